This design comes from an exercise in tuning for small area on the open sky130 flow, not from production work. The RTL was checked by simulation tests, not by an equivalence proof against the original design. Order is by start time. A run may have started before the one above it ended, and the first run may already hold edits. Not every run is shown, and edits may drop behaviour that the tests do not exercise. Power figures rest on the tool's default switching activity, not on a simulated workload.

`design/flow/run.sh`:
```
#!/bin/bash
# synth_recipe.tcl (not shown) runs the flow's synth.tcl, then flattens the netlist and writes it again
# the make line also repeats each setting of config.mk as NAME=value (left out here)
make -C /OpenROAD-flow-scripts/flow DESIGN_CONFIG=/design/flow/config.mk WORK_HOME=/design/flow/orfs CLKGATE_MAP_FILE= SYNTH_SCRIPT=/design/flow/synth_recipe.tcl finish
```
`design/flow/config.mk`:
```
export PLATFORM = sky130hd
export DESIGN_NAME = jpeg_pixel_capture
export DESIGN_NICKNAME = jpeg_pixel_capture
export VERILOG_FILES = /design/flow/design.v
export SDC_FILE = /design/flow/constraint.sdc
export NUM_CORES = 4
export LEC_CHECK = 0
export CAP_MARGIN = 20
export CORE_MARGIN = 2
export CORE_UTILIZATION = 40
export SLEW_MARGIN = 20
```
`design/flow/constraint.sdc`:
```
create_clock -name core_clock -period 12.0 [get_ports {clk}]
set_input_delay 2.4000 -clock core_clock [delete_from_list [all_inputs] [get_ports {clk}]]
set_output_delay 2.4000 -clock core_clock [all_outputs]
set_load 0.01 [all_outputs]
```
`design/flow/design.v`:
```
package jpeg_capture_pkg;
    localparam logic FMT_RGB888 = 1'b0;
    localparam logic FMT_RGB565 = 1'b1;
    typedef enum logic [1:0] {
        ST_IDLE   = 2'd0,
        ST_ACTIVE = 2'd1,
        ST_DRAIN  = 2'd2
    } frame_state_t;
    localparam logic [31:0] CRC_POLY = 32'h04C11DB7;
    localparam logic [31:0] CRC_INIT = 32'hFFFFFFFF;
    function automatic logic [15:0] pack_rgb565(input logic [7:0] r, input logic [7:0] g,
                                                input logic [7:0] b);
        pack_rgb565 = {r[7:3], g[7:2], b[7:3]};
    endfunction
    function automatic logic [31:0] crc32_rgb(input logic [31:0] crc, input logic [23:0] rgb);
        logic [31:0] c;
        c = crc;
        for (int i = 23; i >= 0; i--) begin
            if (c[31] ^ rgb[i]) c = {c[30:0], 1'b0} ^ CRC_POLY;
            else                c = {c[30:0], 1'b0};
        end
        crc32_rgb = c;
    endfunction
endpackage
module jpeg_capture_fifo #(
    parameter int WIDTH = 8,
    parameter int DEPTH = 16
) (
    input  logic             clk,
    input  logic             rst,
    input  logic             push,
    input  logic             pop,
    input  logic [WIDTH-1:0] wdata,
    output logic [WIDTH-1:0] rdata,
    output logic             full,
    output logic             empty
);
    localparam int AW = $clog2(DEPTH);
    logic [WIDTH-1:0] store [DEPTH];
    logic [AW:0]      wr_ptr;
    logic [AW:0]      rd_ptr;
    logic             do_push;
    logic             do_pop;
    assign empty   = (wr_ptr == rd_ptr);
    assign full    = (wr_ptr[AW] != rd_ptr[AW]) && (wr_ptr[AW-1:0] == rd_ptr[AW-1:0]);
    assign do_pop  = pop && !empty;
    assign do_push = push && (!full || do_pop);
    assign rdata   = store[rd_ptr[AW-1:0]];
    always_ff @(posedge clk) begin
        if (rst) begin
            wr_ptr <= '0;
            rd_ptr <= '0;
        end else begin
            if (do_push) wr_ptr <= wr_ptr + (AW+1)'(1);
            if (do_pop)  rd_ptr <= rd_ptr + (AW+1)'(1);
        end
    end
    always_ff @(posedge clk) begin
        if (do_push) store[wr_ptr[AW-1:0]] <= wdata;
    end
endmodule
module jpeg_pixel_capture #(
    parameter int ADDR_W     = 24,
    parameter int FIFO_DEPTH = 16,
    parameter int DIM_W      = 16
) (
    input  logic                 clk,
    input  logic                 rst,
    input  logic                 FrameStart,
    input  logic                 Format,
    input  logic [ADDR_W-1:0]    BaseAddr,
    input  logic                 PixEnable,
    input  logic [DIM_W-1:0]     PixWidth,
    input  logic [DIM_W-1:0]     PixHeight,
    input  logic [DIM_W-1:0]     PixX,
    input  logic [DIM_W-1:0]     PixY,
    input  logic [7:0]           PixR,
    input  logic [7:0]           PixG,
    input  logic [7:0]           PixB,
    output logic                 MemValid,
    input  logic                 MemReady,
    output logic [ADDR_W-1:0]    MemAddr,
    output logic [31:0]          MemData,
    output logic [3:0]           MemStrb,
    output logic                 Busy,
    output logic                 FrameDone,
    output logic                 Overflow,
    output logic                 RangeErr,
    output logic [2*DIM_W-1:0]   PixCount,
    output logic [31:0]          FrameCrc
);
    localparam int IW = 2 * DIM_W;
    localparam int EW = ADDR_W + 36;
    logic              fmt_q;
    logic [ADDR_W-1:0] base_q;
    logic              in_range;
    logic              s1_valid, s2_valid;
    logic [DIM_W-1:0]  s1_x, s1_y, s1_w;
    logic [23:0]       s1_rgb, s2_rgb;
    logic [IW-1:0]     s2_idx;
    logic [ADDR_W-1:0] s3_addr;
    logic [31:0]       s3_data;
    logic [3:0]        s3_strb;
    logic              push, pop, push_ok;
    logic              fifo_full, fifo_empty;
    logic [EW-1:0]     fifo_rdata;
    logic [IW-1:0]     frame_total;
    jpeg_capture_pkg::frame_state_t      state_q, state_d;
    logic              done_d;
    assign in_range = (PixX < PixWidth) && (PixY < PixHeight);
    always_ff @(posedge clk) begin
        if (rst) begin
            fmt_q  <= jpeg_capture_pkg::FMT_RGB888;
            base_q <= '0;
        end else if (FrameStart) begin
            fmt_q  <= Format;
            base_q <= BaseAddr;
        end
    end
    always_ff @(posedge clk) begin
        if (rst) begin
            s1_valid <= 1'b0;
            s2_valid <= 1'b0;
        end else begin
            s1_valid <= PixEnable && in_range;
            s2_valid <= s1_valid && !FrameStart;
        end
    end
    always_ff @(posedge clk) begin
        s1_x   <= PixX;
        s1_y   <= PixY;
        s1_w   <= PixWidth;
        s1_rgb <= {PixR, PixG, PixB};
        s2_idx <= IW'(s1_w) * IW'(s1_y) + IW'(s1_x);
        s2_rgb <= s1_rgb;
    end
    always_comb begin
        s3_addr = base_q + ADDR_W'(s2_idx);
        s3_data = {8'h00, s2_rgb};
        s3_strb = 4'hF;
        if (fmt_q == jpeg_capture_pkg::FMT_RGB565) begin
            s3_addr = base_q + ADDR_W'(s2_idx >> 1);
            s3_data = {2{jpeg_capture_pkg::pack_rgb565(s2_rgb[23:16], s2_rgb[15:8], s2_rgb[7:0])}};
            s3_strb = s2_idx[0] ? 4'b1100 : 4'b0011;
        end
    end
    assign push    = s2_valid && !FrameStart;
    assign pop     = !fifo_empty && MemReady;
    assign push_ok = push && (!fifo_full || pop);
    jpeg_capture_fifo #(.WIDTH(EW), .DEPTH(FIFO_DEPTH)) u_fifo (
        .clk   (clk),
        .rst   (rst),
        .push  (push),
        .pop   (pop),
        .wdata ({s3_addr, s3_data, s3_strb}),
        .rdata (fifo_rdata),
        .full  (fifo_full),
        .empty (fifo_empty)
    );
    assign MemValid = !fifo_empty;
    assign MemAddr  = fifo_empty ? '0 : fifo_rdata[EW-1 -: ADDR_W];
    assign MemData  = fifo_empty ? '0 : fifo_rdata[35:4];
    assign MemStrb  = fifo_empty ? '0 : fifo_rdata[3:0];
    assign Busy         = s1_valid || s2_valid || !fifo_empty;
    always_ff @(posedge clk) begin
        if (rst) begin
            PixCount <= '0;
            Overflow <= 1'b0;
            RangeErr <= 1'b0;
        end else if (FrameStart) begin
            PixCount <= '0;
            Overflow <= 1'b0;
            RangeErr <= PixEnable && !in_range;
        end else begin
            if (push_ok)               PixCount <= PixCount + IW'(1);
            if (push && !push_ok)      Overflow <= 1'b1;
            if (PixEnable && !in_range) RangeErr <= 1'b1;
        end
    end
    assign frame_total = IW'(PixWidth) * IW'(PixHeight);
    always_ff @(posedge clk) begin
        if (rst) begin
            state_q   <= jpeg_capture_pkg::ST_IDLE;
            FrameDone <= 1'b0;
        end else begin
            state_q   <= state_d;
            FrameDone <= done_d;
        end
    end
    always_comb begin
        state_d = state_q;
        done_d  = 1'b0;
        unique case (state_q)
            jpeg_capture_pkg::ST_IDLE:   state_d = jpeg_capture_pkg::ST_IDLE;
            jpeg_capture_pkg::ST_ACTIVE: if (PixCount == frame_total) state_d = jpeg_capture_pkg::ST_DRAIN;
            jpeg_capture_pkg::ST_DRAIN: begin
                if (!Busy) begin
                    state_d = jpeg_capture_pkg::ST_IDLE;
                    done_d  = 1'b1;
                end
            end
            default:   state_d = jpeg_capture_pkg::ST_IDLE;
        endcase
        if (FrameStart) begin
            state_d = jpeg_capture_pkg::ST_ACTIVE;
            done_d  = 1'b0;
        end
    end
    logic [31:0] crc_q;
    always_ff @(posedge clk) begin
        if (rst)             crc_q <= '0;
        else if (FrameStart) crc_q <= jpeg_capture_pkg::CRC_INIT;
        else if (push_ok)    crc_q <= jpeg_capture_pkg::crc32_rgb(crc_q, s2_rgb);
    end
    assign FrameCrc = crc_q;
endmodule
```
==> run notes, run 1 <==
status finished clean; Synth Warn # 2; reg-to-reg startpoint s1_y[1]$_DFF_P_; WS Path Type in -> reg; Final #Nets 5361; worst endpoint data arrival time about 10 ns; DIE AREA between 0.15 and 0.2 mm²; fill cell count 13.7k; Worst R2R Path Depth 22; Avg WL per Cell 24.3 µm; CP Data Required Time about 13 ns; Post-synth EDFFs roughly 930; clk buf depth 3; clock root cell clkbuf_16; r2r setup slk 5.55 ns; Antenna diodes 0; die height 400 µm; gpl congestion 0.930; PD cells approximately 260 mW/mm²; vias in the first global route 37.1k; Cell Rows between 100 and 150; most used flip-flop cell after synthesis edfxtp_1; unrepaired setup endpoints after global routing false; CP max-delay cell clkdlybuf4s50_1; CTS Buf Count 119; worst path cell trace clkdlybuf4s50_1 -> nand2_1 -> fa_1 -> fa_1 -> fa_1 -> fa_1 -> fa_1 -> fa_1 -> inv_1 -> ha_1 -> nand4_1 -> a211oi_1 -> nand2_1 -> a21boi_0 -> mux2_2 -> nor4_1 -> nand4_1 -> nand4b_1 -> nor4_1 -> a22o_1; Port-buffer cells about 250; P&R area growth vs syn 14.5%; via count between 30k and 40k; H-tree levels 3; largest net degree at the start of global routing 105; # DRC 0; hold buffers post-CTS 0; Rel. slew slack 24.9%; Initial Util between 40% and 50%; DP HPWL ~110 mm; CP Buf/Inv Count 2; Avg Vias per Cell 5.31; CP delay by family, top adder cells; drt pass-1 iters 5; reg2reg end s2_idx[24]$_DFF_P_; Seq/Total Area, Yosys 51.9%; WL met3 between 10 and 15 mm; highest routing layer actually used met5; final WL ~160 mm; cells after synthesis 4379; die outline width approximately 400 µm; clock sinks 1159; worst vdd ir between 200 and 300 µV; Crit. End Element flip-flop; Worst Hold End s2_rgb[1]$_DFF_P_; most common cell after layout, fill and taps aside edfxtp_1; CP max FO 17; CTS clk-pin slew, worst paths 0.06 ns; Seq cells post-synth 1159; final hold viol count 0; global-route wire length before repair 244 mm; Syn Std Cell Area approximately 0.063 mm²; Syn Area/Cell 14.3 µm²; Min-Delay Path Depth 0; core area between 0.15 and 0.2 mm²; final worst path period share 77.4%; Skew-Pair Late Insertion Delay 0.74 ns; postcts setup bufs 0; initial antenna violation count 14; # IOs between 200 and 250; Worst-Margin Slew 1.12 ns; Async SR Flop Fraction 0%; synth unique cells 69; GRT overflow 0; Max-Cap Viols 0; synthesized net count between 5k and 6k; most frequent cells in the layout 928 x edfxtp_1, 473 x inv_1, 399 x nand2_1, 386 x fa_1, 290 x mux4_2; antenna-violating nets left 0; LEAKAGE 0.0260 µW; total power 18700 µW; Worst Hold Class reg -> reg; # setup viols final 0; GRT Total Usage between 20% and 30%; Max Clk Rate 0.108 GHz; CP most frequent cell fa_1; share of cells above drive strength 1 13.9%; Setup crit start kind input pin; wire length on met2 approximately 80 mm; CP max stage delay 1.08 ns; initial DRC count between 3k and 4k; Fin Clk Skew 0.0542 ns; minimum clock period 9.29 ns; Setup TNS 0 ns; CTS resizes 0; M1 WL 69.6 mm; fin. max-slew vios 0; CTS tree done; Hold Path Origin s1_rgb[1]$_DFF_P_
[registers in the layout (all words and copies together) (netlist names), named ones only]
| register | flops |
|---|---|
| fmt_q | 1 |
| PixCount | 32 |
| s1_y | 16 |
| s1_x | 16 |
| u_fifo.store | 928 |
| s1_valid | 1 |
| base_q | 24 |
| s1_rgb | 24 |
| crc_q | 32 |
| state_q | 2 |
| FrameDone | 1 |
| s2_idx | 25 |
| RangeErr | 1 |
| s2_rgb | 24 |
| s1_w | 16 |
| Overflow | 1 |
| u_fifo.wr_ptr | 5 |
| s2_valid | 1 |
| u_fifo.rd_ptr | 5 |
[per-layer routing]
metal  up-vias  track usage [%]
li1      15800                -
met1     18800             28.1
met2      1128             34.3
met3       226             3.66
met4        18             5.67
met5         -                0
[where the power goes]
| group | leakage (µW) | internal (µW) | switching, µW |
|---|---|---|---|
| Clock | 0.00196 | 2180 | 1580 |
| Combinational | 0.0138 | 4280 | 5790 |
| Sequential | 0.0103 | 4820 | 94.7 |
[Yosys cell counts, types with 4 or more instances]
master | count | area [µm²]
buf_1 | 23 | 86.3
xor2_1 | 95 | 832
a21o_1 | 30 | 225
o31ai_1 | 4 | 30.0
xor2_2 | 9 | 146
nor2_1 | 214 | 803
xnor2_2 | 13 | 211
nand3_1 | 36 | 180
xnor2_4 | 14 | 385
a211oi_1 | 39 | 293
o211ai_1 | 6 | 45.0
mux2_2 | 31 | 349
clkinv_1 | 9 | 33.8
or3_1 | 8 | 50.1
o22ai_1 | 5 | 31.3
mux4_2 | 290 | 6530
a21oi_1 | 63 | 315
o21bai_1 | 5 | 37.5
inv_1 | 473 | 1780
nor2b_1 | 74 | 463
a31oi_1 | 7 | 43.8
dfxtp_1 | 231 | 4620
xnor2_1 | 204 | 1790
and2_1 | 105 | 657
nor4_1 | 6 | 37.5
o21ai_0 | 58 | 290
nor3_1 | 61 | 305
a2111oi_0 | 6 | 52.6
fa_1 | 386 | 7730
mux2i_1 | 34 | 340
and3_1 | 19 | 119
o2111ai_1 | 4 | 35.0
nand2_1 | 399 | 1500
clkbuf_1 | 160 | 601
nand2b_1 | 13 | 81.3
o21a_1 | 10 | 75.1
edfxtp_1 | 928 | 27900
xor2_4 | 4 | 110
ha_1 | 237 | 2970
a21boi_0 | 4 | 30.0
nand4_1 | 13 | 81.3
[kinds of logic (layout without fill, tap and decap cells)]
logic type | count (synthesis) | after routing | share of synthesized area (%)
multiplexers | 355 | 355 | 11.5
XOR/XNOR | 342 | 342 | 5.65
flip-flops | 1159 | 1159 | 51.9
AO/OA/AOI/OAI | 265 | 265 | 2.76
AND/OR/NAND/NOR | 965 | 965 | 7.04
buffers and inverters | 670 | 1010 | 4.03
adder cells (fa/ha/maj) | 623 | 623 | 17.1
[metrics by stage]
stage	instance area (µm²)	utilization, %	cells	hold slack [ns]	setup slack, ns
global route	71700	46.0	6777	0.327	2.42
global placement	67500	43.3	6556	0.313	2.33
detailed placement	67500	43.3	6557	0.312	2.08
floorplan	62600	-	4379	0.310	3.29
CTS	71600	45.9	6777	0.321	2.87
finish	71700	46.0	6777	0.319	2.71
[worst max-delay path by stage]
stage	cells after the start	startpoint	slack (ns)	endpoint
after floorplan	22	PixWidth[5]	3.29	state_q[1]$_SDFFE_PP0P_
after global placement	22	PixHeight[1]	2.33	state_q[0]$_SDFFE_PP0P_
after detailed placement	20	PixWidth[7]	2.08	state_q[1]$_SDFFE_PP0P_
after CTS	20	PixWidth[7]	2.87	state_q[1]$_SDFFE_PP0P_
after global routing	20	PixWidth[5]	2.42	state_q[0]$_SDFFE_PP0P_
final	20	PixWidth[7]	2.71	state_q[1]$_SDFFE_PP0P_
[worst reg2reg max path, stage by stage, from the launching register on]
cell	delay (ns)
dfxtp_1	0.73
nand2_1	0.20
fa_1	0.59
inv_1	0.06
fa_1	0.53
inv_1	0.05
fa_1	0.52
inv_1	0.06
fa_1	0.52
inv_1	0.05
fa_1	0.47
inv_1	0.05
fa_1	0.43
ha_1	0.33
and3_1	0.24
and3_1	0.20
a21oi_1	0.18
a31oi_1	0.16
a41oi_1	0.32
a21oi_1	0.15
a21o_1	0.19
a21oi_1	0.17
xnor2_1	0.08
[cell type report]
class	instances	area [µm²]	area share, %
Inverter	484	1820	2.53
Clock buffer	167	3350	4.67
Tap cell	2058	2570	3.59
Sequential cell	1159	32500	45.4
Clock inverter	53	696	0.970
Multi-Input combinational cell	2550	27800	38.8
Timing Repair Buffer	306	2920	4.07
==> inputs of run 2 (changes only) <==
==> design/flow/design.v (replaced) <==
package jpeg_capture_pkg;
    localparam logic FMT_RGB888 = 1'b0;
    localparam logic FMT_RGB565 = 1'b1;
    typedef enum logic [1:0] {
        ST_IDLE   = 2'd0,
        ST_ACTIVE = 2'd1,
        ST_DRAIN  = 2'd2
    } frame_state_t;
    localparam logic [31:0] CRC_POLY = 32'h04C11DB7;
    localparam logic [31:0] CRC_INIT = 32'hFFFFFFFF;
    function automatic logic [15:0] pack_rgb565(input logic [7:0] r, input logic [7:0] g,
                                                input logic [7:0] b);
        pack_rgb565 = {r[7:3], g[7:2], b[7:3]};
    endfunction
    function automatic logic [31:0] crc32_rgb(input logic [31:0] crc, input logic [23:0] rgb);
        logic [31:0] c;
        c = crc;
        for (int i = 23; i >= 0; i--) begin
            if (c[31] ^ rgb[i]) c = {c[30:0], 1'b0} ^ CRC_POLY;
            else                c = {c[30:0], 1'b0};
        end
        crc32_rgb = c;
    endfunction
    function automatic logic lt16(input logic [15:0] a, input logic [15:0] b);
        logic bw;
        bw = 1'b0;
        for (int i = 0; i < 16; i++) bw = (~a[i] & b[i]) | (~(a[i] ^ b[i]) & bw);
        lt16 = bw;
    endfunction
    function automatic logic [31:0] inc32(input logic [31:0] a);
        logic        cy;
        logic [31:0] r;
        cy = 1'b1;
        for (int i = 0; i < 32; i++) begin
            r[i] = a[i] ^ cy;
            cy = cy & a[i];
        end
        inc32 = r;
    endfunction
endpackage
module jpeg_capture_addr (
    input  logic [15:0] w,
    input  logic [15:0] y,
    input  logic [15:0] x,
    input  logic [23:0] base,
    input  logic        fmt,
    output logic [24:0] sum
);
    logic [15:0] pp [16];
    logic [24:0] b;
    logic s1;
    logic c2;
    logic s3;
    logic c4;
    logic s5;
    logic c6;
    logic s7;
    logic c8;
    logic s9;
    logic c10;
    logic s11;
    logic c12;
    logic s13;
    logic c14;
    logic s15;
    logic c16;
    logic s17;
    logic c18;
    logic s19;
    logic c20;
    logic s21;
    logic c22;
    logic s23;
    logic c24;
    logic s25;
    logic c26;
    logic s27;
    logic c28;
    logic s29;
    logic c30;
    logic s31;
    logic c32;
    logic s33;
    logic c34;
    logic s35;
    logic c36;
    logic s37;
    logic c38;
    logic s39;
    logic c40;
    logic s41;
    logic c42;
    logic s43;
    logic c44;
    logic s45;
    logic c46;
    logic s47;
    logic c48;
    logic s49;
    logic c50;
    logic s51;
    logic c52;
    logic s53;
    logic c54;
    logic s55;
    logic c56;
    logic s57;
    logic c58;
    logic s59;
    logic c60;
    logic s61;
    logic c62;
    logic s63;
    logic c64;
    logic s65;
    logic c66;
    logic s67;
    logic c68;
    logic s69;
    logic c70;
    logic s71;
    logic c72;
    logic s73;
    logic c74;
    logic s75;
    logic c76;
    logic s77;
    logic c78;
    logic s79;
    logic c80;
    logic s81;
    logic c82;
    logic s83;
    logic c84;
    logic s85;
    logic c86;
    logic s87;
    logic c88;
    logic s89;
    logic c90;
    logic s91;
    logic c92;
    logic s93;
    logic c94;
    logic s95;
    logic c96;
    logic s97;
    logic c98;
    logic s99;
    logic c100;
    logic s101;
    logic c102;
    logic s103;
    logic c104;
    logic s105;
    logic c106;
    logic s107;
    logic c108;
    logic s109;
    logic c110;
    logic s111;
    logic c112;
    logic s113;
    logic c114;
    logic s115;
    logic c116;
    logic s117;
    logic c118;
    logic s119;
    logic c120;
    logic s121;
    logic c122;
    logic s123;
    logic c124;
    logic s125;
    logic c126;
    logic s127;
    logic c128;
    logic s129;
    logic c130;
    logic s131;
    logic c132;
    logic s133;
    logic c134;
    logic s135;
    logic c136;
    logic s137;
    logic c138;
    logic s139;
    logic c140;
    logic s141;
    logic c142;
    logic s143;
    logic c144;
    logic s145;
    logic c146;
    logic s147;
    logic c148;
    logic s149;
    logic c150;
    logic s151;
    logic c152;
    logic s153;
    logic c154;
    logic s155;
    logic c156;
    logic s157;
    logic c158;
    logic s159;
    logic c160;
    logic s161;
    logic c162;
    logic s163;
    logic c164;
    logic s165;
    logic c166;
    logic s167;
    logic c168;
    logic s169;
    logic c170;
    logic s171;
    logic c172;
    logic s173;
    logic c174;
    logic s175;
    logic c176;
    logic s177;
    logic c178;
    logic s179;
    logic c180;
    logic s181;
    logic c182;
    logic s183;
    logic c184;
    logic s185;
    logic c186;
    logic s187;
    logic c188;
    logic s189;
    logic c190;
    logic s191;
    logic c192;
    logic s193;
    logic c194;
    logic s195;
    logic c196;
    logic s197;
    logic c198;
    logic s199;
    logic c200;
    logic s201;
    logic c202;
    logic s203;
    logic c204;
    logic s205;
    logic c206;
    logic s207;
    logic c208;
    logic s209;
    logic c210;
    logic s211;
    logic c212;
    logic s213;
    logic c214;
    logic s215;
    logic c216;
    logic s217;
    logic c218;
    logic s219;
    logic c220;
    logic s221;
    logic c222;
    logic s223;
    logic c224;
    logic s225;
    logic c226;
    logic s227;
    logic c228;
    logic s229;
    logic c230;
    logic s231;
    logic c232;
    logic s233;
    logic c234;
    logic s235;
    logic c236;
    logic s237;
    logic c238;
    logic s239;
    logic c240;
    logic s241;
    logic c242;
    logic s243;
    logic c244;
    logic s245;
    logic c246;
    logic s247;
    logic c248;
    logic s249;
    logic c250;
    logic s251;
    logic c252;
    logic s253;
    logic c254;
    logic s255;
    logic c256;
    logic s257;
    logic c258;
    logic s259;
    logic c260;
    logic s261;
    logic c262;
    logic s263;
    logic c264;
    logic s265;
    logic c266;
    logic s267;
    logic c268;
    logic s269;
    logic c270;
    logic s271;
    logic c272;
    logic s273;
    logic c274;
    logic s275;
    logic c276;
    logic s277;
    logic c278;
    logic s279;
    logic c280;
    logic s281;
    logic c282;
    logic s283;
    logic c284;
    logic s285;
    logic c286;
    logic s287;
    logic c288;
    logic s289;
    logic c290;
    logic s291;
    logic c292;
    logic s293;
    logic c294;
    logic s295;
    logic c296;
    logic s297;
    logic c298;
    logic s299;
    logic c300;
    logic s301;
    logic c302;
    logic s303;
    logic c304;
    logic s305;
    logic c306;
    logic s307;
    logic c308;
    logic s309;
    logic c310;
    logic s311;
    logic c312;
    logic s313;
    logic c314;
    logic s315;
    logic c316;
    logic s317;
    logic c318;
    logic s319;
    logic c320;
    logic s321;
    logic c322;
    logic s323;
    logic c324;
    logic s325;
    logic c326;
    logic s327;
    logic c328;
    logic s329;
    logic c330;
    logic s331;
    logic c332;
    logic s333;
    logic c334;
    logic s335;
    logic c336;
    logic s337;
    logic c338;
    logic s339;
    logic c340;
    logic s341;
    logic c342;
    logic s343;
    logic c344;
    logic s345;
    logic c346;
    logic s347;
    logic c348;
    logic s349;
    logic c350;
    logic s351;
    logic c352;
    logic s353;
    logic c354;
    logic s355;
    logic c356;
    logic s357;
    logic c358;
    logic s359;
    logic c360;
    logic s361;
    logic c362;
    logic s363;
    logic c364;
    logic s365;
    logic c366;
    logic s367;
    logic c368;
    logic s369;
    logic c370;
    logic s371;
    logic c372;
    logic s373;
    logic c374;
    logic s375;
    logic c376;
    logic s377;
    logic c378;
    logic s379;
    logic c380;
    logic s381;
    logic c382;
    logic s383;
    logic c384;
    logic s385;
    logic c386;
    logic s387;
    logic c388;
    logic s389;
    logic c390;
    logic s391;
    logic c392;
    logic s393;
    logic c394;
    logic s395;
    logic c396;
    logic s397;
    logic c398;
    logic s399;
    logic c400;
    logic s401;
    logic c402;
    logic s403;
    logic c404;
    logic s405;
    logic c406;
    logic s407;
    logic c408;
    logic s409;
    logic c410;
    logic s411;
    logic c412;
    logic s413;
    logic c414;
    logic s415;
    logic c416;
    logic s417;
    logic c418;
    logic s419;
    logic c420;
    logic s421;
    logic c422;
    logic s423;
    logic c424;
    logic s425;
    logic c426;
    logic s427;
    logic c428;
    logic s429;
    logic c430;
    logic s431;
    logic c432;
    logic s433;
    logic c434;
    logic s435;
    logic c436;
    logic s437;
    logic c438;
    logic s439;
    logic c440;
    logic s441;
    logic c442;
    logic s443;
    logic c444;
    logic s445;
    logic c446;
    logic s447;
    logic c448;
    logic s449;
    logic c450;
    logic s451;
    logic c452;
    logic s453;
    logic c454;
    logic s455;
    logic c456;
    logic s457;
    logic c458;
    logic s459;
    logic c460;
    logic s461;
    logic c462;
    logic s463;
    logic c464;
    logic s465;
    logic c466;
    logic s467;
    logic c468;
    logic s469;
    logic c470;
    logic s471;
    logic c472;
    logic s473;
    logic s474;
    logic s475;
    logic s476;
    logic s477;
    logic s478;
    logic s479;
    logic s480;
    always_comb for (int i = 0; i < 16; i++) pp[i] = w & {16{y[i]}};
    assign b = fmt ? {base, 1'b0} : {1'b0, base};
    assign s1 = x[0] ^ pp[0][0] ^ b[0];
    assign c2 = (x[0] & pp[0][0]) | (b[0] & (x[0] ^ pp[0][0]));
    assign s3 = x[1] ^ pp[0][1] ^ pp[1][0];
    assign c4 = (x[1] & pp[0][1]) | (pp[1][0] & (x[1] ^ pp[0][1]));
    assign s5 = b[1] ^ c2 ^ s3;
    assign c6 = (b[1] & c2) | (s3 & (b[1] ^ c2));
    assign s7 = x[2] ^ pp[0][2] ^ pp[1][1];
    assign c8 = (x[2] & pp[0][2]) | (pp[1][1] & (x[2] ^ pp[0][2]));
    assign s9 = pp[2][0] ^ b[2] ^ c4;
    assign c10 = (pp[2][0] & b[2]) | (c4 & (pp[2][0] ^ b[2]));
    assign s11 = s7 ^ c6 ^ s9;
    assign c12 = (s7 & c6) | (s9 & (s7 ^ c6));
    assign s13 = x[3] ^ pp[0][3] ^ pp[1][2];
    assign c14 = (x[3] & pp[0][3]) | (pp[1][2] & (x[3] ^ pp[0][3]));
    assign s15 = pp[2][1] ^ pp[3][0] ^ b[3];
    assign c16 = (pp[2][1] & pp[3][0]) | (b[3] & (pp[2][1] ^ pp[3][0]));
    assign s17 = c8 ^ s13 ^ s15;
    assign c18 = (c8 & s13) | (s15 & (c8 ^ s13));
    assign s19 = c10 ^ s17 ^ c12;
    assign c20 = (c10 & s17) | (c12 & (c10 ^ s17));
    assign s21 = x[4] ^ pp[0][4] ^ pp[1][3];
    assign c22 = (x[4] & pp[0][4]) | (pp[1][3] & (x[4] ^ pp[0][4]));
    assign s23 = pp[2][2] ^ pp[3][1] ^ pp[4][0];
    assign c24 = (pp[2][2] & pp[3][1]) | (pp[4][0] & (pp[2][2] ^ pp[3][1]));
    assign s25 = b[4] ^ c14 ^ c16;
    assign c26 = (b[4] & c14) | (c16 & (b[4] ^ c14));
    assign s27 = s21 ^ s23 ^ c18;
    assign c28 = (s21 & s23) | (c18 & (s21 ^ s23));
    assign s29 = s25 ^ s27 ^ c20;
    assign c30 = (s25 & s27) | (c20 & (s25 ^ s27));
    assign s31 = x[5] ^ pp[0][5] ^ pp[1][4];
    assign c32 = (x[5] & pp[0][5]) | (pp[1][4] & (x[5] ^ pp[0][5]));
    assign s33 = pp[2][3] ^ pp[3][2] ^ pp[4][1];
    assign c34 = (pp[2][3] & pp[3][2]) | (pp[4][1] & (pp[2][3] ^ pp[3][2]));
    assign s35 = pp[5][0] ^ b[5] ^ c22;
    assign c36 = (pp[5][0] & b[5]) | (c22 & (pp[5][0] ^ b[5]));
    assign s37 = c24 ^ s31 ^ s33;
    assign c38 = (c24 & s31) | (s33 & (c24 ^ s31));
    assign s39 = c26 ^ s35 ^ s37;
    assign c40 = (c26 & s35) | (s37 & (c26 ^ s35));
    assign s41 = c28 ^ s39 ^ c30;
    assign c42 = (c28 & s39) | (c30 & (c28 ^ s39));
    assign s43 = x[6] ^ pp[0][6] ^ pp[1][5];
    assign c44 = (x[6] & pp[0][6]) | (pp[1][5] & (x[6] ^ pp[0][6]));
    assign s45 = pp[2][4] ^ pp[3][3] ^ pp[4][2];
    assign c46 = (pp[2][4] & pp[3][3]) | (pp[4][2] & (pp[2][4] ^ pp[3][3]));
    assign s47 = pp[5][1] ^ pp[6][0] ^ b[6];
    assign c48 = (pp[5][1] & pp[6][0]) | (b[6] & (pp[5][1] ^ pp[6][0]));
    assign s49 = c32 ^ c34 ^ s43;
    assign c50 = (c32 & c34) | (s43 & (c32 ^ c34));
    assign s51 = s45 ^ s47 ^ c36;
    assign c52 = (s45 & s47) | (c36 & (s45 ^ s47));
    assign s53 = c38 ^ s49 ^ c40;
    assign c54 = (c38 & s49) | (c40 & (c38 ^ s49));
    assign s55 = s51 ^ s53 ^ c42;
    assign c56 = (s51 & s53) | (c42 & (s51 ^ s53));
    assign s57 = x[7] ^ pp[0][7] ^ pp[1][6];
    assign c58 = (x[7] & pp[0][7]) | (pp[1][6] & (x[7] ^ pp[0][7]));
    assign s59 = pp[2][5] ^ pp[3][4] ^ pp[4][3];
    assign c60 = (pp[2][5] & pp[3][4]) | (pp[4][3] & (pp[2][5] ^ pp[3][4]));
    assign s61 = pp[5][2] ^ pp[6][1] ^ pp[7][0];
    assign c62 = (pp[5][2] & pp[6][1]) | (pp[7][0] & (pp[5][2] ^ pp[6][1]));
    assign s63 = b[7] ^ c44 ^ c46;
    assign c64 = (b[7] & c44) | (c46 & (b[7] ^ c44));
    assign s65 = c48 ^ s57 ^ s59;
    assign c66 = (c48 & s57) | (s59 & (c48 ^ s57));
    assign s67 = s61 ^ c50 ^ s63;
    assign c68 = (s61 & c50) | (s63 & (s61 ^ c50));
    assign s69 = s65 ^ c52 ^ s67;
    assign c70 = (s65 & c52) | (s67 & (s65 ^ c52));
    assign s71 = c54 ^ s69 ^ c56;
    assign c72 = (c54 & s69) | (c56 & (c54 ^ s69));
    assign s73 = x[8] ^ pp[0][8] ^ pp[1][7];
    assign c74 = (x[8] & pp[0][8]) | (pp[1][7] & (x[8] ^ pp[0][8]));
    assign s75 = pp[2][6] ^ pp[3][5] ^ pp[4][4];
    assign c76 = (pp[2][6] & pp[3][5]) | (pp[4][4] & (pp[2][6] ^ pp[3][5]));
    assign s77 = pp[5][3] ^ pp[6][2] ^ pp[7][1];
    assign c78 = (pp[5][3] & pp[6][2]) | (pp[7][1] & (pp[5][3] ^ pp[6][2]));
    assign s79 = pp[8][0] ^ b[8] ^ c58;
    assign c80 = (pp[8][0] & b[8]) | (c58 & (pp[8][0] ^ b[8]));
    assign s81 = c60 ^ c62 ^ s73;
    assign c82 = (c60 & c62) | (s73 & (c60 ^ c62));
    assign s83 = s75 ^ s77 ^ c64;
    assign c84 = (s75 & s77) | (c64 & (s75 ^ s77));
    assign s85 = c66 ^ s79 ^ s81;
    assign c86 = (c66 & s79) | (s81 & (c66 ^ s79));
    assign s87 = c68 ^ s83 ^ s85;
    assign c88 = (c68 & s83) | (s85 & (c68 ^ s83));
    assign s89 = c70 ^ s87 ^ c72;
    assign c90 = (c70 & s87) | (c72 & (c70 ^ s87));
    assign s91 = x[9] ^ pp[0][9] ^ pp[1][8];
    assign c92 = (x[9] & pp[0][9]) | (pp[1][8] & (x[9] ^ pp[0][9]));
    assign s93 = pp[2][7] ^ pp[3][6] ^ pp[4][5];
    assign c94 = (pp[2][7] & pp[3][6]) | (pp[4][5] & (pp[2][7] ^ pp[3][6]));
    assign s95 = pp[5][4] ^ pp[6][3] ^ pp[7][2];
    assign c96 = (pp[5][4] & pp[6][3]) | (pp[7][2] & (pp[5][4] ^ pp[6][3]));
    assign s97 = pp[8][1] ^ pp[9][0] ^ b[9];
    assign c98 = (pp[8][1] & pp[9][0]) | (b[9] & (pp[8][1] ^ pp[9][0]));
    assign s99 = c74 ^ c76 ^ c78;
    assign c100 = (c74 & c76) | (c78 & (c74 ^ c76));
    assign s101 = s91 ^ s93 ^ s95;
    assign c102 = (s91 & s93) | (s95 & (s91 ^ s93));
    assign s103 = s97 ^ c80 ^ c82;
    assign c104 = (s97 & c80) | (c82 & (s97 ^ c80));
    assign s105 = s99 ^ s101 ^ c84;
    assign c106 = (s99 & s101) | (c84 & (s99 ^ s101));
    assign s107 = c86 ^ s103 ^ c88;
    assign c108 = (c86 & s103) | (c88 & (c86 ^ s103));
    assign s109 = s105 ^ s107 ^ c90;
    assign c110 = (s105 & s107) | (c90 & (s105 ^ s107));
    assign s111 = x[10] ^ pp[0][10] ^ pp[1][9];
    assign c112 = (x[10] & pp[0][10]) | (pp[1][9] & (x[10] ^ pp[0][10]));
    assign s113 = pp[2][8] ^ pp[3][7] ^ pp[4][6];
    assign c114 = (pp[2][8] & pp[3][7]) | (pp[4][6] & (pp[2][8] ^ pp[3][7]));
    assign s115 = pp[5][5] ^ pp[6][4] ^ pp[7][3];
    assign c116 = (pp[5][5] & pp[6][4]) | (pp[7][3] & (pp[5][5] ^ pp[6][4]));
    assign s117 = pp[8][2] ^ pp[9][1] ^ pp[10][0];
    assign c118 = (pp[8][2] & pp[9][1]) | (pp[10][0] & (pp[8][2] ^ pp[9][1]));
    assign s119 = b[10] ^ c92 ^ c94;
    assign c120 = (b[10] & c92) | (c94 & (b[10] ^ c92));
    assign s121 = c96 ^ c98 ^ s111;
    assign c122 = (c96 & c98) | (s111 & (c96 ^ c98));
    assign s123 = s113 ^ s115 ^ s117;
    assign c124 = (s113 & s115) | (s117 & (s113 ^ s115));
    assign s125 = c100 ^ c102 ^ s119;
    assign c126 = (c100 & c102) | (s119 & (c100 ^ c102));
    assign s127 = s121 ^ s123 ^ c104;
    assign c128 = (s121 & s123) | (c104 & (s121 ^ s123));
    assign s129 = s125 ^ c106 ^ s127;
    assign c130 = (s125 & c106) | (s127 & (s125 ^ c106));
    assign s131 = c108 ^ s129 ^ c110;
    assign c132 = (c108 & s129) | (c110 & (c108 ^ s129));
    assign s133 = x[11] ^ pp[0][11] ^ pp[1][10];
    assign c134 = (x[11] & pp[0][11]) | (pp[1][10] & (x[11] ^ pp[0][11]));
    assign s135 = pp[2][9] ^ pp[3][8] ^ pp[4][7];
    assign c136 = (pp[2][9] & pp[3][8]) | (pp[4][7] & (pp[2][9] ^ pp[3][8]));
    assign s137 = pp[5][6] ^ pp[6][5] ^ pp[7][4];
    assign c138 = (pp[5][6] & pp[6][5]) | (pp[7][4] & (pp[5][6] ^ pp[6][5]));
    assign s139 = pp[8][3] ^ pp[9][2] ^ pp[10][1];
    assign c140 = (pp[8][3] & pp[9][2]) | (pp[10][1] & (pp[8][3] ^ pp[9][2]));
    assign s141 = pp[11][0] ^ b[11] ^ c112;
    assign c142 = (pp[11][0] & b[11]) | (c112 & (pp[11][0] ^ b[11]));
    assign s143 = c114 ^ c116 ^ c118;
    assign c144 = (c114 & c116) | (c118 & (c114 ^ c116));
    assign s145 = s133 ^ s135 ^ s137;
    assign c146 = (s133 & s135) | (s137 & (s133 ^ s135));
    assign s147 = s139 ^ c120 ^ c122;
    assign c148 = (s139 & c120) | (c122 & (s139 ^ c120));
    assign s149 = c124 ^ s141 ^ s143;
    assign c150 = (c124 & s141) | (s143 & (c124 ^ s141));
    assign s151 = s145 ^ c126 ^ s147;
    assign c152 = (s145 & c126) | (s147 & (s145 ^ c126));
    assign s153 = s149 ^ c128 ^ s151;
    assign c154 = (s149 & c128) | (s151 & (s149 ^ c128));
    assign s155 = c130 ^ s153 ^ c132;
    assign c156 = (c130 & s153) | (c132 & (c130 ^ s153));
    assign s157 = x[12] ^ pp[0][12] ^ pp[1][11];
    assign c158 = (x[12] & pp[0][12]) | (pp[1][11] & (x[12] ^ pp[0][12]));
    assign s159 = pp[2][10] ^ pp[3][9] ^ pp[4][8];
    assign c160 = (pp[2][10] & pp[3][9]) | (pp[4][8] & (pp[2][10] ^ pp[3][9]));
    assign s161 = pp[5][7] ^ pp[6][6] ^ pp[7][5];
    assign c162 = (pp[5][7] & pp[6][6]) | (pp[7][5] & (pp[5][7] ^ pp[6][6]));
    assign s163 = pp[8][4] ^ pp[9][3] ^ pp[10][2];
    assign c164 = (pp[8][4] & pp[9][3]) | (pp[10][2] & (pp[8][4] ^ pp[9][3]));
    assign s165 = pp[11][1] ^ pp[12][0] ^ b[12];
    assign c166 = (pp[11][1] & pp[12][0]) | (b[12] & (pp[11][1] ^ pp[12][0]));
    assign s167 = c134 ^ c136 ^ c138;
    assign c168 = (c134 & c136) | (c138 & (c134 ^ c136));
    assign s169 = c140 ^ s157 ^ s159;
    assign c170 = (c140 & s157) | (s159 & (c140 ^ s157));
    assign s171 = s161 ^ s163 ^ s165;
    assign c172 = (s161 & s163) | (s165 & (s161 ^ s163));
    assign s173 = c142 ^ c144 ^ c146;
    assign c174 = (c142 & c144) | (c146 & (c142 ^ c144));
    assign s175 = s167 ^ s169 ^ s171;
    assign c176 = (s167 & s169) | (s171 & (s167 ^ s169));
    assign s177 = c148 ^ c150 ^ s173;
    assign c178 = (c148 & c150) | (s173 & (c148 ^ c150));
    assign s179 = s175 ^ c152 ^ s177;
    assign c180 = (s175 & c152) | (s177 & (s175 ^ c152));
    assign s181 = c154 ^ s179 ^ c156;
    assign c182 = (c154 & s179) | (c156 & (c154 ^ s179));
    assign s183 = x[13] ^ pp[0][13] ^ pp[1][12];
    assign c184 = (x[13] & pp[0][13]) | (pp[1][12] & (x[13] ^ pp[0][13]));
    assign s185 = pp[2][11] ^ pp[3][10] ^ pp[4][9];
    assign c186 = (pp[2][11] & pp[3][10]) | (pp[4][9] & (pp[2][11] ^ pp[3][10]));
    assign s187 = pp[5][8] ^ pp[6][7] ^ pp[7][6];
    assign c188 = (pp[5][8] & pp[6][7]) | (pp[7][6] & (pp[5][8] ^ pp[6][7]));
    assign s189 = pp[8][5] ^ pp[9][4] ^ pp[10][3];
    assign c190 = (pp[8][5] & pp[9][4]) | (pp[10][3] & (pp[8][5] ^ pp[9][4]));
    assign s191 = pp[11][2] ^ pp[12][1] ^ pp[13][0];
    assign c192 = (pp[11][2] & pp[12][1]) | (pp[13][0] & (pp[11][2] ^ pp[12][1]));
    assign s193 = b[13] ^ c158 ^ c160;
    assign c194 = (b[13] & c158) | (c160 & (b[13] ^ c158));
    assign s195 = c162 ^ c164 ^ c166;
    assign c196 = (c162 & c164) | (c166 & (c162 ^ c164));
    assign s197 = s183 ^ s185 ^ s187;
    assign c198 = (s183 & s185) | (s187 & (s183 ^ s185));
    assign s199 = s189 ^ s191 ^ c168;
    assign c200 = (s189 & s191) | (c168 & (s189 ^ s191));
    assign s201 = c170 ^ c172 ^ s193;
    assign c202 = (c170 & c172) | (s193 & (c170 ^ c172));
    assign s203 = s195 ^ s197 ^ c174;
    assign c204 = (s195 & s197) | (c174 & (s195 ^ s197));
    assign s205 = c176 ^ s199 ^ s201;
    assign c206 = (c176 & s199) | (s201 & (c176 ^ s199));
    assign s207 = c178 ^ s203 ^ s205;
    assign c208 = (c178 & s203) | (s205 & (c178 ^ s203));
    assign s209 = c180 ^ s207 ^ c182;
    assign c210 = (c180 & s207) | (c182 & (c180 ^ s207));
    assign s211 = x[14] ^ pp[0][14] ^ pp[1][13];
    assign c212 = (x[14] & pp[0][14]) | (pp[1][13] & (x[14] ^ pp[0][14]));
    assign s213 = pp[2][12] ^ pp[3][11] ^ pp[4][10];
    assign c214 = (pp[2][12] & pp[3][11]) | (pp[4][10] & (pp[2][12] ^ pp[3][11]));
    assign s215 = pp[5][9] ^ pp[6][8] ^ pp[7][7];
    assign c216 = (pp[5][9] & pp[6][8]) | (pp[7][7] & (pp[5][9] ^ pp[6][8]));
    assign s217 = pp[8][6] ^ pp[9][5] ^ pp[10][4];
    assign c218 = (pp[8][6] & pp[9][5]) | (pp[10][4] & (pp[8][6] ^ pp[9][5]));
    assign s219 = pp[11][3] ^ pp[12][2] ^ pp[13][1];
    assign c220 = (pp[11][3] & pp[12][2]) | (pp[13][1] & (pp[11][3] ^ pp[12][2]));
    assign s221 = pp[14][0] ^ b[14] ^ c184;
    assign c222 = (pp[14][0] & b[14]) | (c184 & (pp[14][0] ^ b[14]));
    assign s223 = c186 ^ c188 ^ c190;
    assign c224 = (c186 & c188) | (c190 & (c186 ^ c188));
    assign s225 = c192 ^ s211 ^ s213;
    assign c226 = (c192 & s211) | (s213 & (c192 ^ s211));
    assign s227 = s215 ^ s217 ^ s219;
    assign c228 = (s215 & s217) | (s219 & (s215 ^ s217));
    assign s229 = c194 ^ c196 ^ c198;
    assign c230 = (c194 & c196) | (c198 & (c194 ^ c196));
    assign s231 = s221 ^ s223 ^ s225;
    assign c232 = (s221 & s223) | (s225 & (s221 ^ s223));
    assign s233 = s227 ^ c200 ^ c202;
    assign c234 = (s227 & c200) | (c202 & (s227 ^ c200));
    assign s235 = s229 ^ s231 ^ c204;
    assign c236 = (s229 & s231) | (c204 & (s229 ^ s231));
    assign s237 = c206 ^ s233 ^ c208;
    assign c238 = (c206 & s233) | (c208 & (c206 ^ s233));
    assign s239 = s235 ^ s237 ^ c210;
    assign c240 = (s235 & s237) | (c210 & (s235 ^ s237));
    assign s241 = x[15] ^ pp[0][15] ^ pp[1][14];
    assign c242 = (x[15] & pp[0][15]) | (pp[1][14] & (x[15] ^ pp[0][15]));
    assign s243 = pp[2][13] ^ pp[3][12] ^ pp[4][11];
    assign c244 = (pp[2][13] & pp[3][12]) | (pp[4][11] & (pp[2][13] ^ pp[3][12]));
    assign s245 = pp[5][10] ^ pp[6][9] ^ pp[7][8];
    assign c246 = (pp[5][10] & pp[6][9]) | (pp[7][8] & (pp[5][10] ^ pp[6][9]));
    assign s247 = pp[8][7] ^ pp[9][6] ^ pp[10][5];
    assign c248 = (pp[8][7] & pp[9][6]) | (pp[10][5] & (pp[8][7] ^ pp[9][6]));
    assign s249 = pp[11][4] ^ pp[12][3] ^ pp[13][2];
    assign c250 = (pp[11][4] & pp[12][3]) | (pp[13][2] & (pp[11][4] ^ pp[12][3]));
    assign s251 = pp[14][1] ^ pp[15][0] ^ b[15];
    assign c252 = (pp[14][1] & pp[15][0]) | (b[15] & (pp[14][1] ^ pp[15][0]));
    assign s253 = c212 ^ c214 ^ c216;
    assign c254 = (c212 & c214) | (c216 & (c212 ^ c214));
    assign s255 = c218 ^ c220 ^ s241;
    assign c256 = (c218 & c220) | (s241 & (c218 ^ c220));
    assign s257 = s243 ^ s245 ^ s247;
    assign c258 = (s243 & s245) | (s247 & (s243 ^ s245));
    assign s259 = s249 ^ s251 ^ c222;
    assign c260 = (s249 & s251) | (c222 & (s249 ^ s251));
    assign s261 = c224 ^ c226 ^ c228;
    assign c262 = (c224 & c226) | (c228 & (c224 ^ c226));
    assign s263 = s253 ^ s255 ^ s257;
    assign c264 = (s253 & s255) | (s257 & (s253 ^ s255));
    assign s265 = c230 ^ c232 ^ s259;
    assign c266 = (c230 & c232) | (s259 & (c230 ^ c232));
    assign s267 = s261 ^ s263 ^ c234;
    assign c268 = (s261 & s263) | (c234 & (s261 ^ s263));
    assign s269 = s265 ^ c236 ^ s267;
    assign c270 = (s265 & c236) | (s267 & (s265 ^ c236));
    assign s271 = c238 ^ s269 ^ c240;
    assign c272 = (c238 & s269) | (c240 & (c238 ^ s269));
    assign s273 = pp[1][15] ^ pp[2][14] ^ pp[3][13];
    assign c274 = (pp[1][15] & pp[2][14]) | (pp[3][13] & (pp[1][15] ^ pp[2][14]));
    assign s275 = pp[4][12] ^ pp[5][11] ^ pp[6][10];
    assign c276 = (pp[4][12] & pp[5][11]) | (pp[6][10] & (pp[4][12] ^ pp[5][11]));
    assign s277 = pp[7][9] ^ pp[8][8] ^ pp[9][7];
    assign c278 = (pp[7][9] & pp[8][8]) | (pp[9][7] & (pp[7][9] ^ pp[8][8]));
    assign s279 = pp[10][6] ^ pp[11][5] ^ pp[12][4];
    assign c280 = (pp[10][6] & pp[11][5]) | (pp[12][4] & (pp[10][6] ^ pp[11][5]));
    assign s281 = pp[13][3] ^ pp[14][2] ^ pp[15][1];
    assign c282 = (pp[13][3] & pp[14][2]) | (pp[15][1] & (pp[13][3] ^ pp[14][2]));
    assign s283 = b[16] ^ c242 ^ c244;
    assign c284 = (b[16] & c242) | (c244 & (b[16] ^ c242));
    assign s285 = c246 ^ c248 ^ c250;
    assign c286 = (c246 & c248) | (c250 & (c246 ^ c248));
    assign s287 = c252 ^ s273 ^ s275;
    assign c288 = (c252 & s273) | (s275 & (c252 ^ s273));
    assign s289 = s277 ^ s279 ^ s281;
    assign c290 = (s277 & s279) | (s281 & (s277 ^ s279));
    assign s291 = c254 ^ c256 ^ c258;
    assign c292 = (c254 & c256) | (c258 & (c254 ^ c256));
    assign s293 = s283 ^ s285 ^ s287;
    assign c294 = (s283 & s285) | (s287 & (s283 ^ s285));
    assign s295 = s289 ^ c260 ^ c262;
    assign c296 = (s289 & c260) | (c262 & (s289 ^ c260));
    assign s297 = c264 ^ s291 ^ s293;
    assign c298 = (c264 & s291) | (s293 & (c264 ^ s291));
    assign s299 = c266 ^ s295 ^ s297;
    assign c300 = (c266 & s295) | (s297 & (c266 ^ s295));
    assign s301 = c268 ^ s299 ^ c270;
    assign c302 = (c268 & s299) | (c270 & (c268 ^ s299));
    assign s303 = s301 ^ c272;
    assign c304 = s301 & c272;
    assign s305 = pp[2][15] ^ pp[3][14] ^ pp[4][13];
    assign c306 = (pp[2][15] & pp[3][14]) | (pp[4][13] & (pp[2][15] ^ pp[3][14]));
    assign s307 = pp[5][12] ^ pp[6][11] ^ pp[7][10];
    assign c308 = (pp[5][12] & pp[6][11]) | (pp[7][10] & (pp[5][12] ^ pp[6][11]));
    assign s309 = pp[8][9] ^ pp[9][8] ^ pp[10][7];
    assign c310 = (pp[8][9] & pp[9][8]) | (pp[10][7] & (pp[8][9] ^ pp[9][8]));
    assign s311 = pp[11][6] ^ pp[12][5] ^ pp[13][4];
    assign c312 = (pp[11][6] & pp[12][5]) | (pp[13][4] & (pp[11][6] ^ pp[12][5]));
    assign s313 = pp[14][3] ^ pp[15][2] ^ b[17];
    assign c314 = (pp[14][3] & pp[15][2]) | (b[17] & (pp[14][3] ^ pp[15][2]));
    assign s315 = c274 ^ c276 ^ c278;
    assign c316 = (c274 & c276) | (c278 & (c274 ^ c276));
    assign s317 = c280 ^ c282 ^ s305;
    assign c318 = (c280 & c282) | (s305 & (c280 ^ c282));
    assign s319 = s307 ^ s309 ^ s311;
    assign c320 = (s307 & s309) | (s311 & (s307 ^ s309));
    assign s321 = s313 ^ c284 ^ c286;
    assign c322 = (s313 & c284) | (c286 & (s313 ^ c284));
    assign s323 = c288 ^ c290 ^ s315;
    assign c324 = (c288 & c290) | (s315 & (c288 ^ c290));
    assign s325 = s317 ^ s319 ^ c292;
    assign c326 = (s317 & s319) | (c292 & (s317 ^ s319));
    assign s327 = c294 ^ s321 ^ s323;
    assign c328 = (c294 & s321) | (s323 & (c294 ^ s321));
    assign s329 = c296 ^ c298 ^ s325;
    assign c330 = (c296 & c298) | (s325 & (c296 ^ c298));
    assign s331 = s327 ^ c300 ^ s329;
    assign c332 = (s327 & c300) | (s329 & (s327 ^ c300));
    assign s333 = s331 ^ c302 ^ c304;
    assign c334 = (s331 & c302) | (c304 & (s331 ^ c302));
    assign s335 = pp[3][15] ^ pp[4][14] ^ pp[5][13];
    assign c336 = (pp[3][15] & pp[4][14]) | (pp[5][13] & (pp[3][15] ^ pp[4][14]));
    assign s337 = pp[6][12] ^ pp[7][11] ^ pp[8][10];
    assign c338 = (pp[6][12] & pp[7][11]) | (pp[8][10] & (pp[6][12] ^ pp[7][11]));
    assign s339 = pp[9][9] ^ pp[10][8] ^ pp[11][7];
    assign c340 = (pp[9][9] & pp[10][8]) | (pp[11][7] & (pp[9][9] ^ pp[10][8]));
    assign s341 = pp[12][6] ^ pp[13][5] ^ pp[14][4];
    assign c342 = (pp[12][6] & pp[13][5]) | (pp[14][4] & (pp[12][6] ^ pp[13][5]));
    assign s343 = pp[15][3] ^ b[18] ^ c306;
    assign c344 = (pp[15][3] & b[18]) | (c306 & (pp[15][3] ^ b[18]));
    assign s345 = c308 ^ c310 ^ c312;
    assign c346 = (c308 & c310) | (c312 & (c308 ^ c310));
    assign s347 = c314 ^ s335 ^ s337;
    assign c348 = (c314 & s335) | (s337 & (c314 ^ s335));
    assign s349 = s339 ^ s341 ^ c316;
    assign c350 = (s339 & s341) | (c316 & (s339 ^ s341));
    assign s351 = c318 ^ c320 ^ s343;
    assign c352 = (c318 & c320) | (s343 & (c318 ^ c320));
    assign s353 = s345 ^ s347 ^ c322;
    assign c354 = (s345 & s347) | (c322 & (s345 ^ s347));
    assign s355 = c324 ^ s349 ^ s351;
    assign c356 = (c324 & s349) | (s351 & (c324 ^ s349));
    assign s357 = c326 ^ c328 ^ s353;
    assign c358 = (c326 & c328) | (s353 & (c326 ^ c328));
    assign s359 = s355 ^ c330 ^ s357;
    assign c360 = (s355 & c330) | (s357 & (s355 ^ c330));
    assign s361 = c332 ^ s359 ^ c334;
    assign c362 = (c332 & s359) | (c334 & (c332 ^ s359));
    assign s363 = pp[4][15] ^ pp[5][14] ^ pp[6][13];
    assign c364 = (pp[4][15] & pp[5][14]) | (pp[6][13] & (pp[4][15] ^ pp[5][14]));
    assign s365 = pp[7][12] ^ pp[8][11] ^ pp[9][10];
    assign c366 = (pp[7][12] & pp[8][11]) | (pp[9][10] & (pp[7][12] ^ pp[8][11]));
    assign s367 = pp[10][9] ^ pp[11][8] ^ pp[12][7];
    assign c368 = (pp[10][9] & pp[11][8]) | (pp[12][7] & (pp[10][9] ^ pp[11][8]));
    assign s369 = pp[13][6] ^ pp[14][5] ^ pp[15][4];
    assign c370 = (pp[13][6] & pp[14][5]) | (pp[15][4] & (pp[13][6] ^ pp[14][5]));
    assign s371 = b[19] ^ c336 ^ c338;
    assign c372 = (b[19] & c336) | (c338 & (b[19] ^ c336));
    assign s373 = c340 ^ c342 ^ s363;
    assign c374 = (c340 & c342) | (s363 & (c340 ^ c342));
    assign s375 = s365 ^ s367 ^ s369;
    assign c376 = (s365 & s367) | (s369 & (s365 ^ s367));
    assign s377 = c344 ^ c346 ^ c348;
    assign c378 = (c344 & c346) | (c348 & (c344 ^ c346));
    assign s379 = s371 ^ s373 ^ s375;
    assign c380 = (s371 & s373) | (s375 & (s371 ^ s373));
    assign s381 = c350 ^ c352 ^ s377;
    assign c382 = (c350 & c352) | (s377 & (c350 ^ c352));
    assign s383 = s379 ^ c354 ^ c356;
    assign c384 = (s379 & c354) | (c356 & (s379 ^ c354));
    assign s385 = s381 ^ c358 ^ s383;
    assign c386 = (s381 & c358) | (s383 & (s381 ^ c358));
    assign s387 = c360 ^ s385 ^ c362;
    assign c388 = (c360 & s385) | (c362 & (c360 ^ s385));
    assign s389 = pp[5][15] ^ pp[6][14] ^ pp[7][13];
    assign c390 = (pp[5][15] & pp[6][14]) | (pp[7][13] & (pp[5][15] ^ pp[6][14]));
    assign s391 = pp[8][12] ^ pp[9][11] ^ pp[10][10];
    assign c392 = (pp[8][12] & pp[9][11]) | (pp[10][10] & (pp[8][12] ^ pp[9][11]));
    assign s393 = pp[11][9] ^ pp[12][8] ^ pp[13][7];
    assign c394 = (pp[11][9] & pp[12][8]) | (pp[13][7] & (pp[11][9] ^ pp[12][8]));
    assign s395 = pp[14][6] ^ pp[15][5] ^ b[20];
    assign c396 = (pp[14][6] & pp[15][5]) | (b[20] & (pp[14][6] ^ pp[15][5]));
    assign s397 = c364 ^ c366 ^ c368;
    assign c398 = (c364 & c366) | (c368 & (c364 ^ c366));
    assign s399 = c370 ^ s389 ^ s391;
    assign c400 = (c370 & s389) | (s391 & (c370 ^ s389));
    assign s401 = s393 ^ s395 ^ c372;
    assign c402 = (s393 & s395) | (c372 & (s393 ^ s395));
    assign s403 = c374 ^ c376 ^ s397;
    assign c404 = (c374 & c376) | (s397 & (c374 ^ c376));
    assign s405 = s399 ^ c378 ^ c380;
    assign c406 = (s399 & c378) | (c380 & (s399 ^ c378));
    assign s407 = s401 ^ s403 ^ c382;
    assign c408 = (s401 & s403) | (c382 & (s401 ^ s403));
    assign s409 = s405 ^ c384 ^ s407;
    assign c410 = (s405 & c384) | (s407 & (s405 ^ c384));
    assign s411 = c386 ^ s409 ^ c388;
    assign c412 = (c386 & s409) | (c388 & (c386 ^ s409));
    assign s413 = pp[6][15] ^ pp[7][14] ^ pp[8][13];
    assign c414 = (pp[6][15] & pp[7][14]) | (pp[8][13] & (pp[6][15] ^ pp[7][14]));
    assign s415 = pp[9][12] ^ pp[10][11] ^ pp[11][10];
    assign c416 = (pp[9][12] & pp[10][11]) | (pp[11][10] & (pp[9][12] ^ pp[10][11]));
    assign s417 = pp[12][9] ^ pp[13][8] ^ pp[14][7];
    assign c418 = (pp[12][9] & pp[13][8]) | (pp[14][7] & (pp[12][9] ^ pp[13][8]));
    assign s419 = pp[15][6] ^ b[21] ^ c390;
    assign c420 = (pp[15][6] & b[21]) | (c390 & (pp[15][6] ^ b[21]));
    assign s421 = c392 ^ c394 ^ c396;
    assign c422 = (c392 & c394) | (c396 & (c392 ^ c394));
    assign s423 = s413 ^ s415 ^ s417;
    assign c424 = (s413 & s415) | (s417 & (s413 ^ s415));
    assign s425 = c398 ^ c400 ^ s419;
    assign c426 = (c398 & c400) | (s419 & (c398 ^ c400));
    assign s427 = s421 ^ s423 ^ c402;
    assign c428 = (s421 & s423) | (c402 & (s421 ^ s423));
    assign s429 = c404 ^ s425 ^ c406;
    assign c430 = (c404 & s425) | (c406 & (c404 ^ s425));
    assign s431 = s427 ^ c408 ^ s429;
    assign c432 = (s427 & c408) | (s429 & (s427 ^ c408));
    assign s433 = c410 ^ s431 ^ c412;
    assign c434 = (c410 & s431) | (c412 & (c410 ^ s431));
    assign s435 = pp[7][15] ^ pp[8][14] ^ pp[9][13];
    assign c436 = (pp[7][15] & pp[8][14]) | (pp[9][13] & (pp[7][15] ^ pp[8][14]));
    assign s437 = pp[10][12] ^ pp[11][11] ^ pp[12][10];
    assign c438 = (pp[10][12] & pp[11][11]) | (pp[12][10] & (pp[10][12] ^ pp[11][11]));
    assign s439 = pp[13][9] ^ pp[14][8] ^ pp[15][7];
    assign c440 = (pp[13][9] & pp[14][8]) | (pp[15][7] & (pp[13][9] ^ pp[14][8]));
    assign s441 = b[22] ^ c414 ^ c416;
    assign c442 = (b[22] & c414) | (c416 & (b[22] ^ c414));
    assign s443 = c418 ^ s435 ^ s437;
    assign c444 = (c418 & s435) | (s437 & (c418 ^ s435));
    assign s445 = s439 ^ c420 ^ c422;
    assign c446 = (s439 & c420) | (c422 & (s439 ^ c420));
    assign s447 = c424 ^ s441 ^ s443;
    assign c448 = (c424 & s441) | (s443 & (c424 ^ s441));
    assign s449 = c426 ^ s445 ^ s447;
    assign c450 = (c426 & s445) | (s447 & (c426 ^ s445));
    assign s451 = c428 ^ s449 ^ c430;
    assign c452 = (c428 & s449) | (c430 & (c428 ^ s449));
    assign s453 = c432 ^ s451 ^ c434;
    assign c454 = (c432 & s451) | (c434 & (c432 ^ s451));
    assign s455 = pp[8][15] ^ pp[9][14] ^ pp[10][13];
    assign c456 = (pp[8][15] & pp[9][14]) | (pp[10][13] & (pp[8][15] ^ pp[9][14]));
    assign s457 = pp[11][12] ^ pp[12][11] ^ pp[13][10];
    assign c458 = (pp[11][12] & pp[12][11]) | (pp[13][10] & (pp[11][12] ^ pp[12][11]));
    assign s459 = pp[14][9] ^ pp[15][8] ^ b[23];
    assign c460 = (pp[14][9] & pp[15][8]) | (b[23] & (pp[14][9] ^ pp[15][8]));
    assign s461 = c436 ^ c438 ^ c440;
    assign c462 = (c436 & c438) | (c440 & (c436 ^ c438));
    assign s463 = s455 ^ s457 ^ s459;
    assign c464 = (s455 & s457) | (s459 & (s455 ^ s457));
    assign s465 = c442 ^ c444 ^ s461;
    assign c466 = (c442 & c444) | (s461 & (c442 ^ c444));
    assign s467 = s463 ^ c446 ^ c448;
    assign c468 = (s463 & c446) | (c448 & (s463 ^ c446));
    assign s469 = s465 ^ c450 ^ s467;
    assign c470 = (s465 & c450) | (s467 & (s465 ^ c450));
    assign s471 = s469 ^ c452 ^ c454;
    assign c472 = (s469 & c452) | (c454 & (s469 ^ c452));
    assign s473 = pp[9][15] ^ pp[10][14] ^ pp[11][13];
    assign s474 = pp[12][12] ^ pp[13][11] ^ pp[14][10];
    assign s475 = pp[15][9] ^ b[24] ^ c456;
    assign s476 = c458 ^ c460 ^ s473;
    assign s477 = s474 ^ c462 ^ c464;
    assign s478 = s475 ^ s476 ^ c466;
    assign s479 = s477 ^ c468 ^ s478;
    assign s480 = c470 ^ s479 ^ c472;
    assign sum[0] = s1;
    assign sum[1] = s5;
    assign sum[2] = s11;
    assign sum[3] = s19;
    assign sum[4] = s29;
    assign sum[5] = s41;
    assign sum[6] = s55;
    assign sum[7] = s71;
    assign sum[8] = s89;
    assign sum[9] = s109;
    assign sum[10] = s131;
    assign sum[11] = s155;
    assign sum[12] = s181;
    assign sum[13] = s209;
    assign sum[14] = s239;
    assign sum[15] = s271;
    assign sum[16] = s303;
    assign sum[17] = s333;
    assign sum[18] = s361;
    assign sum[19] = s387;
    assign sum[20] = s411;
    assign sum[21] = s433;
    assign sum[22] = s453;
    assign sum[23] = s471;
    assign sum[24] = s480;
endmodule
module jpeg_capture_area_eq (
    input  logic [15:0] w,
    input  logic [15:0] h,
    input  logic [31:0] c,
    output logic        eq
);
    logic [15:0] pp [16];
    logic [31:0] cn, ra, rb;
    logic s1;
    logic c2;
    logic s3;
    logic c4;
    logic s5;
    logic c6;
    logic s7;
    logic c8;
    logic s9;
    logic c10;
    logic s11;
    logic c12;
    logic s13;
    logic c14;
    logic s15;
    logic c16;
    logic s17;
    logic c18;
    logic s19;
    logic c20;
    logic s21;
    logic c22;
    logic s23;
    logic c24;
    logic s25;
    logic c26;
    logic s27;
    logic c28;
    logic s29;
    logic c30;
    logic s31;
    logic c32;
    logic s33;
    logic c34;
    logic s35;
    logic c36;
    logic s37;
    logic c38;
    logic s39;
    logic c40;
    logic s41;
    logic c42;
    logic s43;
    logic c44;
    logic s45;
    logic c46;
    logic s47;
    logic c48;
    logic s49;
    logic c50;
    logic s51;
    logic c52;
    logic s53;
    logic c54;
    logic s55;
    logic c56;
    logic s57;
    logic c58;
    logic s59;
    logic c60;
    logic s61;
    logic c62;
    logic s63;
    logic c64;
    logic s65;
    logic c66;
    logic s67;
    logic c68;
    logic s69;
    logic c70;
    logic s71;
    logic c72;
    logic s73;
    logic c74;
    logic s75;
    logic c76;
    logic s77;
    logic c78;
    logic s79;
    logic c80;
    logic s81;
    logic c82;
    logic s83;
    logic c84;
    logic s85;
    logic c86;
    logic s87;
    logic c88;
    logic s89;
    logic c90;
    logic s91;
    logic c92;
    logic s93;
    logic c94;
    logic s95;
    logic c96;
    logic s97;
    logic c98;
    logic s99;
    logic c100;
    logic s101;
    logic c102;
    logic s103;
    logic c104;
    logic s105;
    logic c106;
    logic s107;
    logic c108;
    logic s109;
    logic c110;
    logic s111;
    logic c112;
    logic s113;
    logic c114;
    logic s115;
    logic c116;
    logic s117;
    logic c118;
    logic s119;
    logic c120;
    logic s121;
    logic c122;
    logic s123;
    logic c124;
    logic s125;
    logic c126;
    logic s127;
    logic c128;
    logic s129;
    logic c130;
    logic s131;
    logic c132;
    logic s133;
    logic c134;
    logic s135;
    logic c136;
    logic s137;
    logic c138;
    logic s139;
    logic c140;
    logic s141;
    logic c142;
    logic s143;
    logic c144;
    logic s145;
    logic c146;
    logic s147;
    logic c148;
    logic s149;
    logic c150;
    logic s151;
    logic c152;
    logic s153;
    logic c154;
    logic s155;
    logic c156;
    logic s157;
    logic c158;
    logic s159;
    logic c160;
    logic s161;
    logic c162;
    logic s163;
    logic c164;
    logic s165;
    logic c166;
    logic s167;
    logic c168;
    logic s169;
    logic c170;
    logic s171;
    logic c172;
    logic s173;
    logic c174;
    logic s175;
    logic c176;
    logic s177;
    logic c178;
    logic s179;
    logic c180;
    logic s181;
    logic c182;
    logic s183;
    logic c184;
    logic s185;
    logic c186;
    logic s187;
    logic c188;
    logic s189;
    logic c190;
    logic s191;
    logic c192;
    logic s193;
    logic c194;
    logic s195;
    logic c196;
    logic s197;
    logic c198;
    logic s199;
    logic c200;
    logic s201;
    logic c202;
    logic s203;
    logic c204;
    logic s205;
    logic c206;
    logic s207;
    logic c208;
    logic s209;
    logic c210;
    logic s211;
    logic c212;
    logic s213;
    logic c214;
    logic s215;
    logic c216;
    logic s217;
    logic c218;
    logic s219;
    logic c220;
    logic s221;
    logic c222;
    logic s223;
    logic c224;
    logic s225;
    logic c226;
    logic s227;
    logic c228;
    logic s229;
    logic c230;
    logic s231;
    logic c232;
    logic s233;
    logic c234;
    logic s235;
    logic c236;
    logic s237;
    logic c238;
    logic s239;
    logic c240;
    logic s241;
    logic c242;
    logic s243;
    logic c244;
    logic s245;
    logic c246;
    logic s247;
    logic c248;
    logic s249;
    logic c250;
    logic s251;
    logic c252;
    logic s253;
    logic c254;
    logic s255;
    logic c256;
    logic s257;
    logic c258;
    logic s259;
    logic c260;
    logic s261;
    logic c262;
    logic s263;
    logic c264;
    logic s265;
    logic c266;
    logic s267;
    logic c268;
    logic s269;
    logic c270;
    logic s271;
    logic c272;
    logic s273;
    logic c274;
    logic s275;
    logic c276;
    logic s277;
    logic c278;
    logic s279;
    logic c280;
    logic s281;
    logic c282;
    logic s283;
    logic c284;
    logic s285;
    logic c286;
    logic s287;
    logic c288;
    logic s289;
    logic c290;
    logic s291;
    logic c292;
    logic s293;
    logic c294;
    logic s295;
    logic c296;
    logic s297;
    logic c298;
    logic s299;
    logic c300;
    logic s301;
    logic c302;
    logic s303;
    logic c304;
    logic s305;
    logic c306;
    logic s307;
    logic c308;
    logic s309;
    logic c310;
    logic s311;
    logic c312;
    logic s313;
    logic c314;
    logic s315;
    logic c316;
    logic s317;
    logic c318;
    logic s319;
    logic c320;
    logic s321;
    logic c322;
    logic s323;
    logic c324;
    logic s325;
    logic c326;
    logic s327;
    logic c328;
    logic s329;
    logic c330;
    logic s331;
    logic c332;
    logic s333;
    logic c334;
    logic s335;
    logic c336;
    logic s337;
    logic c338;
    logic s339;
    logic c340;
    logic s341;
    logic c342;
    logic s343;
    logic c344;
    logic s345;
    logic c346;
    logic s347;
    logic c348;
    logic s349;
    logic c350;
    logic s351;
    logic c352;
    logic s353;
    logic c354;
    logic s355;
    logic c356;
    logic s357;
    logic c358;
    logic s359;
    logic c360;
    logic s361;
    logic c362;
    logic s363;
    logic c364;
    logic s365;
    logic c366;
    logic s367;
    logic c368;
    logic s369;
    logic c370;
    logic s371;
    logic c372;
    logic s373;
    logic c374;
    logic s375;
    logic c376;
    logic s377;
    logic c378;
    logic s379;
    logic c380;
    logic s381;
    logic c382;
    logic s383;
    logic c384;
    logic s385;
    logic c386;
    logic s387;
    logic c388;
    logic s389;
    logic c390;
    logic s391;
    logic c392;
    logic s393;
    logic c394;
    logic s395;
    logic c396;
    logic s397;
    logic c398;
    logic s399;
    logic c400;
    logic s401;
    logic c402;
    logic s403;
    logic c404;
    logic s405;
    logic c406;
    logic s407;
    logic c408;
    logic s409;
    logic c410;
    logic s411;
    logic c412;
    logic s413;
    logic c414;
    logic s415;
    logic c416;
    logic s417;
    logic c418;
    logic s419;
    logic c420;
    logic s421;
    logic c422;
    logic s423;
    logic c424;
    logic s425;
    logic c426;
    logic s427;
    logic c428;
    logic s429;
    logic c430;
    logic s431;
    logic c432;
    logic s433;
    logic c434;
    logic s435;
    logic c436;
    logic s437;
    logic c438;
    logic s439;
    logic c440;
    logic s441;
    logic c442;
    logic s443;
    logic c444;
    logic s445;
    logic c446;
    logic s447;
    logic c448;
    logic s449;
    logic c450;
    logic s451;
    logic c452;
    logic s453;
    logic c454;
    logic s455;
    logic c456;
    logic s457;
    logic c458;
    logic s459;
    logic c460;
    logic s461;
    logic c462;
    logic s463;
    logic c464;
    logic s465;
    logic c466;
    logic s467;
    logic c468;
    logic s469;
    logic c470;
    logic s471;
    logic c472;
    logic s473;
    logic c474;
    logic s475;
    logic c476;
    logic s477;
    logic c478;
    logic s479;
    logic c480;
    always_comb for (int i = 0; i < 16; i++) pp[i] = w & {16{h[i]}};
    assign cn = ~c;
    assign s1 = pp[0][1] ^ pp[1][0] ^ cn[1];
    assign c2 = (pp[0][1] & pp[1][0]) | (cn[1] & (pp[0][1] ^ pp[1][0]));
    assign s3 = pp[0][2] ^ pp[1][1] ^ pp[2][0];
    assign c4 = (pp[0][2] & pp[1][1]) | (pp[2][0] & (pp[0][2] ^ pp[1][1]));
    assign s5 = cn[2] ^ c2 ^ s3;
    assign c6 = (cn[2] & c2) | (s3 & (cn[2] ^ c2));
    assign s7 = pp[0][3] ^ pp[1][2] ^ pp[2][1];
    assign c8 = (pp[0][3] & pp[1][2]) | (pp[2][1] & (pp[0][3] ^ pp[1][2]));
    assign s9 = pp[3][0] ^ cn[3] ^ c4;
    assign c10 = (pp[3][0] & cn[3]) | (c4 & (pp[3][0] ^ cn[3]));
    assign s11 = s7 ^ c6 ^ s9;
    assign c12 = (s7 & c6) | (s9 & (s7 ^ c6));
    assign s13 = pp[0][4] ^ pp[1][3] ^ pp[2][2];
    assign c14 = (pp[0][4] & pp[1][3]) | (pp[2][2] & (pp[0][4] ^ pp[1][3]));
    assign s15 = pp[3][1] ^ pp[4][0] ^ cn[4];
    assign c16 = (pp[3][1] & pp[4][0]) | (cn[4] & (pp[3][1] ^ pp[4][0]));
    assign s17 = c8 ^ s13 ^ s15;
    assign c18 = (c8 & s13) | (s15 & (c8 ^ s13));
    assign s19 = c10 ^ s17 ^ c12;
    assign c20 = (c10 & s17) | (c12 & (c10 ^ s17));
    assign s21 = pp[0][5] ^ pp[1][4] ^ pp[2][3];
    assign c22 = (pp[0][5] & pp[1][4]) | (pp[2][3] & (pp[0][5] ^ pp[1][4]));
    assign s23 = pp[3][2] ^ pp[4][1] ^ pp[5][0];
    assign c24 = (pp[3][2] & pp[4][1]) | (pp[5][0] & (pp[3][2] ^ pp[4][1]));
    assign s25 = cn[5] ^ c14 ^ c16;
    assign c26 = (cn[5] & c14) | (c16 & (cn[5] ^ c14));
    assign s27 = s21 ^ s23 ^ c18;
    assign c28 = (s21 & s23) | (c18 & (s21 ^ s23));
    assign s29 = s25 ^ s27 ^ c20;
    assign c30 = (s25 & s27) | (c20 & (s25 ^ s27));
    assign s31 = pp[0][6] ^ pp[1][5] ^ pp[2][4];
    assign c32 = (pp[0][6] & pp[1][5]) | (pp[2][4] & (pp[0][6] ^ pp[1][5]));
    assign s33 = pp[3][3] ^ pp[4][2] ^ pp[5][1];
    assign c34 = (pp[3][3] & pp[4][2]) | (pp[5][1] & (pp[3][3] ^ pp[4][2]));
    assign s35 = pp[6][0] ^ cn[6] ^ c22;
    assign c36 = (pp[6][0] & cn[6]) | (c22 & (pp[6][0] ^ cn[6]));
    assign s37 = c24 ^ s31 ^ s33;
    assign c38 = (c24 & s31) | (s33 & (c24 ^ s31));
    assign s39 = c26 ^ s35 ^ s37;
    assign c40 = (c26 & s35) | (s37 & (c26 ^ s35));
    assign s41 = c28 ^ s39 ^ c30;
    assign c42 = (c28 & s39) | (c30 & (c28 ^ s39));
    assign s43 = pp[0][7] ^ pp[1][6] ^ pp[2][5];
    assign c44 = (pp[0][7] & pp[1][6]) | (pp[2][5] & (pp[0][7] ^ pp[1][6]));
    assign s45 = pp[3][4] ^ pp[4][3] ^ pp[5][2];
    assign c46 = (pp[3][4] & pp[4][3]) | (pp[5][2] & (pp[3][4] ^ pp[4][3]));
    assign s47 = pp[6][1] ^ pp[7][0] ^ cn[7];
    assign c48 = (pp[6][1] & pp[7][0]) | (cn[7] & (pp[6][1] ^ pp[7][0]));
    assign s49 = c32 ^ c34 ^ s43;
    assign c50 = (c32 & c34) | (s43 & (c32 ^ c34));
    assign s51 = s45 ^ s47 ^ c36;
    assign c52 = (s45 & s47) | (c36 & (s45 ^ s47));
    assign s53 = c38 ^ s49 ^ c40;
    assign c54 = (c38 & s49) | (c40 & (c38 ^ s49));
    assign s55 = s51 ^ s53 ^ c42;
    assign c56 = (s51 & s53) | (c42 & (s51 ^ s53));
    assign s57 = pp[0][8] ^ pp[1][7] ^ pp[2][6];
    assign c58 = (pp[0][8] & pp[1][7]) | (pp[2][6] & (pp[0][8] ^ pp[1][7]));
    assign s59 = pp[3][5] ^ pp[4][4] ^ pp[5][3];
    assign c60 = (pp[3][5] & pp[4][4]) | (pp[5][3] & (pp[3][5] ^ pp[4][4]));
    assign s61 = pp[6][2] ^ pp[7][1] ^ pp[8][0];
    assign c62 = (pp[6][2] & pp[7][1]) | (pp[8][0] & (pp[6][2] ^ pp[7][1]));
    assign s63 = cn[8] ^ c44 ^ c46;
    assign c64 = (cn[8] & c44) | (c46 & (cn[8] ^ c44));
    assign s65 = c48 ^ s57 ^ s59;
    assign c66 = (c48 & s57) | (s59 & (c48 ^ s57));
    assign s67 = s61 ^ c50 ^ s63;
    assign c68 = (s61 & c50) | (s63 & (s61 ^ c50));
    assign s69 = s65 ^ c52 ^ s67;
    assign c70 = (s65 & c52) | (s67 & (s65 ^ c52));
    assign s71 = c54 ^ s69 ^ c56;
    assign c72 = (c54 & s69) | (c56 & (c54 ^ s69));
    assign s73 = pp[0][9] ^ pp[1][8] ^ pp[2][7];
    assign c74 = (pp[0][9] & pp[1][8]) | (pp[2][7] & (pp[0][9] ^ pp[1][8]));
    assign s75 = pp[3][6] ^ pp[4][5] ^ pp[5][4];
    assign c76 = (pp[3][6] & pp[4][5]) | (pp[5][4] & (pp[3][6] ^ pp[4][5]));
    assign s77 = pp[6][3] ^ pp[7][2] ^ pp[8][1];
    assign c78 = (pp[6][3] & pp[7][2]) | (pp[8][1] & (pp[6][3] ^ pp[7][2]));
    assign s79 = pp[9][0] ^ cn[9] ^ c58;
    assign c80 = (pp[9][0] & cn[9]) | (c58 & (pp[9][0] ^ cn[9]));
    assign s81 = c60 ^ c62 ^ s73;
    assign c82 = (c60 & c62) | (s73 & (c60 ^ c62));
    assign s83 = s75 ^ s77 ^ c64;
    assign c84 = (s75 & s77) | (c64 & (s75 ^ s77));
    assign s85 = c66 ^ s79 ^ s81;
    assign c86 = (c66 & s79) | (s81 & (c66 ^ s79));
    assign s87 = c68 ^ s83 ^ s85;
    assign c88 = (c68 & s83) | (s85 & (c68 ^ s83));
    assign s89 = c70 ^ s87 ^ c72;
    assign c90 = (c70 & s87) | (c72 & (c70 ^ s87));
    assign s91 = pp[0][10] ^ pp[1][9] ^ pp[2][8];
    assign c92 = (pp[0][10] & pp[1][9]) | (pp[2][8] & (pp[0][10] ^ pp[1][9]));
    assign s93 = pp[3][7] ^ pp[4][6] ^ pp[5][5];
    assign c94 = (pp[3][7] & pp[4][6]) | (pp[5][5] & (pp[3][7] ^ pp[4][6]));
    assign s95 = pp[6][4] ^ pp[7][3] ^ pp[8][2];
    assign c96 = (pp[6][4] & pp[7][3]) | (pp[8][2] & (pp[6][4] ^ pp[7][3]));
    assign s97 = pp[9][1] ^ pp[10][0] ^ cn[10];
    assign c98 = (pp[9][1] & pp[10][0]) | (cn[10] & (pp[9][1] ^ pp[10][0]));
    assign s99 = c74 ^ c76 ^ c78;
    assign c100 = (c74 & c76) | (c78 & (c74 ^ c76));
    assign s101 = s91 ^ s93 ^ s95;
    assign c102 = (s91 & s93) | (s95 & (s91 ^ s93));
    assign s103 = s97 ^ c80 ^ c82;
    assign c104 = (s97 & c80) | (c82 & (s97 ^ c80));
    assign s105 = s99 ^ s101 ^ c84;
    assign c106 = (s99 & s101) | (c84 & (s99 ^ s101));
    assign s107 = c86 ^ s103 ^ c88;
    assign c108 = (c86 & s103) | (c88 & (c86 ^ s103));
    assign s109 = s105 ^ s107 ^ c90;
    assign c110 = (s105 & s107) | (c90 & (s105 ^ s107));
    assign s111 = pp[0][11] ^ pp[1][10] ^ pp[2][9];
    assign c112 = (pp[0][11] & pp[1][10]) | (pp[2][9] & (pp[0][11] ^ pp[1][10]));
    assign s113 = pp[3][8] ^ pp[4][7] ^ pp[5][6];
    assign c114 = (pp[3][8] & pp[4][7]) | (pp[5][6] & (pp[3][8] ^ pp[4][7]));
    assign s115 = pp[6][5] ^ pp[7][4] ^ pp[8][3];
    assign c116 = (pp[6][5] & pp[7][4]) | (pp[8][3] & (pp[6][5] ^ pp[7][4]));
    assign s117 = pp[9][2] ^ pp[10][1] ^ pp[11][0];
    assign c118 = (pp[9][2] & pp[10][1]) | (pp[11][0] & (pp[9][2] ^ pp[10][1]));
    assign s119 = cn[11] ^ c92 ^ c94;
    assign c120 = (cn[11] & c92) | (c94 & (cn[11] ^ c92));
    assign s121 = c96 ^ c98 ^ s111;
    assign c122 = (c96 & c98) | (s111 & (c96 ^ c98));
    assign s123 = s113 ^ s115 ^ s117;
    assign c124 = (s113 & s115) | (s117 & (s113 ^ s115));
    assign s125 = c100 ^ c102 ^ s119;
    assign c126 = (c100 & c102) | (s119 & (c100 ^ c102));
    assign s127 = s121 ^ s123 ^ c104;
    assign c128 = (s121 & s123) | (c104 & (s121 ^ s123));
    assign s129 = s125 ^ c106 ^ s127;
    assign c130 = (s125 & c106) | (s127 & (s125 ^ c106));
    assign s131 = c108 ^ s129 ^ c110;
    assign c132 = (c108 & s129) | (c110 & (c108 ^ s129));
    assign s133 = pp[0][12] ^ pp[1][11] ^ pp[2][10];
    assign c134 = (pp[0][12] & pp[1][11]) | (pp[2][10] & (pp[0][12] ^ pp[1][11]));
    assign s135 = pp[3][9] ^ pp[4][8] ^ pp[5][7];
    assign c136 = (pp[3][9] & pp[4][8]) | (pp[5][7] & (pp[3][9] ^ pp[4][8]));
    assign s137 = pp[6][6] ^ pp[7][5] ^ pp[8][4];
    assign c138 = (pp[6][6] & pp[7][5]) | (pp[8][4] & (pp[6][6] ^ pp[7][5]));
    assign s139 = pp[9][3] ^ pp[10][2] ^ pp[11][1];
    assign c140 = (pp[9][3] & pp[10][2]) | (pp[11][1] & (pp[9][3] ^ pp[10][2]));
    assign s141 = pp[12][0] ^ cn[12] ^ c112;
    assign c142 = (pp[12][0] & cn[12]) | (c112 & (pp[12][0] ^ cn[12]));
    assign s143 = c114 ^ c116 ^ c118;
    assign c144 = (c114 & c116) | (c118 & (c114 ^ c116));
    assign s145 = s133 ^ s135 ^ s137;
    assign c146 = (s133 & s135) | (s137 & (s133 ^ s135));
    assign s147 = s139 ^ c120 ^ c122;
    assign c148 = (s139 & c120) | (c122 & (s139 ^ c120));
    assign s149 = c124 ^ s141 ^ s143;
    assign c150 = (c124 & s141) | (s143 & (c124 ^ s141));
    assign s151 = s145 ^ c126 ^ s147;
    assign c152 = (s145 & c126) | (s147 & (s145 ^ c126));
    assign s153 = s149 ^ c128 ^ s151;
    assign c154 = (s149 & c128) | (s151 & (s149 ^ c128));
    assign s155 = c130 ^ s153 ^ c132;
    assign c156 = (c130 & s153) | (c132 & (c130 ^ s153));
    assign s157 = pp[0][13] ^ pp[1][12] ^ pp[2][11];
    assign c158 = (pp[0][13] & pp[1][12]) | (pp[2][11] & (pp[0][13] ^ pp[1][12]));
    assign s159 = pp[3][10] ^ pp[4][9] ^ pp[5][8];
    assign c160 = (pp[3][10] & pp[4][9]) | (pp[5][8] & (pp[3][10] ^ pp[4][9]));
    assign s161 = pp[6][7] ^ pp[7][6] ^ pp[8][5];
    assign c162 = (pp[6][7] & pp[7][6]) | (pp[8][5] & (pp[6][7] ^ pp[7][6]));
    assign s163 = pp[9][4] ^ pp[10][3] ^ pp[11][2];
    assign c164 = (pp[9][4] & pp[10][3]) | (pp[11][2] & (pp[9][4] ^ pp[10][3]));
    assign s165 = pp[12][1] ^ pp[13][0] ^ cn[13];
    assign c166 = (pp[12][1] & pp[13][0]) | (cn[13] & (pp[12][1] ^ pp[13][0]));
    assign s167 = c134 ^ c136 ^ c138;
    assign c168 = (c134 & c136) | (c138 & (c134 ^ c136));
    assign s169 = c140 ^ s157 ^ s159;
    assign c170 = (c140 & s157) | (s159 & (c140 ^ s157));
    assign s171 = s161 ^ s163 ^ s165;
    assign c172 = (s161 & s163) | (s165 & (s161 ^ s163));
    assign s173 = c142 ^ c144 ^ c146;
    assign c174 = (c142 & c144) | (c146 & (c142 ^ c144));
    assign s175 = s167 ^ s169 ^ s171;
    assign c176 = (s167 & s169) | (s171 & (s167 ^ s169));
    assign s177 = c148 ^ c150 ^ s173;
    assign c178 = (c148 & c150) | (s173 & (c148 ^ c150));
    assign s179 = s175 ^ c152 ^ s177;
    assign c180 = (s175 & c152) | (s177 & (s175 ^ c152));
    assign s181 = c154 ^ s179 ^ c156;
    assign c182 = (c154 & s179) | (c156 & (c154 ^ s179));
    assign s183 = pp[0][14] ^ pp[1][13] ^ pp[2][12];
    assign c184 = (pp[0][14] & pp[1][13]) | (pp[2][12] & (pp[0][14] ^ pp[1][13]));
    assign s185 = pp[3][11] ^ pp[4][10] ^ pp[5][9];
    assign c186 = (pp[3][11] & pp[4][10]) | (pp[5][9] & (pp[3][11] ^ pp[4][10]));
    assign s187 = pp[6][8] ^ pp[7][7] ^ pp[8][6];
    assign c188 = (pp[6][8] & pp[7][7]) | (pp[8][6] & (pp[6][8] ^ pp[7][7]));
    assign s189 = pp[9][5] ^ pp[10][4] ^ pp[11][3];
    assign c190 = (pp[9][5] & pp[10][4]) | (pp[11][3] & (pp[9][5] ^ pp[10][4]));
    assign s191 = pp[12][2] ^ pp[13][1] ^ pp[14][0];
    assign c192 = (pp[12][2] & pp[13][1]) | (pp[14][0] & (pp[12][2] ^ pp[13][1]));
    assign s193 = cn[14] ^ c158 ^ c160;
    assign c194 = (cn[14] & c158) | (c160 & (cn[14] ^ c158));
    assign s195 = c162 ^ c164 ^ c166;
    assign c196 = (c162 & c164) | (c166 & (c162 ^ c164));
    assign s197 = s183 ^ s185 ^ s187;
    assign c198 = (s183 & s185) | (s187 & (s183 ^ s185));
    assign s199 = s189 ^ s191 ^ c168;
    assign c200 = (s189 & s191) | (c168 & (s189 ^ s191));
    assign s201 = c170 ^ c172 ^ s193;
    assign c202 = (c170 & c172) | (s193 & (c170 ^ c172));
    assign s203 = s195 ^ s197 ^ c174;
    assign c204 = (s195 & s197) | (c174 & (s195 ^ s197));
    assign s205 = c176 ^ s199 ^ s201;
    assign c206 = (c176 & s199) | (s201 & (c176 ^ s199));
    assign s207 = c178 ^ s203 ^ s205;
    assign c208 = (c178 & s203) | (s205 & (c178 ^ s203));
    assign s209 = c180 ^ s207 ^ c182;
    assign c210 = (c180 & s207) | (c182 & (c180 ^ s207));
    assign s211 = pp[0][15] ^ pp[1][14] ^ pp[2][13];
    assign c212 = (pp[0][15] & pp[1][14]) | (pp[2][13] & (pp[0][15] ^ pp[1][14]));
    assign s213 = pp[3][12] ^ pp[4][11] ^ pp[5][10];
    assign c214 = (pp[3][12] & pp[4][11]) | (pp[5][10] & (pp[3][12] ^ pp[4][11]));
    assign s215 = pp[6][9] ^ pp[7][8] ^ pp[8][7];
    assign c216 = (pp[6][9] & pp[7][8]) | (pp[8][7] & (pp[6][9] ^ pp[7][8]));
    assign s217 = pp[9][6] ^ pp[10][5] ^ pp[11][4];
    assign c218 = (pp[9][6] & pp[10][5]) | (pp[11][4] & (pp[9][6] ^ pp[10][5]));
    assign s219 = pp[12][3] ^ pp[13][2] ^ pp[14][1];
    assign c220 = (pp[12][3] & pp[13][2]) | (pp[14][1] & (pp[12][3] ^ pp[13][2]));
    assign s221 = pp[15][0] ^ cn[15] ^ c184;
    assign c222 = (pp[15][0] & cn[15]) | (c184 & (pp[15][0] ^ cn[15]));
    assign s223 = c186 ^ c188 ^ c190;
    assign c224 = (c186 & c188) | (c190 & (c186 ^ c188));
    assign s225 = c192 ^ s211 ^ s213;
    assign c226 = (c192 & s211) | (s213 & (c192 ^ s211));
    assign s227 = s215 ^ s217 ^ s219;
    assign c228 = (s215 & s217) | (s219 & (s215 ^ s217));
    assign s229 = c194 ^ c196 ^ c198;
    assign c230 = (c194 & c196) | (c198 & (c194 ^ c196));
    assign s231 = s221 ^ s223 ^ s225;
    assign c232 = (s221 & s223) | (s225 & (s221 ^ s223));
    assign s233 = s227 ^ c200 ^ c202;
    assign c234 = (s227 & c200) | (c202 & (s227 ^ c200));
    assign s235 = s229 ^ s231 ^ c204;
    assign c236 = (s229 & s231) | (c204 & (s229 ^ s231));
    assign s237 = c206 ^ s233 ^ c208;
    assign c238 = (c206 & s233) | (c208 & (c206 ^ s233));
    assign s239 = s235 ^ s237 ^ c210;
    assign c240 = (s235 & s237) | (c210 & (s235 ^ s237));
    assign s241 = pp[1][15] ^ pp[2][14] ^ pp[3][13];
    assign c242 = (pp[1][15] & pp[2][14]) | (pp[3][13] & (pp[1][15] ^ pp[2][14]));
    assign s243 = pp[4][12] ^ pp[5][11] ^ pp[6][10];
    assign c244 = (pp[4][12] & pp[5][11]) | (pp[6][10] & (pp[4][12] ^ pp[5][11]));
    assign s245 = pp[7][9] ^ pp[8][8] ^ pp[9][7];
    assign c246 = (pp[7][9] & pp[8][8]) | (pp[9][7] & (pp[7][9] ^ pp[8][8]));
    assign s247 = pp[10][6] ^ pp[11][5] ^ pp[12][4];
    assign c248 = (pp[10][6] & pp[11][5]) | (pp[12][4] & (pp[10][6] ^ pp[11][5]));
    assign s249 = pp[13][3] ^ pp[14][2] ^ pp[15][1];
    assign c250 = (pp[13][3] & pp[14][2]) | (pp[15][1] & (pp[13][3] ^ pp[14][2]));
    assign s251 = cn[16] ^ c212 ^ c214;
    assign c252 = (cn[16] & c212) | (c214 & (cn[16] ^ c212));
    assign s253 = c216 ^ c218 ^ c220;
    assign c254 = (c216 & c218) | (c220 & (c216 ^ c218));
    assign s255 = s241 ^ s243 ^ s245;
    assign c256 = (s241 & s243) | (s245 & (s241 ^ s243));
    assign s257 = s247 ^ s249 ^ c222;
    assign c258 = (s247 & s249) | (c222 & (s247 ^ s249));
    assign s259 = c224 ^ c226 ^ c228;
    assign c260 = (c224 & c226) | (c228 & (c224 ^ c226));
    assign s261 = s251 ^ s253 ^ s255;
    assign c262 = (s251 & s253) | (s255 & (s251 ^ s253));
    assign s263 = c230 ^ c232 ^ s257;
    assign c264 = (c230 & c232) | (s257 & (c230 ^ c232));
    assign s265 = s259 ^ s261 ^ c234;
    assign c266 = (s259 & s261) | (c234 & (s259 ^ s261));
    assign s267 = s263 ^ c236 ^ s265;
    assign c268 = (s263 & c236) | (s265 & (s263 ^ c236));
    assign s269 = c238 ^ s267 ^ c240;
    assign c270 = (c238 & s267) | (c240 & (c238 ^ s267));
    assign s271 = pp[2][15] ^ pp[3][14] ^ pp[4][13];
    assign c272 = (pp[2][15] & pp[3][14]) | (pp[4][13] & (pp[2][15] ^ pp[3][14]));
    assign s273 = pp[5][12] ^ pp[6][11] ^ pp[7][10];
    assign c274 = (pp[5][12] & pp[6][11]) | (pp[7][10] & (pp[5][12] ^ pp[6][11]));
    assign s275 = pp[8][9] ^ pp[9][8] ^ pp[10][7];
    assign c276 = (pp[8][9] & pp[9][8]) | (pp[10][7] & (pp[8][9] ^ pp[9][8]));
    assign s277 = pp[11][6] ^ pp[12][5] ^ pp[13][4];
    assign c278 = (pp[11][6] & pp[12][5]) | (pp[13][4] & (pp[11][6] ^ pp[12][5]));
    assign s279 = pp[14][3] ^ pp[15][2] ^ cn[17];
    assign c280 = (pp[14][3] & pp[15][2]) | (cn[17] & (pp[14][3] ^ pp[15][2]));
    assign s281 = c242 ^ c244 ^ c246;
    assign c282 = (c242 & c244) | (c246 & (c242 ^ c244));
    assign s283 = c248 ^ c250 ^ s271;
    assign c284 = (c248 & c250) | (s271 & (c248 ^ c250));
    assign s285 = s273 ^ s275 ^ s277;
    assign c286 = (s273 & s275) | (s277 & (s273 ^ s275));
    assign s287 = s279 ^ c252 ^ c254;
    assign c288 = (s279 & c252) | (c254 & (s279 ^ c252));
    assign s289 = c256 ^ s281 ^ s283;
    assign c290 = (c256 & s281) | (s283 & (c256 ^ s281));
    assign s291 = s285 ^ c258 ^ c260;
    assign c292 = (s285 & c258) | (c260 & (s285 ^ c258));
    assign s293 = c262 ^ s287 ^ s289;
    assign c294 = (c262 & s287) | (s289 & (c262 ^ s287));
    assign s295 = c264 ^ s291 ^ s293;
    assign c296 = (c264 & s291) | (s293 & (c264 ^ s291));
    assign s297 = c266 ^ s295 ^ c268;
    assign c298 = (c266 & s295) | (c268 & (c266 ^ s295));
    assign s299 = pp[3][15] ^ pp[4][14] ^ pp[5][13];
    assign c300 = (pp[3][15] & pp[4][14]) | (pp[5][13] & (pp[3][15] ^ pp[4][14]));
    assign s301 = pp[6][12] ^ pp[7][11] ^ pp[8][10];
    assign c302 = (pp[6][12] & pp[7][11]) | (pp[8][10] & (pp[6][12] ^ pp[7][11]));
    assign s303 = pp[9][9] ^ pp[10][8] ^ pp[11][7];
    assign c304 = (pp[9][9] & pp[10][8]) | (pp[11][7] & (pp[9][9] ^ pp[10][8]));
    assign s305 = pp[12][6] ^ pp[13][5] ^ pp[14][4];
    assign c306 = (pp[12][6] & pp[13][5]) | (pp[14][4] & (pp[12][6] ^ pp[13][5]));
    assign s307 = pp[15][3] ^ cn[18] ^ c272;
    assign c308 = (pp[15][3] & cn[18]) | (c272 & (pp[15][3] ^ cn[18]));
    assign s309 = c274 ^ c276 ^ c278;
    assign c310 = (c274 & c276) | (c278 & (c274 ^ c276));
    assign s311 = c280 ^ s299 ^ s301;
    assign c312 = (c280 & s299) | (s301 & (c280 ^ s299));
    assign s313 = s303 ^ s305 ^ c282;
    assign c314 = (s303 & s305) | (c282 & (s303 ^ s305));
    assign s315 = c284 ^ c286 ^ s307;
    assign c316 = (c284 & c286) | (s307 & (c284 ^ c286));
    assign s317 = s309 ^ s311 ^ c288;
    assign c318 = (s309 & s311) | (c288 & (s309 ^ s311));
    assign s319 = c290 ^ s313 ^ s315;
    assign c320 = (c290 & s313) | (s315 & (c290 ^ s313));
    assign s321 = c292 ^ c294 ^ s317;
    assign c322 = (c292 & c294) | (s317 & (c292 ^ c294));
    assign s323 = s319 ^ c296 ^ s321;
    assign c324 = (s319 & c296) | (s321 & (s319 ^ c296));
    assign s325 = pp[4][15] ^ pp[5][14] ^ pp[6][13];
    assign c326 = (pp[4][15] & pp[5][14]) | (pp[6][13] & (pp[4][15] ^ pp[5][14]));
    assign s327 = pp[7][12] ^ pp[8][11] ^ pp[9][10];
    assign c328 = (pp[7][12] & pp[8][11]) | (pp[9][10] & (pp[7][12] ^ pp[8][11]));
    assign s329 = pp[10][9] ^ pp[11][8] ^ pp[12][7];
    assign c330 = (pp[10][9] & pp[11][8]) | (pp[12][7] & (pp[10][9] ^ pp[11][8]));
    assign s331 = pp[13][6] ^ pp[14][5] ^ pp[15][4];
    assign c332 = (pp[13][6] & pp[14][5]) | (pp[15][4] & (pp[13][6] ^ pp[14][5]));
    assign s333 = cn[19] ^ c300 ^ c302;
    assign c334 = (cn[19] & c300) | (c302 & (cn[19] ^ c300));
    assign s335 = c304 ^ c306 ^ s325;
    assign c336 = (c304 & c306) | (s325 & (c304 ^ c306));
    assign s337 = s327 ^ s329 ^ s331;
    assign c338 = (s327 & s329) | (s331 & (s327 ^ s329));
    assign s339 = c308 ^ c310 ^ c312;
    assign c340 = (c308 & c310) | (c312 & (c308 ^ c310));
    assign s341 = s333 ^ s335 ^ s337;
    assign c342 = (s333 & s335) | (s337 & (s333 ^ s335));
    assign s343 = c314 ^ c316 ^ s339;
    assign c344 = (c314 & c316) | (s339 & (c314 ^ c316));
    assign s345 = s341 ^ c318 ^ c320;
    assign c346 = (s341 & c318) | (c320 & (s341 ^ c318));
    assign s347 = s343 ^ c322 ^ s345;
    assign c348 = (s343 & c322) | (s345 & (s343 ^ c322));
    assign s349 = pp[5][15] ^ pp[6][14] ^ pp[7][13];
    assign c350 = (pp[5][15] & pp[6][14]) | (pp[7][13] & (pp[5][15] ^ pp[6][14]));
    assign s351 = pp[8][12] ^ pp[9][11] ^ pp[10][10];
    assign c352 = (pp[8][12] & pp[9][11]) | (pp[10][10] & (pp[8][12] ^ pp[9][11]));
    assign s353 = pp[11][9] ^ pp[12][8] ^ pp[13][7];
    assign c354 = (pp[11][9] & pp[12][8]) | (pp[13][7] & (pp[11][9] ^ pp[12][8]));
    assign s355 = pp[14][6] ^ pp[15][5] ^ cn[20];
    assign c356 = (pp[14][6] & pp[15][5]) | (cn[20] & (pp[14][6] ^ pp[15][5]));
    assign s357 = c326 ^ c328 ^ c330;
    assign c358 = (c326 & c328) | (c330 & (c326 ^ c328));
    assign s359 = c332 ^ s349 ^ s351;
    assign c360 = (c332 & s349) | (s351 & (c332 ^ s349));
    assign s361 = s353 ^ s355 ^ c334;
    assign c362 = (s353 & s355) | (c334 & (s353 ^ s355));
    assign s363 = c336 ^ c338 ^ s357;
    assign c364 = (c336 & c338) | (s357 & (c336 ^ c338));
    assign s365 = s359 ^ c340 ^ c342;
    assign c366 = (s359 & c340) | (c342 & (s359 ^ c340));
    assign s367 = s361 ^ s363 ^ c344;
    assign c368 = (s361 & s363) | (c344 & (s361 ^ s363));
    assign s369 = s365 ^ c346 ^ s367;
    assign c370 = (s365 & c346) | (s367 & (s365 ^ c346));
    assign s371 = pp[6][15] ^ pp[7][14] ^ pp[8][13];
    assign c372 = (pp[6][15] & pp[7][14]) | (pp[8][13] & (pp[6][15] ^ pp[7][14]));
    assign s373 = pp[9][12] ^ pp[10][11] ^ pp[11][10];
    assign c374 = (pp[9][12] & pp[10][11]) | (pp[11][10] & (pp[9][12] ^ pp[10][11]));
    assign s375 = pp[12][9] ^ pp[13][8] ^ pp[14][7];
    assign c376 = (pp[12][9] & pp[13][8]) | (pp[14][7] & (pp[12][9] ^ pp[13][8]));
    assign s377 = pp[15][6] ^ cn[21] ^ c350;
    assign c378 = (pp[15][6] & cn[21]) | (c350 & (pp[15][6] ^ cn[21]));
    assign s379 = c352 ^ c354 ^ c356;
    assign c380 = (c352 & c354) | (c356 & (c352 ^ c354));
    assign s381 = s371 ^ s373 ^ s375;
    assign c382 = (s371 & s373) | (s375 & (s371 ^ s373));
    assign s383 = c358 ^ c360 ^ s377;
    assign c384 = (c358 & c360) | (s377 & (c358 ^ c360));
    assign s385 = s379 ^ s381 ^ c362;
    assign c386 = (s379 & s381) | (c362 & (s379 ^ s381));
    assign s387 = c364 ^ s383 ^ c366;
    assign c388 = (c364 & s383) | (c366 & (c364 ^ s383));
    assign s389 = s385 ^ c368 ^ s387;
    assign c390 = (s385 & c368) | (s387 & (s385 ^ c368));
    assign s391 = pp[7][15] ^ pp[8][14] ^ pp[9][13];
    assign c392 = (pp[7][15] & pp[8][14]) | (pp[9][13] & (pp[7][15] ^ pp[8][14]));
    assign s393 = pp[10][12] ^ pp[11][11] ^ pp[12][10];
    assign c394 = (pp[10][12] & pp[11][11]) | (pp[12][10] & (pp[10][12] ^ pp[11][11]));
    assign s395 = pp[13][9] ^ pp[14][8] ^ pp[15][7];
    assign c396 = (pp[13][9] & pp[14][8]) | (pp[15][7] & (pp[13][9] ^ pp[14][8]));
    assign s397 = cn[22] ^ c372 ^ c374;
    assign c398 = (cn[22] & c372) | (c374 & (cn[22] ^ c372));
    assign s399 = c376 ^ s391 ^ s393;
    assign c400 = (c376 & s391) | (s393 & (c376 ^ s391));
    assign s401 = s395 ^ c378 ^ c380;
    assign c402 = (s395 & c378) | (c380 & (s395 ^ c378));
    assign s403 = c382 ^ s397 ^ s399;
    assign c404 = (c382 & s397) | (s399 & (c382 ^ s397));
    assign s405 = c384 ^ s401 ^ s403;
    assign c406 = (c384 & s401) | (s403 & (c384 ^ s401));
    assign s407 = c386 ^ s405 ^ c388;
    assign c408 = (c386 & s405) | (c388 & (c386 ^ s405));
    assign s409 = pp[8][15] ^ pp[9][14] ^ pp[10][13];
    assign c410 = (pp[8][15] & pp[9][14]) | (pp[10][13] & (pp[8][15] ^ pp[9][14]));
    assign s411 = pp[11][12] ^ pp[12][11] ^ pp[13][10];
    assign c412 = (pp[11][12] & pp[12][11]) | (pp[13][10] & (pp[11][12] ^ pp[12][11]));
    assign s413 = pp[14][9] ^ pp[15][8] ^ cn[23];
    assign c414 = (pp[14][9] & pp[15][8]) | (cn[23] & (pp[14][9] ^ pp[15][8]));
    assign s415 = c392 ^ c394 ^ c396;
    assign c416 = (c392 & c394) | (c396 & (c392 ^ c394));
    assign s417 = s409 ^ s411 ^ s413;
    assign c418 = (s409 & s411) | (s413 & (s409 ^ s411));
    assign s419 = c398 ^ c400 ^ s415;
    assign c420 = (c398 & c400) | (s415 & (c398 ^ c400));
    assign s421 = s417 ^ c402 ^ c404;
    assign c422 = (s417 & c402) | (c404 & (s417 ^ c402));
    assign s423 = s419 ^ c406 ^ s421;
    assign c424 = (s419 & c406) | (s421 & (s419 ^ c406));
    assign s425 = pp[9][15] ^ pp[10][14] ^ pp[11][13];
    assign c426 = (pp[9][15] & pp[10][14]) | (pp[11][13] & (pp[9][15] ^ pp[10][14]));
    assign s427 = pp[12][12] ^ pp[13][11] ^ pp[14][10];
    assign c428 = (pp[12][12] & pp[13][11]) | (pp[14][10] & (pp[12][12] ^ pp[13][11]));
    assign s429 = pp[15][9] ^ cn[24] ^ c410;
    assign c430 = (pp[15][9] & cn[24]) | (c410 & (pp[15][9] ^ cn[24]));
    assign s431 = c412 ^ c414 ^ s425;
    assign c432 = (c412 & c414) | (s425 & (c412 ^ c414));
    assign s433 = s427 ^ c416 ^ c418;
    assign c434 = (s427 & c416) | (c418 & (s427 ^ c416));
    assign s435 = s429 ^ s431 ^ c420;
    assign c436 = (s429 & s431) | (c420 & (s429 ^ s431));
    assign s437 = s433 ^ c422 ^ s435;
    assign c438 = (s433 & c422) | (s435 & (s433 ^ c422));
    assign s439 = pp[10][15] ^ pp[11][14] ^ pp[12][13];
    assign c440 = (pp[10][15] & pp[11][14]) | (pp[12][13] & (pp[10][15] ^ pp[11][14]));
    assign s441 = pp[13][12] ^ pp[14][11] ^ pp[15][10];
    assign c442 = (pp[13][12] & pp[14][11]) | (pp[15][10] & (pp[13][12] ^ pp[14][11]));
    assign s443 = cn[25] ^ c426 ^ c428;
    assign c444 = (cn[25] & c426) | (c428 & (cn[25] ^ c426));
    assign s445 = s439 ^ s441 ^ c430;
    assign c446 = (s439 & s441) | (c430 & (s439 ^ s441));
    assign s447 = c432 ^ s443 ^ c434;
    assign c448 = (c432 & s443) | (c434 & (c432 ^ s443));
    assign s449 = s445 ^ c436 ^ s447;
    assign c450 = (s445 & c436) | (s447 & (s445 ^ c436));
    assign s451 = pp[11][15] ^ pp[12][14] ^ pp[13][13];
    assign c452 = (pp[11][15] & pp[12][14]) | (pp[13][13] & (pp[11][15] ^ pp[12][14]));
    assign s453 = pp[14][12] ^ pp[15][11] ^ cn[26];
    assign c454 = (pp[14][12] & pp[15][11]) | (cn[26] & (pp[14][12] ^ pp[15][11]));
    assign s455 = c440 ^ c442 ^ s451;
    assign c456 = (c440 & c442) | (s451 & (c440 ^ c442));
    assign s457 = s453 ^ c444 ^ s455;
    assign c458 = (s453 & c444) | (s455 & (s453 ^ c444));
    assign s459 = c446 ^ s457 ^ c448;
    assign c460 = (c446 & s457) | (c448 & (c446 ^ s457));
    assign s461 = pp[12][15] ^ pp[13][14] ^ pp[14][13];
    assign c462 = (pp[12][15] & pp[13][14]) | (pp[14][13] & (pp[12][15] ^ pp[13][14]));
    assign s463 = pp[15][12] ^ cn[27] ^ c452;
    assign c464 = (pp[15][12] & cn[27]) | (c452 & (pp[15][12] ^ cn[27]));
    assign s465 = c454 ^ s461 ^ c456;
    assign c466 = (c454 & s461) | (c456 & (c454 ^ s461));
    assign s467 = s463 ^ c458 ^ s465;
    assign c468 = (s463 & c458) | (s465 & (s463 ^ c458));
    assign s469 = pp[13][15] ^ pp[14][14] ^ pp[15][13];
    assign c470 = (pp[13][15] & pp[14][14]) | (pp[15][13] & (pp[13][15] ^ pp[14][14]));
    assign s471 = cn[28] ^ c462 ^ s469;
    assign c472 = (cn[28] & c462) | (s469 & (cn[28] ^ c462));
    assign s473 = c464 ^ s471 ^ c466;
    assign c474 = (c464 & s471) | (c466 & (c464 ^ s471));
    assign s475 = pp[14][15] ^ pp[15][14] ^ cn[29];
    assign c476 = (pp[14][15] & pp[15][14]) | (cn[29] & (pp[14][15] ^ pp[15][14]));
    assign s477 = c470 ^ s475 ^ c472;
    assign c478 = (c470 & s475) | (c472 & (c470 ^ s475));
    assign s479 = pp[15][15] ^ cn[30] ^ c476;
    assign c480 = (pp[15][15] & cn[30]) | (c476 & (pp[15][15] ^ cn[30]));
    assign ra[0] = pp[0][0];
    assign rb[0] = cn[0];
    assign ra[1] = s1;
    assign rb[1] = 1'b0;
    assign ra[2] = s5;
    assign rb[2] = 1'b0;
    assign ra[3] = s11;
    assign rb[3] = 1'b0;
    assign ra[4] = s19;
    assign rb[4] = 1'b0;
    assign ra[5] = s29;
    assign rb[5] = 1'b0;
    assign ra[6] = s41;
    assign rb[6] = 1'b0;
    assign ra[7] = s55;
    assign rb[7] = 1'b0;
    assign ra[8] = s71;
    assign rb[8] = 1'b0;
    assign ra[9] = s89;
    assign rb[9] = 1'b0;
    assign ra[10] = s109;
    assign rb[10] = 1'b0;
    assign ra[11] = s131;
    assign rb[11] = 1'b0;
    assign ra[12] = s155;
    assign rb[12] = 1'b0;
    assign ra[13] = s181;
    assign rb[13] = 1'b0;
    assign ra[14] = s209;
    assign rb[14] = 1'b0;
    assign ra[15] = s239;
    assign rb[15] = 1'b0;
    assign ra[16] = s269;
    assign rb[16] = 1'b0;
    assign ra[17] = c270;
    assign rb[17] = s297;
    assign ra[18] = c298;
    assign rb[18] = s323;
    assign ra[19] = c324;
    assign rb[19] = s347;
    assign ra[20] = c348;
    assign rb[20] = s369;
    assign ra[21] = c370;
    assign rb[21] = s389;
    assign ra[22] = c390;
    assign rb[22] = s407;
    assign ra[23] = c408;
    assign rb[23] = s423;
    assign ra[24] = c424;
    assign rb[24] = s437;
    assign ra[25] = c438;
    assign rb[25] = s449;
    assign ra[26] = c450;
    assign rb[26] = s459;
    assign ra[27] = c460;
    assign rb[27] = s467;
    assign ra[28] = c468;
    assign rb[28] = s473;
    assign ra[29] = c474;
    assign rb[29] = s477;
    assign ra[30] = c478;
    assign rb[30] = s479;
    assign ra[31] = cn[31];
    assign rb[31] = c480;
    assign eq = &(ra ^ rb);
endmodule
module jpeg_capture_fifo #(
    parameter int WIDTH = 8,
    parameter int DEPTH = 16
) (
    input  logic             clk,
    input  logic             rst,
    input  logic             push,
    input  logic             pop,
    input  logic [WIDTH-1:0] wdata,
    output logic [WIDTH-1:0] rdata,
    output logic             full,
    output logic             empty,
    output logic             do_push
);
    localparam int AW = $clog2(DEPTH);
    logic [WIDTH-1:0] store [DEPTH];
    logic [AW:0]      wr_ptr;
    logic [AW:0]      rd_ptr;
    logic             do_pop;
    assign empty   = (wr_ptr == rd_ptr);
    assign full    = (wr_ptr[AW] != rd_ptr[AW]) && (wr_ptr[AW-1:0] == rd_ptr[AW-1:0]);
    assign do_pop  = pop && !empty;
    assign do_push = push && (!full || do_pop);
    always_comb begin
        rdata = '0;
        for (int i = 0; i < DEPTH; i++)
            if (!empty && rd_ptr[AW-1:0] == AW'(i)) rdata = rdata | store[i];
    end
    always_ff @(posedge clk) begin
        if (rst) begin
            wr_ptr <= '0;
            rd_ptr <= '0;
        end else begin
            if (do_push) wr_ptr <= wr_ptr + (AW+1)'(1);
            if (do_pop)  rd_ptr <= rd_ptr + (AW+1)'(1);
        end
    end
    always_ff @(posedge clk) begin
        for (int i = 0; i < DEPTH; i++)
            if (do_push && wr_ptr[AW-1:0] == AW'(i)) store[i] <= wdata;
    end
endmodule
module jpeg_pixel_capture #(
    parameter int ADDR_W     = 24,
    parameter int FIFO_DEPTH = 16,
    parameter int DIM_W      = 16
) (
    input  logic                 clk,
    input  logic                 rst,
    input  logic                 FrameStart,
    input  logic                 Format,
    input  logic [ADDR_W-1:0]    BaseAddr,
    input  logic                 PixEnable,
    input  logic [DIM_W-1:0]     PixWidth,
    input  logic [DIM_W-1:0]     PixHeight,
    input  logic [DIM_W-1:0]     PixX,
    input  logic [DIM_W-1:0]     PixY,
    input  logic [7:0]           PixR,
    input  logic [7:0]           PixG,
    input  logic [7:0]           PixB,
    output logic                 MemValid,
    input  logic                 MemReady,
    output logic [ADDR_W-1:0]    MemAddr,
    output logic [31:0]          MemData,
    output logic [3:0]           MemStrb,
    output logic                 Busy,
    output logic                 FrameDone,
    output logic                 Overflow,
    output logic                 RangeErr,
    output logic [2*DIM_W-1:0]   PixCount,
    output logic [31:0]          FrameCrc
);
    localparam int EW = ADDR_W + 25;
    logic              fmt_q;
    logic [ADDR_W-1:0] base_q;
    logic              in_range;
    logic              s1_valid, s2_valid;
    logic [DIM_W-1:0]  s1_x, s1_y, s1_w;
    logic [23:0]       s1_rgb, s2_rgb;
    logic [24:0]       s1_sum;
    logic [ADDR_W-1:0] s2_addr;
    logic              s2_odd;
    logic [15:0]       s2_p;
    logic [23:0]       s2_d;
    logic              push, pop, push_ok;
    logic              fifo_full, fifo_empty;
    logic [EW-1:0]     fifo_rdata;
    logic [ADDR_W-1:0] h_addr;
    logic [23:0]       h_d;
    logic              h_fmt;
    logic              count_eq;
    jpeg_capture_pkg::frame_state_t      state_q, state_d;
    logic              done_d;
    assign in_range = jpeg_capture_pkg::lt16(PixX, PixWidth) && jpeg_capture_pkg::lt16(PixY, PixHeight);
    always_ff @(posedge clk) begin
        if (rst) begin
            fmt_q  <= jpeg_capture_pkg::FMT_RGB888;
            base_q <= '0;
        end else if (FrameStart) begin
            fmt_q  <= Format;
            base_q <= BaseAddr;
        end
    end
    always_ff @(posedge clk) begin
        if (rst) begin
            s1_valid <= 1'b0;
            s2_valid <= 1'b0;
        end else begin
            s1_valid <= PixEnable && in_range;
            s2_valid <= s1_valid && !FrameStart;
        end
    end
    jpeg_capture_addr u_addr (
        .w    (s1_w),
        .y    (s1_y),
        .x    (s1_x),
        .base (base_q),
        .fmt  (fmt_q),
        .sum  (s1_sum)
    );
    always_ff @(posedge clk) begin
        s1_x    <= PixX;
        s1_y    <= PixY;
        s1_w    <= PixWidth;
        s1_rgb  <= {PixR, PixG, PixB};
        s2_addr <= fmt_q ? s1_sum[24:1] : s1_sum[23:0];
        s2_odd  <= s1_sum[0];
        s2_rgb  <= s1_rgb;
    end
    assign s2_p = jpeg_capture_pkg::pack_rgb565(s2_rgb[23:16], s2_rgb[15:8], s2_rgb[7:0]);
    assign s2_d = (fmt_q == jpeg_capture_pkg::FMT_RGB565) ? {s2_p[7:1], s2_odd, s2_p} : s2_rgb;
    assign push = s2_valid && !FrameStart;
    assign pop  = MemReady;
    jpeg_capture_fifo #(.WIDTH(EW), .DEPTH(FIFO_DEPTH)) u_fifo (
        .clk     (clk),
        .rst     (rst),
        .push    (push),
        .pop     (pop),
        .wdata   ({s2_addr, s2_d, fmt_q}),
        .rdata   (fifo_rdata),
        .full    (fifo_full),
        .empty   (fifo_empty),
        .do_push (push_ok)
    );
    assign {h_addr, h_d, h_fmt} = fifo_rdata;
    assign MemValid = !fifo_empty;
    assign MemAddr  = h_addr;
    assign MemData  = {h_d[15:8] & {8{h_fmt}}, h_d[23:17], h_fmt ? h_d[0] : h_d[16], h_d[15:0]};
    assign MemStrb  = {{2{!fifo_empty && !(h_fmt && !h_d[16])}}, {2{!fifo_empty && !(h_fmt && h_d[16])}}};
    assign Busy     = s1_valid || s2_valid || !fifo_empty;
    always_ff @(posedge clk) begin
        if (rst) begin
            PixCount <= '0;
            Overflow <= 1'b0;
            RangeErr <= 1'b0;
        end else if (FrameStart) begin
            PixCount <= '0;
            Overflow <= 1'b0;
            RangeErr <= PixEnable && !in_range;
        end else begin
            if (push_ok)                PixCount <= jpeg_capture_pkg::inc32(PixCount);
            if (push && !push_ok)       Overflow <= 1'b1;
            if (PixEnable && !in_range) RangeErr <= 1'b1;
        end
    end
    jpeg_capture_area_eq u_eq (
        .w  (PixWidth),
        .h  (PixHeight),
        .c  (PixCount),
        .eq (count_eq)
    );
    always_ff @(posedge clk) begin
        if (rst) begin
            state_q   <= jpeg_capture_pkg::ST_IDLE;
            FrameDone <= 1'b0;
        end else begin
            state_q   <= state_d;
            FrameDone <= done_d;
        end
    end
    always_comb begin
        state_d = state_q;
        done_d  = 1'b0;
        unique case (state_q)
            jpeg_capture_pkg::ST_IDLE:   state_d = jpeg_capture_pkg::ST_IDLE;
            jpeg_capture_pkg::ST_ACTIVE: if (count_eq) state_d = jpeg_capture_pkg::ST_DRAIN;
            jpeg_capture_pkg::ST_DRAIN: begin
                if (!Busy) begin
                    state_d = jpeg_capture_pkg::ST_IDLE;
                    done_d  = 1'b1;
                end
            end
            default:   state_d = jpeg_capture_pkg::ST_IDLE;
        endcase
        if (FrameStart) begin
            state_d = jpeg_capture_pkg::ST_ACTIVE;
            done_d  = 1'b0;
        end
    end
    logic [31:0] crc_q;
    always_ff @(posedge clk) begin
        if (rst)             crc_q <= '0;
        else if (FrameStart) crc_q <= jpeg_capture_pkg::CRC_INIT;
        else if (push_ok)    crc_q <= jpeg_capture_pkg::crc32_rgb(crc_q, s2_rgb);
    end
    assign FrameCrc = crc_q;
endmodule
==> run notes, run 2 <==
reg-to-reg startpoint fmt_q$_SDFFE_PP0P_; most frequent cells in the layout 784 x edfxtp_1, 475 x fa_1, 390 x inv_1, 368 x nand2_1, 244 x clkdlybuf4s50_1; mux share of post-synthesis cell area 1.47%; CP Buf/Inv Count 10; Cell Rows about 130; worst endpoint data arrival time 10.76 ns; Final #Nets 4684; Worst Hold End s2_rgb[23]$_DFF_P_; # setup viols final 0; synth unique cells 50; die outline width 365 µm; XOR/XNOR Fraction of Synth Area a little under 5%; clock sinks around 1.0k; Fin Clk Skew 0.0771 ns; GRT overflow 0; # DRC 0; most common cell in the netlist edfxtp_1; most used flip-flop cell after synthesis edfxtp_1; antenna-violating nets left 0; fill cell count 11.4k; share of cells above drive strength 1 under 10%; CP Data Required Time 12.56 ns; drt pass-1 iters 5; minimum clock period 10.21 ns; reg2reg end s2_addr[23]$_DFF_P_; unrepaired setup endpoints after global routing false; Synth Warn # 7; hold buffers post-CTS 0; CP max-delay cell dfxtp_4; Syn Area/Cell 13.7 µm²; Post-synth EDFFs ~780; Seq cells post-synth 1011; synthesized net count 4446; Skew-Pair Late Insertion Delay 0.71 ns; top cell type by total area after synthesis edfxtp_1; main combinational cell family by area after synthesis adder cells; Async SR Flop Fraction 0%; Hold WS 0.299 ns; Avg WL per Cell around 26 µm; vias in the first global route between 30k and 40k; GRT Total Usage a little under a quarter; fin. max-slew vios 0; CTS resizes 0; CTS Buf Count around 100; complex-gate fraction of the synthesized area 7.89%; final hold viol count 0; CP max stage delay 0.97 ns; CP most frequent cell fa_1; Max-Cap Viols 0; simple-gate area share of the yosys netlist 7.48%; CTS clk-pin slew, worst paths approximately 0.070 ns; worst vdd ir 242 µV; PD cells 216 mW/mm²; most common cell after layout, fill and taps aside edfxtp_1; postcts setup bufs 0; WS Path Type reg -> reg; clk buf depth 3; # IOs 247; Initial Util 40.2%; cells after synthesis 3784; Setup TNS 0 ns; die height 365 µm; r2r setup slk 1.79 ns; adder-cell share of the synthesized area 19.9%; Worst R2R Path Depth 40; max FFs per register 784; clock root cell clkbuf_16; CP max FO 66; largest net degree at the start of global routing 95; Rel. slew slack 23.2%; share of the synthesized area in the top cell type 45.3%; DIE AREA 0.133 mm²; P&R area growth vs syn 15.9%; initial DRC count 3325; via count approximately 32k; Syn Std Cell Area 0.0520 mm²; H-tree levels 3; status finished clean; Seq/Total Area, Yosys 54.0%; CP delay by family, top adder cells; Port-buffer cells 246; initial antenna violation count 4; Setup crit start kind flip-flop; Avg Vias per Cell 5.41; Synth area leaders edfxtp_1 45%, fa_1 18%, dfxtp_1 8.7%; Crit. End Element flip-flop; top cells by count, synth 784 x edfxtp_1, 475 x fa_1, 390 x inv_1; Min-Delay Path Depth 0; global-route wire length before repair 224 mm; LEAKAGE 0.0222 µW; Max Clk Rate 0.0980 GHz; final WL about 150 mm; gpl congestion 0.855; CTS tree done; Worst-Margin Slew 1.15 ns; DP HPWL 93.6 mm; core area approximately 0.13 mm²; final worst path period share 85.0%; Hold Path Origin s1_rgb[23]$_DFF_P_; Worst Hold Class reg -> reg
[run 2: logic make-up after synthesis]
kind of cell | Yosys count
flip-flops | 1011
AND/OR/NAND/NOR | 807
multiplexers | 73
adder cells (fa/ha/maj) | 544
buffers and inverters | 585
XOR/XNOR | 251
AO/OA/AOI/OAI | 513
[run 2: area by class of cell]
class	count	area (µm²)	share of cell area, %
Timing Repair Buffer	328	3070	5.09
Multi-Input combinational cell	2188	21900	36.4
Inverter	390	1460	2.43
Clock buffer	146	2910	4.83
Antenna cell	1	2.50	0.00415
Tap cell	1742	2180	3.62
Sequential cell	1011	28100	46.6
Clock inverter	48	613	1.02
[run 2: how the worst max path moves through the flow]
stage	from	slack, ns	to	cells past startpoint
2_1_floorplan	fmt_q$_SDFFE_PP0P_	2.06	s2_addr[23]$_DFF_P_	42
4_1_cts	fmt_q$_SDFFE_PP0P_	1.74	s2_addr[23]$_DFF_P_	40
6_report	fmt_q$_SDFFE_PP0P_	1.79	s2_addr[23]$_DFF_P_	40
3_5_place_dp	PixWidth[2]	1.12	state_q[0]$_SDFFE_PP0P_	26
5_1_grt	fmt_q$_SDFFE_PP0P_	1.17	s2_addr[23]$_DFF_P_	40
3_3_place_gp	PixWidth[2]	1.29	state_q[0]$_SDFFE_PP0P_	25
[run 2: power breakdown]
group | leakage [µW] | switching [µW] | internal (µW)
combinational | 0.0116 | 2970 | 2410
sequential | 0.00894 | 247 | 4090
clock | 0.00171 | 1390 | 1900
total | 0.0222 | 4610 | 8410
[run 2: metrics by stage]
stage | setup WS, ns | total power, µW | instances | area [µm²] | utilization [%]
2_1_floorplan | 2.06 | 8250 | 3784 | 52000 | -
3_3_place_gp | 1.29 | 9800 | 5659 | 56700 | 43.9
3_5_place_dp | 1.12 | 9830 | 5659 | 56700 | 43.9
4_1_cts | 1.74 | 13100 | 5853 | 60300 | 46.6
5_1_grt | 1.17 | 13900 | 5853 | 60300 | 46.6
6_report | 1.79 | 13000 | 5854 | 60300 | 46.6
[run 2: metal layers]
metal / vias to the layer above / GRT usage, % / routed length (µm)
li1: 13700 / - / -
met1: 16500 / 32.3 / 65900
met2: 1312 / 37.5 / 71800
met3: 222 / 3.56 / 11100
met4: 0 / 5.92 / 3770
met5: - / 0 / 0
==> inputs of run 3 (changes only) <==
--- a/design/flow/config.mk
+++ b/design/flow/config.mk
@@ -7,5 +7,6 @@
 export LEC_CHECK = 0
 export CAP_MARGIN = 20
 export CORE_MARGIN = 2
-export CORE_UTILIZATION = 40
+export CORE_UTILIZATION = 65
+export PLACE_DENSITY = 0.75
 export SLEW_MARGIN = 20
==> run notes, run 3 <==
Seq cells post-synth 1011; most common cell after layout, fill and taps aside edfxtp_1; via count 32.1k; placed cell areas around 0.056 mm²; synth unique cells 50; hold buffers post-CTS 0; antenna-violating nets left 0; Crit. End Element flip-flop; Setup TNS 0 ns; Clk pwr share 23.4%; total power 12600 µW; cells after synthesis 3784; share of the synthesized area in the top cell type 45.3%; # setup viols final 0; reg2reg end s2_addr[23]$_DFF_P_; PD cells 214 mW/mm²; CTS clk-pin slew, worst paths 0.06 ns; drt pass-1 iters 6; Fin Clk Skew 0.0564 ns; Syn Area/Cell 13.7 µm²; CP max-delay cell fa_1; final WL ~140 mm; Avg Vias per Cell approximately 6.2; Synth Warn # 7; Net Sw Frac between 30% and 40%; die height 287 µm; Syn Std Cell Area 0.0520 mm²; combinational share of power 42.3%; vias in the first global route 33.2k; # IOs ~250; CTS resizes 0; Seq/Total Area, Yosys 54.0%; final hold viol count 0; reg-to-reg startpoint fmt_q$_SDFFE_PP0P_; top cell type by total area after synthesis edfxtp_1; initial antenna violation count 3; synthesized net count 4446; Rel. slew slack 25.1%; Min-Delay Path Depth 0; top cells by count, synth 784 x edfxtp_1, 475 x fa_1, 390 x inv_1; worst vdd ir 267 µV; DIE AREA 0.0823 mm²; CP Buf/Inv Count 3; Register Area 0.0281 mm²; postcts setup bufs 0; Hold WS around 0.32 ns; Design Area, Final 0.0590 mm²; placed cell count 4971; fin. max-slew vios 0; worst endpoint data arrival time 10.74 ns; CP max stage delay ~0.54 ns; most common cell in the netlist edfxtp_1; WS Path Type in -> reg; r2r setup slk approximately 2.1 ns; Synth area leaders edfxtp_1 45%, fa_1 18%, dfxtp_1 8.7%; most frequent cells in the layout 784 x edfxtp_1, 475 x fa_1, 390 x inv_1, 368 x nand2_1, 244 x clkdlybuf4s50_1; GRT Total Usage 34.1%; Hold Path Origin s1_rgb[5]$_DFF_P_; CP most frequent cell fa_1; CP Data Required Time 12.49 ns; Post-synth EDFFs 784; minimum clock period 10.25 ns; unrepaired setup endpoints after global routing false; initial DRC count 3411; Setup crit start kind input pin; Final #Nets 4679; die outline width about 290 µm; LEAKAGE 0.0220 µW; Max-Cap Viols 0; max FFs per register 784; gpl congestion 0.929; status finished clean; Async SR Flop Fraction 0%; largest net degree at the start of global routing 95; CP delay by family, top adder cells; GRT overflow 0; Net Switching 4480 µW; Cell Rows slightly above 100; P&R area growth vs syn 13.5%; Port-buffer cells 246; clock sinks 1011; Skew-Pair Late Insertion Delay 0.68 ns; H-tree levels 3; CTS Buf Count 94; Worst R2R Path Depth 40; final worst path period share 85.4%; sequential power share 34.3%; most used flip-flop cell after synthesis edfxtp_1; Pint between 8000 and 9000 µW; # DRC 0; CTS tree done; Worst-Margin Slew between 1 and 1.5 ns; Worst Hold End s2_rgb[5]$_DFF_P_; Avg WL per Cell 26.7 µm; area of the multi-input gates 0.0219 mm²; global-route wire length before repair 205 mm; share of cells above drive strength 1 7.91%; DP HPWL 82.5 mm; core area between 0.07 and 0.08 mm²; Worst Hold Class reg -> reg; fill cell count 5041; non-filler cells, final between 5k and 6k; Initial Util between 60 and 70%; clk buf depth 3; clock root cell clkbuf_16; CP max FO 18; Max Clk Rate approximately 0.098 GHz
==> run 3: cell counts after synthesis <==
No cell type changed its count.
==> run 3: worst max path at each step <==
stage                     slack (ns)          startpoint  cells after the start                 endpoint
after floorplan                 2.06  fmt_q$_SDFFE_PP0P_                     42      s2_addr[23]$_DFF_P_
after global placement          1.28         PixWidth[2]                     25  state_q[0]$_SDFFE_PP0P_
after detailed placement        1.16         PixWidth[2]                     26  state_q[0]$_SDFFE_PP0P_
after CTS                       1.83         PixWidth[2]                     26  state_q[0]$_SDFFE_PP0P_
after global routing            1.50        PixHeight[0]                     26  state_q[0]$_SDFFE_PP0P_
final                           1.76         PixWidth[2]                     26  state_q[0]$_SDFFE_PP0P_
==> run 3: cells by family (layout without fill, tap and decap cells) <==
group / after synthesis / count (layout) / synth area share [%]
flops: 1011 / 1011 / 54.0
xor+xnor: 251 / 251 / 4.95
compound gates: 513 / 513 / 7.89
simple gates: 807 / 807 / 7.48
mux: 73 / 73 / 1.47
fa+ha+maj: 544 / 544 / 19.9
other cells: 0 / 1 / 0
buf+inv: 585 / 897 / 4.25
==> run 3: layout make-up <==
| cell class | count | share of cell area (%) |
|---|---|---|
| Timing Repair Buffer | 332 | 5.25 |
| Clock inverter | 48 | 0.912 |
| Multi-Input combinational cell | 2188 | 37.2 |
| Inverter | 390 | 2.48 |
| Antenna cell | 1 | 0.00424 |
| Sequential cell | 1011 | 47.6 |
| Clock buffer | 127 | 4.36 |
| Tap cell | 1050 | 2.23 |
==> run 3: power by group through the flow <==
stage,Sequential [µW],Combinational [µW],Clock (µW)
after floorplan,4280,3960,0
after global placement,4380,5220,0
after detailed placement,4390,5320,0
after CTS,4320,5370,2970
after global routing,4340,5990,3110
final,4330,5340,2950
==> run 3: metal layers <==
metal	part of all wire, %	global-route usage (%)	vias to the layer above
met5	0	0	-
met4	3.5	11.7	0
met2	49	56.3	1947
li1	-	-	13600
met3	11	6.90	294
met1	37	45.8	16300
==> run 3: stage by stage <==
step                util [%]  setup WS, ns
floorplan                  -          2.06
global placement        70.6          1.28
detailed placement      70.6          1.16
CTS                     74.6          1.83
global route            74.6          1.50
finish                  74.6          1.76
## Run 4: large edit since run 3, in outline
design/flow/design.v: 2281 -> 1854 lines; modules unchanged: 1
  jpeg_capture_addr: edited, 998 -> 709 lines, not shown
  jpeg_capture_area_eq: edited, 1036 -> 761 lines, shown in part
  jpeg_capture_crc: new, 132 lines
  jpeg_pixel_capture: edited, 165 -> 170 lines
==> module jpeg_capture_area_eq as of run 4, first 114 of 761 lines <==
module jpeg_capture_area_eq (
    input  logic [15:0] w,
    input  logic [15:0] h,
    input  logic [31:0] c,
    output logic        eq
);
    logic [15:0] pp [16];
    logic [31:0] cn, ra, rb;
    logic s1;
    logic c2;
    logic s3;
    logic c4;
    logic s5;
    logic c6;
    logic s7;
    logic c8;
    logic s9;
    logic c10;
    logic s11;
    logic c12;
    logic s13;
    logic c14;
    logic s15;
    logic c16;
    logic s17;
    logic c18;
    logic s19;
    logic c20;
    logic s21;
    logic c22;
    logic s23;
    logic c24;
    logic s25;
    logic c26;
    logic s27;
    logic c28;
    logic s29;
    logic c30;
    logic s31;
    logic c32;
    logic s33;
    logic c34;
    logic s35;
    logic c36;
    logic s37;
    logic c38;
    logic s39;
    logic c40;
    logic s41;
    logic c42;
    logic s43;
    logic c44;
    logic s45;
    logic c46;
    logic s47;
    logic c48;
    logic s49;
    logic c50;
    logic s51;
    logic c52;
    logic s53;
    logic c54;
    logic s55;
    logic c56;
    logic s57;
    logic c58;
    logic s59;
    logic c60;
    logic s61;
    logic c62;
    logic s63;
    logic c64;
    logic s65;
    logic c66;
    logic s67;
    logic c68;
    logic s69;
    logic c70;
    logic s71;
    logic c72;
    logic s73;
    logic c74;
    logic s75;
    logic c76;
    logic s77;
    logic c78;
    logic s79;
    logic c80;
    logic s81;
    logic c82;
    logic s83;
    logic c84;
    logic s85;
    logic c86;
    logic s87;
    logic c88;
    logic s89;
    logic c90;
    logic s91;
    logic c92;
    logic s93;
    logic c94;
    logic s95;
    logic c96;
    logic s97;
    logic c98;
    logic s99;
    logic c100;
    logic s101;
    logic c102;
    logic s103;
    logic c104;
    logic s105;
    logic c106;
==> module jpeg_capture_crc as of run 4 <==
module jpeg_capture_crc (
    input  logic [31:0] crc,
    input  logic [23:0] rgb,
    output logic [31:0] nxt
);
    logic [23:0] u;
    logic t0;
    logic t1;
    logic t2;
    logic t3;
    logic t4;
    logic t5;
    logic t6;
    logic t7;
    logic t8;
    logic t9;
    logic t10;
    logic t11;
    logic t12;
    logic t13;
    logic t14;
    logic t15;
    logic t16;
    logic t17;
    logic t18;
    logic t19;
    logic t20;
    logic t21;
    logic t22;
    logic t23;
    logic t24;
    logic t25;
    logic t26;
    logic t27;
    logic t28;
    logic t29;
    logic t30;
    logic t31;
    logic t32;
    logic t33;
    logic t34;
    logic t35;
    logic t36;
    logic t37;
    logic t38;
    logic t39;
    logic t40;
    logic t41;
    logic t42;
    logic t43;
    logic t44;
    logic t45;
    assign u = crc[31:8] ^ rgb;
    assign t0 = u[16] ^ u[9];
    assign t1 = u[7] ^ u[8];
    assign t2 = u[2] ^ u[6];
    assign t3 = u[21] ^ u[5];
    assign t4 = u[20] ^ u[4];
    assign t5 = u[19] ^ u[3];
    assign t6 = u[17] ^ u[1];
    assign t7 = u[0] ^ u[12];
    assign t8 = u[22] ^ u[23];
    assign t9 = u[14] ^ u[18];
    assign t10 = u[13] ^ u[9];
    assign t11 = u[11] ^ u[23];
    assign t12 = t1 ^ u[15];
    assign t13 = u[10] ^ u[7];
    assign t14 = u[0] ^ u[13];
    assign t15 = t8 ^ u[10];
    assign t16 = t6 ^ t7;
    assign t17 = t4 ^ t5;
    assign t18 = u[4] ^ u[8];
    assign t19 = u[1] ^ u[5];
    assign t20 = u[17] ^ u[22];
    assign t21 = u[15] ^ u[8];
    assign t22 = t6 ^ t9;
    assign t23 = t5 ^ u[2];
    assign t24 = t3 ^ u[1];
    assign t25 = t2 ^ u[22];
    assign t26 = t12 ^ u[3];
    assign t27 = t10 ^ u[18];
    assign t28 = t0 ^ u[6];
    assign t29 = u[21] ^ u[23];
    assign t30 = u[16] ^ u[2];
    assign t31 = u[15] ^ u[19];
    assign t32 = u[11] ^ u[18];
    assign t33 = t8 ^ u[6];
    assign t34 = t7 ^ u[19];
    assign t35 = t4 ^ u[14];
    assign t36 = t3 ^ u[12];
    assign t37 = t27 ^ u[4];
    assign t38 = t21 ^ t32;
    assign t39 = t2 ^ u[14];
    assign t40 = t19 ^ t9;
    assign t41 = t17 ^ u[6];
    assign t42 = t16 ^ u[3];
    assign t43 = t15 ^ u[0];
    assign t44 = t10 ^ t33;
    assign t45 = t0 ^ t14;
    assign nxt[0] = t28 ^ t7 ^ u[10];
    assign nxt[1] = t16 ^ t28 ^ u[11] ^ u[13] ^ u[7];
    assign nxt[2] = t1 ^ t2 ^ t22 ^ t45;
    assign nxt[3] = t12 ^ t22 ^ t23 ^ u[10] ^ u[9];
    assign nxt[4] = t17 ^ t2 ^ t38 ^ t7;
    assign nxt[5] = t13 ^ t14 ^ t24 ^ t41;
    assign nxt[6] = t1 ^ t24 ^ t25 ^ t35 ^ u[11];
    assign nxt[7] = t26 ^ t3 ^ t30 ^ t43;
    assign nxt[8] = t15 ^ t18 ^ t42 ^ u[11];
    assign nxt[9] = t11 ^ t19 ^ t37 ^ u[12] ^ u[2];
    assign nxt[10] = t23 ^ t45 ^ u[14] ^ u[5];
    assign nxt[11] = t0 ^ t35 ^ t42 ^ u[15];
    assign nxt[12] = t16 ^ t2 ^ t3 ^ t37 ^ u[15];
    assign nxt[13] = t13 ^ t25 ^ t40 ^ t5 ^ u[13] ^ u[16];
    assign nxt[14] = t11 ^ t12 ^ t17 ^ t39 ^ u[17];
    assign nxt[15] = t0 ^ t26 ^ t36 ^ t4 ^ u[18];
    assign nxt[16] = t18 ^ t20 ^ t3 ^ t34 ^ u[13];
    assign nxt[17] = t40 ^ t44 ^ u[20];
    assign nxt[18] = t13 ^ t29 ^ t31 ^ t39;
    assign nxt[19] = t26 ^ u[11] ^ u[16] ^ u[20] ^ u[22];
    assign nxt[20] = t0 ^ t18 ^ t29 ^ u[12] ^ u[17];
    assign nxt[21] = t20 ^ t27 ^ u[10] ^ u[5];
    assign nxt[22] = t0 ^ t11 ^ t34 ^ t9;
    assign nxt[23] = t14 ^ t28 ^ t31 ^ t6 ^ u[20];
    assign nxt[24] = crc[0] ^ t13 ^ t22 ^ t30 ^ u[20] ^ u[21];
    assign nxt[25] = crc[1] ^ t20 ^ t23 ^ t38 ^ u[21];
    assign nxt[26] = crc[2] ^ t41 ^ t43 ^ u[18];
    assign nxt[27] = crc[3] ^ t11 ^ t24 ^ t4 ^ u[19] ^ u[7];
    assign nxt[28] = crc[4] ^ t25 ^ t36 ^ u[20] ^ u[8];
    assign nxt[29] = crc[5] ^ t44 ^ u[21] ^ u[3] ^ u[7];
    assign nxt[30] = crc[6] ^ t1 ^ t15 ^ u[14] ^ u[4];
    assign nxt[31] = crc[7] ^ t11 ^ t21 ^ u[5] ^ u[9];
endmodule
==> module jpeg_pixel_capture, changes in run 4 <==
@@ -155,11 +155,16 @@
             done_d  = 1'b0;
         end
     end
-    logic [31:0] crc_q;
+    logic [31:0] crc_q, crc_nxt;
+    jpeg_capture_crc u_crc (
+        .crc (crc_q),
+        .rgb (s2_rgb),
+        .nxt (crc_nxt)
+    );
     always_ff @(posedge clk) begin
         if (rst)             crc_q <= '0;
         else if (FrameStart) crc_q <= jpeg_capture_pkg::CRC_INIT;
-        else if (push_ok)    crc_q <= jpeg_capture_pkg::crc32_rgb(crc_q, s2_rgb);
+        else if (push_ok)    crc_q <= crc_nxt;
     end
     assign FrameCrc = crc_q;
 endmodule
--- a/design/flow/config.mk
+++ b/design/flow/config.mk
@@ -7,6 +7,5 @@
 export LEC_CHECK = 0
 export CAP_MARGIN = 20
 export CORE_MARGIN = 2
-export CORE_UTILIZATION = 65
-export PLACE_DENSITY = 0.75
+export CORE_UTILIZATION = 40
 export SLEW_MARGIN = 20
==> run notes, run 4 <==
Fin Clk Skew 0.0487 ns; Max-Cap Viols 0; Avg Vias per Cell 5.58; CP delay by family, top adder cells; DIE AREA 0.133 mm²; Synth Warn # 7; most used flip-flop cell after synthesis edfxtp_1; placed cell count 5839; # IOs 247; CP max-delay cell fa_1; Rel. slew slack 23.9%; Initial Util 40.2%; gpl congestion 0.906; Seq/Total Area, Yosys 54.0%; CP Buf/Inv Count 3; die outline width 365 µm; clock root cell clkbuf_16; die height around 360 µm; Setup crit start kind input pin; WS Path Type in -> reg; CP Data Required Time between 10 and 15 ns; core area 0.129 mm²; Worst Hold Class reg -> reg; via count between 30k and 40k; clk buf depth 3; Setup TNS 0 ns; CP max FO 13; non-filler cells, final ~6.0k; top cell type by total area after synthesis edfxtp_1; Async SR Flop Fraction 0%; # DRC 0; # setup viols final 0; Crit. End Element flip-flop; global-route wire length before repair 231 mm; Cell Rows 132; antenna-violating nets left 0; Synth area leaders edfxtp_1 45%, fa_1 12%, dfxtp_1 8.7%; Worst-Margin Slew around 1.1 ns; most common cell in the netlist edfxtp_1; H-tree levels 3; drt pass-1 iters 8; Syn Area/Cell 12.8 µm²; status finished clean; hold buffers post-CTS 0; unrepaired setup endpoints after global routing false; CP most frequent cell fa_1; Final #Nets 4726; synth unique cells 59; clock sinks about 1.0k; postcts setup bufs 0; max FFs per register 784; final hold viol count 0; LEAKAGE ~0.021 µW; CP max stage delay 0.49 ns; GRT overflow 0; CTS clk-pin slew, worst paths 0.06 ns; final worst path period share 88.9%; share of the synthesized area in the top cell type 45.3%; worst endpoint data arrival time 11.25 ns; CTS Buf Count 106; share of cells above drive strength 1 under 10%; CTS resizes 0; top cells by count, synth 784 x edfxtp_1, 509 x a22oi_1, 405 x nand2_1; CTS tree done; largest net degree at the start of global routing between 100 and 150; PD cells about 210 mW/mm²; final WL 158 mm; initial DRC count 3771; worst vdd ir ~230 µV; cells after synthesis 4066; Port-buffer cells 246; P&R area growth vs syn 15.2%; Avg WL per Cell 26.3 µm; GRT Total Usage 23.6%; Seq cells post-synth 1011; most frequent cells in the layout 784 x edfxtp_1, 509 x a22oi_1, 405 x nand2_1, 314 x xnor2_1, 302 x fa_1; DP HPWL about 94 mm; fin. max-slew vios 0; minimum clock period 10.67 ns; Skew-Pair Late Insertion Delay 0.71 ns; most common cell after layout, fill and taps aside edfxtp_1; synthesized net count 4587; vias in the first global route 33.4k; Max Clk Rate 0.0937 GHz; initial antenna violation count 7; Syn Std Cell Area 0.0520 mm²; fill cell count 11.5k; Post-synth EDFFs ~780
==> run 4: final timing paths <==
path                       from                      end  slack, ns  cells after the start
max                PixHeight[2]  state_q[1]$_SDFFE_PP0P_       1.33                     25
min reg2reg  s1_rgb[21]$_DFF_P_       s2_rgb[21]$_DFF_P_       0.31                      0
min          s1_rgb[21]$_DFF_P_       s2_rgb[21]$_DFF_P_       0.31                      0
max reg2reg     s1_y[1]$_DFF_P_      s2_addr[23]$_DFF_P_       1.87                     40
==> run 4: cell type report <==
cell class	count	area, µm²	area share, %
antenna	1	2.50	0.00418
clock buffer	139	2850	4.75
clock inverter	54	603	1.01
inverter	239	897	1.50
multi-input combinational	2504	22100	36.9
sequential	1011	28100	46.9
tap	1742	2180	3.64
timing repair buffer	343	3180	5.31
==> run 4: layer usage <==
metal	vias to the layer above	global-route usage [%]	routed length (µm)
met4	4	6.55	4260
li1	15000	-	-
met5	-	0	28
met2	1496	38.4	74900
met3	245	3.40	12800
met1	17000	33.1	66400
==> run 4: stage by stage <==
step | total power, µW | worst slack (ns) | cell area, µm² | util, % | hold slack, ns
final | 12600 | 1.33 | 59900 | 46.3 | 0.315
after global routing | 13500 | 0.997 | 59900 | 46.3 | 0.332
after CTS | 12700 | 1.42 | 59900 | 46.3 | 0.325
after detailed placement | 9460 | 0.717 | 56400 | 43.6 | 0.312
after global placement | 9370 | 0.853 | 56400 | 43.6 | 0.313
after floorplan | 7740 | 1.34 | 52000 | - | 0.310
==> run 4: cell families (layout without fill, tap and decap cells) <==
logic type | count (synthesis) | after routing | synth area share, %
AO/OA/AOI/OAI | 875 | 875 | 12.2
XOR/XNOR | 461 | 461 | 7.96
adder cells (fa/ha/maj) | 403 | 403 | 14.1
buffers and inverters | 551 | 775 | 4.16
flip-flops | 1011 | 1011 | 54.0
multiplexers | 88 | 88 | 1.76
other | 0 | 1 | 0
AND/OR/NAND/NOR | 677 | 677 | 5.86
==> run 4: where the power goes <==
| part | switching, µW | leakage [µW] | total [µW] | internal, µW |
|---|---|---|---|---|
| Combinational | 2930 | 0.0105 | 5040 | 2110 |
| Sequential | 228 | 0.00894 | 4340 | 4110 |
| Clock | 1390 | 0.00166 | 3260 | 1870 |
==> inputs of run 5 (changes only) <==
--- a/design/flow/design.v
+++ b/design/flow/design.v
@@ -1111,97 +1111,96 @@
     assign bone[7] = h[14] ^ h[13];
     assign btwo[7] = (h[15] & ~h[14] & ~h[13]) | (~h[15] & h[14] & h[13]);
     always_comb for (int i = 0; i < 16; i++) pp[i] = w & {16{h[i]}};
-    assign cn = ~c;
-    assign s1 = bneg[0] ^ cn[0] ^ (((bone[0] & w[0])) ^ bneg[0]);
-    assign c2 = (bneg[0] & cn[0]) | ((((bone[0] & w[0])) ^ bneg[0]) & (bneg[0] ^ cn[0]));
-    assign s3 = cn[1] ^ (((bone[0] & w[1]) | (btwo[0] & w[0])) ^ bneg[0]) ^ c2;
-    assign c4 = (cn[1] & (((bone[0] & w[1]) | (btwo[0] & w[0])) ^ bneg[0])) | (c2 & (cn[1] ^ (((bone[0] & w[1]) | (btwo[0] & w[0])) ^ bneg[0])));
-    assign s5 = bneg[1] ^ cn[2] ^ (((bone[0] & w[2]) | (btwo[0] & w[1])) ^ bneg[0]);
-    assign c6 = (bneg[1] & cn[2]) | ((((bone[0] & w[2]) | (btwo[0] & w[1])) ^ bneg[0]) & (bneg[1] ^ cn[2]));
-    assign s7 = (((bone[1] & w[0])) ^ bneg[1]) ^ s5 ^ c4;
-    assign c8 = ((((bone[1] & w[0])) ^ bneg[1]) & s5) | (c4 & ((((bone[1] & w[0])) ^ bneg[1]) ^ s5));
-    assign s9 = cn[3] ^ (((bone[0] & w[3]) | (btwo[0] & w[2])) ^ bneg[0]) ^ (((bone[1] & w[1]) | (btwo[1] & w[0])) ^ bneg[1]);
-    assign c10 = (cn[3] & (((bone[0] & w[3]) | (btwo[0] & w[2])) ^ bneg[0])) | ((((bone[1] & w[1]) | (btwo[1] & w[0])) ^ bneg[1]) & (cn[3] ^ (((bone[0] & w[3]) | (btwo[0] & w[2])) ^ bneg[0])));
+    assign s1 = ~bneg[0] ^ c[0] ^ (((bone[0] & w[0])) ~^ bneg[0]);
+    assign c2 = (~bneg[0] & c[0]) | ((((bone[0] & w[0])) ~^ bneg[0]) & (~bneg[0] ^ c[0]));
+    assign s3 = c[1] ^ (((bone[0] & w[1]) | (btwo[0] & w[0])) ~^ bneg[0]) ^ c2;
+    assign c4 = (c[1] & (((bone[0] & w[1]) | (btwo[0] & w[0])) ~^ bneg[0])) | (c2 & (c[1] ^ (((bone[0] & w[1]) | (btwo[0] & w[0])) ~^ bneg[0])));
+    assign s5 = ~bneg[1] ^ c[2] ^ (((bone[0] & w[2]) | (btwo[0] & w[1])) ~^ bneg[0]);
+    assign c6 = (~bneg[1] & c[2]) | ((((bone[0] & w[2]) | (btwo[0] & w[1])) ~^ bneg[0]) & (~bneg[1] ^ c[2]));
+    assign s7 = (((bone[1] & w[0])) ~^ bneg[1]) ^ s5 ^ c4;
+    assign c8 = ((((bone[1] & w[0])) ~^ bneg[1]) & s5) | (c4 & ((((bone[1] & w[0])) ~^ bneg[1]) ^ s5));
+    assign s9 = c[3] ^ (((bone[0] & w[3]) | (btwo[0] & w[2])) ~^ bneg[0]) ^ (((bone[1] & w[1]) | (btwo[1] & w[0])) ~^ bneg[1]);
+    assign c10 = (c[3] & (((bone[0] & w[3]) | (btwo[0] & w[2])) ~^ bneg[0])) | ((((bone[1] & w[1]) | (btwo[1] & w[0])) ~^ bneg[1]) & (c[3] ^ (((bone[0] & w[3]) | (btwo[0] & w[2])) ~^ bneg[0])));
     assign s11 = c6 ^ s9 ^ c8;
     assign c12 = (c6 & s9) | (c8 & (c6 ^ s9));
-    assign s13 = bneg[2] ^ cn[4] ^ (((bone[0] & w[4]) | (btwo[0] & w[3])) ^ bneg[0]);
-    assign c14 = (bneg[2] & cn[4]) | ((((bone[0] & w[4]) | (btwo[0] & w[3])) ^ bneg[0]) & (bneg[2] ^ cn[4]));
-    assign s15 = (((bone[1] & w[2]) | (btwo[1] & w[1])) ^ bneg[1]) ^ (((bone[2] & w[0])) ^ bneg[2]) ^ c10;
-    assign c16 = ((((bone[1] & w[2]) | (btwo[1] & w[1])) ^ bneg[1]) & (((bone[2] & w[0])) ^ bneg[2])) | (c10 & ((((bone[1] & w[2]) | (btwo[1] & w[1])) ^ bneg[1]) ^ (((bone[2] & w[0])) ^ bneg[2])));
+    assign s13 = ~bneg[2] ^ c[4] ^ (((bone[0] & w[4]) | (btwo[0] & w[3])) ~^ bneg[0]);
+    assign c14 = (~bneg[2] & c[4]) | ((((bone[0] & w[4]) | (btwo[0] & w[3])) ~^ bneg[0]) & (~bneg[2] ^ c[4]));
+    assign s15 = (((bone[1] & w[2]) | (btwo[1] & w[1])) ~^ bneg[1]) ^ (((bone[2] & w[0])) ~^ bneg[2]) ^ c10;
+    assign c16 = ((((bone[1] & w[2]) | (btwo[1] & w[1])) ~^ bneg[1]) & (((bone[2] & w[0])) ~^ bneg[2])) | (c10 & ((((bone[1] & w[2]) | (btwo[1] & w[1])) ~^ bneg[1]) ^ (((bone[2] & w[0])) ~^ bneg[2])));
     assign s17 = s13 ^ s15 ^ c12;
     assign c18 = (s13 & s15) | (c12 & (s13 ^ s15));
-    assign s19 = cn[5] ^ (((bone[0] & w[5]) | (btwo[0] & w[4])) ^ bneg[0]) ^ (((bone[1] & w[3]) | (btwo[1] & w[2])) ^ bneg[1]);
-    assign c20 = (cn[5] & (((bone[0] & w[5]) | (btwo[0] & w[4])) ^ bneg[0])) | ((((bone[1] & w[3]) | (btwo[1] & w[2])) ^ bneg[1]) & (cn[5] ^ (((bone[0] & w[5]) | (btwo[0] & w[4])) ^ bneg[0])));
-    assign s21 = (((bone[2] & w[1]) | (btwo[2] & w[0])) ^ bneg[2]) ^ c14 ^ s19;
-    assign c22 = ((((bone[2] & w[1]) | (btwo[2] & w[0])) ^ bneg[2]) & c14) | (s19 & ((((bone[2] & w[1]) | (btwo[2] & w[0])) ^ bneg[2]) ^ c14));
+    assign s19 = c[5] ^ (((bone[0] & w[5]) | (btwo[0] & w[4])) ~^ bneg[0]) ^ (((bone[1] & w[3]) | (btwo[1] & w[2])) ~^ bneg[1]);
+    assign c20 = (c[5] & (((bone[0] & w[5]) | (btwo[0] & w[4])) ~^ bneg[0])) | ((((bone[1] & w[3]) | (btwo[1] & w[2])) ~^ bneg[1]) & (c[5] ^ (((bone[0] & w[5]) | (btwo[0] & w[4])) ~^ bneg[0])));
+    assign s21 = (((bone[2] & w[1]) | (btwo[2] & w[0])) ~^ bneg[2]) ^ c14 ^ s19;
+    assign c22 = ((((bone[2] & w[1]) | (btwo[2] & w[0])) ~^ bneg[2]) & c14) | (s19 & ((((bone[2] & w[1]) | (btwo[2] & w[0])) ~^ bneg[2]) ^ c14));
     assign s23 = c16 ^ s21 ^ c18;
     assign c24 = (c16 & s21) | (c18 & (c16 ^ s21));
-    assign s25 = bneg[3] ^ cn[6] ^ (((bone[0] & w[6]) | (btwo[0] & w[5])) ^ bneg[0]);
-    assign c26 = (bneg[3] & cn[6]) | ((((bone[0] & w[6]) | (btwo[0] & w[5])) ^ bneg[0]) & (bneg[3] ^ cn[6]));
-    assign s27 = (((bone[1] & w[4]) | (btwo[1] & w[3])) ^ bneg[1]) ^ (((bone[2] & w[2]) | (btwo[2] & w[1])) ^ bneg[2]) ^ (((bone[3] & w[0])) ^ bneg[3]);
-    assign c28 = ((((bone[1] & w[4]) | (btwo[1] & w[3])) ^ bneg[1]) & (((bone[2] & w[2]) | (btwo[2] & w[1])) ^ bneg[2])) | ((((bone[3] & w[0])) ^ bneg[3]) & ((((bone[1] & w[4]) | (btwo[1] & w[3])) ^ bneg[1]) ^ (((bone[2] & w[2]) | (btwo[2] & w[1])) ^ bneg[2])));
+    assign s25 = ~bneg[3] ^ c[6] ^ (((bone[0] & w[6]) | (btwo[0] & w[5])) ~^ bneg[0]);
+    assign c26 = (~bneg[3] & c[6]) | ((((bone[0] & w[6]) | (btwo[0] & w[5])) ~^ bneg[0]) & (~bneg[3] ^ c[6]));
+    assign s27 = (((bone[1] & w[4]) | (btwo[1] & w[3])) ~^ bneg[1]) ^ (((bone[2] & w[2]) | (btwo[2] & w[1])) ~^ bneg[2]) ^ (((bone[3] & w[0])) ~^ bneg[3]);
+    assign c28 = ((((bone[1] & w[4]) | (btwo[1] & w[3])) ~^ bneg[1]) & (((bone[2] & w[2]) | (btwo[2] & w[1])) ~^ bneg[2])) | ((((bone[3] & w[0])) ~^ bneg[3]) & ((((bone[1] & w[4]) | (btwo[1] & w[3])) ~^ bneg[1]) ^ (((bone[2] & w[2]) | (btwo[2] & w[1])) ~^ bneg[2])));
     assign s29 = c20 ^ s25 ^ s27;
     assign c30 = (c20 & s25) | (s27 & (c20 ^ s25));
     assign s31 = c22 ^ s29 ^ c24;
     assign c32 = (c22 & s29) | (c24 & (c22 ^ s29));
-    assign s33 = cn[7] ^ (((bone[0] & w[7]) | (btwo[0] & w[6])) ^ bneg[0]) ^ (((bone[1] & w[5]) | (btwo[1] & w[4])) ^ bneg[1]);
-    assign c34 = (cn[7] & (((bone[0] & w[7]) | (btwo[0] & w[6])) ^ bneg[0])) | ((((bone[1] & w[5]) | (btwo[1] & w[4])) ^ bneg[1]) & (cn[7] ^ (((bone[0] & w[7]) | (btwo[0] & w[6])) ^ bneg[0])));
-    assign s35 = (((bone[2] & w[3]) | (btwo[2] & w[2])) ^ bneg[2]) ^ (((bone[3] & w[1]) | (btwo[3] & w[0])) ^ bneg[3]) ^ c26;
-    assign c36 = ((((bone[2] & w[3]) | (btwo[2] & w[2])) ^ bneg[2]) & (((bone[3] & w[1]) | (btwo[3] & w[0])) ^ bneg[3])) | (c26 & ((((bone[2] & w[3]) | (btwo[2] & w[2])) ^ bneg[2]) ^ (((bone[3] & w[1]) | (btwo[3] & w[0])) ^ bneg[3])));
+    assign s33 = c[7] ^ (((bone[0] & w[7]) | (btwo[0] & w[6])) ~^ bneg[0]) ^ (((bone[1] & w[5]) | (btwo[1] & w[4])) ~^ bneg[1]);
+    assign c34 = (c[7] & (((bone[0] & w[7]) | (btwo[0] & w[6])) ~^ bneg[0])) | ((((bone[1] & w[5]) | (btwo[1] & w[4])) ~^ bneg[1]) & (c[7] ^ (((bone[0] & w[7]) | (btwo[0] & w[6])) ~^ bneg[0])));
+    assign s35 = (((bone[2] & w[3]) | (btwo[2] & w[2])) ~^ bneg[2]) ^ (((bone[3] & w[1]) | (btwo[3] & w[0])) ~^ bneg[3]) ^ c26;
+    assign c36 = ((((bone[2] & w[3]) | (btwo[2] & w[2])) ~^ bneg[2]) & (((bone[3] & w[1]) | (btwo[3] & w[0])) ~^ bneg[3])) | (c26 & ((((bone[2] & w[3]) | (btwo[2] & w[2])) ~^ bneg[2]) ^ (((bone[3] & w[1]) | (btwo[3] & w[0])) ~^ bneg[3])));
     assign s37 = c28 ^ s33 ^ c30;
     assign c38 = (c28 & s33) | (c30 & (c28 ^ s33));
     assign s39 = s35 ^ s37 ^ c32;
     assign c40 = (s35 & s37) | (c32 & (s35 ^ s37));
-    assign s41 = bneg[4] ^ cn[8] ^ (((bone[0] & w[8]) | (btwo[0] & w[7])) ^ bneg[0]);
-    assign c42 = (bneg[4] & cn[8]) | ((((bone[0] & w[8]) | (btwo[0] & w[7])) ^ bneg[0]) & (bneg[4] ^ cn[8]));
-    assign s43 = (((bone[1] & w[6]) | (btwo[1] & w[5])) ^ bneg[1]) ^ (((bone[2] & w[4]) | (btwo[2] & w[3])) ^ bneg[2]) ^ (((bone[3] & w[2]) | (btwo[3] & w[1])) ^ bneg[3]);
-    assign c44 = ((((bone[1] & w[6]) | (btwo[1] & w[5])) ^ bneg[1]) & (((bone[2] & w[4]) | (btwo[2] & w[3])) ^ bneg[2])) | ((((bone[3] & w[2]) | (btwo[3] & w[1])) ^ bneg[3]) & ((((bone[1] & w[6]) | (btwo[1] & w[5])) ^ bneg[1]) ^ (((bone[2] & w[4]) | (btwo[2] & w[3])) ^ bneg[2])));
-    assign s45 = (((bone[4] & w[0])) ^ bneg[4]) ^ c34 ^ s41;
-    assign c46 = ((((bone[4] & w[0])) ^ bneg[4]) & c34) | (s41 & ((((bone[4] & w[0])) ^ bneg[4]) ^ c34));
+    assign s41 = ~bneg[4] ^ c[8] ^ (((bone[0] & w[8]) | (btwo[0] & w[7])) ~^ bneg[0]);
+    assign c42 = (~bneg[4] & c[8]) | ((((bone[0] & w[8]) | (btwo[0] & w[7])) ~^ bneg[0]) & (~bneg[4] ^ c[8]));
+    assign s43 = (((bone[1] & w[6]) | (btwo[1] & w[5])) ~^ bneg[1]) ^ (((bone[2] & w[4]) | (btwo[2] & w[3])) ~^ bneg[2]) ^ (((bone[3] & w[2]) | (btwo[3] & w[1])) ~^ bneg[3]);
+    assign c44 = ((((bone[1] & w[6]) | (btwo[1] & w[5])) ~^ bneg[1]) & (((bone[2] & w[4]) | (btwo[2] & w[3])) ~^ bneg[2])) | ((((bone[3] & w[2]) | (btwo[3] & w[1])) ~^ bneg[3]) & ((((bone[1] & w[6]) | (btwo[1] & w[5])) ~^ bneg[1]) ^ (((bone[2] & w[4]) | (btwo[2] & w[3])) ~^ bneg[2])));
+    assign s45 = (((bone[4] & w[0])) ~^ bneg[4]) ^ c34 ^ s41;
+    assign c46 = ((((bone[4] & w[0])) ~^ bneg[4]) & c34) | (s41 & ((((bone[4] & w[0])) ~^ bneg[4]) ^ c34));
     assign s47 = s43 ^ c36 ^ s45;
     assign c48 = (s43 & c36) | (s45 & (s43 ^ c36));
     assign s49 = c38 ^ s47 ^ c40;
     assign c50 = (c38 & s47) | (c40 & (c38 ^ s47));
-    assign s51 = cn[9] ^ (((bone[0] & w[9]) | (btwo[0] & w[8])) ^ bneg[0]) ^ (((bone[1] & w[7]) | (btwo[1] & w[6])) ^ bneg[1]);
-    assign c52 = (cn[9] & (((bone[0] & w[9]) | (btwo[0] & w[8])) ^ bneg[0])) | ((((bone[1] & w[7]) | (btwo[1] & w[6])) ^ bneg[1]) & (cn[9] ^ (((bone[0] & w[9]) | (btwo[0] & w[8])) ^ bneg[0])));
-    assign s53 = (((bone[2] & w[5]) | (btwo[2] & w[4])) ^ bneg[2]) ^ (((bone[3] & w[3]) | (btwo[3] & w[2])) ^ bneg[3]) ^ (((bone[4] & w[1]) | (btwo[4] & w[0])) ^ bneg[4]);
-    assign c54 = ((((bone[2] & w[5]) | (btwo[2] & w[4])) ^ bneg[2]) & (((bone[3] & w[3]) | (btwo[3] & w[2])) ^ bneg[3])) | ((((bone[4] & w[1]) | (btwo[4] & w[0])) ^ bneg[4]) & ((((bone[2] & w[5]) | (btwo[2] & w[4])) ^ bneg[2]) ^ (((bone[3] & w[3]) | (btwo[3] & w[2])) ^ bneg[3])));
+    assign s51 = c[9] ^ (((bone[0] & w[9]) | (btwo[0] & w[8])) ~^ bneg[0]) ^ (((bone[1] & w[7]) | (btwo[1] & w[6])) ~^ bneg[1]);
+    assign c52 = (c[9] & (((bone[0] & w[9]) | (btwo[0] & w[8])) ~^ bneg[0])) | ((((bone[1] & w[7]) | (btwo[1] & w[6])) ~^ bneg[1]) & (c[9] ^ (((bone[0] & w[9]) | (btwo[0] & w[8])) ~^ bneg[0])));
+    assign s53 = (((bone[2] & w[5]) | (btwo[2] & w[4])) ~^ bneg[2]) ^ (((bone[3] & w[3]) | (btwo[3] & w[2])) ~^ bneg[3]) ^ (((bone[4] & w[1]) | (btwo[4] & w[0])) ~^ bneg[4]);
+    assign c54 = ((((bone[2] & w[5]) | (btwo[2] & w[4])) ~^ bneg[2]) & (((bone[3] & w[3]) | (btwo[3] & w[2])) ~^ bneg[3])) | ((((bone[4] & w[1]) | (btwo[4] & w[0])) ~^ bneg[4]) & ((((bone[2] & w[5]) | (btwo[2] & w[4])) ~^ bneg[2]) ^ (((bone[3] & w[3]) | (btwo[3] & w[2])) ~^ bneg[3])));
     assign s55 = c42 ^ c44 ^ s51;
     assign c56 = (c42 & c44) | (s51 & (c42 ^ c44));
     assign s57 = s53 ^ c46 ^ s55;
     assign c58 = (s53 & c46) | (s55 & (s53 ^ c46));
     assign s59 = c48 ^ s57 ^ c50;
     assign c60 = (c48 & s57) | (c50 & (c48 ^ s57));
-    assign s61 = bneg[5] ^ cn[10] ^ (((bone[0] & w[10]) | (btwo[0] & w[9])) ^ bneg[0]);
-    assign c62 = (bneg[5] & cn[10]) | ((((bone[0] & w[10]) | (btwo[0] & w[9])) ^ bneg[0]) & (bneg[5] ^ cn[10]));
-    assign s63 = (((bone[1] & w[8]) | (btwo[1] & w[7])) ^ bneg[1]) ^ (((bone[2] & w[6]) | (btwo[2] & w[5])) ^ bneg[2]) ^ (((bone[3] & w[4]) | (btwo[3] & w[3])) ^ bneg[3]);
-    assign c64 = ((((bone[1] & w[8]) | (btwo[1] & w[7])) ^ bneg[1]) & (((bone[2] & w[6]) | (btwo[2] & w[5])) ^ bneg[2])) | ((((bone[3] & w[4]) | (btwo[3] & w[3])) ^ bneg[3]) & ((((bone[1] & w[8]) | (btwo[1] & w[7])) ^ bneg[1]) ^ (((bone[2] & w[6]) | (btwo[2] & w[5])) ^ bneg[2])));
-    assign s65 = (((bone[4] & w[2]) | (btwo[4] & w[1])) ^ bneg[4]) ^ (((bone[5] & w[0])) ^ bneg[5]) ^ c52;
-    assign c66 = ((((bone[4] & w[2]) | (btwo[4] & w[1])) ^ bneg[4]) & (((bone[5] & w[0])) ^ bneg[5])) | (c52 & ((((bone[4] & w[2]) | (btwo[4] & w[1])) ^ bneg[4]) ^ (((bone[5] & w[0])) ^ bneg[5])));
+    assign s61 = ~bneg[5] ^ c[10] ^ (((bone[0] & w[10]) | (btwo[0] & w[9])) ~^ bneg[0]);
+    assign c62 = (~bneg[5] & c[10]) | ((((bone[0] & w[10]) | (btwo[0] & w[9])) ~^ bneg[0]) & (~bneg[5] ^ c[10]));
+    assign s63 = (((bone[1] & w[8]) | (btwo[1] & w[7])) ~^ bneg[1]) ^ (((bone[2] & w[6]) | (btwo[2] & w[5])) ~^ bneg[2]) ^ (((bone[3] & w[4]) | (btwo[3] & w[3])) ~^ bneg[3]);
+    assign c64 = ((((bone[1] & w[8]) | (btwo[1] & w[7])) ~^ bneg[1]) & (((bone[2] & w[6]) | (btwo[2] & w[5])) ~^ bneg[2])) | ((((bone[3] & w[4]) | (btwo[3] & w[3])) ~^ bneg[3]) & ((((bone[1] & w[8]) | (btwo[1] & w[7])) ~^ bneg[1]) ^ (((bone[2] & w[6]) | (btwo[2] & w[5])) ~^ bneg[2])));
+    assign s65 = (((bone[4] & w[2]) | (btwo[4] & w[1])) ~^ bneg[4]) ^ (((bone[5] & w[0])) ~^ bneg[5]) ^ c52;
+    assign c66 = ((((bone[4] & w[2]) | (btwo[4] & w[1])) ~^ bneg[4]) & (((bone[5] & w[0])) ~^ bneg[5])) | (c52 & ((((bone[4] & w[2]) | (btwo[4] & w[1])) ~^ bneg[4]) ^ (((bone[5] & w[0])) ~^ bneg[5])));
     assign s67 = c54 ^ s61 ^ s63;
     assign c68 = (c54 & s61) | (s63 & (c54 ^ s61));
     assign s69 = c56 ^ s65 ^ s67;
     assign c70 = (c56 & s65) | (s67 & (c56 ^ s65));
     assign s71 = c58 ^ s69 ^ c60;
     assign c72 = (c58 & s69) | (c60 & (c58 ^ s69));
-    assign s73 = cn[11] ^ (((bone[0] & w[11]) | (btwo[0] & w[10])) ^ bneg[0]) ^ (((bone[1] & w[9]) | (btwo[1] & w[8])) ^ bneg[1]);
-    assign c74 = (cn[11] & (((bone[0] & w[11]) | (btwo[0] & w[10])) ^ bneg[0])) | ((((bone[1] & w[9]) | (btwo[1] & w[8])) ^ bneg[1]) & (cn[11] ^ (((bone[0] & w[11]) | (btwo[0] & w[10])) ^ bneg[0])));
-    assign s75 = (((bone[2] & w[7]) | (btwo[2] & w[6])) ^ bneg[2]) ^ (((bone[3] & w[5]) | (btwo[3] & w[4])) ^ bneg[3]) ^ (((bone[4] & w[3]) | (btwo[4] & w[2])) ^ bneg[4]);
-    assign c76 = ((((bone[2] & w[7]) | (btwo[2] & w[6])) ^ bneg[2]) & (((bone[3] & w[5]) | (btwo[3] & w[4])) ^ bneg[3])) | ((((bone[4] & w[3]) | (btwo[4] & w[2])) ^ bneg[4]) & ((((bone[2] & w[7]) | (btwo[2] & w[6])) ^ bneg[2]) ^ (((bone[3] & w[5]) | (btwo[3] & w[4])) ^ bneg[3])));
-    assign s77 = (((bone[5] & w[1]) | (btwo[5] & w[0])) ^ bneg[5]) ^ c62 ^ c64;
-    assign c78 = ((((bone[5] & w[1]) | (btwo[5] & w[0])) ^ bneg[5]) & c62) | (c64 & ((((bone[5] & w[1]) | (btwo[5] & w[0])) ^ bneg[5]) ^ c62));
+    assign s73 = c[11] ^ (((bone[0] & w[11]) | (btwo[0] & w[10])) ~^ bneg[0]) ^ (((bone[1] & w[9]) | (btwo[1] & w[8])) ~^ bneg[1]);
+    assign c74 = (c[11] & (((bone[0] & w[11]) | (btwo[0] & w[10])) ~^ bneg[0])) | ((((bone[1] & w[9]) | (btwo[1] & w[8])) ~^ bneg[1]) & (c[11] ^ (((bone[0] & w[11]) | (btwo[0] & w[10])) ~^ bneg[0])));
+    assign s75 = (((bone[2] & w[7]) | (btwo[2] & w[6])) ~^ bneg[2]) ^ (((bone[3] & w[5]) | (btwo[3] & w[4])) ~^ bneg[3]) ^ (((bone[4] & w[3]) | (btwo[4] & w[2])) ~^ bneg[4]);
+    assign c76 = ((((bone[2] & w[7]) | (btwo[2] & w[6])) ~^ bneg[2]) & (((bone[3] & w[5]) | (btwo[3] & w[4])) ~^ bneg[3])) | ((((bone[4] & w[3]) | (btwo[4] & w[2])) ~^ bneg[4]) & ((((bone[2] & w[7]) | (btwo[2] & w[6])) ~^ bneg[2]) ^ (((bone[3] & w[5]) | (btwo[3] & w[4])) ~^ bneg[3])));
+    assign s77 = (((bone[5] & w[1]) | (btwo[5] & w[0])) ~^ bneg[5]) ^ c62 ^ c64;
+    assign c78 = ((((bone[5] & w[1]) | (btwo[5] & w[0])) ~^ bneg[5]) & c62) | (c64 & ((((bone[5] & w[1]) | (btwo[5] & w[0])) ~^ bneg[5]) ^ c62));
     assign s79 = s73 ^ s75 ^ c66;
     assign c80 = (s73 & s75) | (c66 & (s73 ^ s75));
     assign s81 = c68 ^ s77 ^ c70;
     assign c82 = (c68 & s77) | (c70 & (c68 ^ s77));
     assign s83 = s79 ^ s81 ^ c72;
     assign c84 = (s79 & s81) | (c72 & (s79 ^ s81));
-    assign s85 = bneg[6] ^ cn[12] ^ (((bone[0] & w[12]) | (btwo[0] & w[11])) ^ bneg[0]);
-    assign c86 = (bneg[6] & cn[12]) | ((((bone[0] & w[12]) | (btwo[0] & w[11])) ^ bneg[0]) & (bneg[6] ^ cn[12]));
-    assign s87 = (((bone[1] & w[10]) | (btwo[1] & w[9])) ^ bneg[1]) ^ (((bone[2] & w[8]) | (btwo[2] & w[7])) ^ bneg[2]) ^ (((bone[3] & w[6]) | (btwo[3] & w[5])) ^ bneg[3]);
-    assign c88 = ((((bone[1] & w[10]) | (btwo[1] & w[9])) ^ bneg[1]) & (((bone[2] & w[8]) | (btwo[2] & w[7])) ^ bneg[2])) | ((((bone[3] & w[6]) | (btwo[3] & w[5])) ^ bneg[3]) & ((((bone[1] & w[10]) | (btwo[1] & w[9])) ^ bneg[1]) ^ (((bone[2] & w[8]) | (btwo[2] & w[7])) ^ bneg[2])));
-    assign s89 = (((bone[4] & w[4]) | (btwo[4] & w[3])) ^ bneg[4]) ^ (((bone[5] & w[2]) | (btwo[5] & w[1])) ^ bneg[5]) ^ (((bone[6] & w[0])) ^ bneg[6]);
-    assign c90 = ((((bone[4] & w[4]) | (btwo[4] & w[3])) ^ bneg[4]) & (((bone[5] & w[2]) | (btwo[5] & w[1])) ^ bneg[5])) | ((((bone[6] & w[0])) ^ bneg[6]) & ((((bone[4] & w[4]) | (btwo[4] & w[3])) ^ bneg[4]) ^ (((bone[5] & w[2]) | (btwo[5] & w[1])) ^ bneg[5])));
+    assign s85 = ~bneg[6] ^ c[12] ^ (((bone[0] & w[12]) | (btwo[0] & w[11])) ~^ bneg[0]);
+    assign c86 = (~bneg[6] & c[12]) | ((((bone[0] & w[12]) | (btwo[0] & w[11])) ~^ bneg[0]) & (~bneg[6] ^ c[12]));
+    assign s87 = (((bone[1] & w[10]) | (btwo[1] & w[9])) ~^ bneg[1]) ^ (((bone[2] & w[8]) | (btwo[2] & w[7])) ~^ bneg[2]) ^ (((bone[3] & w[6]) | (btwo[3] & w[5])) ~^ bneg[3]);
+    assign c88 = ((((bone[1] & w[10]) | (btwo[1] & w[9])) ~^ bneg[1]) & (((bone[2] & w[8]) | (btwo[2] & w[7])) ~^ bneg[2])) | ((((bone[3] & w[6]) | (btwo[3] & w[5])) ~^ bneg[3]) & ((((bone[1] & w[10]) | (btwo[1] & w[9])) ~^ bneg[1]) ^ (((bone[2] & w[8]) | (btwo[2] & w[7])) ~^ bneg[2])));
+    assign s89 = (((bone[4] & w[4]) | (btwo[4] & w[3])) ~^ bneg[4]) ^ (((bone[5] & w[2]) | (btwo[5] & w[1])) ~^ bneg[5]) ^ (((bone[6] & w[0])) ~^ bneg[6]);
+    assign c90 = ((((bone[4] & w[4]) | (btwo[4] & w[3])) ~^ bneg[4]) & (((bone[5] & w[2]) | (btwo[5] & w[1])) ~^ bneg[5])) | ((((bone[6] & w[0])) ~^ bneg[6]) & ((((bone[4] & w[4]) | (btwo[4] & w[3])) ~^ bneg[4]) ^ (((bone[5] & w[2]) | (btwo[5] & w[1])) ~^ bneg[5])));
     assign s91 = c74 ^ c76 ^ s85;
     assign c92 = (c74 & c76) | (s85 & (c74 ^ c76));
     assign s93 = s87 ^ s89 ^ c78;
@@ -1210,12 +1209,12 @@
     assign c96 = (s91 & c80) | (s93 & (s91 ^ c80));
     assign s97 = c82 ^ s95 ^ c84;
     assign c98 = (c82 & s95) | (c84 & (c82 ^ s95));
-    assign s99 = cn[13] ^ (((bone[0] & w[13]) | (btwo[0] & w[12])) ^ bneg[0]) ^ (((bone[1] & w[11]) | (btwo[1] & w[10])) ^ bneg[1]);
-    assign c100 = (cn[13] & (((bone[0] & w[13]) | (btwo[0] & w[12])) ^ bneg[0])) | ((((bone[1] & w[11]) | (btwo[1] & w[10])) ^ bneg[1]) & (cn[13] ^ (((bone[0] & w[13]) | (btwo[0] & w[12])) ^ bneg[0])));
-    assign s101 = (((bone[2] & w[9]) | (btwo[2] & w[8])) ^ bneg[2]) ^ (((bone[3] & w[7]) | (btwo[3] & w[6])) ^ bneg[3]) ^ (((bone[4] & w[5]) | (btwo[4] & w[4])) ^ bneg[4]);
-    assign c102 = ((((bone[2] & w[9]) | (btwo[2] & w[8])) ^ bneg[2]) & (((bone[3] & w[7]) | (btwo[3] & w[6])) ^ bneg[3])) | ((((bone[4] & w[5]) | (btwo[4] & w[4])) ^ bneg[4]) & ((((bone[2] & w[9]) | (btwo[2] & w[8])) ^ bneg[2]) ^ (((bone[3] & w[7]) | (btwo[3] & w[6])) ^ bneg[3])));
-    assign s103 = (((bone[5] & w[3]) | (btwo[5] & w[2])) ^ bneg[5]) ^ (((bone[6] & w[1]) | (btwo[6] & w[0])) ^ bneg[6]) ^ c86;
-    assign c104 = ((((bone[5] & w[3]) | (btwo[5] & w[2])) ^ bneg[5]) & (((bone[6] & w[1]) | (btwo[6] & w[0])) ^ bneg[6])) | (c86 & ((((bone[5] & w[3]) | (btwo[5] & w[2])) ^ bneg[5]) ^ (((bone[6] & w[1]) | (btwo[6] & w[0])) ^ bneg[6])));
+    assign s99 = c[13] ^ (((bone[0] & w[13]) | (btwo[0] & w[12])) ~^ bneg[0]) ^ (((bone[1] & w[11]) | (btwo[1] & w[10])) ~^ bneg[1]);
+    assign c100 = (c[13] & (((bone[0] & w[13]) | (btwo[0] & w[12])) ~^ bneg[0])) | ((((bone[1] & w[11]) | (btwo[1] & w[10])) ~^ bneg[1]) & (c[13] ^ (((bone[0] & w[13]) | (btwo[0] & w[12])) ~^ bneg[0])));
+    assign s101 = (((bone[2] & w[9]) | (btwo[2] & w[8])) ~^ bneg[2]) ^ (((bone[3] & w[7]) | (btwo[3] & w[6])) ~^ bneg[3]) ^ (((bone[4] & w[5]) | (btwo[4] & w[4])) ~^ bneg[4]);
+    assign c102 = ((((bone[2] & w[9]) | (btwo[2] & w[8])) ~^ bneg[2]) & (((bone[3] & w[7]) | (btwo[3] & w[6])) ~^ bneg[3])) | ((((bone[4] & w[5]) | (btwo[4] & w[4])) ~^ bneg[4]) & ((((bone[2] & w[9]) | (btwo[2] & w[8])) ~^ bneg[2]) ^ (((bone[3] & w[7]) | (btwo[3] & w[6])) ~^ bneg[3])));
+    assign s103 = (((bone[5] & w[3]) | (btwo[5] & w[2])) ~^ bneg[5]) ^ (((bone[6] & w[1]) | (btwo[6] & w[0])) ~^ bneg[6]) ^ c86;
+    assign c104 = ((((bone[5] & w[3]) | (btwo[5] & w[2])) ~^ bneg[5]) & (((bone[6] & w[1]) | (btwo[6] & w[0])) ~^ bneg[6])) | (c86 & ((((bone[5] & w[3]) | (btwo[5] & w[2])) ~^ bneg[5]) ^ (((bone[6] & w[1]) | (btwo[6] & w[0])) ~^ bneg[6])));
     assign s105 = c88 ^ c90 ^ s99;
     assign c106 = (c88 & c90) | (s99 & (c88 ^ c90));
     assign s107 = s101 ^ c92 ^ s103;
@@ -1224,14 +1223,14 @@
     assign c110 = (s105 & c94) | (s107 & (s105 ^ c94));
     assign s111 = c96 ^ s109 ^ c98;
     assign c112 = (c96 & s109) | (c98 & (c96 ^ s109));
-    assign s113 = bneg[7] ^ cn[14] ^ (((bone[0] & w[14]) | (btwo[0] & w[13])) ^ bneg[0]);
-    assign c114 = (bneg[7] & cn[14]) | ((((bone[0] & w[14]) | (btwo[0] & w[13])) ^ bneg[0]) & (bneg[7] ^ cn[14]));
-    assign s115 = (((bone[1] & w[12]) | (btwo[1] & w[11])) ^ bneg[1]) ^ (((bone[2] & w[10]) | (btwo[2] & w[9])) ^ bneg[2]) ^ (((bone[3] & w[8]) | (btwo[3] & w[7])) ^ bneg[3]);
-    assign c116 = ((((bone[1] & w[12]) | (btwo[1] & w[11])) ^ bneg[1]) & (((bone[2] & w[10]) | (btwo[2] & w[9])) ^ bneg[2])) | ((((bone[3] & w[8]) | (btwo[3] & w[7])) ^ bneg[3]) & ((((bone[1] & w[12]) | (btwo[1] & w[11])) ^ bneg[1]) ^ (((bone[2] & w[10]) | (btwo[2] & w[9])) ^ bneg[2])));
-    assign s117 = (((bone[4] & w[6]) | (btwo[4] & w[5])) ^ bneg[4]) ^ (((bone[5] & w[4]) | (btwo[5] & w[3])) ^ bneg[5]) ^ (((bone[6] & w[2]) | (btwo[6] & w[1])) ^ bneg[6]);
-    assign c118 = ((((bone[4] & w[6]) | (btwo[4] & w[5])) ^ bneg[4]) & (((bone[5] & w[4]) | (btwo[5] & w[3])) ^ bneg[5])) | ((((bone[6] & w[2]) | (btwo[6] & w[1])) ^ bneg[6]) & ((((bone[4] & w[6]) | (btwo[4] & w[5])) ^ bneg[4]) ^ (((bone[5] & w[4]) | (btwo[5] & w[3])) ^ bneg[5])));
-    assign s119 = (((bone[7] & w[0])) ^ bneg[7]) ^ c100 ^ c102;
-    assign c120 = ((((bone[7] & w[0])) ^ bneg[7]) & c100) | (c102 & ((((bone[7] & w[0])) ^ bneg[7]) ^ c100));
+    assign s113 = ~bneg[7] ^ c[14] ^ (((bone[0] & w[14]) | (btwo[0] & w[13])) ~^ bneg[0]);
+    assign c114 = (~bneg[7] & c[14]) | ((((bone[0] & w[14]) | (btwo[0] & w[13])) ~^ bneg[0]) & (~bneg[7] ^ c[14]));
+    assign s115 = (((bone[1] & w[12]) | (btwo[1] & w[11])) ~^ bneg[1]) ^ (((bone[2] & w[10]) | (btwo[2] & w[9])) ~^ bneg[2]) ^ (((bone[3] & w[8]) | (btwo[3] & w[7])) ~^ bneg[3]);
+    assign c116 = ((((bone[1] & w[12]) | (btwo[1] & w[11])) ~^ bneg[1]) & (((bone[2] & w[10]) | (btwo[2] & w[9])) ~^ bneg[2])) | ((((bone[3] & w[8]) | (btwo[3] & w[7])) ~^ bneg[3]) & ((((bone[1] & w[12]) | (btwo[1] & w[11])) ~^ bneg[1]) ^ (((bone[2] & w[10]) | (btwo[2] & w[9])) ~^ bneg[2])));
+    assign s117 = (((bone[4] & w[6]) | (btwo[4] & w[5])) ~^ bneg[4]) ^ (((bone[5] & w[4]) | (btwo[5] & w[3])) ~^ bneg[5]) ^ (((bone[6] & w[2]) | (btwo[6] & w[1])) ~^ bneg[6]);
+    assign c118 = ((((bone[4] & w[6]) | (btwo[4] & w[5])) ~^ bneg[4]) & (((bone[5] & w[4]) | (btwo[5] & w[3])) ~^ bneg[5])) | ((((bone[6] & w[2]) | (btwo[6] & w[1])) ~^ bneg[6]) & ((((bone[4] & w[6]) | (btwo[4] & w[5])) ~^ bneg[4]) ^ (((bone[5] & w[4]) | (btwo[5] & w[3])) ~^ bneg[5])));
+    assign s119 = (((bone[7] & w[0])) ~^ bneg[7]) ^ c100 ^ c102;
+    assign c120 = ((((bone[7] & w[0])) ~^ bneg[7]) & c100) | (c102 & ((((bone[7] & w[0])) ~^ bneg[7]) ^ c100));
     assign s121 = s113 ^ s115 ^ s117;
     assign c122 = (s113 & s115) | (s117 & (s113 ^ s115));
     assign s123 = c104 ^ c106 ^ s119;
@@ -1240,12 +1239,12 @@
     assign c126 = (s121 & c108) | (s123 & (s121 ^ c108));
     assign s127 = c110 ^ s125 ^ c112;
     assign c128 = (c110 & s125) | (c112 & (c110 ^ s125));
-    assign s129 = cn[15] ^ (((bone[0] & w[15]) | (btwo[0] & w[14])) ^ bneg[0]) ^ (((bone[1] & w[13]) | (btwo[1] & w[12])) ^ bneg[1]);
-    assign c130 = (cn[15] & (((bone[0] & w[15]) | (btwo[0] & w[14])) ^ bneg[0])) | ((((bone[1] & w[13]) | (btwo[1] & w[12])) ^ bneg[1]) & (cn[15] ^ (((bone[0] & w[15]) | (btwo[0] & w[14])) ^ bneg[0])));
-    assign s131 = (((bone[2] & w[11]) | (btwo[2] & w[10])) ^ bneg[2]) ^ (((bone[3] & w[9]) | (btwo[3] & w[8])) ^ bneg[3]) ^ (((bone[4] & w[7]) | (btwo[4] & w[6])) ^ bneg[4]);
-    assign c132 = ((((bone[2] & w[11]) | (btwo[2] & w[10])) ^ bneg[2]) & (((bone[3] & w[9]) | (btwo[3] & w[8])) ^ bneg[3])) | ((((bone[4] & w[7]) | (btwo[4] & w[6])) ^ bneg[4]) & ((((bone[2] & w[11]) | (btwo[2] & w[10])) ^ bneg[2]) ^ (((bone[3] & w[9]) | (btwo[3] & w[8])) ^ bneg[3])));
-    assign s133 = (((bone[5] & w[5]) | (btwo[5] & w[4])) ^ bneg[5]) ^ (((bone[6] & w[3]) | (btwo[6] & w[2])) ^ bneg[6]) ^ (((bone[7] & w[1]) | (btwo[7] & w[0])) ^ bneg[7]);
-    assign c134 = ((((bone[5] & w[5]) | (btwo[5] & w[4])) ^ bneg[5]) & (((bone[6] & w[3]) | (btwo[6] & w[2])) ^ bneg[6])) | ((((bone[7] & w[1]) | (btwo[7] & w[0])) ^ bneg[7]) & ((((bone[5] & w[5]) | (btwo[5] & w[4])) ^ bneg[5]) ^ (((bone[6] & w[3]) | (btwo[6] & w[2])) ^ bneg[6])));
+    assign s129 = c[15] ^ (((bone[0] & w[15]) | (btwo[0] & w[14])) ~^ bneg[0]) ^ (((bone[1] & w[13]) | (btwo[1] & w[12])) ~^ bneg[1]);
+    assign c130 = (c[15] & (((bone[0] & w[15]) | (btwo[0] & w[14])) ~^ bneg[0])) | ((((bone[1] & w[13]) | (btwo[1] & w[12])) ~^ bneg[1]) & (c[15] ^ (((bone[0] & w[15]) | (btwo[0] & w[14])) ~^ bneg[0])));
+    assign s131 = (((bone[2] & w[11]) | (btwo[2] & w[10])) ~^ bneg[2]) ^ (((bone[3] & w[9]) | (btwo[3] & w[8])) ~^ bneg[3]) ^ (((bone[4] & w[7]) | (btwo[4] & w[6])) ~^ bneg[4]);
+    assign c132 = ((((bone[2] & w[11]) | (btwo[2] & w[10])) ~^ bneg[2]) & (((bone[3] & w[9]) | (btwo[3] & w[8])) ~^ bneg[3])) | ((((bone[4] & w[7]) | (btwo[4] & w[6])) ~^ bneg[4]) & ((((bone[2] & w[11]) | (btwo[2] & w[10])) ~^ bneg[2]) ^ (((bone[3] & w[9]) | (btwo[3] & w[8])) ~^ bneg[3])));
+    assign s133 = (((bone[5] & w[5]) | (btwo[5] & w[4])) ~^ bneg[5]) ^ (((bone[6] & w[3]) | (btwo[6] & w[2])) ~^ bneg[6]) ^ (((bone[7] & w[1]) | (btwo[7] & w[0])) ~^ bneg[7]);
+    assign c134 = ((((bone[5] & w[5]) | (btwo[5] & w[4])) ~^ bneg[5]) & (((bone[6] & w[3]) | (btwo[6] & w[2])) ~^ bneg[6])) | ((((bone[7] & w[1]) | (btwo[7] & w[0])) ~^ bneg[7]) & ((((bone[5] & w[5]) | (btwo[5] & w[4])) ~^ bneg[5]) ^ (((bone[6] & w[3]) | (btwo[6] & w[2])) ~^ bneg[6])));
     assign s135 = c114 ^ c116 ^ c118;
     assign c136 = (c114 & c116) | (c118 & (c114 ^ c116));
     assign s137 = s129 ^ s131 ^ s133;
@@ -1256,14 +1255,14 @@
     assign c142 = (s137 & c124) | (s139 & (s137 ^ c124));
     assign s143 = c126 ^ s141 ^ c128;
     assign c144 = (c126 & s141) | (c128 & (c126 ^ s141));
-    assign s145 = (w[0] & h[15]) ^ cn[16] ^ (((btwo[0] & w[15])) ^ bneg[0]);
-    assign c146 = ((w[0] & h[15]) & cn[16]) | ((((btwo[0] & w[15])) ^ bneg[0]) & ((w[0] & h[15]) ^ cn[16]));
-    assign s147 = (((bone[1] & w[14]) | (btwo[1] & w[13])) ^ bneg[1]) ^ (((bone[2] & w[12]) | (btwo[2] & w[11])) ^ bneg[2]) ^ (((bone[3] & w[10]) | (btwo[3] & w[9])) ^ bneg[3]);
-    assign c148 = ((((bone[1] & w[14]) | (btwo[1] & w[13])) ^ bneg[1]) & (((bone[2] & w[12]) | (btwo[2] & w[11])) ^ bneg[2])) | ((((bone[3] & w[10]) | (btwo[3] & w[9])) ^ bneg[3]) & ((((bone[1] & w[14]) | (btwo[1] & w[13])) ^ bneg[1]) ^ (((bone[2] & w[12]) | (btwo[2] & w[11])) ^ bneg[2])));
-    assign s149 = (((bone[4] & w[8]) | (btwo[4] & w[7])) ^ bneg[4]) ^ (((bone[5] & w[6]) | (btwo[5] & w[5])) ^ bneg[5]) ^ (((bone[6] & w[4]) | (btwo[6] & w[3])) ^ bneg[6]);
-    assign c150 = ((((bone[4] & w[8]) | (btwo[4] & w[7])) ^ bneg[4]) & (((bone[5] & w[6]) | (btwo[5] & w[5])) ^ bneg[5])) | ((((bone[6] & w[4]) | (btwo[6] & w[3])) ^ bneg[6]) & ((((bone[4] & w[8]) | (btwo[4] & w[7])) ^ bneg[4]) ^ (((bone[5] & w[6]) | (btwo[5] & w[5])) ^ bneg[5])));
-    assign s151 = (((bone[7] & w[2]) | (btwo[7] & w[1])) ^ bneg[7]) ^ c130 ^ c132;
-    assign c152 = ((((bone[7] & w[2]) | (btwo[7] & w[1])) ^ bneg[7]) & c130) | (c132 & ((((bone[7] & w[2]) | (btwo[7] & w[1])) ^ bneg[7]) ^ c130));
+    assign s145 = ~(w[0] & h[15]) ^ c[16] ^ (((btwo[0] & w[15])) ~^ bneg[0]);
+    assign c146 = (~(w[0] & h[15]) & c[16]) | ((((btwo[0] & w[15])) ~^ bneg[0]) & (~(w[0] & h[15]) ^ c[16]));
+    assign s147 = (((bone[1] & w[14]) | (btwo[1] & w[13])) ~^ bneg[1]) ^ (((bone[2] & w[12]) | (btwo[2] & w[11])) ~^ bneg[2]) ^ (((bone[3] & w[10]) | (btwo[3] & w[9])) ~^ bneg[3]);
+    assign c148 = ((((bone[1] & w[14]) | (btwo[1] & w[13])) ~^ bneg[1]) & (((bone[2] & w[12]) | (btwo[2] & w[11])) ~^ bneg[2])) | ((((bone[3] & w[10]) | (btwo[3] & w[9])) ~^ bneg[3]) & ((((bone[1] & w[14]) | (btwo[1] & w[13])) ~^ bneg[1]) ^ (((bone[2] & w[12]) | (btwo[2] & w[11])) ~^ bneg[2])));
+    assign s149 = (((bone[4] & w[8]) | (btwo[4] & w[7])) ~^ bneg[4]) ^ (((bone[5] & w[6]) | (btwo[5] & w[5])) ~^ bneg[5]) ^ (((bone[6] & w[4]) | (btwo[6] & w[3])) ~^ bneg[6]);
+    assign c150 = ((((bone[4] & w[8]) | (btwo[4] & w[7])) ~^ bneg[4]) & (((bone[5] & w[6]) | (btwo[5] & w[5])) ~^ bneg[5])) | ((((bone[6] & w[4]) | (btwo[6] & w[3])) ~^ bneg[6]) & ((((bone[4] & w[8]) | (btwo[4] & w[7])) ~^ bneg[4]) ^ (((bone[5] & w[6]) | (btwo[5] & w[5])) ~^ bneg[5])));
+    assign s151 = (((bone[7] & w[2]) | (btwo[7] & w[1])) ~^ bneg[7]) ^ c130 ^ c132;
+    assign c152 = ((((bone[7] & w[2]) | (btwo[7] & w[1])) ~^ bneg[7]) & c130) | (c132 & ((((bone[7] & w[2]) | (btwo[7] & w[1])) ~^ bneg[7]) ^ c130));
     assign s153 = c134 ^ s145 ^ s147;
     assign c154 = (c134 & s145) | (s147 & (c134 ^ s145));
     assign s155 = s149 ^ c136 ^ c138;
@@ -1272,14 +1271,14 @@
     assign c158 = (s151 & s153) | (c140 & (s151 ^ s153));
     assign s159 = s155 ^ c142 ^ s157;
     assign c160 = (s155 & c142) | (s157 & (s155 ^ c142));
-    assign s161 = 1'b1 ^ ~bneg[0] ^ (w[1] & h[15]);
-    assign c162 = (1'b1 & ~bneg[0]) | ((w[1] & h[15]) & (1'b1 ^ ~bneg[0]));
-    assign s163 = cn[17] ^ (((bone[1] & w[15]) | (btwo[1] & w[14])) ^ bneg[1]) ^ (((bone[2] & w[13]) | (btwo[2] & w[12])) ^ bneg[2]);
-    assign c164 = (cn[17] & (((bone[1] & w[15]) | (btwo[1] & w[14])) ^ bneg[1])) | ((((bone[2] & w[13]) | (btwo[2] & w[12])) ^ bneg[2]) & (cn[17] ^ (((bone[1] & w[15]) | (btwo[1] & w[14])) ^ bneg[1])));
-    assign s165 = (((bone[3] & w[11]) | (btwo[3] & w[10])) ^ bneg[3]) ^ (((bone[4] & w[9]) | (btwo[4] & w[8])) ^ bneg[4]) ^ (((bone[5] & w[7]) | (btwo[5] & w[6])) ^ bneg[5]);
-    assign c166 = ((((bone[3] & w[11]) | (btwo[3] & w[10])) ^ bneg[3]) & (((bone[4] & w[9]) | (btwo[4] & w[8])) ^ bneg[4])) | ((((bone[5] & w[7]) | (btwo[5] & w[6])) ^ bneg[5]) & ((((bone[3] & w[11]) | (btwo[3] & w[10])) ^ bneg[3]) ^ (((bone[4] & w[9]) | (btwo[4] & w[8])) ^ bneg[4])));
-    assign s167 = (((bone[6] & w[5]) | (btwo[6] & w[4])) ^ bneg[6]) ^ (((bone[7] & w[3]) | (btwo[7] & w[2])) ^ bneg[7]) ^ s161;
-    assign c168 = ((((bone[6] & w[5]) | (btwo[6] & w[4])) ^ bneg[6]) & (((bone[7] & w[3]) | (btwo[7] & w[2])) ^ bneg[7])) | (s161 & ((((bone[6] & w[5]) | (btwo[6] & w[4])) ^ bneg[6]) ^ (((bone[7] & w[3]) | (btwo[7] & w[2])) ^ bneg[7])));
+    assign s161 = 1'b0 ^ bneg[0] ^ ~(w[1] & h[15]);
+    assign c162 = (1'b0 & bneg[0]) | (~(w[1] & h[15]) & (1'b0 ^ bneg[0]));
+    assign s163 = c[17] ^ (((bone[1] & w[15]) | (btwo[1] & w[14])) ~^ bneg[1]) ^ (((bone[2] & w[13]) | (btwo[2] & w[12])) ~^ bneg[2]);
+    assign c164 = (c[17] & (((bone[1] & w[15]) | (btwo[1] & w[14])) ~^ bneg[1])) | ((((bone[2] & w[13]) | (btwo[2] & w[12])) ~^ bneg[2]) & (c[17] ^ (((bone[1] & w[15]) | (btwo[1] & w[14])) ~^ bneg[1])));
+    assign s165 = (((bone[3] & w[11]) | (btwo[3] & w[10])) ~^ bneg[3]) ^ (((bone[4] & w[9]) | (btwo[4] & w[8])) ~^ bneg[4]) ^ (((bone[5] & w[7]) | (btwo[5] & w[6])) ~^ bneg[5]);
+    assign c166 = ((((bone[3] & w[11]) | (btwo[3] & w[10])) ~^ bneg[3]) & (((bone[4] & w[9]) | (btwo[4] & w[8])) ~^ bneg[4])) | ((((bone[5] & w[7]) | (btwo[5] & w[6])) ~^ bneg[5]) & ((((bone[3] & w[11]) | (btwo[3] & w[10])) ~^ bneg[3]) ^ (((bone[4] & w[9]) | (btwo[4] & w[8])) ~^ bneg[4])));
+    assign s167 = (((bone[6] & w[5]) | (btwo[6] & w[4])) ~^ bneg[6]) ^ (((bone[7] & w[3]) | (btwo[7] & w[2])) ~^ bneg[7]) ^ s161;
+    assign c168 = ((((bone[6] & w[5]) | (btwo[6] & w[4])) ~^ bneg[6]) & (((bone[7] & w[3]) | (btwo[7] & w[2])) ~^ bneg[7])) | (s161 & ((((bone[6] & w[5]) | (btwo[6] & w[4])) ~^ bneg[6]) ^ (((bone[7] & w[3]) | (btwo[7] & w[2])) ~^ bneg[7])));
     assign s169 = c146 ^ c148 ^ c150;
     assign c170 = (c146 & c148) | (c150 & (c146 ^ c148));
     assign s171 = s163 ^ s165 ^ s167;
@@ -1290,14 +1289,14 @@
     assign c176 = (s171 & c156) | (s173 & (s171 ^ c156));
     assign s177 = c158 ^ s175 ^ c160;
     assign c178 = (c158 & s175) | (c160 & (c158 ^ s175));
-    assign s179 = 1'b1 ^ (w[2] & h[15]) ^ cn[18];
-    assign c180 = (1'b1 & (w[2] & h[15])) | (cn[18] & (1'b1 ^ (w[2] & h[15])));
-    assign s181 = (((btwo[1] & w[15])) ^ bneg[1]) ^ (((bone[2] & w[14]) | (btwo[2] & w[13])) ^ bneg[2]) ^ (((bone[3] & w[12]) | (btwo[3] & w[11])) ^ bneg[3]);
-    assign c182 = ((((btwo[1] & w[15])) ^ bneg[1]) & (((bone[2] & w[14]) | (btwo[2] & w[13])) ^ bneg[2])) | ((((bone[3] & w[12]) | (btwo[3] & w[11])) ^ bneg[3]) & ((((btwo[1] & w[15])) ^ bneg[1]) ^ (((bone[2] & w[14]) | (btwo[2] & w[13])) ^ bneg[2])));
-    assign s183 = (((bone[4] & w[10]) | (btwo[4] & w[9])) ^ bneg[4]) ^ (((bone[5] & w[8]) | (btwo[5] & w[7])) ^ bneg[5]) ^ (((bone[6] & w[6]) | (btwo[6] & w[5])) ^ bneg[6]);
-    assign c184 = ((((bone[4] & w[10]) | (btwo[4] & w[9])) ^ bneg[4]) & (((bone[5] & w[8]) | (btwo[5] & w[7])) ^ bneg[5])) | ((((bone[6] & w[6]) | (btwo[6] & w[5])) ^ bneg[6]) & ((((bone[4] & w[10]) | (btwo[4] & w[9])) ^ bneg[4]) ^ (((bone[5] & w[8]) | (btwo[5] & w[7])) ^ bneg[5])));
-    assign s185 = (((bone[7] & w[4]) | (btwo[7] & w[3])) ^ bneg[7]) ^ c162 ^ s179;
-    assign c186 = ((((bone[7] & w[4]) | (btwo[7] & w[3])) ^ bneg[7]) & c162) | (s179 & ((((bone[7] & w[4]) | (btwo[7] & w[3])) ^ bneg[7]) ^ c162));
+    assign s179 = 1'b0 ^ ~(w[2] & h[15]) ^ c[18];
+    assign c180 = (1'b0 & ~(w[2] & h[15])) | (c[18] & (1'b0 ^ ~(w[2] & h[15])));
+    assign s181 = (((btwo[1] & w[15])) ~^ bneg[1]) ^ (((bone[2] & w[14]) | (btwo[2] & w[13])) ~^ bneg[2]) ^ (((bone[3] & w[12]) | (btwo[3] & w[11])) ~^ bneg[3]);
+    assign c182 = ((((btwo[1] & w[15])) ~^ bneg[1]) & (((bone[2] & w[14]) | (btwo[2] & w[13])) ~^ bneg[2])) | ((((bone[3] & w[12]) | (btwo[3] & w[11])) ~^ bneg[3]) & ((((btwo[1] & w[15])) ~^ bneg[1]) ^ (((bone[2] & w[14]) | (btwo[2] & w[13])) ~^ bneg[2])));
+    assign s183 = (((bone[4] & w[10]) | (btwo[4] & w[9])) ~^ bneg[4]) ^ (((bone[5] & w[8]) | (btwo[5] & w[7])) ~^ bneg[5]) ^ (((bone[6] & w[6]) | (btwo[6] & w[5])) ~^ bneg[6]);
+    assign c184 = ((((bone[4] & w[10]) | (btwo[4] & w[9])) ~^ bneg[4]) & (((bone[5] & w[8]) | (btwo[5] & w[7])) ~^ bneg[5])) | ((((bone[6] & w[6]) | (btwo[6] & w[5])) ~^ bneg[6]) & ((((bone[4] & w[10]) | (btwo[4] & w[9])) ~^ bneg[4]) ^ (((bone[5] & w[8]) | (btwo[5] & w[7])) ~^ bneg[5])));
+    assign s185 = (((bone[7] & w[4]) | (btwo[7] & w[3])) ~^ bneg[7]) ^ c162 ^ s179;
+    assign c186 = ((((bone[7] & w[4]) | (btwo[7] & w[3])) ~^ bneg[7]) & c162) | (s179 & ((((bone[7] & w[4]) | (btwo[7] & w[3])) ~^ bneg[7]) ^ c162));
     assign s187 = c164 ^ c166 ^ c168;
     assign c188 = (c164 & c166) | (c168 & (c164 ^ c166));
     assign s189 = s181 ^ s183 ^ s185;
@@ -1308,12 +1307,12 @@
     assign c194 = (s189 & c174) | (s191 & (s189 ^ c174));
     assign s195 = c176 ^ s193 ^ c178;
     assign c196 = (c176 & s193) | (c178 & (c176 ^ s193));
-    assign s197 = ~bneg[1] ^ (w[3] & h[15]) ^ cn[19];
-    assign c198 = (~bneg[1] & (w[3] & h[15])) | (cn[19] & (~bneg[1] ^ (w[3] & h[15])));
-    assign s199 = (((bone[2] & w[15]) | (btwo[2] & w[14])) ^ bneg[2]) ^ (((bone[3] & w[13]) | (btwo[3] & w[12])) ^ bneg[3]) ^ (((bone[4] & w[11]) | (btwo[4] & w[10])) ^ bneg[4]);
-    assign c200 = ((((bone[2] & w[15]) | (btwo[2] & w[14])) ^ bneg[2]) & (((bone[3] & w[13]) | (btwo[3] & w[12])) ^ bneg[3])) | ((((bone[4] & w[11]) | (btwo[4] & w[10])) ^ bneg[4]) & ((((bone[2] & w[15]) | (btwo[2] & w[14])) ^ bneg[2]) ^ (((bone[3] & w[13]) | (btwo[3] & w[12])) ^ bneg[3])));
-    assign s201 = (((bone[5] & w[9]) | (btwo[5] & w[8])) ^ bneg[5]) ^ (((bone[6] & w[7]) | (btwo[6] & w[6])) ^ bneg[6]) ^ (((bone[7] & w[5]) | (btwo[7] & w[4])) ^ bneg[7]);
-    assign c202 = ((((bone[5] & w[9]) | (btwo[5] & w[8])) ^ bneg[5]) & (((bone[6] & w[7]) | (btwo[6] & w[6])) ^ bneg[6])) | ((((bone[7] & w[5]) | (btwo[7] & w[4])) ^ bneg[7]) & ((((bone[5] & w[9]) | (btwo[5] & w[8])) ^ bneg[5]) ^ (((bone[6] & w[7]) | (btwo[6] & w[6])) ^ bneg[6])));
+    assign s197 = bneg[1] ^ ~(w[3] & h[15]) ^ c[19];
+    assign c198 = (bneg[1] & ~(w[3] & h[15])) | (c[19] & (bneg[1] ^ ~(w[3] & h[15])));
+    assign s199 = (((bone[2] & w[15]) | (btwo[2] & w[14])) ~^ bneg[2]) ^ (((bone[3] & w[13]) | (btwo[3] & w[12])) ~^ bneg[3]) ^ (((bone[4] & w[11]) | (btwo[4] & w[10])) ~^ bneg[4]);
+    assign c200 = ((((bone[2] & w[15]) | (btwo[2] & w[14])) ~^ bneg[2]) & (((bone[3] & w[13]) | (btwo[3] & w[12])) ~^ bneg[3])) | ((((bone[4] & w[11]) | (btwo[4] & w[10])) ~^ bneg[4]) & ((((bone[2] & w[15]) | (btwo[2] & w[14])) ~^ bneg[2]) ^ (((bone[3] & w[13]) | (btwo[3] & w[12])) ~^ bneg[3])));
+    assign s201 = (((bone[5] & w[9]) | (btwo[5] & w[8])) ~^ bneg[5]) ^ (((bone[6] & w[7]) | (btwo[6] & w[6])) ~^ bneg[6]) ^ (((bone[7] & w[5]) | (btwo[7] & w[4])) ~^ bneg[7]);
+    assign c202 = ((((bone[5] & w[9]) | (btwo[5] & w[8])) ~^ bneg[5]) & (((bone[6] & w[7]) | (btwo[6] & w[6])) ~^ bneg[6])) | ((((bone[7] & w[5]) | (btwo[7] & w[4])) ~^ bneg[7]) & ((((bone[5] & w[9]) | (btwo[5] & w[8])) ~^ bneg[5]) ^ (((bone[6] & w[7]) | (btwo[6] & w[6])) ~^ bneg[6])));
     assign s203 = c180 ^ s197 ^ c182;
     assign c204 = (c180 & s197) | (c182 & (c180 ^ s197));
     assign s205 = c184 ^ c186 ^ s199;
@@ -1324,12 +1323,12 @@
     assign c210 = (s203 & s205) | (c192 & (s203 ^ s205));
     assign s211 = s207 ^ c194 ^ s209;
     assign c212 = (s207 & c194) | (s209 & (s207 ^ c194));
-    assign s213 = 1'b1 ^ (w[4] & h[15]) ^ cn[20];
-    assign c214 = (1'b1 & (w[4] & h[15])) | (cn[20] & (1'b1 ^ (w[4] & h[15])));
-    assign s215 = (((btwo[2] & w[15])) ^ bneg[2]) ^ (((bone[3] & w[14]) | (btwo[3] & w[13])) ^ bneg[3]) ^ (((bone[4] & w[12]) | (btwo[4] & w[11])) ^ bneg[4]);
-    assign c216 = ((((btwo[2] & w[15])) ^ bneg[2]) & (((bone[3] & w[14]) | (btwo[3] & w[13])) ^ bneg[3])) | ((((bone[4] & w[12]) | (btwo[4] & w[11])) ^ bneg[4]) & ((((btwo[2] & w[15])) ^ bneg[2]) ^ (((bone[3] & w[14]) | (btwo[3] & w[13])) ^ bneg[3])));
-    assign s217 = (((bone[5] & w[10]) | (btwo[5] & w[9])) ^ bneg[5]) ^ (((bone[6] & w[8]) | (btwo[6] & w[7])) ^ bneg[6]) ^ (((bone[7] & w[6]) | (btwo[7] & w[5])) ^ bneg[7]);
-    assign c218 = ((((bone[5] & w[10]) | (btwo[5] & w[9])) ^ bneg[5]) & (((bone[6] & w[8]) | (btwo[6] & w[7])) ^ bneg[6])) | ((((bone[7] & w[6]) | (btwo[7] & w[5])) ^ bneg[7]) & ((((bone[5] & w[10]) | (btwo[5] & w[9])) ^ bneg[5]) ^ (((bone[6] & w[8]) | (btwo[6] & w[7])) ^ bneg[6])));
+    assign s213 = 1'b0 ^ ~(w[4] & h[15]) ^ c[20];
+    assign c214 = (1'b0 & ~(w[4] & h[15])) | (c[20] & (1'b0 ^ ~(w[4] & h[15])));
+    assign s215 = (((btwo[2] & w[15])) ~^ bneg[2]) ^ (((bone[3] & w[14]) | (btwo[3] & w[13])) ~^ bneg[3]) ^ (((bone[4] & w[12]) | (btwo[4] & w[11])) ~^ bneg[4]);
+    assign c216 = ((((btwo[2] & w[15])) ~^ bneg[2]) & (((bone[3] & w[14]) | (btwo[3] & w[13])) ~^ bneg[3])) | ((((bone[4] & w[12]) | (btwo[4] & w[11])) ~^ bneg[4]) & ((((btwo[2] & w[15])) ~^ bneg[2]) ^ (((bone[3] & w[14]) | (btwo[3] & w[13])) ~^ bneg[3])));
+    assign s217 = (((bone[5] & w[10]) | (btwo[5] & w[9])) ~^ bneg[5]) ^ (((bone[6] & w[8]) | (btwo[6] & w[7])) ~^ bneg[6]) ^ (((bone[7] & w[6]) | (btwo[7] & w[5])) ~^ bneg[7]);
+    assign c218 = ((((bone[5] & w[10]) | (btwo[5] & w[9])) ~^ bneg[5]) & (((bone[6] & w[8]) | (btwo[6] & w[7])) ~^ bneg[6])) | ((((bone[7] & w[6]) | (btwo[7] & w[5])) ~^ bneg[7]) & ((((bone[5] & w[10]) | (btwo[5] & w[9])) ~^ bneg[5]) ^ (((bone[6] & w[8]) | (btwo[6] & w[7])) ~^ bneg[6])));
     assign s219 = c198 ^ s213 ^ c200;
     assign c220 = (c198 & s213) | (c200 & (c198 ^ s213));
     assign s221 = c202 ^ s215 ^ s217;
@@ -1340,12 +1339,12 @@
     assign c226 = (s221 & c208) | (s223 & (s221 ^ c208));
     assign s227 = c210 ^ s225 ^ c212;
     assign c228 = (c210 & s225) | (c212 & (c210 ^ s225));
-    assign s229 = ~bneg[2] ^ (w[5] & h[15]) ^ cn[21];
-    assign c230 = (~bneg[2] & (w[5] & h[15])) | (cn[21] & (~bneg[2] ^ (w[5] & h[15])));
-    assign s231 = (((bone[3] & w[15]) | (btwo[3] & w[14])) ^ bneg[3]) ^ (((bone[4] & w[13]) | (btwo[4] & w[12])) ^ bneg[4]) ^ (((bone[5] & w[11]) | (btwo[5] & w[10])) ^ bneg[5]);
-    assign c232 = ((((bone[3] & w[15]) | (btwo[3] & w[14])) ^ bneg[3]) & (((bone[4] & w[13]) | (btwo[4] & w[12])) ^ bneg[4])) | ((((bone[5] & w[11]) | (btwo[5] & w[10])) ^ bneg[5]) & ((((bone[3] & w[15]) | (btwo[3] & w[14])) ^ bneg[3]) ^ (((bone[4] & w[13]) | (btwo[4] & w[12])) ^ bneg[4])));
-    assign s233 = (((bone[6] & w[9]) | (btwo[6] & w[8])) ^ bneg[6]) ^ (((bone[7] & w[7]) | (btwo[7] & w[6])) ^ bneg[7]) ^ c214;
-    assign c234 = ((((bone[6] & w[9]) | (btwo[6] & w[8])) ^ bneg[6]) & (((bone[7] & w[7]) | (btwo[7] & w[6])) ^ bneg[7])) | (c214 & ((((bone[6] & w[9]) | (btwo[6] & w[8])) ^ bneg[6]) ^ (((bone[7] & w[7]) | (btwo[7] & w[6])) ^ bneg[7])));
+    assign s229 = bneg[2] ^ ~(w[5] & h[15]) ^ c[21];
+    assign c230 = (bneg[2] & ~(w[5] & h[15])) | (c[21] & (bneg[2] ^ ~(w[5] & h[15])));
+    assign s231 = (((bone[3] & w[15]) | (btwo[3] & w[14])) ~^ bneg[3]) ^ (((bone[4] & w[13]) | (btwo[4] & w[12])) ~^ bneg[4]) ^ (((bone[5] & w[11]) | (btwo[5] & w[10])) ~^ bneg[5]);
+    assign c232 = ((((bone[3] & w[15]) | (btwo[3] & w[14])) ~^ bneg[3]) & (((bone[4] & w[13]) | (btwo[4] & w[12])) ~^ bneg[4])) | ((((bone[5] & w[11]) | (btwo[5] & w[10])) ~^ bneg[5]) & ((((bone[3] & w[15]) | (btwo[3] & w[14])) ~^ bneg[3]) ^ (((bone[4] & w[13]) | (btwo[4] & w[12])) ~^ bneg[4])));
+    assign s233 = (((bone[6] & w[9]) | (btwo[6] & w[8])) ~^ bneg[6]) ^ (((bone[7] & w[7]) | (btwo[7] & w[6])) ~^ bneg[7]) ^ c214;
+    assign c234 = ((((bone[6] & w[9]) | (btwo[6] & w[8])) ~^ bneg[6]) & (((bone[7] & w[7]) | (btwo[7] & w[6])) ~^ bneg[7])) | (c214 & ((((bone[6] & w[9]) | (btwo[6] & w[8])) ~^ bneg[6]) ^ (((bone[7] & w[7]) | (btwo[7] & w[6])) ~^ bneg[7])));
     assign s235 = s229 ^ c216 ^ c218;
     assign c236 = (s229 & c216) | (c218 & (s229 ^ c216));
     assign s237 = s231 ^ s233 ^ c220;
@@ -1354,12 +1353,12 @@
     assign c240 = (c222 & s235) | (c224 & (c222 ^ s235));
     assign s241 = s237 ^ c226 ^ s239;
     assign c242 = (s237 & c226) | (s239 & (s237 ^ c226));
-    assign s243 = 1'b1 ^ (w[6] & h[15]) ^ cn[22];
-    assign c244 = (1'b1 & (w[6] & h[15])) | (cn[22] & (1'b1 ^ (w[6] & h[15])));
-    assign s245 = (((btwo[3] & w[15])) ^ bneg[3]) ^ (((bone[4] & w[14]) | (btwo[4] & w[13])) ^ bneg[4]) ^ (((bone[5] & w[12]) | (btwo[5] & w[11])) ^ bneg[5]);
-    assign c246 = ((((btwo[3] & w[15])) ^ bneg[3]) & (((bone[4] & w[14]) | (btwo[4] & w[13])) ^ bneg[4])) | ((((bone[5] & w[12]) | (btwo[5] & w[11])) ^ bneg[5]) & ((((btwo[3] & w[15])) ^ bneg[3]) ^ (((bone[4] & w[14]) | (btwo[4] & w[13])) ^ bneg[4])));
-    assign s247 = (((bone[6] & w[10]) | (btwo[6] & w[9])) ^ bneg[6]) ^ (((bone[7] & w[8]) | (btwo[7] & w[7])) ^ bneg[7]) ^ c230;
-    assign c248 = ((((bone[6] & w[10]) | (btwo[6] & w[9])) ^ bneg[6]) & (((bone[7] & w[8]) | (btwo[7] & w[7])) ^ bneg[7])) | (c230 & ((((bone[6] & w[10]) | (btwo[6] & w[9])) ^ bneg[6]) ^ (((bone[7] & w[8]) | (btwo[7] & w[7])) ^ bneg[7])));
+    assign s243 = 1'b0 ^ ~(w[6] & h[15]) ^ c[22];
+    assign c244 = (1'b0 & ~(w[6] & h[15])) | (c[22] & (1'b0 ^ ~(w[6] & h[15])));
+    assign s245 = (((btwo[3] & w[15])) ~^ bneg[3]) ^ (((bone[4] & w[14]) | (btwo[4] & w[13])) ~^ bneg[4]) ^ (((bone[5] & w[12]) | (btwo[5] & w[11])) ~^ bneg[5]);
+    assign c246 = ((((btwo[3] & w[15])) ~^ bneg[3]) & (((bone[4] & w[14]) | (btwo[4] & w[13])) ~^ bneg[4])) | ((((bone[5] & w[12]) | (btwo[5] & w[11])) ~^ bneg[5]) & ((((btwo[3] & w[15])) ~^ bneg[3]) ^ (((bone[4] & w[14]) | (btwo[4] & w[13])) ~^ bneg[4])));
+    assign s247 = (((bone[6] & w[10]) | (btwo[6] & w[9])) ~^ bneg[6]) ^ (((bone[7] & w[8]) | (btwo[7] & w[7])) ~^ bneg[7]) ^ c230;
+    assign c248 = ((((bone[6] & w[10]) | (btwo[6] & w[9])) ~^ bneg[6]) & (((bone[7] & w[8]) | (btwo[7] & w[7])) ~^ bneg[7])) | (c230 & ((((bone[6] & w[10]) | (btwo[6] & w[9])) ~^ bneg[6]) ^ (((bone[7] & w[8]) | (btwo[7] & w[7])) ~^ bneg[7])));
     assign s249 = s243 ^ c232 ^ c234;
     assign c250 = (s243 & c232) | (c234 & (s243 ^ c232));
     assign s251 = s245 ^ s247 ^ c236;
@@ -1368,142 +1367,142 @@
     assign c254 = (s249 & c238) | (s251 & (s249 ^ c238));
     assign s255 = c240 ^ s253 ^ c242;
     assign c256 = (c240 & s253) | (c242 & (c240 ^ s253));
-    assign s257 = ~bneg[3] ^ (w[7] & h[15]) ^ cn[23];
-    assign c258 = (~bneg[3] & (w[7] & h[15])) | (cn[23] & (~bneg[3] ^ (w[7] & h[15])));
-    assign s259 = (((bone[4] & w[15]) | (btwo[4] & w[14])) ^ bneg[4]) ^ (((bone[5] & w[13]) | (btwo[5] & w[12])) ^ bneg[5]) ^ (((bone[6] & w[11]) | (btwo[6] & w[10])) ^ bneg[6]);
-    assign c260 = ((((bone[4] & w[15]) | (btwo[4] & w[14])) ^ bneg[4]) & (((bone[5] & w[13]) | (btwo[5] & w[12])) ^ bneg[5])) | ((((bone[6] & w[11]) | (btwo[6] & w[10])) ^ bneg[6]) & ((((bone[4] & w[15]) | (btwo[4] & w[14])) ^ bneg[4]) ^ (((bone[5] & w[13]) | (btwo[5] & w[12])) ^ bneg[5])));
-    assign s261 = (((bone[7] & w[9]) | (btwo[7] & w[8])) ^ bneg[7]) ^ c244 ^ s257;
-    assign c262 = ((((bone[7] & w[9]) | (btwo[7] & w[8])) ^ bneg[7]) & c244) | (s257 & ((((bone[7] & w[9]) | (btwo[7] & w[8])) ^ bneg[7]) ^ c244));
+    assign s257 = bneg[3] ^ ~(w[7] & h[15]) ^ c[23];
+    assign c258 = (bneg[3] & ~(w[7] & h[15])) | (c[23] & (bneg[3] ^ ~(w[7] & h[15])));
+    assign s259 = (((bone[4] & w[15]) | (btwo[4] & w[14])) ~^ bneg[4]) ^ (((bone[5] & w[13]) | (btwo[5] & w[12])) ~^ bneg[5]) ^ (((bone[6] & w[11]) | (btwo[6] & w[10])) ~^ bneg[6]);
+    assign c260 = ((((bone[4] & w[15]) | (btwo[4] & w[14])) ~^ bneg[4]) & (((bone[5] & w[13]) | (btwo[5] & w[12])) ~^ bneg[5])) | ((((bone[6] & w[11]) | (btwo[6] & w[10])) ~^ bneg[6]) & ((((bone[4] & w[15]) | (btwo[4] & w[14])) ~^ bneg[4]) ^ (((bone[5] & w[13]) | (btwo[5] & w[12])) ~^ bneg[5])));
+    assign s261 = (((bone[7] & w[9]) | (btwo[7] & w[8])) ~^ bneg[7]) ^ c244 ^ s257;
+    assign c262 = ((((bone[7] & w[9]) | (btwo[7] & w[8])) ~^ bneg[7]) & c244) | (s257 & ((((bone[7] & w[9]) | (btwo[7] & w[8])) ~^ bneg[7]) ^ c244));
     assign s263 = c246 ^ c248 ^ s259;
     assign c264 = (c246 & c248) | (s259 & (c246 ^ c248));
     assign s265 = s261 ^ c250 ^ s263;
     assign c266 = (s261 & c250) | (s263 & (s261 ^ c250));
     assign s267 = c252 ^ s265 ^ c254;
     assign c268 = (c252 & s265) | (c254 & (c252 ^ s265));
-    assign s269 = 1'b1 ^ (w[8] & h[15]) ^ cn[24];
-    assign c270 = (1'b1 & (w[8] & h[15])) | (cn[24] & (1'b1 ^ (w[8] & h[15])));
-    assign s271 = (((btwo[4] & w[15])) ^ bneg[4]) ^ (((bone[5] & w[14]) | (btwo[5] & w[13])) ^ bneg[5]) ^ (((bone[6] & w[12]) | (btwo[6] & w[11])) ^ bneg[6]);
-    assign c272 = ((((btwo[4] & w[15])) ^ bneg[4]) & (((bone[5] & w[14]) | (btwo[5] & w[13])) ^ bneg[5])) | ((((bone[6] & w[12]) | (btwo[6] & w[11])) ^ bneg[6]) & ((((btwo[4] & w[15])) ^ bneg[4]) ^ (((bone[5] & w[14]) | (btwo[5] & w[13])) ^ bneg[5])));
-    assign s273 = (((bone[7] & w[10]) | (btwo[7] & w[9])) ^ bneg[7]) ^ c258 ^ s269;
-    assign c274 = ((((bone[7] & w[10]) | (btwo[7] & w[9])) ^ bneg[7]) & c258) | (s269 & ((((bone[7] & w[10]) | (btwo[7] & w[9])) ^ bneg[7]) ^ c258));
+    assign s269 = 1'b0 ^ ~(w[8] & h[15]) ^ c[24];
+    assign c270 = (1'b0 & ~(w[8] & h[15])) | (c[24] & (1'b0 ^ ~(w[8] & h[15])));
+    assign s271 = (((btwo[4] & w[15])) ~^ bneg[4]) ^ (((bone[5] & w[14]) | (btwo[5] & w[13])) ~^ bneg[5]) ^ (((bone[6] & w[12]) | (btwo[6] & w[11])) ~^ bneg[6]);
+    assign c272 = ((((btwo[4] & w[15])) ~^ bneg[4]) & (((bone[5] & w[14]) | (btwo[5] & w[13])) ~^ bneg[5])) | ((((bone[6] & w[12]) | (btwo[6] & w[11])) ~^ bneg[6]) & ((((btwo[4] & w[15])) ~^ bneg[4]) ^ (((bone[5] & w[14]) | (btwo[5] & w[13])) ~^ bneg[5])));
+    assign s273 = (((bone[7] & w[10]) | (btwo[7] & w[9])) ~^ bneg[7]) ^ c258 ^ s269;
+    assign c274 = ((((bone[7] & w[10]) | (btwo[7] & w[9])) ~^ bneg[7]) & c258) | (s269 & ((((bone[7] & w[10]) | (btwo[7] & w[9])) ~^ bneg[7]) ^ c258));
     assign s275 = c260 ^ c262 ^ s271;
     assign c276 = (c260 & c262) | (s271 & (c260 ^ c262));
     assign s277 = s273 ^ c264 ^ s275;
     assign c278 = (s273 & c264) | (s275 & (s273 ^ c264));
     assign s279 = c266 ^ s277 ^ c268;
     assign c280 = (c266 & s277) | (c268 & (c266 ^ s277));
-    assign s281 = ~bneg[4] ^ (w[9] & h[15]) ^ cn[25];
-    assign c282 = (~bneg[4] & (w[9] & h[15])) | (cn[25] & (~bneg[4] ^ (w[9] & h[15])));
-    assign s283 = (((bone[5] & w[15]) | (btwo[5] & w[14])) ^ bneg[5]) ^ (((bone[6] & w[13]) | (btwo[6] & w[12])) ^ bneg[6]) ^ (((bone[7] & w[11]) | (btwo[7] & w[10])) ^ bneg[7]);
-    assign c284 = ((((bone[5] & w[15]) | (btwo[5] & w[14])) ^ bneg[5]) & (((bone[6] & w[13]) | (btwo[6] & w[12])) ^ bneg[6])) | ((((bone[7] & w[11]) | (btwo[7] & w[10])) ^ bneg[7]) & ((((bone[5] & w[15]) | (btwo[5] & w[14])) ^ bneg[5]) ^ (((bone[6] & w[13]) | (btwo[6] & w[12])) ^ bneg[6])));
+    assign s281 = bneg[4] ^ ~(w[9] & h[15]) ^ c[25];
+    assign c282 = (bneg[4] & ~(w[9] & h[15])) | (c[25] & (bneg[4] ^ ~(w[9] & h[15])));
+    assign s283 = (((bone[5] & w[15]) | (btwo[5] & w[14])) ~^ bneg[5]) ^ (((bone[6] & w[13]) | (btwo[6] & w[12])) ~^ bneg[6]) ^ (((bone[7] & w[11]) | (btwo[7] & w[10])) ~^ bneg[7]);
+    assign c284 = ((((bone[5] & w[15]) | (btwo[5] & w[14])) ~^ bneg[5]) & (((bone[6] & w[13]) | (btwo[6] & w[12])) ~^ bneg[6])) | ((((bone[7] & w[11]) | (btwo[7] & w[10])) ~^ bneg[7]) & ((((bone[5] & w[15]) | (btwo[5] & w[14])) ~^ bneg[5]) ^ (((bone[6] & w[13]) | (btwo[6] & w[12])) ~^ bneg[6])));
     assign s285 = c270 ^ s281 ^ c272;
     assign c286 = (c270 & s281) | (c272 & (c270 ^ s281));
     assign s287 = c274 ^ s283 ^ c276;
     assign c288 = (c274 & s283) | (c276 & (c274 ^ s283));
     assign s289 = s285 ^ c278 ^ s287;
     assign c290 = (s285 & c278) | (s287 & (s285 ^ c278));
-    assign s291 = 1'b1 ^ (w[10] & h[15]) ^ cn[26];
-    assign c292 = (1'b1 & (w[10] & h[15])) | (cn[26] & (1'b1 ^ (w[10] & h[15])));
-    assign s293 = (((btwo[5] & w[15])) ^ bneg[5]) ^ (((bone[6] & w[14]) | (btwo[6] & w[13])) ^ bneg[6]) ^ (((bone[7] & w[12]) | (btwo[7] & w[11])) ^ bneg[7]);
-    assign c294 = ((((btwo[5] & w[15])) ^ bneg[5]) & (((bone[6] & w[14]) | (btwo[6] & w[13])) ^ bneg[6])) | ((((bone[7] & w[12]) | (btwo[7] & w[11])) ^ bneg[7]) & ((((btwo[5] & w[15])) ^ bneg[5]) ^ (((bone[6] & w[14]) | (btwo[6] & w[13])) ^ bneg[6])));
+    assign s291 = 1'b0 ^ ~(w[10] & h[15]) ^ c[26];
+    assign c292 = (1'b0 & ~(w[10] & h[15])) | (c[26] & (1'b0 ^ ~(w[10] & h[15])));
+    assign s293 = (((btwo[5] & w[15])) ~^ bneg[5]) ^ (((bone[6] & w[14]) | (btwo[6] & w[13])) ~^ bneg[6]) ^ (((bone[7] & w[12]) | (btwo[7] & w[11])) ~^ bneg[7]);
+    assign c294 = ((((btwo[5] & w[15])) ~^ bneg[5]) & (((bone[6] & w[14]) | (btwo[6] & w[13])) ~^ bneg[6])) | ((((bone[7] & w[12]) | (btwo[7] & w[11])) ~^ bneg[7]) & ((((btwo[5] & w[15])) ~^ bneg[5]) ^ (((bone[6] & w[14]) | (btwo[6] & w[13])) ~^ bneg[6])));
     assign s295 = c282 ^ s291 ^ c284;
     assign c296 = (c282 & s291) | (c284 & (c282 ^ s291));
     assign s297 = s293 ^ c286 ^ s295;
     assign c298 = (s293 & c286) | (s295 & (s293 ^ c286));
     assign s299 = c288 ^ s297 ^ c290;
     assign c300 = (c288 & s297) | (c290 & (c288 ^ s297));
-    assign s301 = ~bneg[5] ^ (w[11] & h[15]) ^ cn[27];
-    assign c302 = (~bneg[5] & (w[11] & h[15])) | (cn[27] & (~bneg[5] ^ (w[11] & h[15])));
-    assign s303 = (((bone[6] & w[15]) | (btwo[6] & w[14])) ^ bneg[6]) ^ (((bone[7] & w[13]) | (btwo[7] & w[12])) ^ bneg[7]) ^ c292;
-    assign c304 = ((((bone[6] & w[15]) | (btwo[6] & w[14])) ^ bneg[6]) & (((bone[7] & w[13]) | (btwo[7] & w[12])) ^ bneg[7])) | (c292 & ((((bone[6] & w[15]) | (btwo[6] & w[14])) ^ bneg[6]) ^ (((bone[7] & w[13]) | (btwo[7] & w[12])) ^ bneg[7])));
+    assign s301 = bneg[5] ^ ~(w[11] & h[15]) ^ c[27];
+    assign c302 = (bneg[5] & ~(w[11] & h[15])) | (c[27] & (bneg[5] ^ ~(w[11] & h[15])));
+    assign s303 = (((bone[6] & w[15]) | (btwo[6] & w[14])) ~^ bneg[6]) ^ (((bone[7] & w[13]) | (btwo[7] & w[12])) ~^ bneg[7]) ^ c292;
+    assign c304 = ((((bone[6] & w[15]) | (btwo[6] & w[14])) ~^ bneg[6]) & (((bone[7] & w[13]) | (btwo[7] & w[12])) ~^ bneg[7])) | (c292 & ((((bone[6] & w[15]) | (btwo[6] & w[14])) ~^ bneg[6]) ^ (((bone[7] & w[13]) | (btwo[7] & w[12])) ~^ bneg[7])));
     assign s305 = s301 ^ c294 ^ s303;
     assign c306 = (s301 & c294) | (s303 & (s301 ^ c294));
     assign s307 = c296 ^ s305 ^ c298;
     assign c308 = (c296 & s305) | (c298 & (c296 ^ s305));
-    assign s309 = 1'b1 ^ (w[12] & h[15]) ^ cn[28];
-    assign c310 = (1'b1 & (w[12] & h[15])) | (cn[28] & (1'b1 ^ (w[12] & h[15])));
-    assign s311 = (((btwo[6] & w[15])) ^ bneg[6]) ^ (((bone[7] & w[14]) | (btwo[7] & w[13])) ^ bneg[7]) ^ c302;
-    assign c312 = ((((btwo[6] & w[15])) ^ bneg[6]) & (((bone[7] & w[14]) | (btwo[7] & w[13])) ^ bneg[7])) | (c302 & ((((btwo[6] & w[15])) ^ bneg[6]) ^ (((bone[7] & w[14]) | (btwo[7] & w[13])) ^ bneg[7])));
+    assign s309 = 1'b0 ^ ~(w[12] & h[15]) ^ c[28];
+    assign c310 = (1'b0 & ~(w[12] & h[15])) | (c[28] & (1'b0 ^ ~(w[12] & h[15])));
+    assign s311 = (((btwo[6] & w[15])) ~^ bneg[6]) ^ (((bone[7] & w[14]) | (btwo[7] & w[13])) ~^ bneg[7]) ^ c302;
+    assign c312 = ((((btwo[6] & w[15])) ~^ bneg[6]) & (((bone[7] & w[14]) | (btwo[7] & w[13])) ~^ bneg[7])) | (c302 & ((((btwo[6] & w[15])) ~^ bneg[6]) ^ (((bone[7] & w[14]) | (btwo[7] & w[13])) ~^ bneg[7])));
     assign s313 = s309 ^ c304 ^ s311;
     assign c314 = (s309 & c304) | (s311 & (s309 ^ c304));
     assign s315 = c306 ^ s313 ^ c308;
     assign c316 = (c306 & s313) | (c308 & (c306 ^ s313));
-    assign s317 = ~bneg[6] ^ (w[13] & h[15]) ^ cn[29];
-    assign c318 = (~bneg[6] & (w[13] & h[15])) | (cn[29] & (~bneg[6] ^ (w[13] & h[15])));
-    assign s319 = (((bone[7] & w[15]) | (btwo[7] & w[14])) ^ bneg[7]) ^ c310 ^ s317;
-    assign c320 = ((((bone[7] & w[15]) | (btwo[7] & w[14])) ^ bneg[7]) & c310) | (s317 & ((((bone[7] & w[15]) | (btwo[7] & w[14])) ^ bneg[7]) ^ c310));
+    assign s317 = bneg[6] ^ ~(w[13] & h[15]) ^ c[29];
+    assign c318 = (bneg[6] & ~(w[13] & h[15])) | (c[29] & (bneg[6] ^ ~(w[13] & h[15])));
+    assign s319 = (((bone[7] & w[15]) | (btwo[7] & w[14])) ~^ bneg[7]) ^ c310 ^ s317;
+    assign c320 = ((((bone[7] & w[15]) | (btwo[7] & w[14])) ~^ bneg[7]) & c310) | (s317 & ((((bone[7] & w[15]) | (btwo[7] & w[14])) ~^ bneg[7]) ^ c310));
     assign s321 = c312 ^ s319 ^ c314;
     assign c322 = (c312 & s319) | (c314 & (c312 ^ s319));
-    assign s323 = 1'b1 ^ (w[14] & h[15]) ^ cn[30];
-    assign c324 = (1'b1 & (w[14] & h[15])) | (cn[30] & (1'b1 ^ (w[14] & h[15])));
-    assign s325 = (((btwo[7] & w[15])) ^ bneg[7]) ^ c318 ^ s323;
-    assign c326 = ((((btwo[7] & w[15])) ^ bneg[7]) & c318) | (s323 & ((((btwo[7] & w[15])) ^ bneg[7]) ^ c318));
+    assign s323 = 1'b0 ^ ~(w[14] & h[15]) ^ c[30];
+    assign c324 = (1'b0 & ~(w[14] & h[15])) | (c[30] & (1'b0 ^ ~(w[14] & h[15])));
+    assign s325 = (((btwo[7] & w[15])) ~^ bneg[7]) ^ c318 ^ s323;
+    assign c326 = ((((btwo[7] & w[15])) ~^ bneg[7]) & c318) | (s323 & ((((btwo[7] & w[15])) ~^ bneg[7]) ^ c318));
     assign s327 = c320 ^ s325 ^ c322;
     assign c328 = (c320 & s325) | (c322 & (c320 ^ s325));
-    assign s329 = ~bneg[7] ^ (w[15] & h[15]) ^ cn[31];
+    assign s329 = bneg[7] ^ ~(w[15] & h[15]) ^ c[31];
     assign s330 = c324 ^ s329 ^ c326;
     assign ra[0] = s1;
-    assign rb[0] = 1'b0;
+    assign rb[0] = 1'b1;
     assign ra[1] = s3;
-    assign rb[1] = 1'b0;
+    assign rb[1] = 1'b1;
     assign ra[2] = s7;
-    assign rb[2] = 1'b0;
+    assign rb[2] = 1'b1;
     assign ra[3] = s11;
-    assign rb[3] = 1'b0;
+    assign rb[3] = 1'b1;
     assign ra[4] = s17;
-    assign rb[4] = 1'b0;
+    assign rb[4] = 1'b1;
     assign ra[5] = s23;
-    assign rb[5] = 1'b0;
+    assign rb[5] = 1'b1;
     assign ra[6] = s31;
-    assign rb[6] = 1'b0;
+    assign rb[6] = 1'b1;
     assign ra[7] = s39;
-    assign rb[7] = 1'b0;
+    assign rb[7] = 1'b1;
     assign ra[8] = s49;
-    assign rb[8] = 1'b0;
+    assign rb[8] = 1'b1;
     assign ra[9] = s59;
-    assign rb[9] = 1'b0;
+    assign rb[9] = 1'b1;
     assign ra[10] = s71;
-    assign rb[10] = 1'b0;
+    assign rb[10] = 1'b1;
     assign ra[11] = s83;
-    assign rb[11] = 1'b0;
+    assign rb[11] = 1'b1;
     assign ra[12] = s97;
-    assign rb[12] = 1'b0;
+    assign rb[12] = 1'b1;
     assign ra[13] = s111;
-    assign rb[13] = 1'b0;
+    assign rb[13] = 1'b1;
     assign ra[14] = s127;
-    assign rb[14] = 1'b0;
+    assign rb[14] = 1'b1;
     assign ra[15] = s143;
-    assign rb[15] = 1'b0;
+    assign rb[15] = 1'b1;
     assign ra[16] = c144;
     assign rb[16] = s159;
     assign ra[17] = s177;
-    assign rb[17] = 1'b0;
+    assign rb[17] = 1'b1;
     assign ra[18] = s195;
-    assign rb[18] = 1'b0;
+    assign rb[18] = 1'b1;
     assign ra[19] = c196;
     assign rb[19] = s211;
     assign ra[20] = s227;
-    assign rb[20] = 1'b0;
+    assign rb[20] = 1'b1;
     assign ra[21] = c228;
     assign rb[21] = s241;
     assign ra[22] = s255;
-    assign rb[22] = 1'b0;
+    assign rb[22] = 1'b1;
     assign ra[23] = c256;
     assign rb[23] = s267;
     assign ra[24] = s279;
-    assign rb[24] = 1'b0;
+    assign rb[24] = 1'b1;
     assign ra[25] = c280;
     assign rb[25] = s289;
     assign ra[26] = s299;
-    assign rb[26] = 1'b0;
+    assign rb[26] = 1'b1;
     assign ra[27] = c300;
     assign rb[27] = s307;
     assign ra[28] = s315;
-    assign rb[28] = 1'b0;
+    assign rb[28] = 1'b1;
     assign ra[29] = c316;
     assign rb[29] = s321;
     assign ra[30] = s327;
-    assign rb[30] = 1'b0;
+    assign rb[30] = 1'b1;
     assign ra[31] = c328;
     assign rb[31] = s330;
     assign eq = &(ra ^ rb);
@@ -1659,6 +1658,7 @@
     logic [AW:0]      wr_ptr;
     logic [AW:0]      rd_ptr;
     logic             do_pop;
+    logic [DEPTH-1:0] rd_oh;
     assign empty   = (wr_ptr == rd_ptr);
     assign full    = (wr_ptr[AW] != rd_ptr[AW]) && (wr_ptr[AW-1:0] == rd_ptr[AW-1:0]);
     assign do_pop  = pop && !empty;
@@ -1666,15 +1666,19 @@
     always_comb begin
         rdata = '0;
         for (int i = 0; i < DEPTH; i++)
-            if (!empty && rd_ptr[AW-1:0] == AW'(i)) rdata = rdata | store[i];
+            if (!empty && rd_oh[i]) rdata = rdata | store[i];
     end
     always_ff @(posedge clk) begin
         if (rst) begin
             wr_ptr <= '0;
             rd_ptr <= '0;
+            rd_oh  <= DEPTH'(1);
         end else begin
             if (do_push) wr_ptr <= wr_ptr + (AW+1)'(1);
-            if (do_pop)  rd_ptr <= rd_ptr + (AW+1)'(1);
+            if (do_pop) begin
+                rd_ptr <= rd_ptr + (AW+1)'(1);
+                rd_oh  <= {rd_oh[DEPTH-2:0], rd_oh[DEPTH-1]};
+            end
         end
     end
     always_ff @(posedge clk) begin
==> design/flow/flow/run.sh (new file) <==
#!/bin/bash
# The standard layout, with two changes: the input and output ports are buffered with
# the smallest buffer (buf_1) instead of the default, and clock tree synthesis uses small
# clock buffers and inserts no dummy loads. Each make run writes its output to a log here.
set -euo pipefail
CTS="-sink_clustering_enable -repair_clock_nets -dont_use_dummy_load -buf_list {sky130_fd_sc_hd__clkbuf_2 sky130_fd_sc_hd__clkbuf_4}"
bash standard.sh finish \
    "BUFFER_PORTS_ARGS=-buffer_cell sky130_fd_sc_hd__buf_1" \
    "CTS_ARGS=$CTS" > standard_finish.log 2>&1
==> design/flow/standard.sh (new file) <==
#!/bin/bash
# synth_recipe.tcl (not shown) runs the flow's synth.tcl, then flattens the netlist and writes it again
# the make line also repeats each setting of config.mk as NAME=value (left out here)
make -C /OpenROAD-flow-scripts/flow DESIGN_CONFIG=/design/flow/config.mk WORK_HOME=/design/flow/orfs CLKGATE_MAP_FILE= SYNTH_SCRIPT=/design/flow/synth_recipe.tcl "${@:-finish}"
--- a/design/flow/config.mk
+++ b/design/flow/config.mk
@@ -7,5 +7,6 @@
 export LEC_CHECK = 0
 export CAP_MARGIN = 20
 export CORE_MARGIN = 2
-export CORE_UTILIZATION = 40
+export CORE_UTILIZATION = 65
+export PLACE_DENSITY = 0.75
 export SLEW_MARGIN = 20
removed: design/flow/run.sh
==> run notes, run 5 <==
status finished clean; Setup TNS 0 ns; Final #Nets 4775; CP max FO 17; Seq cells post-synth 1027; final hold viol count 0; vias in the first global route 34.2k; M1 WL 53.7 mm; Syn Std Cell Area 0.0520 mm²; most common cell in the netlist edfxtp_1; cells after synthesis just under 4k; Crit. End Element flip-flop; unrepaired setup endpoints after global routing false; Avg Vias per Cell ~6.4; # DRC 0; Skew-Pair Late Insertion Delay 1.13 ns; postcts setup bufs 0; share of the synthesized area in the top cell type roughly 45%; Synth area leaders edfxtp_1 45%, fa_1 12%, dfxtp_1 9.4%; reg-to-reg startpoint s1_y[0]$_DFF_P_; DP HPWL 84.4 mm; Worst-Margin Slew 1.19 ns; top cells by count, synth 784 x edfxtp_1, 508 x a22oi_1, 364 x nand2_1; wire length on met2 67.3 mm; GRT Total Usage 34.4%; largest net degree at the start of global routing 88; CP max-delay cell dfxtp_1; Hold Path Origin s1_rgb[14]$_DFF_P_; most common cell after layout, fill and taps aside edfxtp_1; core area between 0.07 and 0.08 mm²; via count 34.1k; Max Clk Rate ~0.1 GHz; die height 287 µm; sequential power share roughly two fifths; gpl congestion 0.932; Max-Cap Viols 0; final WL 140 mm; combinational share of power 43.6%; most frequent cells in the layout 784 x edfxtp_1, 508 x a22oi_1, 364 x nand2_1, 323 x xnor2_1, 302 x fa_1; worst vdd ir roughly 320 µV; max FFs per register 784; WS Path Type reg -> reg; CTS tree done; Cell Rows 103; critical path endpoint s2_addr[23]$_DFF_P_; most used flip-flop cell after synthesis edfxtp_1; Seq/Total Area, Yosys 54.6%; top cell type by total area after synthesis edfxtp_1; initial DRC count around 4.6k; clock root cell clkbuf_4; Rel. slew slack between 20% and 30%; r2r setup slk 1.99 ns; LEAKAGE 0.0203 µW; Async SR Flop Fraction 0%; Setup crit start kind flip-flop; DIE AREA 0.0823 mm²; minimum clock period 10.01 ns; GRT overflow 0; Syn Area/Cell 13.1 µm²; share of cells above drive strength 1 9.99%; Initial Util 65.7%; clk buf depth 3; CP max stage delay 0.93 ns; # IOs 247; synth unique cells 64; Clk pwr share 17.8%; P&R area growth vs syn 6.87%; Design Area, Final 0.0556 mm²; CTS resizes 0; Port-buffer cells 246; Pint 7160 µW; Post-synth EDFFs 784; Worst Hold Class reg -> reg; Synth Warn # 7; Fin Clk Skew 0.158 ns; initial antenna violation count 6; clock sinks 1027; fin. max-slew vios 0; # setup viols final 0; CTS Buf Count 237; PD cells 205 mW/mm²; crit path launch s1_y[0]$_DFF_P_; reg2reg end s2_addr[23]$_DFF_P_; die outline width 287 µm; synthesized net count 4484; final worst path period share 83.4%; global-route wire length before repair 209 mm; antenna-violating nets left 0; drt pass-1 iters 7; hold buffers post-CTS 0; Avg WL per Cell around 26 µm; WL met3 15.4 mm; Net Sw Frac 37.0%; CP most frequent cell fa_1; CTS clk-pin slew, worst paths about 0.070 ns; highest routing layer actually used met4; Worst R2R Path Depth 40; H-tree levels 4; CP Data Required Time about 13 ns; Net Switching 4210 µW; placed cell areas around 0.054 mm²; worst endpoint data arrival time 10.85 ns
run 5: how the worst min path moves through the flow:
stage	endpoint	slack (ns)	cells after the start
floorplan	s2_rgb[0]$_DFF_P_	0.31	0
global placement	s2_rgb[2]$_DFF_P_	0.31	0
detailed placement	s2_rgb[8]$_DFF_P_	0.31	0
CTS	s2_rgb[5]$_DFF_P_	0.32	0
global route	s2_rgb[5]$_DFF_P_	0.32	0
finish	s2_rgb[14]$_DFF_P_	0.31	0
run 5: power groups by stage:
stage	clock network, µW	logic (µW)	registers (µW)
2_1_floorplan	0	3470	4360
3_3_place_gp	0	4750	4440
3_5_place_dp	0	4900	4450
4_1_cts	2070	4950	4380
5_1_grt	2230	5580	4410
6_report	2030	4960	4390
run 5: final cells by class:
cell class | instances | area, µm²
flip-flops and latches | 1027 | 28400
fillers | 5612 | 23500
multi-input cells | 2378 | 21400
clock buffers | 237 | 1780
repair buffers | 336 | 1610
well taps | 1050 | 1310
inverters | 277 | 1040
diodes | 3 | 7.51
run 5: cell families (layout without fill, tap and decap cells):
| group | count (synthesis) | count (layout) | share of synthesized area (%) |
|---|---|---|---|
| buf+inv | 561 | 850 | 4.53 |
| compound gates | 833 | 833 | 11.7 |
| simple gates | 596 | 596 | 5.11 |
| mux | 86 | 86 | 1.72 |
| other cells | 0 | 3 | 0 |
| fa+ha+maj | 400 | 400 | 14.0 |
| flops | 1027 | 1027 | 54.6 |
| xor+xnor | 463 | 463 | 8.32 |
run 5: critical path: cells and delay by family, from the launching register on:
| kind | cells | cell delay (ns) |
|---|---|---|
| AOI/OAI and AO/OA | 2 | 0.29 |
| xor gates and xnor gates | 4 | 0.78 |
| adders and majority gates | 21 | 6.21 |
| buffers and inverters | 12 | 0.83 |
| DFF | 1 | 0.93 |
| and+or+nand+nor | 1 | 0.75 |
run 5: per-layer routing:
metal  vias up  GRT usage, %
met5         -             0
met3       256          6.90
met2      2244          55.5
met1     16800          47.2
met4         0          12.1
li1      14800             -
run 5: metrics by stage:
step	setup WS, ns	cells	hold WS [ns]	total power, µW	utilization (%)
2_1_floorplan	2.69	3966	0.310	7830	-
3_3_place_gp	1.73	5068	0.311	9190	68.0
3_5_place_dp	1.52	5068	0.312	9360	68.0
4_1_cts	1.78	5305	0.319	11400	70.2
5_1_grt	1.34	5308	0.316	12200	70.2
6_report	1.99	5308	0.306	11400	70.2
--- run 6: outline of the changes from run 5 ---
design/flow/design.v: 1858 -> 1781 lines; modules unchanged: 4
  jpeg_capture_area_eq: edited, 760 -> 683 lines, shown in part
==> module jpeg_capture_area_eq as of run 6, first 114 of 683 lines <==
module jpeg_capture_area_eq (
    input  logic [15:0] w,
    input  logic [15:0] h,
    input  logic [31:0] c,
    output logic        eq
);
    logic [17:0] w3;
    logic [7:0]  d1, d2, d3;
    logic [31:0] ra, rb;
    logic s1;
    logic c2;
    logic s3;
    logic c4;
    logic s5;
    logic c6;
    logic s7;
    logic c8;
    logic s9;
    logic c10;
    logic s11;
    logic c12;
    logic s13;
    logic c14;
    logic s15;
    logic c16;
    logic s17;
    logic c18;
    logic s19;
    logic c20;
    logic s21;
    logic c22;
    logic s23;
    logic c24;
    logic s25;
    logic c26;
    logic s27;
    logic c28;
    logic s29;
    logic c30;
    logic s31;
    logic c32;
    logic s33;
    logic c34;
    logic s35;
    logic c36;
    logic s37;
    logic c38;
    logic s39;
    logic c40;
    logic s41;
    logic c42;
    logic s43;
    logic c44;
    logic s45;
    logic c46;
    logic s47;
    logic c48;
    logic s49;
    logic c50;
    logic s51;
    logic c52;
    logic s53;
    logic c54;
    logic s55;
    logic c56;
    logic s57;
    logic c58;
    logic s59;
    logic c60;
    logic s61;
    logic c62;
    logic s63;
    logic c64;
    logic s65;
    logic c66;
    logic s67;
    logic c68;
    logic s69;
    logic c70;
    logic s71;
    logic c72;
    logic s73;
    logic c74;
    logic s75;
    logic c76;
    logic s77;
    logic c78;
    logic s79;
    logic c80;
    logic s81;
    logic c82;
    logic s83;
    logic c84;
    logic s85;
    logic c86;
    logic s87;
    logic c88;
    logic s89;
    logic c90;
    logic s91;
    logic c92;
    logic s93;
    logic c94;
    logic s95;
    logic c96;
    logic s97;
    logic c98;
    logic s99;
    logic c100;
    logic s101;
    logic c102;
    logic s103;
    logic c104;
    logic s105;
==> design/flow/flow/run.sh (replaced) <==
#!/bin/bash
# The standard layout, with two changes: the input and output ports are buffered with
# the smallest buffer (buf_1) instead of the default, and clock tree synthesis clusters the
# registers under small clock buffers (clkbuf_4, at most 9 registers each) and inserts no
# dummy loads. The make run writes its full output to standard_finish.log here.
set -euo pipefail
CTS="-sink_clustering_enable -repair_clock_nets -dont_use_dummy_load"
CTS="$CTS -buf_list {sky130_fd_sc_hd__clkbuf_2 sky130_fd_sc_hd__clkbuf_4 sky130_fd_sc_hd__clkbuf_8}"
CTS="$CTS -sink_clustering_buffer sky130_fd_sc_hd__clkbuf_4 -sink_clustering_size 9"
CTS="$CTS -sink_clustering_max_diameter 40 -sink_buffer_max_cap_derate 1.0"
bash standard.sh finish \
    "BUFFER_PORTS_ARGS=-buffer_cell sky130_fd_sc_hd__buf_1" \
    "CTS_ARGS=$CTS" > standard_finish.log 2>&1
--- a/design/flow/config.mk
+++ b/design/flow/config.mk
@@ -5,6 +5,7 @@
 export SDC_FILE = /design/flow/constraint.sdc
 export NUM_CORES = 4
 export LEC_CHECK = 0
+export ABC_AREA = 1
 export CAP_MARGIN = 20
 export CORE_MARGIN = 2
 export CORE_UTILIZATION = 65
==> run notes, run 6 <==
status finished clean; Synth area leaders edfxtp_1 47%, fa_1 11%, dfxtp_1 9.7%; # IOs 247; # setup viols final 0; Synth Warn # 5; die height about 280 µm; minimum clock period between 10 and 15 ns; Syn Area/Cell 12.0 µm²; Worst-Margin Slew 1.11 ns; share of the synthesized area in the top cell type 46.9%; unrepaired setup endpoints after global routing false; drt pass-1 iters 6; core area between 0.07 and 0.08 mm²; Crit. End Element flip-flop; CP max-delay cell fa_1; synth unique cells 53; most common cell in the netlist edfxtp_1; GRT Total Usage 37.4%; antenna-violating nets left 0; Net Switching 4850 µW; Final #Nets 4929; combinational share of power a little under half; share of cells above drive strength 1 under 10%; clock sinks about 1k; CP delay by family, top adder cells; clk buf depth 3; max FFs per register between 700 and 800; Rel. slew slack between 20% and 30%; vias in the first global route roughly 34k; Avg WL per Cell 27.0 µm; worst setup margin 1.30 ns; Fin Clk Skew 0.0824 ns; most used flip-flop cell after synthesis edfxtp_1; CTS resizes 0; CP max stage delay about 0.52 ns; hold buffers post-CTS 0; clock root cell clkbuf_2; P&R area growth vs syn 6.64%; final hold viol count 0; DIE AREA just under 0.08 mm²; CTS tree done; Max Clk Rate 0.0935 GHz; Initial Util roughly 66%; Final Core Density 70.3%; sequential power share 37.6%; Pint 6830 µW; WS Path Type in -> reg; CP most frequent cell fa_1; DP HPWL 92.9 mm; Setup crit start kind input pin; final WL about 150 mm; cells after synthesis roughly 4.2k; synthesized net count 4668; CP max FO 4; Port-buffer cells 246; Post-synth EDFFs just under 800; fin. max-slew vios 0; largest net degree at the start of global routing 64; worst vdd ir ~520 µV; initial DRC count 5032; final worst path period share around nine tenths; top cell type by total area after synthesis edfxtp_1; initial antenna violation count 7; gpl congestion slightly below 1; worst endpoint data arrival time around 12 ns; H-tree levels 4; CP Buf/Inv Count 5; Seq/Total Area, Yosys 56.5%; Seq cells post-synth 1027; most common cell after layout, fill and taps aside edfxtp_1; LEAKAGE 0.0203 µW; Clk pwr share 14.4%; Skew-Pair Late Insertion Delay 1.33 ns; via count around 35k; die outline width 282 µm; most frequent cells in the layout 784 x edfxtp_1, 551 x nand2_1, 439 x inv_1, 286 x fa_1, 246 x buf_1; Net Sw Frac between 40% and 50%; Cell Rows 101; CTS clk-pin slew, worst paths 0.09 ns; dpl ws 0.115 ns; top cells by count, synth 784 x edfxtp_1, 552 x nand2_1, 445 x inv_1; Avg Vias per Cell 6.41; Max-Cap Viols 0; total power 11700 µW; postcts setup bufs 0; PD cells 218 mW/mm²; Worst Hold Class reg -> reg; CTS Buf Count 140; Syn Std Cell Area 0.0503 mm²; Async SR Flop Fraction 0%; CP Data Required Time 13.19 ns; Setup TNS 0 ns; GRT overflow 0; # DRC 0; global-route wire length before repair about 220 mm
-- run 6: per-stage QoR --
stage / hold slack, ns / instance area (µm²) / instances
floorplan: 0.310 / 50300 / 4179
global placement: 0.310 / 52400 / 5327
detailed placement: 0.312 / 52400 / 5328
CTS: 0.321 / 53600 / 5468
global route: 0.318 / 53600 / 5470
finish: 0.309 / 53600 / 5472
-- run 6: worst paths after layout --
kind | from | to | slack [ns] | depth (start not counted)
max | PixWidth[1] | state_q[0]$_SDFFE_PP0P_ | 1.30 | 33
min reg2reg | s1_rgb[1]$_DFF_P_ | s2_rgb[1]$_DFF_P_ | 0.31 | 0
min | s1_rgb[1]$_DFF_P_ | s2_rgb[1]$_DFF_P_ | 0.31 | 0
max reg2reg | s1_y[0]$_DFF_P_ | s2_addr[21]$_DFF_P_ | 1.81 | 38
-- run 6: kinds of logic after synthesis --
logic type / after synthesis / synth area share, %
AO/OA/AOI/OAI: 906 / 12.0
flip-flops: 1027 / 56.5
adder cells (fa/ha/maj): 371 / 13.5
AND/OR/NAND/NOR: 853 / 6.89
buffers and inverters: 695 / 5.27
XOR/XNOR: 325 / 5.72
multiplexers: 2 / 0.0398
-- run 6: metal layers --
layer	global-route usage, %	wire, µm	vias to the layer above
met2	60.6	69700	2363
met4	15.0	6500	4
met1	50.3	55100	17200
met3	7.31	16300	371
met5	0	27	-
li1	-	-	15100
-- run 6: cell type report --
cell class                      instances  area (µm²)
Multi-Input combinational cell       2457       19300
Tap cell                             1030        1290
Fill cell                            5532       22600
Antenna cell                            4        10.0
Clock buffer                          140        1150
Inverter                              477        1790
Sequential cell                      1027       28400
Timing Repair Buffer                  337        1600
-- run 6: power groups by stage --
stage | registers (µW) | clock network [µW] | logic (µW)
finish | 4390 | 1680 | 5600
global route | 4410 | 1820 | 6180
CTS | 4380 | 1700 | 5550
detailed placement | 4460 | 0 | 5510
global placement | 4450 | 0 | 5410
floorplan | 4370 | 0 | 3520
==> inputs of run 7 (changes only) <==
--- a/design/flow/design.v
+++ b/design/flow/design.v
@@ -1589,7 +1589,7 @@
     always_comb begin
         rdata = '0;
         for (int i = 0; i < DEPTH; i++)
-            if (!empty && rd_oh[i]) rdata = rdata | store[i];
+            if (!empty && rd_oh[i]) rdata = rdata | ~store[i];
     end
     always_ff @(posedge clk) begin
         if (rst) begin
@@ -1606,7 +1606,7 @@
     end
     always_ff @(posedge clk) begin
         for (int i = 0; i < DEPTH; i++)
-            if (do_push && wr_ptr[AW-1:0] == AW'(i)) store[i] <= wdata;
+            if (do_push && wr_ptr[AW-1:0] == AW'(i)) store[i] <= ~wdata;
     end
 endmodule
 module jpeg_pixel_capture #(
==> run notes, run 7 <==
status finished clean; Avg WL per Cell 26.3 µm; Final #Nets 4813; synth unique cells 47; Avg Vias per Cell 6.49; Synth area leaders edfxtp_1 48%, fa_1 12%, dfxtp_1 9.8%; Worst Hold Class reg -> reg; # setup viols final 0; synthesized net count 4556; # IOs 247; WS Path Type reg -> reg; clock root cell clkbuf_2; worst endpoint data arrival time approximately 12 ns; most used flip-flop cell after synthesis edfxtp_1; # DRC 0; clock sinks 1027; top cells by count, synth 784 x edfxtp_1, 550 x o22ai_1, 399 x inv_1; Seq cells post-synth 1027; hold buffers post-CTS 0; Register Area between 0.02 and 0.03 mm²; adder-cell share of the synthesized area ~14%; final worst path period share 91.9%; minimum clock period ~11 ns; core area ~0.076 mm²; most frequent cells in the layout 784 x edfxtp_1, 550 x o22ai_1, 397 x inv_1, 320 x nand2_1, 286 x fa_1; Syn Std Cell Area 0.0495 mm²; Crit. End Element flip-flop; Fin Clk Skew 0.127 ns; top cell type by total area after synthesis edfxtp_1; Setup crit start kind flip-flop; unrepaired setup endpoints after global routing false; global-route wire length before repair 207 mm; PD cells between 200 and 250 mW/mm²; Max-Cap Viols 0; CP max-delay cell dfxtp_1; Port-buffer cells 246; main combinational cell family by area after synthesis adder cells; CTS tree done; simple-gate area share of the yosys netlist under 10%; vias in the first global route 34.0k; mux share of post-synthesis cell area 0.121%; initial DRC count 3711; Synth Warn # 5; Initial Util 65.4%; Async SR Flop Fraction 0%; P&R area growth vs syn 6.64%; most common cell after layout, fill and taps aside edfxtp_1; H-tree levels 4; fill cell count 5403; share of cells above drive strength 1 approximately 7.5%; XOR/XNOR Fraction of Synth Area 5.88%; CTS Buf Count 142; fin. max-slew vios 0; GRT overflow 0; CP Data Required Time 13.17 ns; worst setup margin 0.976 ns; max FFs per register ~800; final hold viol count 0; Setup TNS 0 ns; Cell Rows 101; CTS resizes 0; DIE AREA ~0.078 mm²; dpl ws 0.255 ns; CP max FO 21; DP HPWL 83.8 mm; area of the multi-input gates 0.0188 mm²; CP most frequent cell fa_1; largest net degree at the start of global routing 68; r2r setup slk 0.98 ns; antenna-violating nets left 0; die outline width 280 µm; via count 34.4k; LEAKAGE 0.0194 µW; Skew-Pair Late Insertion Delay 1.36 ns; drt pass-1 iters 8; worst vdd ir roughly 260 µV; postcts setup bufs 0; final WL approximately 140 mm; Max Clk Rate 0.0907 GHz; share of the synthesized area in the top cell type 47.5%; Worst-Margin Slew 1.12 ns; cells after synthesis 4067; initial antenna violation count 5; Syn Area/Cell 12.2 µm²; die height about 280 µm; complex-gate fraction of the synthesized area 11.4%; CP max stage delay 1.05 ns; Seq/Total Area, Yosys 57.3%; GRT Total Usage approximately 36%; Post-synth EDFFs 784; gpl congestion 1.01; CTS clk-pin slew, worst paths 0.09 ns; Rel. slew slack 25.5%; clk buf depth 3; most common cell in the netlist edfxtp_1
-- run 7: worst paths after layout --
path	cells after the start	to	start
min reg2reg	0	s2_rgb[21]$_DFF_P_	s1_rgb[21]$_DFF_P_
max	47	s2_addr[23]$_DFF_P_	s1_y[1]$_DFF_P_
min	0	s2_rgb[21]$_DFF_P_	s1_rgb[21]$_DFF_P_
max reg2reg	47	s2_addr[23]$_DFF_P_	s1_y[1]$_DFF_P_
-- run 7: area by class of cell --
type	instances	share of cell area (%)
repair buffers	339	3.08
clock buffers	142	2.20
diodes	1	0.00474
inverters	421	2.99
flip-flops and latches	1027	53.8
well taps	978	2.32
multi-input cells	2393	35.6
-- run 7: cells by family after synthesis --
| group | after synthesis |
|---|---|
| compound gates | 941 |
| buf+inv | 647 |
| fa+ha+maj | 371 |
| xor+xnor | 324 |
| simple gates | 751 |
| mux | 6 |
| flops | 1027 |
-- run 7: layer usage --
layer / global-route usage (%) / vias up / wire length [µm]
met3: 7.25 / 382 / 15900
met5: 0 / - / 22
met1: 49.4 / 16800 / 52600
li1: - / 14900 / -
met2: 55.9 / 2301 / 64300
met4: 16.1 / 4 / 6670
-- run 7: per-stage QoR --
step / cells / hold slack [ns] / util, % / total power [µW] / cell area [µm²]
floorplan: 4067 / 0.310 / - / 7950 / 49500
global placement: 5156 / 0.311 / 68.2 / 9510 / 51600
detailed placement: 5157 / 0.312 / 68.2 / 9630 / 51600
CTS: 5299 / 0.296 / 69.8 / 11300 / 52800
global route: 5301 / 0.295 / 69.8 / 12200 / 52800
finish: 5301 / 0.298 / 69.8 / 11300 / 52800
-- run 7: power breakdown --
part	internal [µW]	switching [µW]	total, µW
Combinational	2100	3280	5380
Clock	603	1070	1670
Sequential	4170	76.3	4240
Total	6870	4430	11300
-- run 7: critical path, delay by kind of cell (launching register included) --
kind / cells / cell delay [ns]
AND/OR/NAND/NOR: 1 / 0.04
XOR/XNOR: 6 / 1.06
adder cells (fa/ha/maj): 25 / 7.54
buffers and inverters: 14 / 1.09
flip-flops: 1 / 1.05
AO/OA/AOI/OAI: 1 / 0.08
==> run 8: too many edits to list; what changed since run 7 <==
design/flow/design.v: 1781 -> 1754 lines; modules unchanged: 3
  jpeg_capture_addr: edited, 709 -> 664 lines, shown in part
  jpeg_pixel_capture: edited, 170 -> 175 lines
  code outside the modules changed too, not shown
==> module jpeg_capture_addr, changes in run 8, first 68 of 779 lines <==
@@ -1,12 +1,13 @@
 module jpeg_capture_addr (
     input  logic [15:0] w,
+    input  logic [17:0] w3,
     input  logic [15:0] y,
     input  logic [15:0] x,
     input  logic [23:0] base,
     input  logic        fmt,
     output logic [24:0] sum
 );
-    logic [15:0] pp [16];
+    logic [7:0]  d1, d2, d3;
     logic [24:0] b;
     logic s1;
     logic c2;
@@ -257,9 +258,9 @@
     logic s247;
     logic c248;
     logic s249;
-    logic c250;
+    logic s250;
     logic s251;
-    logic c252;
+    logic s252;
     logic s253;
     logic c254;
     logic s255;
@@ -309,401 +310,355 @@
     logic s299;
     logic c300;
     logic s301;
-    logic c302;
-    logic s303;
-    logic c304;
-    logic s305;
-    logic c306;
-    logic s307;
-    logic c308;
-    logic s309;
-    logic c310;
-    logic s311;
-    logic c312;
-    logic s313;
-    logic c314;
-    logic s315;
-    logic c316;
-    logic s317;
-    logic s318;
-    logic s319;
-    logic s320;
-    logic s321;
-    logic s322;
-    logic s323;
-    logic [7:0] bneg, bone, btwo;
-    assign bneg[0] = y[1] & ~(y[0] & 1'b0);
-    assign bone[0] = y[0] ^ 1'b0;
-    assign btwo[0] = (y[1] & ~y[0] & ~1'b0) | (~y[1] & y[0] & 1'b0);
-    assign bneg[1] = y[3] & ~(y[2] & y[1]);
-    assign bone[1] = y[2] ^ y[1];
-    assign btwo[1] = (y[3] & ~y[2] & ~y[1]) | (~y[3] & y[2] & y[1]);
-    assign bneg[2] = y[5] & ~(y[4] & y[3]);
-    assign bone[2] = y[4] ^ y[3];
-    assign btwo[2] = (y[5] & ~y[4] & ~y[3]) | (~y[5] & y[4] & y[3]);
-    assign bneg[3] = y[7] & ~(y[6] & y[5]);
-    assign bone[3] = y[6] ^ y[5];
-    assign btwo[3] = (y[7] & ~y[6] & ~y[5]) | (~y[7] & y[6] & y[5]);
-    assign bneg[4] = y[9] & ~(y[8] & y[7]);
-    assign bone[4] = y[8] ^ y[7];
==> module jpeg_pixel_capture, changes in run 8 <==
@@ -34,6 +34,8 @@
     logic              in_range;
     logic              s1_valid, s2_valid;
     logic [DIM_W-1:0]  s1_x, s1_y, s1_w;
+    logic [17:1]       s1_w3;
+    logic [17:0]       w3_in;
     logic [23:0]       s1_rgb, s2_rgb;
     logic [24:0]       s1_sum;
     logic [ADDR_W-1:0] s2_addr;
@@ -68,8 +70,10 @@
             s2_valid <= s1_valid && !FrameStart;
         end
     end
+    assign w3_in = jpeg_capture_pkg::mul3_16(PixWidth);
     jpeg_capture_addr u_addr (
         .w    (s1_w),
+        .w3   ({s1_w3, s1_w[0]}),
         .y    (s1_y),
         .x    (s1_x),
         .base (base_q),
@@ -80,6 +84,7 @@
         s1_x    <= PixX;
         s1_y    <= PixY;
         s1_w    <= PixWidth;
+        s1_w3   <= w3_in[17:1];
         s1_rgb  <= {PixR, PixG, PixB};
         s2_addr <= fmt_q ? s1_sum[24:1] : s1_sum[23:0];
         s2_odd  <= s1_sum[0];
==> run notes, run 8 <==
status finished clean; Cell Rows 101; Avg Vias per Cell approximately 6.5; LEAKAGE 0.0195 µW; # IOs about 250; unrepaired setup endpoints after global routing false; top cell type by total area after synthesis edfxtp_1; Setup TNS 0 ns; top cells by count, synth 784 x edfxtp_1, 488 x inv_1, 488 x o22ai_1; CP max-delay cell fa_1; initial antenna violation count 5; WP depth 33; share of cells above drive strength 1 ~7.5%; cells after synthesis 4099; postcts setup bufs 0; most common cell in the netlist edfxtp_1; Seq/Total Area, Yosys 58.2%; final WL 146 mm; CP max FO 5; core area around 0.076 mm²; CTS resizes 0; worst endpoint data arrival time 11.89 ns; most used flip-flop cell after synthesis edfxtp_1; Syn Area/Cell about 12 µm²; XOR/XNOR Fraction of Synth Area under 10%; reg2reg end s2_addr[23]$_DFF_P_; combinational share of power 41.3%; reg-to-reg startpoint s1_w[1]$_DFF_P_; crit path launch PixWidth[0]; Synth Warn # 3; global-route wire length before repair 213 mm; CP Data Required Time 13.17 ns; share of the synthesized area in the top cell type roughly 48%; Fin Clk Skew 0.0885 ns; P&R area growth vs syn 6.70%; hold buffers post-CTS 0; DIE AREA 0.0781 mm²; Clk pwr share 16.7%; most common cell after layout, fill and taps aside edfxtp_1; Worst Hold End s2_rgb[15]$_DFF_P_; WS Path Type in -> reg; Crit. End Element flip-flop; CTS Buf Count 145; Max-Cap Viols 0; PD cells 195 mW/mm²; clock root cell clkbuf_2; synth unique cells 44; Worst R2R Path Depth 51; clk buf depth 3; # setup viols final 0; antenna-violating nets left 0; Port-buffer cells approximately 250; die outline width 280 µm; worst vdd ir 195 µV; max FFs per register 784; GRT overflow 0; CTS tree done; adder-cell share of the synthesized area 13.1%; most frequent cells in the layout 784 x edfxtp_1, 488 x o22ai_1, 486 x inv_1, 367 x nand2_1, 273 x fa_1; Max Clk Rate 0.0933 GHz; GRT Total Usage 37.4%; CP most frequent cell fa_1; Net Sw Frac 37.1%; gpl congestion 1.01; via count 35.0k; synthesized net count 4570; Async SR Flop Fraction 0%; CP delay by family, top adder cells; Rel. slew slack 28.9%; Min-Delay Path Depth 0; final worst path period share roughly nine tenths; vias in the first global route 33.8k; complex-gate fraction of the synthesized area 12.3%; Final Core Density 69.7%; fin. max-slew vios 0; Setup crit start kind input pin; # DRC 0; CP max stage delay 0.49 ns; Hold WS 0.320 ns; Pint 6450 µW; Syn Std Cell Area slightly below 0.05 mm²; placed cell count around 5.2k; simple-gate area share of the yosys netlist 6.70%; Initial Util 65.3%; Skew-Pair Late Insertion Delay 1.35 ns; drt pass-1 iters 13; initial DRC count 4624; Avg WL per Cell 27.2 µm; Final #Nets 4842; Seq cells post-synth 1044; Net Switching around 3800 µW; Hold Path Origin s1_rgb[15]$_DFF_P_; main combinational cell family by area after synthesis adder cells; Worst Hold Class reg -> reg; CTS clk-pin slew, worst paths 0.07 ns; mux share of post-synthesis cell area 0.101%; non-filler cells, final 5350; clock sinks roughly 1.0k; largest net degree at the start of global routing between 60 and 70; Synth area leaders edfxtp_1 48%, fa_1 11%, dfxtp_1 11%; die height approximately 280 µm; final hold viol count 0; Post-synth EDFFs ~780; r2r setup slk 2.35 ns; minimum clock period 10.71 ns; H-tree levels 4; Worst-Margin Slew 1.07 ns; CP Buf/Inv Count 5; sequential power share 42.0%; DP HPWL 90.5 mm
## run 8: cell types whose count changed after synthesis, moves of 10 or more
cell	before	now
a21oi_1	152	187
inv_1	399	488
o22ai_1	550	488
clkbuf_1	164	142
nand2_1	336	375
xor2_1	185	80
fa_1	286	273
dfxtp_1	243	260
xnor2_1	129	99
o21ai_0	155	175
nor3_1	27	17
o221ai_1	31	93
buf_2	37	55
## run 8: cell type report
cell class	instances	area, µm²
Tap cell	978	1220
Fill cell	5584	22900
Inverter	510	1910
Clock buffer	145	1190
Antenna cell	3	7.51
Multi-Input combinational cell	2326	17900
Timing Repair Buffer	344	1660
Sequential cell	1044	28700
## run 8: layer usage
metal | GRT usage [%] | up-vias | routed length [µm]
li1 | - | 15100 | -
met1 | 51.4 | 17000 | 55000
met2 | 57.4 | 2490 | 65900
met3 | 8.63 | 426 | 17600
met4 | 16.8 | 2 | 7240
met5 | 0 | - | 13
## run 8: cell families (layout without fill, tap and decap cells)
| kind of cell | after synthesis | after routing |
|---|---|---|
| DFF | 1044 | 1044 |
| AOI/OAI and AO/OA | 992 | 992 |
| and+or+nand+nor | 779 | 779 |
| buffers and inverters | 729 | 999 |
| adders and majority gates | 353 | 353 |
| xor gates and xnor gates | 197 | 197 |
| muxes | 5 | 5 |
| other | 0 | 3 |
## run 8: how the worst max path moves through the flow
stage	slack, ns	end
after detailed placement	0.04	state_q[0]$_SDFFE_PP0P_
after floorplan	0.46	state_q[0]$_SDFFE_PP0P_
after global placement	0.19	state_q[0]$_SDFFE_PP0P_
after CTS	1.49	state_q[0]$_SDFFE_PP0P_
final	1.29	state_q[0]$_SDFFE_PP0P_
after global routing	1.07	state_q[0]$_SDFFE_PP0P_
## run 8: power by group through the flow
stage / logic (µW) / clock network (µW) / registers [µW]
2_1_floorplan: 2930 / 0 / 4330
3_3_place_gp: 4090 / 0 / 4380
3_5_place_dp: 4190 / 0 / 4380
4_1_cts: 4220 / 1740 / 4300
5_1_grt: 4790 / 1870 / 4310
6_report: 4240 / 1720 / 4300
## run 8: through the flow
step | setup slack [ns] | power, µW | instance area, µm²
6_report | 1.29 | 10300 | 52700
5_1_grt | 1.07 | 11000 | 52700
4_1_cts | 1.49 | 10300 | 52600
3_5_place_dp | 0.0389 | 8570 | 51400
3_3_place_gp | 0.189 | 8470 | 51400
2_1_floorplan | 0.462 | 7260 | 49400

## what the ideal ports hide
Ports are ideal in the flow. The routed layouts listed here were re-timed in OpenROAD. Step 1: set_driving_cell puts a clkbuf_16 on clk and a buf_2 on each other input, an assumption about the parent block. Step 2 adds t to the input delays and takes it off the output delays; t is the mean of the earliest and latest rising clock arrival at the registers after step 1. Input paths then give back, and output paths get back, about the clock's delay inside the block. a / b / c = no drivers / after step 1 / after step 2; a / b = the first two.
| run | shift t [ns] | setup slack, ns | hold WS [ns] | worst register clock-pin slew, ns |
|---|---|---|---|---|
| run 1 | 0.798 | 2.715 / 2.771 / 1.972 | 0.319 / 0.319 / 0.319 | 0.07 / 0.07 |
| run 2 | 0.738 | 1.795 / 1.795 / 1.147 | 0.299 / 0.299 / 0.299 | 0.07 / 0.07 |
| run 3 | 0.724 | 1.755 / 1.798 / 1.074 | 0.320 / 0.320 / 0.320 | 0.07 / 0.07 |
| run 4 | 0.752 | 1.329 / 1.377 / 0.625 | 0.315 / 0.315 / 0.315 | 0.07 / 0.07 |
| run 5 | 1.108 | 1.989 / 1.989 / 1.414 | 0.306 / 0.306 / 0.306 | 0.07 / 0.07 |
| run 6 | 1.350 | 1.304 / 1.347 / -0.003 | 0.309 / 0.309 / 0.309 | 0.10 / 0.10 |
| run 7 | 1.361 | 0.976 / 0.976 / 0.194 | 0.298 / 0.298 / 0.298 | 0.10 / 0.10 |
| run 8 | 1.382 | 1.286 / 1.327 / -0.055 | 0.320 / 0.320 / 0.320 | 0.10 / 0.10 |
Met with ideal ports but missed after step 2: setup timing in run 6 and run 8. For run 8, which loses most, drivers alone change the setup slack by +0.041 ns; drivers and shift together by -1.341 ns.
